Source: an optimization exercise on an open RTL-to-GDS flow (aim: small area, a short achievable clock period and few clock cycles per item). Production flows keep margins and buffers that such runs may drop.
Where RTL was checked, it was by simulation tests only, not by an equivalence proof against the original.
Order is by start time. A run may have started before the one above it ended, and the first run may already hold edits.
Not every run is shown, and edits may drop behaviour that the tests do not exercise.
Function not checked in runs 1, 4 and 11: the RTL went through the layout flow alone.
In runs 7 to 9, 11 to 13 and 15 to 17 the design's own scripts or RTL, not TritonCTS, make the clock network.
The flow treats the clock pin as an ideal source. Dropping or thinning the clock tree relies on that and would not hold on a real chip.
No activity file was given, so power comes from the tool's default toggle rates.

File: design/flow/run.sh
#!/bin/bash
# synth_recipe.tcl (not shown) runs the flow's synth.tcl, then flattens the netlist and writes it again
# the make line also repeats each setting of config.mk as NAME=value (left out here)
make -C /OpenROAD-flow-scripts/flow DESIGN_CONFIG=/design/flow/config.mk WORK_HOME=/design/flow/orfs CLKGATE_MAP_FILE= SYNTH_SCRIPT=/design/flow/synth_recipe.tcl finish
File: design/flow/config.mk
export PLATFORM = sky130hd
export DESIGN_NAME = playfair_digraph_encryptor
export DESIGN_NICKNAME = playfair_digraph_encryptor
export VERILOG_FILES = /design/flow/design.v
export SDC_FILE = /design/flow/constraint.sdc
export NUM_CORES = 4
export LEC_CHECK = 0
export CAP_MARGIN = 20
export CORE_MARGIN = 2
export CORE_UTILIZATION = 40
export SLEW_MARGIN = 20
File: design/flow/constraint.sdc
create_clock -name core_clock -period 11.0 [get_ports {clk_i}]
set_input_delay 2.2000 -clock core_clock [delete_from_list [all_inputs] [get_ports {clk_i}]]
set_output_delay 2.2000 -clock core_clock [all_outputs]
set_load 0.01 [all_outputs]
File: design/flow/design.v
`timescale 1ns / 1ps
package pfe_pkg;
  localparam int unsigned LETTER_W = 5;
  localparam int unsigned NUM_ROWS = 5;
  localparam int unsigned NUM_COLS = 5;
  typedef logic [LETTER_W-1:0] letter_t;
  typedef logic [2:0]          idx_t;
  typedef logic [NUM_COLS*LETTER_W-1:0]          row_t;
  typedef logic [NUM_ROWS*NUM_COLS*LETTER_W-1:0] rows_t;
  localparam letter_t LETTER_X = 5'd23;
  localparam letter_t LETTER_J = 5'd9;
  localparam letter_t LETTER_I = 5'd8;
  localparam rows_t ROWS_RESET = {
    25'd27025109,
    25'd21613104,
    25'd16201099,
    25'd10755269,
    25'd4294688
  };
  typedef enum logic [2:0] {
    REG_ROW_0 = 3'd0,
    REG_ROW_1 = 3'd1,
    REG_ROW_2 = 3'd2,
    REG_ROW_3 = 3'd3,
    REG_ROW_4 = 3'd4
  } reg_idx_e;
  typedef struct packed {
    letter_t e1;
    letter_t e2;
    logic    quad;
  } result_t;
  function automatic letter_t sq_at(rows_t rows, idx_t r, idx_t c);
    sq_at = rows[25*r + 5*c +: 5];
  endfunction
  function automatic idx_t inc_wrap(idx_t i);
    inc_wrap = (i == 3'd4) ? 3'd0 : i + 3'd1;
  endfunction
endpackage
`timescale 1ns / 1ps
module pfe_cfg_regs (
  input  logic        clk_i,
  input  logic        rst_ni,
  input  logic        psel,
  input  logic        penable,
  input  logic        pwrite,
  input  logic [4:0]  paddr,
  input  logic [31:0] pwdata,
  output logic [31:0] prdata,
  output logic        pready,
  output pfe_pkg::rows_t       rows_o
);
  pfe_pkg::rows_t    rows_q, rows_d;
  logic [2:0] idx;
  logic     wr_en;
  assign idx    = paddr[4:2];
  assign wr_en  = psel & penable & pwrite;
  assign pready = 1'b1;
  always_comb begin
    rows_d = rows_q;
    if (wr_en) begin
      case (idx)
        pfe_pkg::REG_ROW_0: rows_d[0 +: 25] = pwdata[24:0];
        pfe_pkg::REG_ROW_1: rows_d[25 +: 25] = pwdata[24:0];
        pfe_pkg::REG_ROW_2: rows_d[50 +: 25] = pwdata[24:0];
        pfe_pkg::REG_ROW_3: rows_d[75 +: 25] = pwdata[24:0];
        pfe_pkg::REG_ROW_4: rows_d[100 +: 25] = pwdata[24:0];
        default: ;
      endcase
    end
  end
  always_comb begin
    case (idx)
      pfe_pkg::REG_ROW_0: prdata = {7'd0, rows_q[0 +: 25]};
      pfe_pkg::REG_ROW_1: prdata = {7'd0, rows_q[25 +: 25]};
      pfe_pkg::REG_ROW_2: prdata = {7'd0, rows_q[50 +: 25]};
      pfe_pkg::REG_ROW_3: prdata = {7'd0, rows_q[75 +: 25]};
      pfe_pkg::REG_ROW_4: prdata = {7'd0, rows_q[100 +: 25]};
      default:   prdata = '0;
    endcase
  end
  always_ff @(posedge clk_i or negedge rst_ni) begin
    if (!rst_ni) begin
      rows_q <= pfe_pkg::ROWS_RESET;
    end else begin
      rows_q <= rows_d;
    end
  end
  assign rows_o = rows_q;
endmodule
`timescale 1ns / 1ps
module pfe_pair_cipher (
  input  pfe_pkg::rows_t   rows_i,
  input  pfe_pkg::letter_t a_i,
  input  pfe_pkg::letter_t b_i,
  output pfe_pkg::letter_t e1_o,
  output pfe_pkg::letter_t e2_o
);
  typedef struct packed {
    pfe_pkg::idx_t row;
    pfe_pkg::idx_t col;
  } pos_t;
  function automatic pos_t locate(pfe_pkg::rows_t rows, pfe_pkg::letter_t v);
    pos_t p;
    p = '0;
    for (int r = 0; r < pfe_pkg::NUM_ROWS; r++) begin
      for (int c = 0; c < pfe_pkg::NUM_COLS; c++) begin
        if (rows[25*r + 5*c +: 5] == v) begin
          p.row = r[2:0];
          p.col = c[2:0];
        end
      end
    end
    locate = p;
  endfunction
  pos_t p1, p2;
  assign p1 = locate(rows_i, a_i);
  assign p2 = locate(rows_i, b_i);
  always_comb begin
    if (p1.row == p2.row) begin
      e1_o = pfe_pkg::sq_at(rows_i, p1.row, pfe_pkg::inc_wrap(p1.col));
      e2_o = pfe_pkg::sq_at(rows_i, p2.row, pfe_pkg::inc_wrap(p2.col));
    end else if (p1.col == p2.col) begin
      e1_o = pfe_pkg::sq_at(rows_i, pfe_pkg::inc_wrap(p1.row), p1.col);
      e2_o = pfe_pkg::sq_at(rows_i, pfe_pkg::inc_wrap(p2.row), p2.col);
    end else begin
      e1_o = pfe_pkg::sq_at(rows_i, p1.row, p2.col);
      e2_o = pfe_pkg::sq_at(rows_i, p2.row, p1.col);
    end
  end
endmodule
`timescale 1ns / 1ps
module pfe_out_buf (
  input  logic       clk_i,
  input  logic       rst_ni,
  input  logic       load_i,
  input  pfe_pkg::result_t    res_i,
  output logic       free_o,
  output logic       m_axis_tvalid,
  input  logic       m_axis_tready,
  output logic [7:0] m_axis_tdata,    
  output logic       m_axis_tlast     
);
  pfe_pkg::result_t    res_q;
  logic [2:0] rem_q, rem_d;
  assign m_axis_tvalid = (rem_q != 3'd0);
  assign m_axis_tlast  = (rem_q == 3'd1);
  assign m_axis_tdata  = {3'd0, rem_q[0] ? res_q.e2 : res_q.e1};
  assign free_o        = (rem_q == 3'd0) || ((rem_q == 3'd1) && m_axis_tready);
  always_comb begin
    rem_d = rem_q;
    if (m_axis_tvalid && m_axis_tready) begin
      rem_d = rem_q - 3'd1;
    end
    if (load_i) begin
      rem_d = res_i.quad ? 3'd4 : 3'd2;
    end
  end
  always_ff @(posedge clk_i or negedge rst_ni) begin
    if (!rst_ni) begin
      rem_q <= '0;
    end else begin
      rem_q <= rem_d;
    end
  end
  always_ff @(posedge clk_i) begin
    if (load_i) begin
      res_q <= res_i;
    end
  end
endmodule
`timescale 1ns / 1ps
module playfair_digraph_encryptor (
  input  logic        clk_i,
  input  logic        rst_ni,
  input  logic        psel,
  input  logic        penable,
  input  logic        pwrite,
  input  logic [4:0]  paddr,
  input  logic [31:0] pwdata,
  output logic [31:0] prdata,
  output logic        pready,
  input  logic        s_axis_tvalid,
  output logic        s_axis_tready,
  input  logic [7:0]  s_axis_tdata,    
  input  logic        s_axis_tlast,    
  output logic        m_axis_tvalid,
  input  logic        m_axis_tready,
  output logic [7:0]  m_axis_tdata,    
  output logic        m_axis_tlast     
);
  pfe_pkg::rows_t   rows;
  logic    in_v_q, in_v_d;
  pfe_pkg::letter_t in_letter_q;
  logic    in_last_q;
  logic    held_v_q, held_v_d;
  pfe_pkg::letter_t held_q, held_d;
  logic    buf_free, adv, s_accept, emit, load;
  pfe_pkg::letter_t a, pa, pb;
  pfe_pkg::letter_t res_e1, res_e2;
  logic    res_quad;
  pfe_pkg::result_t res;
  pfe_cfg_regs u_regs (
    .clk_i   (clk_i),
    .rst_ni  (rst_ni),
    .psel    (psel),
    .penable (penable),
    .pwrite  (pwrite),
    .paddr   (paddr),
    .pwdata  (pwdata),
    .prdata  (prdata),
    .pready  (pready),
    .rows_o  (rows)
  );
  assign adv           = in_v_q & buf_free;
  assign s_axis_tready = ~in_v_q | buf_free;
  assign s_accept      = s_axis_tvalid & s_axis_tready;
  always_comb begin
    in_v_d = in_v_q;
    if (s_accept) begin
      in_v_d = 1'b1;
    end else if (adv) begin
      in_v_d = 1'b0;
    end
  end
  always_ff @(posedge clk_i or negedge rst_ni) begin
    if (!rst_ni) begin
      in_v_q   <= 1'b0;
      held_v_q <= 1'b0;
      held_q   <= '0;
    end else begin
      in_v_q   <= in_v_d;
      held_v_q <= held_v_d;
      held_q   <= held_d;
    end
  end
  always_ff @(posedge clk_i) begin
    if (s_accept) begin
      in_letter_q <= s_axis_tdata[4:0];
      in_last_q   <= s_axis_tlast;
    end
  end
  assign a = (in_letter_q == pfe_pkg::LETTER_J) ? pfe_pkg::LETTER_I : in_letter_q;
  always_comb begin
    pa       = a;
    pb       = pfe_pkg::LETTER_X;
    emit     = 1'b0;
    res_quad = 1'b0;
    held_v_d = held_v_q;
    held_d   = held_q;
    if (adv) begin
      if (!held_v_q) begin
        if (in_last_q) begin
          emit = 1'b1;
        end else begin
          held_v_d = 1'b1;
          held_d   = a;
        end
      end else if (held_q != a) begin
        pa       = held_q;
        pb       = a;
        emit     = 1'b1;
        held_v_d = 1'b0;
        held_d   = '0;
      end else begin
        emit = 1'b1;
        if (in_last_q) begin
          res_quad = 1'b1;
          held_v_d = 1'b0;
          held_d   = '0;
        end
      end
    end
  end
  pfe_pair_cipher u_cipher (
    .rows_i (rows),
    .a_i    (pa),
    .b_i    (pb),
    .e1_o   (res_e1),
    .e2_o   (res_e2)
  );
  assign res  = {res_e1, res_e2, res_quad};
  assign load = adv & emit;
  pfe_out_buf u_out (
    .clk_i         (clk_i),
    .rst_ni        (rst_ni),
    .load_i        (load),
    .res_i         (res),
    .free_o        (buf_free),
    .m_axis_tvalid (m_axis_tvalid),
    .m_axis_tready (m_axis_tready),
    .m_axis_tdata  (m_axis_tdata),
    .m_axis_tlast  (m_axis_tlast)
  );
endmodule
==> results of run 1 <==
## critical path, delay by kind of cell
kind / cells / cell delay, ns
compound gates: 9 / 3.03
simple gates: 6 / 1.82
buf+inv: 6 / 1.65
mux: 3 / 1.04
fa+ha+maj: 3 / 0.85
xor+xnor: 2 / 0.20
## routing by layer
layer	part of all wire	global-route usage
met5	0.000087	0
met4	0.085	0.3104
met3	0.13	0.1583
met2	0.40	0.6227
met1	0.39	0.5778
## kinds of logic (layout without fill, tap and decap cells)
kind of cell             Yosys count  count (layout)
AO/OA/AOI/OAI                    759             759
AND/OR/NAND/NOR                  749             749
multiplexers                     474             474
buffers and inverters            382             400
XOR/XNOR                         252             252
flip-flops                       151             151
adder cells (fa/ha/maj)           81              81
other                              2              14
## synthesized netlist by cell type, drive strengths merged, types with 44 or more instances
master  count
o21ai     128
a211oi     47
nand3      94
nand2     270
buf       146
xnor2     138
a21oi     188
dfrtp      80
inv        60
xor2      114
o22ai      44
dfstp      55
mux2i     308
clkbuf    169
nor3       65
nor2      139
ha         75
mux2      151
## per-stage QoR
step                      setup WS (ns)  instances  hold WS (ns)  utilization
after floorplan                   2.599       2859        0.4387            -
after global placement           0.3622       3600        0.4617       0.4445
after detailed placement         0.2886       3601        0.4660       0.4446
after CTS                        0.7733       3633        0.4897       0.4556
after global routing            0.09014       3633        0.5065       0.4556
final                            0.4183       3636        0.4861       0.4557
## area by class of cell
cell class,count,area (um2)
antenna,3,7.507
clock buffer,17,425.4
clock inverter,15,198.9
fill,5626,30870
inverter,67,251.5
multi-input combinational,2326,17480
sequential,151,3928
tap,756,945.9
timing repair buffer,301,2611
## state kept, by name, summed over array words and instances (netlist names)
signal	count
in_last_q	1
in_letter_q	5
held_v_q	1
held_q	5
u_out.res_q	10
in_v_q	1
u_regs.rows_q	125
u_out.rem_q	3
## how the worst min path moves through the flow
stage	startpoint	end	depth (start not counted)
after floorplan	u_out.rem_q[1]	u_out.rem_q[1]	2
after global placement	u_out.rem_q[1]	u_out.rem_q[1]	2
after detailed placement	u_out.rem_q[1]	u_out.rem_q[1]	2
after CTS	u_out.rem_q[1]	u_out.rem_q[1]	2
after global routing	u_out.rem_q[1]	u_out.rem_q[1]	2
final	u_out.rem_q[1]	u_out.rem_q[1]	2
==> run_results.csv, run 1 <==
group,metric,value,unit
routing,antenna_left,0,
synth,leading_area_contributor_after_synthesis,"mux2i_1",
sta,timing.final.hold_violations,0,
routing,total_wire_length,137700,um
sta,layout_worst_path_cycle_share,0.9620,
synth,synth-adder-area-share,0.04594,
place,dpl-instance-area,25210,um2
synth,yosys_warnings,4,
clock_network,cts_tree,"built",
clock_network,clk_latency,0.52,ns
critical_path,worstSetupEndpointType,"flop",
clock_network,cts-root-buf,"clkbuf_16",
sta,clock-skew-final,0.05160,ns
global_routing,grt_first_pass_wirelength,188800,um
sta,timing.max_slew.rel_slack,0.2209,
synth,combinational_family_with_the_most_area_after_synthesis,"compound AO/OA/AOI/OAI gates",
critical_path,timing.critical_path.from_type,"primary input",
floorplanning,io-pin-count,97,
cells_and_area,post_route_standard_cell_area_excluding_fillers,25850,um2
floorplanning,placement_rows,87,
critical_path,timing.rr.start,"u_out.rem_q[0]",
synth,synth_edf_count,16,
synth,synth_top_flop_cell,"dfrtp_1",
critical_path,timing.critical_path.to,"u_out.res_q[6]",
place,gp_routability_congestion,1.036,
cells_and_area,area.growth.synth_to_final,12.17,%
routing,num_vias,25760,
synth,synth_seq_area_share,0.1704,
sta,rsz_0062_raised_after_global_routing,"false",
floorplanning,die_extent_in_y,244.0,um
global_routing,grt.total_usage,0.4490,
synth,postSynthCellCount,2850,
routing,drt_drc_violations_left,0,
global_routing,antenna_found_initial,4,
global_routing,grt_start_max_net_pins,78,
clock_network,holdBufCountCts,0,
routing,wire_per_inst,37.86,um
synth,synthDominantCellAreaShare,0.1325,
critical_path,worstPathRequired,11.24,ns
cells_and_area,final_common_cell,"mux2i_1",
critical_path,reg2reg_to,"u_out.res_q[6]",
synth,synth.avg_cell_area,8.085,um2
critical_path,setup.worst_path.class,"primary input to flop",
sta,min_period,10.58,ns
place,port_buffers,73,
critical_path,setup_slack_reg_to_reg,1.44,ns
critical_path,startpoint,"m_axis_tready",
cells_and_area,mostFrequentLayoutCells,"mux2i_1, nand2_1, buf_4",
clock_network,numCtsBuffers,17,
sta,achievable_freq,94.50,MHz
floorplanning,dieArea,59540,um2
critical_path,slowest_delay,0.79,ns
global_routing,via_count_of_the_first_global_routing_pass,24020,
sta,slew_violations,0,
critical_path,r2r.worst_path.cells,29,
cells_and_area,layout-drive-gt1-share,0.1894,
critical_path,crit_top_cell,"buf_4",
sta,transition_time_at_the_pin_with_the_least_slew_margin,1.169,ns
floorplanning,floorplan.initialDensity,0.4063,
synth,synth_async_sr_flop_share,0.8940,
place,dpl.hpwl,98140,um
synth,synth_mux_area_frac,0.2233,
critical_path,timing.critical_path.fanout_max,22,
clock_network,clk_path_buf_depth,2,
clock_network,cts_setup_buffers,0,
global_routing,grt_overflow,0,
floorplanning,die_w,244.0,um
outcome,status,"finished clean",
routing,dr.pass1.iters,9,
run,max_cap_violations,0,
synth,syn_area,23040,um2
synth,area_share_of_and_or_nand_nor_cells_after_synthesis,0.1582,
synth,synth.distinct_cells,110,
synth,yosys-top-cells-area,"mux2i_1, dfrtp_1, mux2_2, dfstp_2, xnor2_1",
synth,ys_ff_latch,151,
critical_path,worst_ep_arrival_time,10.82,ns
sta,finalSetupViolCount,0,
routing,detailedRoute.firstIterationViolations,3639,
synth,synth-xor-area-share,0.09611,
sta,final.setup.tns,0,ns
floorplanning,core-area,56710,um2
critical_path,crit_slowest_cell,"nor4_2",
clock_network,htreeDepth,4,
synth,share_of_the_synthesized_area_in_compound_gates_ao_oa_aoi_oai,0.2297,
cells_and_area,nets,2998,
clock_network,clock_transition_at_the_registers_of_the_reported_paths,0.09,ns
min_path,hp-class,"flop to flop",
clock_network,total_number_of_clock_tree_sinks,151,
routing,vias_per_cell,7.086,
clock_network,postCtsResizedCells,0,
Power of run 1 is not shown: default switching activity piles up to over one toggle a cycle in this logic, so the estimate is an artifact.
==> run 2: changes to the inputs <==
==> design/flow/design.v (replaced) <==
`timescale 1ns / 1ps
package pfe_pkg;
  localparam int unsigned LETTER_W = 5;
  localparam int unsigned NUM_ROWS = 5;
  localparam int unsigned NUM_COLS = 5;
  typedef logic [LETTER_W-1:0] letter_t;
  typedef logic [2:0]          idx_t;
  typedef logic [NUM_COLS*LETTER_W-1:0]          row_t;
  typedef logic [NUM_ROWS*NUM_COLS*LETTER_W-1:0] rows_t;
  typedef logic [9:0] pos_t;
  localparam letter_t LETTER_X = 5'd23;
  localparam letter_t LETTER_J = 5'd9;
  localparam letter_t LETTER_I = 5'd8;
  localparam rows_t ROWS_RESET = {
    25'd27025109,
    25'd21613104,
    25'd16201099,
    25'd10755269,
    25'd4294688
  };
  typedef enum logic [2:0] {
    REG_ROW_0 = 3'd0,
    REG_ROW_1 = 3'd1,
    REG_ROW_2 = 3'd2,
    REG_ROW_3 = 3'd3,
    REG_ROW_4 = 3'd4
  } reg_idx_e;
  function automatic logic [4:0] rot1(logic [4:0] i);
    rot1 = {i[3:0], i[4]};
  endfunction
  function automatic pos_t locate(rows_t rows, letter_t v);
    logic [4:0] rhit, chit, rsel, csel;
    logic [24:0] m;
    for (int k = 0; k < 25; k++) m[k] = (rows[5*k +: 5] == v);
    for (int r = 0; r < 5; r++) rhit[r] = |m[5*r +: 5];
    rsel[4] = rhit[4];
    rsel[3] = rhit[3] & ~rhit[4];
    rsel[2] = rhit[2] & ~(rhit[3] | rhit[4]);
    rsel[1] = rhit[1] & ~(rhit[2] | rhit[3] | rhit[4]);
    rsel[0] = ~(rhit[1] | rhit[2] | rhit[3] | rhit[4]);
    chit = '0;
    for (int r = 0; r < 5; r++) chit = chit | ({5{rsel[r]}} & m[5*r +: 5]);
    csel[4] = chit[4];
    csel[3] = chit[3] & ~chit[4];
    csel[2] = chit[2] & ~(chit[3] | chit[4]);
    csel[1] = chit[1] & ~(chit[2] | chit[3] | chit[4]);
    csel[0] = ~(chit[1] | chit[2] | chit[3] | chit[4]);
    locate = {rsel, csel};
  endfunction
  function automatic letter_t read_at(rows_t rows, pos_t p);
    letter_t l, rv;
    l = '0;
    for (int r = 0; r < 5; r++) begin
      rv = '0;
      for (int c = 0; c < 5; c++) rv = rv | ({5{p[c]}} & rows[25*r + 5*c +: 5]);
      l = l | ({5{p[5+r]}} & rv);
    end
    read_at = l;
  endfunction
endpackage
`timescale 1ns / 1ps
module pfe_cfg_regs (
  input  logic        clk_i,
  input  logic        rst_ni,
  input  logic        psel,
  input  logic        penable,
  input  logic        pwrite,
  input  logic [4:0]  paddr,
  input  logic [31:0] pwdata,
  output logic [31:0] prdata,
  output logic        pready,
  output pfe_pkg::rows_t       rows_o
);
  pfe_pkg::rows_t    rows_q, rows_d;
  logic [2:0] idx;
  logic     wr_en;
  assign idx    = paddr[4:2];
  assign wr_en  = psel & penable & pwrite;
  assign pready = 1'b1;
  always_comb begin
    rows_d = rows_q;
    if (wr_en) begin
      case (idx)
        pfe_pkg::REG_ROW_0: rows_d[0 +: 25] = pwdata[24:0];
        pfe_pkg::REG_ROW_1: rows_d[25 +: 25] = pwdata[24:0];
        pfe_pkg::REG_ROW_2: rows_d[50 +: 25] = pwdata[24:0];
        pfe_pkg::REG_ROW_3: rows_d[75 +: 25] = pwdata[24:0];
        pfe_pkg::REG_ROW_4: rows_d[100 +: 25] = pwdata[24:0];
        default: ;
      endcase
    end
  end
  always_comb begin
    case (idx)
      pfe_pkg::REG_ROW_0: prdata = {7'd0, rows_q[0 +: 25]};
      pfe_pkg::REG_ROW_1: prdata = {7'd0, rows_q[25 +: 25]};
      pfe_pkg::REG_ROW_2: prdata = {7'd0, rows_q[50 +: 25]};
      pfe_pkg::REG_ROW_3: prdata = {7'd0, rows_q[75 +: 25]};
      pfe_pkg::REG_ROW_4: prdata = {7'd0, rows_q[100 +: 25]};
      default:   prdata = '0;
    endcase
  end
  always_ff @(posedge clk_i or negedge rst_ni) begin
    if (!rst_ni) begin
      rows_q <= pfe_pkg::ROWS_RESET;
    end else begin
      rows_q <= rows_d;
    end
  end
  assign rows_o = rows_q;
endmodule
`timescale 1ns / 1ps
module pfe_pair_cipher (
  input  pfe_pkg::pos_t p1_i,
  input  pfe_pkg::pos_t p2_i,
  output pfe_pkg::pos_t t1_o,
  output pfe_pkg::pos_t t2_o
);
  logic [4:0] r1, c1, r2, c2;
  logic       same_row, same_col;
  assign r1 = p1_i[9:5];
  assign c1 = p1_i[4:0];
  assign r2 = p2_i[9:5];
  assign c2 = p2_i[4:0];
  assign same_row = |(r1 & r2);
  assign same_col = |(c1 & c2);
  always_comb begin
    if (same_row) begin
      t1_o = {r1, pfe_pkg::rot1(c1)};
      t2_o = {r2, pfe_pkg::rot1(c2)};
    end else if (same_col) begin
      t1_o = {pfe_pkg::rot1(r1), c1};
      t2_o = {pfe_pkg::rot1(r2), c2};
    end else begin
      t1_o = {r1, c2};
      t2_o = {r2, c1};
    end
  end
endmodule
`timescale 1ns / 1ps
module pfe_out_buf (
  input  logic          clk_i,
  input  logic          rst_ni,
  input  pfe_pkg::rows_t rows_i,
  input  logic          load_i,
  input  pfe_pkg::pos_t t1_i,
  input  pfe_pkg::pos_t t2_i,
  input  logic          quad_i,
  output logic          free_o,
  output logic          m_axis_tvalid,
  input  logic          m_axis_tready,
  output logic [7:0]    m_axis_tdata,    
  output logic          m_axis_tlast     
);
  pfe_pkg::pos_t t1_q, t2_q;
  logic          v_q, sec_q, rep_q;
  logic          hs;
  assign hs            = v_q & m_axis_tready;
  assign m_axis_tvalid = v_q;
  assign m_axis_tlast  = sec_q & ~rep_q;
  assign m_axis_tdata  = {3'd0, pfe_pkg::read_at(rows_i, sec_q ? t2_q : t1_q)};
  assign free_o        = ~v_q | (sec_q & ~rep_q & m_axis_tready);
  always_ff @(posedge clk_i or negedge rst_ni) begin
    if (!rst_ni) begin
      v_q <= 1'b0;
    end else if (free_o) begin
      v_q <= load_i;
    end
  end
  always_ff @(posedge clk_i) begin
    if (free_o) begin
      t1_q  <= t1_i;
      t2_q  <= t2_i;
      sec_q <= 1'b0;
      rep_q <= quad_i;
    end else if (hs) begin
      sec_q <= ~sec_q;
      if (sec_q) rep_q <= 1'b0;
    end
  end
endmodule
`timescale 1ns / 1ps
module playfair_digraph_encryptor (
  input  logic        clk_i,
  input  logic        rst_ni,
  input  logic        psel,
  input  logic        penable,
  input  logic        pwrite,
  input  logic [4:0]  paddr,
  input  logic [31:0] pwdata,
  output logic [31:0] prdata,
  output logic        pready,
  input  logic        s_axis_tvalid,
  output logic        s_axis_tready,
  input  logic [7:0]  s_axis_tdata,    
  input  logic        s_axis_tlast,    
  output logic        m_axis_tvalid,
  input  logic        m_axis_tready,
  output logic [7:0]  m_axis_tdata,    
  output logic        m_axis_tlast     
);
  pfe_pkg::rows_t   rows;
  pfe_pkg::letter_t a;
  pfe_pkg::pos_t    pos_a, pos_x, p1, p2, t1, t2;
  logic             held_v_q;
  pfe_pkg::letter_t held_q;
  pfe_pkg::pos_t    held_pos_q;
  logic             buf_free, s_accept, split, pair, load, quad;
  pfe_cfg_regs u_regs (
    .clk_i   (clk_i),
    .rst_ni  (rst_ni),
    .psel    (psel),
    .penable (penable),
    .pwrite  (pwrite),
    .paddr   (paddr),
    .pwdata  (pwdata),
    .prdata  (prdata),
    .pready  (pready),
    .rows_o  (rows)
  );
  assign a = (s_axis_tdata[4:0] == pfe_pkg::LETTER_J) ? pfe_pkg::LETTER_I : s_axis_tdata[4:0];
  assign pair          = held_v_q | s_axis_tlast;
  assign s_axis_tready = buf_free | ~pair;
  assign s_accept      = s_axis_tvalid & s_axis_tready;
  assign load          = s_accept & pair;
  assign split = held_v_q & (held_q != a);
  assign quad  = held_v_q & ~split & s_axis_tlast;
  assign pos_a = pfe_pkg::locate(rows, a);
  assign pos_x = pfe_pkg::locate(rows, pfe_pkg::LETTER_X);
  assign p1    = held_v_q ? held_pos_q : pos_a;
  assign p2    = split ? pos_a : pos_x;
  always_ff @(posedge clk_i or negedge rst_ni) begin
    if (!rst_ni) begin
      held_v_q <= 1'b0;
    end else if (s_accept) begin
      held_v_q <= ~s_axis_tlast & ~split;
    end
  end
  always_ff @(posedge clk_i) begin
    if (s_accept) begin
      held_q     <= a;
      held_pos_q <= pos_a;
    end
  end
  pfe_pair_cipher u_cipher (
    .p1_i (p1),
    .p2_i (p2),
    .t1_o (t1),
    .t2_o (t2)
  );
  pfe_out_buf u_out (
    .clk_i         (clk_i),
    .rst_ni        (rst_ni),
    .rows_i        (rows),
    .load_i        (load),
    .t1_i          (t1),
    .t2_i          (t2),
    .quad_i        (quad),
    .free_o        (buf_free),
    .m_axis_tvalid (m_axis_tvalid),
    .m_axis_tready (m_axis_tready),
    .m_axis_tdata  (m_axis_tdata),
    .m_axis_tlast  (m_axis_tlast)
  );
endmodule
==> run 2 against run 1 <==
  * Still clean
  * Die area shrank 52%
  * First-iteration DRC count shrank 68%
  * Cell count shrank 60%
  * Via count shrank 64%
  * Sequential share of layout area grew 20 points
  * Critical path type unchanged
==> run_results.csv, run 2 <==
group,metric,value,unit
global_routing,grt_first_pass_wirelength,54100,um
place,port_buffers,73,
power_and_ir_drop,power.static_leakage,4.815,nW
critical_path,worst-path-buf-inv,3,
global_routing,antenna_found_initial,0,
floorplanning,die_extent_in_y,169.5,um
clock_network,clk_latency,0.44,ns
place,gp_routability_congestion,0.9375,
synth,ys_ff_latch,164,
cells_and_area,finalNonFillerCells,1447,
global_routing,grt.total_usage,0.2496,
routing,detailedRoute.firstIterationViolations,1163,
synth,yosys_warnings,4,
sta,finalSetupViolCount,0,
synth,combinational_family_with_the_most_area_after_synthesis,"multiplexers",
synth,synth-xor-area-share,0.08550,
cells_and_area,largest-register,"u_regs.rows_q",
power_and_ir_drop,fraction_of_power_consumed_by_the_clock_network,0.207,
power_and_ir_drop,power.share.sequential,0.358,
clock_network,cts_tree,"built",
critical_path,worstPathRequired,11.14,ns
synth,synth_mux_area_frac,0.1731,
critical_path,worstSetupEndpointType,"flop",
run,max_cap_violations,0,
sta,rsz_0062_raised_after_global_routing,"false",
synth,synth_edf_count,36,
critical_path,slowest_delay,1.07,ns
synth,share_of_the_synthesized_area_in_compound_gates_ao_oa_aoi_oai,0.1487,
clock_network,clock_transition_at_the_registers_of_the_reported_paths,0.07,ns
synth,synth.avg_cell_area,10.34,um2
clock_network,htreeDepth,4,
cells_and_area,nets,1146,
routing,antenna_left,0,
synth,post_synth_most_frequent_cells,"mux2_2, dfrtp_1, nand2_1",
clock_network,clk_path_buf_depth,2,
power_and_ir_drop,vdd.ir_drop.worst,0.1304,mV
clock_network,numCtsBuffers,17,
sta,slew_violations,0,
floorplanning,dieArea,28740,um2
critical_path,setup.worst_path.class,"primary input to flop",
synth,leading_area_contributor_after_synthesis,"dfrtp_1",
critical_path,timing.critical_path.fanout_max,23,
sta,timing.max_slew.rel_slack,0.2669,
cells_and_area,filler_instances,2500,
synth,syn_area,10960,um2
routing,vias_per_cell,6.347,
cells_and_area,antennaDiodeCount,0,
floorplanning,io-pin-count,97,
synth,synth.distinct_cells,81,
routing,wire_per_inst,24.51,um
floorplanning,core-area,26950,um2
outcome,status,"finished clean",
cells_and_area,mostFrequentLayoutCells,"mux2_2, dfrtp_1, clkdlybuf4s50_1",
routing,dr.pass1.iters,11,
clock_network,total_number_of_clock_tree_sinks,164,
clock_network,postCtsResizedCells,0,
clock_network,holdBufCountCts,0,
synth,synthDominantCellAreaShare,0.1644,
synth,postSynthCellCount,1060,
sta,transition_time_at_the_pin_with_the_least_slew_margin,1.093,ns
power_and_ir_drop,share_of_total_power_consumed_by_net_switching,0.4252,
min_path,hp-class,"flop to flop",
sta,clock-skew-final,0.01525,ns
power_and_ir_drop,combPwrFrac,0.435,
power_and_ir_drop,pwr_density_cell,237.7,nW/um2
sta,min_period,7.440,ns
cells_and_area,largest_reg_flops,125,
critical_path,crit_slowest_cell,"clkdlybuf4s50_1",
critical_path,worst_ep_arrival_time,7.58,ns
power_and_ir_drop,total_switching_power,1.261,mW
synth,synthMostInstantiatedCell,"mux2_2",
synth,area_share_of_and_or_nand_nor_cells_after_synthesis,0.1507,
sta,layout_worst_path_cycle_share,0.6763,
place,dpl.hpwl,25590,um
synth,yosys-top-cells-area,"dfrtp_1, mux2_2, dfstp_2, edfxtp_1, xnor2_1",
floorplanning,placement_rows,60,
floorplanning,die_w,169.5,um
global_routing,via_count_of_the_first_global_routing_pass,8625,
cells_and_area,final_common_cell,"mux2_2",
routing,num_vias,9184,
critical_path,cp_cell_sequence,"clkdlybuf4s50_1, inv_1, or3_1, nand3_1, nor3b_2, nand4_2, a31o_1, and2_1, clkinv_2, o41a_1, o22ai_2, o31ai_2, mux2i_1",
critical_path,critical-path-top-delay-family,"compound AO/OA/AOI/OAI gates",
cells_and_area,layout-drive-gt1-share,0.2459,
clock_network,cts_setup_buffers,0,
sta,final.setup.tns,0,ns
routing,total_wire_length,35470,um
synth,synth_seq_area_share,0.3967,
global_routing,grt_overflow,0,
power_and_ir_drop,internal_power,1.704,mW
cells_and_area,area.growth.synth_to_final,13.79,%
synth,synth_async_sr_flop_share,0.7744,
routing,drt_drc_violations_left,0,
place,post-place-cells,1415,
global_routing,grt_start_max_net_pins,79,
sta,fin_hold_ws,0.5705,ns
synth,synth_top_flop_cell,"dfrtp_1",
sta,achievable_freq,134.4,MHz
critical_path,timing.critical_path.from_type,"primary input",
clock_network,cts-root-buf,"clkbuf_16",
synth,synth-adder-area-share,0,
sta,timing.final.hold_violations,0,
floorplanning,floorplan.initialDensity,0.4067,
cells_and_area,final_util,0.4628,
run 2: cell count changes in the layout (fill, tap and decap cells not counted), moves of 45 or more:
| cell | change |
|---|---|
| nand3_1 | -81 |
| a211oi_1 | -47 |
| nand2_1 | -200 |
| mux2i_1 | -264 |
| ha_1 | -75 |
| xor2_1 | -68 |
| nor2_1 | -91 |
| o21ai_0 | -69 |
| buf_4 | -196 |
| xnor2_1 | -76 |
| inv_1 | -45 |
| a21oi_1 | -158 |
run 2: stage by stage:
stage	cell area, um2	total power, mW	setup WS [ns]
final	12470	2.965	3.560
after global routing	12470	3.117	3.282
after CTS	12460	2.951	3.615
after detailed placement	11860	2.330	3.152
after global placement	11860	2.306	3.277
after floorplan	10990	1.880	5.168
run 2: path summary, 6_finish.rpt:
| check | startpoint | end | slack, ns | cells after the start |
|---|---|---|---|---|
| max in group asynchronous | rst_ni | u_regs.rows_q[117] | 7.71 | 2 |
| max reg2reg | u_regs.rows_q[68] | u_out.t2_q[8] | 6.44 | 11 |
| min | u_out.v_q | u_out.sec_q | 0.57 | 1 |
| min reg2reg | u_out.v_q | u_out.sec_q | 0.57 | 1 |
| max | s_axis_tdata[0] | u_out.t2_q[8] | 3.56 | 13 |
| min in group asynchronous | rst_ni | u_regs.rows_q[54] | 1.78 | 1 |
run 2: logic make-up after synthesis:
| group | after synthesis |
|---|---|
| AOI/OAI and AO/OA | 218 |
| other | 2 |
| xor gates and xnor gates | 107 |
| muxes | 172 |
| and+or+nand+nor | 295 |
| buffers and inverters | 102 |
| DFF | 164 |
run 2: per-layer routing:
metal	track usage	vias up	part of all wire
met4	0.07581	0	0.024
met3	0.03521	57	0.071
met2	0.3881	452	0.45
met5	0	-	0
met1	0.3611	4609	0.45
li1	-	4066	-
run 2: layout make-up:
type,instances,area [um2],area share
clock buffers,17,425.4,0.03411
clock inverters,15,181.4,0.01455
inverters,18,68.82,0.005518
multi-input cells,803,6198,0.4970
flip-flops and latches,164,4348,0.3486
well taps,341,426.7,0.03421
repair buffers,89,823.3,0.06601
run 2: power groups by stage:
stage               clock network (mW)  registers (mW)  logic (mW)
finish                           0.613            1.06        1.29
global route                     0.649            1.08        1.39
CTS                              0.625            1.05        1.27
detailed placement                   0            1.07        1.27
global placement                     0            1.06        1.25
floorplan                            0           0.965       0.914
run 2: worst reg2reg max path: stages, from the launching register on:
cell and delay, ns:
dfstp_2 0.61, xor2_1 0.08, nor4_1 0.43, nand3_1 0.19, and4_1 0.31, nand2_1 0.36, nor3_1 0.10, nor3_1 0.53
o32a_1 0.29, o22ai_2 0.19, o31ai_2 0.96, mux2i_1 0.21
Testbench counts for the RTL of run 2, summed over its fixed seeds: cycles 10,414, items 9,600.
==> run 3: changes to the inputs <==
--- a/design/flow/config.mk
+++ b/design/flow/config.mk
@@ -7,2 +7,3 @@
 export LEC_CHECK = 0
+export ABC_CLOCK_PERIOD_IN_PS = 5000
 export CAP_MARGIN = 20
@@ -10,2 +11,3 @@
 export CORE_UTILIZATION = 40
+export SETUP_SLACK_MARGIN = 5
 export SLEW_MARGIN = 20
==> run 3 against run 2 <==
  * Design area increased by 3.8%
  * Worst setup slack better by 1.5 ns
  * Via count up 3.1%
  * Global-route usage up 1.1 points
  * Clock power hardly changed
  * Synthesized cell count is the same
  * Flip-flop and latch count is the same
  * First-iteration DRC count grew 14%
  * Utilization increased by 1.8 points
  * Clock skew increased by 0.00059 ns
  * Clock-buffer cell count is the same
  * Critical endpoint is now prdata[13]
  * Largest cell class unchanged
==> run_results.csv, run 3 <==
group,metric,value,unit
outcome,status,"finished clean",
synth,postSynthCellCount,1060,
synth,synthMostInstantiatedCell,"mux2_2",
synth,yosys-top-cells-area,"dfrtp_1, mux2_2, dfstp_2, edfxtp_1, xnor2_1",
routing,dr.pass1.iters,8,
global_routing,top_usage_layer,"met2",
synth,synthDominantCellAreaShare,0.1644,
critical_path,worstSetupEndpointType,"primary output",
synth,post_synth_most_frequent_cells,"mux2_2, dfrtp_1, nand2_1",
floorplanning,core-area,26950,um2
routing,detailedRoute.firstIterationViolations,1321,
power_and_ir_drop,power.static_leakage,5.086,nW
critical_path,cp_cell_sequence,"buf_12, nor2_4, and2_4, nand2_1, o21ai_0, a221o_1, clkdlybuf4s50_1",
critical_path,reg2reg_to,"u_out.t1_q[0]",
place,dpl.hpwl,25590,um
critical_path,setup.worst_path.class,"primary input to primary output",
synth,synth.avg_cell_area,10.34,um2
routing,wire_per_inst,25.45,um
clock_network,clk_path_buf_depth,2,
place,gp_routability_congestion,0.9375,
min_path,hp-class,"flop to flop",
sta,rsz_0062_raised_after_global_routing,"true",
routing,total_wire_length,37740,um
critical_path,worst_ep_arrival_time,3.78,ns
synth,synth_edf_count,36,
critical_path,worst-path-buf-inv,2,
critical_path,worstPathRequired,8.80,ns
floorplanning,die_extent_in_y,169.5,um
sta,transition_time_at_the_pin_with_the_least_slew_margin,0.9926,ns
sta,min_period,5.978,ns
clock_network,htreeDepth,4,
synth,ys_ff_latch,164,
clock_network,total_number_of_clock_tree_sinks,164,
critical_path,setup_slack_reg_to_reg,6.98,ns
cells_and_area,layout-drive-gt1-share,0.2837,
cells_and_area,antennaDiodeCount,0,
global_routing,grt_start_max_net_pins,79,
clock_network,clk_latency,0.44,ns
global_routing,grt_util_met2,0.4034,
synth,leading_area_contributor_after_synthesis,"dfrtp_1",
cells_and_area,nets,1182,
global_routing,met3_usage,0.03755,
synth,syn_area,10960,um2
sta,timing.final.hold_violations,0,
global_routing,grt_overflow,0,
cells_and_area,largest_reg_flops,125,
critical_path,timing.rr.start,"u_regs.rows_q[67]",
sta,clock-skew-final,0.01584,ns
cells_and_area,largest-register,"u_regs.rows_q",
cells_and_area,mostFrequentLayoutCells,"mux2_2, dfrtp_1, nand2_1",
floorplanning,io-pin-count,97,
sta,timing.max_slew.rel_slack,0.3383,
critical_path,critical-path-top-delay-family,"buffers and inverters",
place,port_buffers,73,
cells_and_area,final_util,0.4805,
run,max_cap_violations,0,
sta,achievable_freq,167.3,MHz
floorplanning,placement_rows,60,
clock_network,cts_tree,"built",
global_routing,grt.total_usage,0.2603,
critical_path,timing.critical_path.from_type,"primary input",
min_path,min_path_cells,1,
routing,vias_per_cell,6.385,
sta,slew_violations,0,
clock_network,numCtsBuffers,17,
synth,yosys_warnings,4,
global_routing,via_count_of_the_first_global_routing_pass,8822,
global_routing,antenna_found_initial,0,
min_path,whs_endpoint,"u_out.sec_q",
synth,synth.distinct_cells,81,
power_and_ir_drop,pwr_density_cell,237.8,nW/um2
routing,drt_drc_violations_left,0,
global_routing,grt_first_pass_wirelength,56260,um
cells_and_area,filler_instances,2471,
critical_path,slowest_delay,0.56,ns
sta,final.setup.tns,0,ns
floorplanning,die_w,169.5,um
power_and_ir_drop,vdd.ir_drop.worst,0.1350,mV
synth,synth_async_sr_flop_share,0.7744,
sta,layout_worst_path_cycle_share,0.5435,
sta,finalSetupViolCount,0,
synth,synth_top_flop_cell,"dfrtp_1",
clock_network,clock_transition_at_the_registers_of_the_reported_paths,0.08,ns
synth,synth_seq_area_share,0.3967,
clock_network,cts-root-buf,"clkbuf_16",
critical_path,crit_slowest_cell,"clkdlybuf4s50_1",
floorplanning,floorplan.initialDensity,0.4067,
cells_and_area,area.growth.synth_to_final,18.16,%
floorplanning,dieArea,28740,um2
global_routing,grt_met1_use,0.3733,
cells_and_area,final_common_cell,"mux2_2",
min_path,min-delay-start,"u_out.v_q",
routing,num_vias,9469,
critical_path,r2r.worst_path.cells,12,
critical_path,timing.critical_path.fanout_max,31,
routing,antenna_left,0,
==> run 3: cell counts after synthesis <==
Identical to the previous run, type by type.
==> run 3: through the flow <==
step	cells	setup slack, ns	power (mW)	area, um2	hold slack, ns
floorplan	1069	5.168	1.880	10990	0.5040
global placement	1415	3.277	2.306	11860	0.5486
detailed placement	1415	3.152	2.330	11860	0.5653
CTS	1459	4.953	2.996	12660	0.5739
global route	1483	4.966	3.228	12950	0.6106
finish	1483	5.022	3.080	12950	0.5770
==> run 3: cell families after synthesis <==
kind of cell,Yosys count,share of synthesized area
xor+xnor,107,0.08550
buf+inv,102,0.04463
compound gates,218,0.1487
other cells,2,0.0006852
flops,164,0.3967
simple gates,295,0.1507
mux,172,0.1731
==> run 3: cell type report <==
cell class,count,area (um2),share of cell area
Clock buffer,17,425.4,0.03285
Clock inverter,15,181.4,0.01401
Inverter,18,72.57,0.005603
Multi-Input combinational cell,810,6395,0.4938
Sequential cell,164,4349,0.3358
Tap cell,341,426.7,0.03294
Timing Repair Buffer,117,1094,0.08444
Timing Repair inverter,1,7.507,0.0005797
==> run 3: layer usage <==
| metal | share of wire | wire length [um] |
|---|---|---|
| met3 | 0.084 | 3158 |
| met2 | 0.45 | 16930 |
| met5 | 0 | 0 |
| met4 | 0.036 | 1364 |
| met1 | 0.43 | 16290 |
==> run 3: worst max path at each step <==
| stage | startpoint | end | slack (ns) | cells after the start |
|---|---|---|---|---|
| 2_1_floorplan | paddr[3] | prdata[10] | 5.17 | 5 |
| 5_1_grt | paddr[2] | prdata[24] | 4.97 | 7 |
| 3_3_place_gp | s_axis_tdata[0] | u_out.t2_q[5] | 3.28 | 13 |
| 3_5_place_dp | s_axis_tdata[0] | u_out.t1_q[9] | 3.15 | 12 |
| 4_1_cts | paddr[4] | prdata[19] | 4.95 | 5 |
| 6_report | paddr[3] | prdata[13] | 5.02 | 7 |
==> run 3: repair_timing <==
action                     in CTS  in global routing
setup endpoints to repair      45                 46
hold buffers                    0                  0
setup buffers                   5                 21
resized for setup              39                 31
cloned                          7                  2
pin swaps                       6                  7
==> run 3: worst register-to-register path, cell delays in order, from the launching register on <==
cell	delay [ns]
dfstp_2	0.59
xor2_1	0.08
nor4_1	0.46
nand3_1	0.20
and4_1	0.33
nand2_2	0.29
nor4_4	0.10
or2_2	0.33
nand2_1	0.14
inv_2	0.06
a211o_2	0.42
or3_4	0.45
a221o_1	0.33
==> run 3: power by group <==
group | leakage, nW | switching [mW] | internal, mW
clock network | 0.296 | 0.306 | 0.310
registers | 1.85 | 0.215 | 0.850
logic | 2.94 | 0.791 | 0.608
==> run 4: changes to the inputs <==
--- a/design/flow/design.v
+++ b/design/flow/design.v
@@ -74,2 +74,3 @@
   pfe_pkg::rows_t    rows_q, rows_d;
+  pfe_pkg::row_t     rd_q, rd_d;
   logic [2:0] idx;
@@ -94,8 +95,8 @@
     case (idx)
-      pfe_pkg::REG_ROW_0: prdata = {7'd0, rows_q[0 +: 25]};
-      pfe_pkg::REG_ROW_1: prdata = {7'd0, rows_q[25 +: 25]};
-      pfe_pkg::REG_ROW_2: prdata = {7'd0, rows_q[50 +: 25]};
-      pfe_pkg::REG_ROW_3: prdata = {7'd0, rows_q[75 +: 25]};
-      pfe_pkg::REG_ROW_4: prdata = {7'd0, rows_q[100 +: 25]};
-      default:   prdata = '0;
+      pfe_pkg::REG_ROW_0: rd_d = rows_q[0 +: 25];
+      pfe_pkg::REG_ROW_1: rd_d = rows_q[25 +: 25];
+      pfe_pkg::REG_ROW_2: rd_d = rows_q[50 +: 25];
+      pfe_pkg::REG_ROW_3: rd_d = rows_q[75 +: 25];
+      pfe_pkg::REG_ROW_4: rd_d = rows_q[100 +: 25];
+      default:   rd_d = '0;
     endcase
@@ -109,2 +110,6 @@
   end
+  always_ff @(posedge clk_i) begin
+    rd_q <= rd_d;
+  end
+  assign prdata = {7'd0, rd_q};
   assign rows_o = rows_q;
@@ -145,4 +150,4 @@
   input  logic          load_i,
-  input  pfe_pkg::pos_t t1_i,
-  input  pfe_pkg::pos_t t2_i,
+  input  pfe_pkg::pos_t p1_i,
+  input  pfe_pkg::pos_t p2_i,
   input  logic          quad_i,
@@ -154,15 +159,26 @@
 );
-  pfe_pkg::pos_t t1_q, t2_q;
-  logic          v_q, sec_q, rep_q;
-  logic          hs;
-  assign hs            = v_q & m_axis_tready;
-  assign m_axis_tvalid = v_q;
-  assign m_axis_tlast  = sec_q & ~rep_q;
-  assign m_axis_tdata  = {3'd0, pfe_pkg::read_at(rows_i, sec_q ? t2_q : t1_q)};
-  assign free_o        = ~v_q | (sec_q & ~rep_q & m_axis_tready);
+  pfe_pkg::pos_t    p1_q, p2_q, t1, t2;
+  logic             jv_q, sec_q, rep_q;
+  logic             wv_q, wlast_q;
+  pfe_pkg::letter_t wdata_q;
+  logic             adv;
+  pfe_pair_cipher u_cipher (
+    .p1_i (p1_q),
+    .p2_i (p2_q),
+    .t1_o (t1),
+    .t2_o (t2)
+  );
+  assign adv    = ~wv_q | m_axis_tready;
+  assign free_o = ~jv_q | (adv & sec_q & ~rep_q);
   always_ff @(posedge clk_i or negedge rst_ni) begin
     if (!rst_ni) begin
-      v_q <= 1'b0;
-    end else if (free_o) begin
-      v_q <= load_i;
+      jv_q <= 1'b0;
+      wv_q <= 1'b0;
+    end else begin
+      if (free_o) begin
+        jv_q <= load_i;
+      end
+      if (adv) begin
+        wv_q <= jv_q;
+      end
     end
@@ -171,7 +187,7 @@
     if (free_o) begin
-      t1_q  <= t1_i;
-      t2_q  <= t2_i;
+      p1_q  <= p1_i;
+      p2_q  <= p2_i;
       sec_q <= 1'b0;
       rep_q <= quad_i;
-    end else if (hs) begin
+    end else if (adv) begin
       sec_q <= ~sec_q;
@@ -179,3 +195,10 @@
     end
-  end
+    if (adv) begin
+      wdata_q <= pfe_pkg::read_at(rows_i, sec_q ? t2 : t1);
+      wlast_q <= sec_q & ~rep_q;
+    end
+  end
+  assign m_axis_tvalid = wv_q;
+  assign m_axis_tdata  = {3'd0, wdata_q};
+  assign m_axis_tlast  = wlast_q;
 endmodule
@@ -202,4 +225,8 @@
   pfe_pkg::rows_t   rows;
-  pfe_pkg::letter_t a;
-  pfe_pkg::pos_t    pos_a, pos_x, p1, p2, t1, t2;
+  pfe_pkg::letter_t in_a;
+  logic             rdy_q, s_accept;
+  logic             hd_v_q, sk_v_q;
+  pfe_pkg::letter_t hd_q, sk_q;
+  logic             hd_last_q, sk_last_q;
+  pfe_pkg::pos_t    pos_a, pos_x, p1, p2;
   logic             held_v_q;
@@ -207,3 +234,3 @@
   pfe_pkg::pos_t    held_pos_q;
-  logic             buf_free, s_accept, split, pair, load, quad;
+  logic             buf_free, pop, split, pair, load, quad;
   pfe_cfg_regs u_regs (
@@ -220,10 +247,43 @@
   );
-  assign a = (s_axis_tdata[4:0] == pfe_pkg::LETTER_J) ? pfe_pkg::LETTER_I : s_axis_tdata[4:0];
-  assign pair          = held_v_q | s_axis_tlast;
-  assign s_axis_tready = buf_free | ~pair;
-  assign s_accept      = s_axis_tvalid & s_axis_tready;
-  assign load          = s_accept & pair;
-  assign split = held_v_q & (held_q != a);
-  assign quad  = held_v_q & ~split & s_axis_tlast;
-  assign pos_a = pfe_pkg::locate(rows, a);
+  assign in_a          = (s_axis_tdata[4:0] == pfe_pkg::LETTER_J) ? pfe_pkg::LETTER_I
+                                                                  : s_axis_tdata[4:0];
+  assign s_axis_tready = rdy_q;
+  assign s_accept      = s_axis_tvalid & rdy_q;
+  always_ff @(posedge clk_i or negedge rst_ni) begin
+    if (!rst_ni) begin
+      hd_v_q <= 1'b0;
+      sk_v_q <= 1'b0;
+      rdy_q  <= 1'b1;
+    end else begin
+      if (pop || !hd_v_q) begin
+        hd_v_q <= sk_v_q | s_accept;
+        sk_v_q <= 1'b0;
+        rdy_q  <= 1'b1;
+      end else if (s_accept) begin
+        sk_v_q <= 1'b1;
+        rdy_q  <= 1'b0;
+      end
+    end
+  end
+  always_ff @(posedge clk_i) begin
+    if (pop || !hd_v_q) begin
+      if (sk_v_q) begin
+        hd_q      <= sk_q;
+        hd_last_q <= sk_last_q;
+      end else begin
+        hd_q      <= in_a;
+        hd_last_q <= s_axis_tlast;
+      end
+    end
+    if (!sk_v_q) begin
+      sk_q      <= in_a;
+      sk_last_q <= s_axis_tlast;
+    end
+  end
+  assign pair = held_v_q | hd_last_q;
+  assign pop  = hd_v_q & (buf_free | ~pair);
+  assign load = pop & pair;
+  assign split = held_v_q & (held_q != hd_q);
+  assign quad  = held_v_q & ~split & hd_last_q;
+  assign pos_a = pfe_pkg::locate(rows, hd_q);
   assign pos_x = pfe_pkg::locate(rows, pfe_pkg::LETTER_X);
@@ -234,4 +294,4 @@
       held_v_q <= 1'b0;
-    end else if (s_accept) begin
-      held_v_q <= ~s_axis_tlast & ~split;
+    end else if (pop) begin
+      held_v_q <= ~hd_last_q & ~split;
     end
@@ -239,4 +299,4 @@
   always_ff @(posedge clk_i) begin
-    if (s_accept) begin
-      held_q     <= a;
+    if (pop) begin
+      held_q     <= hd_q;
       held_pos_q <= pos_a;
@@ -244,8 +304,2 @@
   end
-  pfe_pair_cipher u_cipher (
-    .p1_i (p1),
-    .p2_i (p2),
-    .t1_o (t1),
-    .t2_o (t2)
-  );
   pfe_out_buf u_out (
@@ -255,4 +309,4 @@
     .load_i        (load),
-    .t1_i          (t1),
-    .t2_i          (t2),
+    .p1_i          (p1),
+    .p2_i          (p2),
     .quad_i        (quad),
==> design/flow/flow/run.sh (new file) <==
#!/bin/bash
set -euo pipefail
MARGIN=${MARGIN:-8}
bash standard.sh SETUP_SLACK_MARGIN=$MARGIN finish > flow_make.log 2>&1
==> design/flow/standard.sh (new file) <==
#!/bin/bash
# synth_recipe.tcl (not shown) runs the flow's synth.tcl, then flattens the netlist and writes it again
# the make line also repeats each setting of config.mk as NAME=value (left out here)
make -C /OpenROAD-flow-scripts/flow DESIGN_CONFIG=/design/flow/config.mk WORK_HOME=/design/flow/orfs CLKGATE_MAP_FILE= SYNTH_SCRIPT=/design/flow/synth_recipe.tcl "${@:-finish}"
--- a/design/flow/config.mk
+++ b/design/flow/config.mk
@@ -7,3 +7,2 @@
 export LEC_CHECK = 0
-export ABC_CLOCK_PERIOD_IN_PS = 5000
 export CAP_MARGIN = 20
@@ -11,3 +10,2 @@
 export CORE_UTILIZATION = 40
-export SETUP_SLACK_MARGIN = 5
 export SLEW_MARGIN = 20
removed: design/flow/run.sh
==> run 4 against run 3 <==
  * Still clean
  * Cell count grew 12%
  * Synthesized cell count grew 2.3%
  * Register-to-register slack gained 0.89 ns
  * Die area grew 6.8%
  * Flip-flop and latch count grew 47
  * Combinational power grew 120%
  * Critical endpoint is now s_axis_tready
  * Largest cell class unchanged
  * Highest routed layer unchanged
==> run_results.csv, run 4 <==
group,metric,value,unit
global_routing,grt_first_pass_wirelength,63470,um
synth,synth-xor-area-share,0.09411,
sta,clock-skew-final,0.01589,ns
synth,syn_area,11730,um2
clock_network,clock_transition_at_the_registers_of_the_reported_paths,0.06,ns
power_and_ir_drop,internal_power,2.961,mW
critical_path,worst_ep_arrival_time,1.19,ns
cells_and_area,largest_reg_flops,125,
floorplanning,dieArea,30700,um2
floorplanning,io-pin-count,97,
place,dpl.hpwl,27150,um
critical_path,slowest_delay,0.55,ns
routing,wire_per_inst,29.32,um
sta,slew_violations,0,
synth,synth_mux_area_frac,0.1538,
outcome,status,"finished clean",
critical_path,worst-path-buf-inv,1,
routing,vias_per_cell,6.271,
synth,share_of_the_synthesized_area_in_compound_gates_ao_oa_aoi_oai,0.1286,
synth,ys_ff_latch,211,
floorplanning,die_w,175.2,um
place,gp_routability_congestion,1.014,
global_routing,grt_overflow,0,
cells_and_area,area.growth.synth_to_final,39.12,%
floorplanning,die_extent_in_y,175.2,um
critical_path,critical-path-top-delay-family,"flip-flops",
global_routing,via_count_of_the_first_global_routing_pass,9538,
power_and_ir_drop,p_total,5.363,mW
synth,synthDominantCellAreaShare,0.1601,
synth,post_synth_most_frequent_cells,"mux2_2, nand2_1, dfrtp_1",
power_and_ir_drop,power.static_leakage,6.565,nW
critical_path,worstPathRequired,8.80,ns
routing,num_vias,10460,
sta,min_period,3.391,ns
sta,final.setup.tns,0,ns
cells_and_area,antennaDiodeCount,0,
clock_network,clk_path_buf_depth,3,
clock_network,numCtsBuffers,24,
clock_network,cts-root-buf,"clkbuf_16",
routing,detailedRoute.firstIterationViolations,1318,
critical_path,timing.critical_path.fanout_max,3,
synth,synth.distinct_cells,65,
floorplanning,placement_rows,62,
synth,synth_seq_area_share,0.4631,
place,port_buffers,73,
place,dpl-instance-area,12940,um2
synth,area_share_of_and_or_nand_nor_cells_after_synthesis,0.1191,
routing,dr.pass1.iters,6,
global_routing,grt_start_max_net_pins,70,
synth,synth-adder-area-share,0,
routing,drt_drc_violations_left,0,
synth,synth_async_sr_flop_share,0.6209,
sta,timing.final.hold_violations,0,
synth,synth_edf_count,48,
clock_network,htreeDepth,1,
routing,total_wire_length,48900,um
critical_path,crit_slowest_cell,"dfstp_2",
cells_and_area,post_route_standard_cell_area_excluding_fillers,16310,um2
run,max_cap_violations,0,
clock_network,total_number_of_clock_tree_sinks,211,
clock_network,clk_latency,0.54,ns
power_and_ir_drop,combPwrFrac,0.574,
power_and_ir_drop,fraction_of_power_consumed_by_the_clock_network,0.156,
power_and_ir_drop,vdd.ir_drop.worst,0.1663,mV
sta,layout_worst_path_cycle_share,0.3083,
power_and_ir_drop,total_switching_power,2.402,mW
synth,synth_top_flop_cell,"dfrtp_1",
global_routing,antenna_found_initial,0,
cells_and_area,filler_instances,2360,
synth,yosys-top-cells-area,"dfrtp_1, mux2_2, dfstp_2, edfxtp_1, dfxtp_1",
cells_and_area,reg.largest.list,"u_regs.rows_q: 125 flops, u_regs.rd_q: 25 flops",
floorplanning,floorplan.initialDensity,0.4074,
min_path,hp-class,"flop to flop",
routing,antenna_left,0,
sta,finalSetupViolCount,0,
power_and_ir_drop,power.share.sequential,0.270,
cells_and_area,largest-register,"u_regs.rows_q",
synth,yosys_warnings,4,
cells_and_area,mostFrequentLayoutCells,"nand2_1, mux2_4, dfrtp_1",
clock_network,cts_tree,"built",
synth,synthMostInstantiatedCell,"mux2_2",
synth,leading_area_contributor_after_synthesis,"dfrtp_1",
critical_path,worstSetupEndpointType,"primary output",
cells_and_area,nets,1319,
global_routing,grt.total_usage,0.2773,
synth,combinational_family_with_the_most_area_after_synthesis,"multiplexers",
synth,postSynthCellCount,1084,
sta,achievable_freq,294.9,MHz
power_and_ir_drop,pwr_density_cell,328.8,nW/um2
critical_path,setup.worst_path.class,"flop to primary output",
cells_and_area,final_common_cell,"nand2_1",
cells_and_area,ff_latch_area,5443,um2
sta,transition_time_at_the_pin_with_the_least_slew_margin,1.020,ns
sta,timing.max_slew.rel_slack,0.3148,
synth,synth.avg_cell_area,10.82,um2
critical_path,cp_cell_sequence,"buf_6",
critical_path,timing.critical_path.from_type,"flop",
cells_and_area,area_of_the_multi_input_gates,7157,um2
floorplanning,core-area,28780,um2
sta,rsz_0062_raised_after_global_routing,"true",
cells_and_area,layout-drive-gt1-share,0.4245,
power_and_ir_drop,share_of_total_power_consumed_by_net_switching,0.4479,
[run 4: cell count changes after synthesis, moves of 11 or more]
cell / delta
dfxtp_1: +31
buf_2: -16
nand2_1: +38
edfxtp_1: +12
a22oi_1: +34
nand3_1: +33
xor2_1: +15
nor4_1: -24
a222oi_1: -25
a31oi_1: +21
mux2i_1: -15
a21oi_1: -14
nand4_1: -12
nor2_1: -11
[run 4: kinds of logic after synthesis]
| family | after synthesis |
|---|---|
| compound gates | 214 |
| xor+xnor | 126 |
| buf+inv | 82 |
| flops | 211 |
| mux | 163 |
| other cells | 2 |
| simple gates | 286 |
[run 4: final timing paths]
kind	start	endpoint	slack [ns]	depth (start not counted)
worst max-delay path	rdy_q	s_axis_tready	7.61	1
worst min-delay path	sk_q[0]	sk_q[0]	0.47	2
worst min register to register	sk_q[0]	sk_q[0]	0.47	2
worst max register to register	hd_q[2]	held_pos_q[0]	7.87	13
max in group asynchronous	rst_ni	held_v_q	8.30	2
min in group asynchronous	rst_ni	u_regs.rows_q[23]	1.68	1
[run 4: final cells by class]
type / instances / share of cell area
Multi-Input combinational cell: 813 / 0.4387
Sequential cell: 211 / 0.3336
Timing Repair Buffer: 205 / 0.1444
Clock buffer: 32 / 0.04249
Tap cell: 384 / 0.02945
Clock inverter: 12 / 0.008284
Inverter: 11 / 0.002991
[run 4: power by group through the flow]
stage / logic (mW) / registers (mW) / clock network, mW
after floorplan: 1.41 / 1.29 / 0
after global placement: 1.90 / 1.39 / 0
after detailed placement: 1.91 / 1.40 / 0
after CTS: 2.11 / 1.40 / 0.846
after global routing: 3.20 / 1.46 / 0.884
final: 3.08 / 1.45 / 0.839
[run 4: per-stage QoR]
step,hold slack [ns],std cells,setup slack [ns],util
floorplan,0.4266,1093,7.513,-
global placement,0.4536,1496,6.017,0.4497
global route,0.4912,1668,7.586,0.5668
CTS,0.4758,1596,7.606,0.5130
finish,0.4740,1668,7.609,0.5668
detailed placement,0.4602,1496,5.999,0.4497
[run 4: per-layer routing]
metal  part of all wire  GRT usage
met5                  0          0
met4              0.052    0.09896
met3              0.097    0.05070
met2               0.45     0.4406
met1               0.41     0.3794
[run 4: timing repair]
| item | 4_1_cts | 5_1_grt |
|---|---|---|
| setup buffers | 40 | 58 |
| hold buffers | 0 | 0 |
| gates resized for setup | 266 | 179 |
| cloned | 16 | 14 |
| pin swaps | 18 | 51 |
| setup endpoints to repair | 291 | 218 |
==> run 5: changes to the inputs <==
--- a/design/flow/design.v
+++ b/design/flow/design.v
@@ -226,3 +226,3 @@
   pfe_pkg::letter_t in_a;
-  logic             rdy_q, s_accept;
+  logic             s_accept;
   logic             hd_v_q, sk_v_q;
@@ -249,4 +249,4 @@
                                                                   : s_axis_tdata[4:0];
-  assign s_axis_tready = rdy_q;
-  assign s_accept      = s_axis_tvalid & rdy_q;
+  assign s_axis_tready = ~sk_v_q;
+  assign s_accept      = s_axis_tvalid & ~sk_v_q;
   always_ff @(posedge clk_i or negedge rst_ni) begin
@@ -255,3 +255,2 @@
       sk_v_q <= 1'b0;
-      rdy_q  <= 1'b1;
     end else begin
@@ -260,6 +259,4 @@
         sk_v_q <= 1'b0;
-        rdy_q  <= 1'b1;
       end else if (s_accept) begin
         sk_v_q <= 1'b1;
-        rdy_q  <= 1'b0;
       end
==> design/flow/flow/run.sh (replaced) <==
#!/bin/bash
set -euo pipefail
bash standard.sh SETUP_SLACK_MARGIN=7.5 finish > flow_make.log 2>&1
==> run 5 against run 4 <==
  * Via count is 15% lower
  * Wire length is 21% lower
  * Critical path type is now primary input to flop
  * Fmax fell by 2.0%
  * Highest routed layer unchanged
  * Largest cell class unchanged
  * Critical endpoint is now u_regs.rows_q[116]
==> run_results.csv, run 5 <==
group,metric,value,unit
power_and_ir_drop,total_switching_power,1.680,mW
synth,synth.distinct_cells,67,
global_routing,grt.total_usage,0.2493,
sta,fin_hold_ws,0.4719,ns
global_routing,grt_first_pass_wirelength,56790,um
min_path,min-delay-start,"sk_q[3]",
synth,share_of_the_synthesized_area_in_compound_gates_ao_oa_aoi_oai,0.1281,
synth,yosys_warnings,4,
critical_path,startpoint,"psel",
clock_network,total_number_of_clock_tree_sinks,210,
place,gp_routability_congestion,1.001,
cells_and_area,reg.largest.list,"u_regs.rows_q: 125 flops, u_regs.rd_q: 25 flops",
floorplanning,core-area,28550,um2
cells_and_area,layout-drive-gt1-share,0.2625,
synth,synth.avg_cell_area,11.12,um2
clock_network,clock_transition_at_the_registers_of_the_reported_paths,0.06,ns
routing,num_vias,8934,
clock_network,clk_path_buf_depth,3,
cells_and_area,filler_instances,2678,
global_routing,grt_start_max_net_pins,69,
critical_path,crit_slowest_cell,"clkdlybuf4s50_1",
power_and_ir_drop,combPwrFrac,0.442,
power_and_ir_drop,share_of_total_power_consumed_by_net_switching,0.4227,
power_and_ir_drop,vdd.ir_drop.worst,0.1268,mV
cells_and_area,largest_reg_flops,125,
cells_and_area,area_of_the_multi_input_gates,5933,um2
critical_path,setup.worst_path.class,"primary input to flop",
global_routing,via_count_of_the_first_global_routing_pass,8785,
power_and_ir_drop,fraction_of_power_consumed_by_the_clock_network,0.203,
cells_and_area,largest-register,"u_regs.rows_q",
outcome,status,"finished clean",
sta,clock-skew-final,0.02277,ns
routing,antenna_left,0,
clock_network,htreeDepth,1,
floorplanning,floorplan.initialDensity,0.4049,
cells_and_area,mostFrequentLayoutCells,"mux2_2, nand2_1, dfrtp_1",
routing,vias_per_cell,5.924,
critical_path,timing.critical_path.fanout_max,13,
critical_path,worst_ep_arrival_time,3.85,ns
critical_path,slowest_delay,0.50,ns
cells_and_area,final_common_cell,"mux2_2",
critical_path,critical-path-top-delay-family,"buffers and inverters",
synth,postSynthCellCount,1039,
floorplanning,die_w,174.0,um
place,post-place-ws,6.054,ns
critical_path,timing.critical_path.from_type,"primary input",
critical_path,timing.rr.start,"hd_q[4]",
power_and_ir_drop,power.static_leakage,5.476,nW
sta,rsz_0062_raised_after_global_routing,"true",
cells_and_area,nets,1159,
synth,post_synth_most_frequent_cells,"mux2_2, nand2_1, dfrtp_1",
sta,layout_worst_path_cycle_share,0.3144,
synth,synth_seq_area_share,0.4675,
sta,achievable_freq,289.1,MHz
critical_path,worstSetupEndpointType,"flop",
sta,slew_violations,0,
critical_path,cp_cell_sequence,"clkdlybuf4s50_1, nand3_4, nor4_4, buf_4, buf_12, mux2_2",
min_path,hp-class,"flop to flop",
cells_and_area,ff_latch_area,5405,um2
run,max_cap_violations,0,
sta,min_period,3.459,ns
floorplanning,dieArea,30270,um2
global_routing,antenna_found_initial,0,
synth,syn_area,11560,um2
clock_network,cts-root-buf,"clkbuf_16",
global_routing,grt_overflow,0,
sta,timing.max_slew.rel_slack,0.3343,
power_and_ir_drop,internal_power,2.294,mW
synth,combinational_family_with_the_most_area_after_synthesis,"multiplexers",
power_and_ir_drop,pwr_density_cell,290.1,nW/um2
synth,synth-adder-area-share,0,
cells_and_area,antennaDiodeCount,0,
place,post-place-cells,1451,
place,dpl.hpwl,26730,um
synth,synth-xor-area-share,0.09548,
clock_network,cts_tree,"built",
clock_network,holdBufCountCts,0,
cells_and_area,area.growth.synth_to_final,18.53,%
synth,synth_edf_count,48,
routing,detailedRoute.firstIterationViolations,1159,
sta,final.setup.tns,0,ns
synth,leading_area_contributor_after_synthesis,"dfrtp_1",
synth,synth_async_sr_flop_share,0.6190,
cells_and_area,finalNonFillerCells,1508,
critical_path,worstPathRequired,11.39,ns
synth,synth_top_flop_cell,"dfrtp_1",
floorplanning,die_extent_in_y,174.0,um
routing,wire_per_inst,25.68,um
synth,area_share_of_and_or_nand_nor_cells_after_synthesis,0.1092,
place,port_buffers,73,
synth,synthDominantCellAreaShare,0.1624,
synth,ys_ff_latch,210,
sta,timing.final.hold_violations,0,
clock_network,numCtsBuffers,24,
clock_network,clk_latency,0.52,ns
power_and_ir_drop,power.share.sequential,0.355,
synth,yosys-top-cells-area,"dfrtp_1, mux2_2, dfstp_2, edfxtp_1, dfxtp_1",
routing,total_wire_length,38730,um
routing,drt_drc_violations_left,0,
power_and_ir_drop,p_total,3.974,mW
routing,dr.pass1.iters,11,
sta,fin_ws,7.541,ns
floorplanning,placement_rows,62,
synth,synthMostInstantiatedCell,"mux2_2",
sta,finalSetupViolCount,0,
synth,synth_mux_area_frac,0.1582,
critical_path,worst-path-buf-inv,3,
sta,transition_time_at_the_pin_with_the_least_slew_margin,0.9882,ns
floorplanning,io-pin-count,97,
==> run 5: changes by cell type in the layout (fill, tap and decap cells not counted), moves of 9 or more <==
cell,before,now
a222oi_1,1,26
a22oi_2,24,0
a31oi_1,22,6
buf_12,28,5
buf_2,25,1
buf_4,65,17
buf_6,37,2
dlygate4sd2_1,0,33
mux2_2,57,125
mux2_4,80,7
nor3_2,11,2
==> run 5: final cells by class <==
cell class | instances | area share
clock buffers | 36 | 0.05388
clock inverters | 8 | 0.005571
inverters | 21 | 0.005936
multi-input cells | 750 | 0.4331
flip-flops and latches | 210 | 0.3945
well taps | 384 | 0.03507
repair buffers | 99 | 0.07196
==> run 5: what timing repair did <==
action / CTS / global route
setup buffers: 4 / 5
gates cloned: 1 / 3
pin swaps: 2 / 3
setup endpoints to repair: 189 / 125
resized for setup: 56 / 9
==> run 5: worst reg2reg max path, cell delays in order (launching register included) <==
cell      delay (ns)
edfxtp_1        0.32
buf_4           0.40
xnor2_1         0.23
nand3_1         0.13
nor3_1          0.56
or4b_1          0.24
nand2b_1        0.27
inv_1           0.13
a21oi_1         0.42
nand4_1         0.32
o21ai_1         0.22
==> run 5: cells by family (layout without fill, tap and decap cells) <==
group,count (synthesis),after routing
and+or+nand+nor,255,256
DFF,210,210
AOI/OAI and AO/OA,195,196
muxes,161,161
xor gates and xnor gates,126,126
buffers and inverters,90,164
other,2,11
==> run 5: final timing paths <==
kind,to,slack [ns],cells past startpoint
min in group asynchronous,u_regs.rows_q[2],1.79,1
max in group asynchronous,u_regs.rows_q[93],7.84,2
worst max register to register,u_out.p1_q[0],7.61,10
worst min register to register,sk_q[3],0.47,2
worst min-delay path,sk_q[3],0.47,2
worst max-delay path,u_regs.rows_q[116],7.54,6
==> run 5: per-stage QoR <==
| step | instance area (um2) | util |
|---|---|---|
| finish | 13700 | 0.4799 |
| floorplan | 11830 | - |
| detailed placement | 12650 | 0.4433 |
| global placement | 12650 | 0.4433 |
| global route | 13700 | 0.4799 |
| CTS | 13590 | 0.4759 |
==> run 5: power groups by stage <==
stage	clock network [mW]	logic (mW)	registers (mW)
finish	0.807	1.76	1.41
global route	0.853	1.90	1.43
CTS	0.824	1.72	1.40
detailed placement	0	1.70	1.41
global placement	0	1.68	1.40
floorplan	0	1.32	1.28
==> run 5: layer usage <==
layer	global-route usage	routed length [um]
met1	0.3457	17100
met2	0.3780	17060
met3	0.05227	2858
met4	0.1068	1713
met5	0	0
Testbench counts for the RTL of run 5, summed over its fixed seeds: cycles 10,430, items 9,600.
==> run 6: changes to the inputs <==
==> design/flow/flow/run.sh (replaced) <==
#!/bin/bash
set -euo pipefail
bash standard.sh "BUFFER_PORTS_ARGS=-buffer_cell sky130_fd_sc_hd__buf_4" \
  SETUP_SLACK_MARGIN=7.8 finish > flow_make.log 2>&1
==> run 6 against run 5 <==
  * Die area is the same
  * Worst hold slack got worse by 0.0033 ns
  * Register-to-register slack improved by 0.19 ns
  * Clock-buffer cell count shrank 8
  * Clock skew rose by 0.012 ns
  * Wire length grew 7.0%
  * Synthesized cell count unchanged
  * Flip-flop and latch count unchanged
  * Power increased by 10%
  * Sequential power hardly changed
  * Worst setup slack gained 0.20 ns
  * Critical path type is now flop to primary output
  * Highest routed layer unchanged
==> run_results.csv, run 6 <==
group,metric,value,unit
outcome,status,"finished clean",
critical_path,cp_cell_sequence,"inv_2, buf_6",
clock_network,clk_latency,0.53,ns
critical_path,setup_slack_reg_to_reg,7.80,ns
cells_and_area,reg.largest.list,"u_regs.rows_q: 125 flops, u_regs.rd_q: 25 flops",
clock_network,total_number_of_clock_tree_sinks,210,
cells_and_area,final_common_cell,"buf_4",
global_routing,grt.total_usage,0.2558,
floorplanning,io-pin-count,97,
routing,drt_drc_violations_left,0,
critical_path,worstSetupEndpointType,"primary output",
global_routing,grt_start_max_net_pins,75,
synth,synth.avg_cell_area,11.12,um2
critical_path,worst_ep_arrival_time,1.06,ns
clock_network,clock_transition_at_the_registers_of_the_reported_paths,0.06,ns
power_and_ir_drop,pwr_density_cell,306.9,nW/um2
critical_path,setup.worst_path.class,"flop to primary output",
routing,vias_per_cell,6.107,
synth,yosys_warnings,4,
critical_path,worst-path-buf-inv,2,
critical_path,timing.critical_path.fanout_max,2,
power_and_ir_drop,vdd.ir_drop.worst,0.1443,mV
synth,ys_ff_latch,210,
cells_and_area,antennaDiodeCount,0,
floorplanning,core-area,28550,um2
clock_network,clk_path_buf_depth,3,
sta,rsz_0062_raised_after_global_routing,"true",
synth,synthDominantCellAreaShare,0.1624,
synth,synth_async_sr_flop_share,0.6190,
synth,synth_seq_area_share,0.4675,
routing,wire_per_inst,27.04,um
sta,timing.final.hold_violations,0,
sta,achievable_freq,306.9,MHz
sta,layout_worst_path_cycle_share,0.2963,
routing,antenna_left,0,
clock_network,holdBufCountCts,0,
clock_network,cts-root-buf,"clkbuf_16",
critical_path,crit_slowest_cell,"dfrtp_2",
cells_and_area,area.growth.synth_to_final,23.20,%
place,port_buffers,73,
critical_path,worstPathRequired,8.80,ns
sta,clock-skew-final,0.03475,ns
global_routing,via_count_of_the_first_global_routing_pass,8698,
critical_path,r2r.worst_path.cells,10,
global_routing,grt_first_pass_wirelength,58180,um
floorplanning,floorplan.initialDensity,0.4049,
clock_network,cts_tree,"built",
synth,synthMostInstantiatedCell,"mux2_2",
place,dpl.hpwl,26930,um
floorplanning,die_extent_in_y,174.0,um
place,gp_routability_congestion,1.000,
cells_and_area,nets,1185,
sta,final.setup.tns,0,ns
clock_network,htreeDepth,1,
sta,min_period,3.259,ns
sta,fin_ws,7.741,ns
sta,transition_time_at_the_pin_with_the_least_slew_margin,0.9216,ns
synth,yosys-top-cells-area,"dfrtp_1, mux2_2, dfstp_2, edfxtp_1, dfxtp_1",
routing,dr.pass1.iters,12,
global_routing,antenna_found_initial,0,
critical_path,critical-path-top-delay-family,"flip-flops",
cells_and_area,mostFrequentLayoutCells,"buf_4, mux2_2, nand2_1",
global_routing,grt_overflow,0,
floorplanning,die_w,174.0,um
place,post-place-ws,6.171,ns
synth,postSynthCellCount,1039,
power_and_ir_drop,power.static_leakage,5.751,nW
min_path,min-delay-start,"sk_q[4]",
run,max_cap_violations,0,
sta,slew_violations,0,
critical_path,startpoint,"sk_v_q",
critical_path,reg2reg_to,"u_out.wdata_q[0]",
routing,detailedRoute.firstIterationViolations,1238,
floorplanning,placement_rows,62,
routing,num_vias,9362,
synth,leading_area_contributor_after_synthesis,"dfrtp_1",
cells_and_area,largest_reg_flops,125,
synth,syn_area,11560,um2
min_path,whs_endpoint,"sk_q[4]",
critical_path,slowest_delay,0.42,ns
cells_and_area,largest-register,"u_regs.rows_q",
cells_and_area,layout-drive-gt1-share,0.3629,
critical_path,timing.critical_path.from_type,"flop",
synth,synth_edf_count,48,
min_path,hp-class,"flop to flop",
min_path,min_path_cells,1,
synth,synth_top_flop_cell,"dfrtp_1",
floorplanning,dieArea,30270,um2
synth,synth.distinct_cells,67,
synth,post_synth_most_frequent_cells,"mux2_2, nand2_1, dfrtp_1",
sta,timing.max_slew.rel_slack,0.3791,
clock_network,numCtsBuffers,23,
routing,total_wire_length,41450,um
sta,finalSetupViolCount,0,
critical_path,timing.rr.start,"u_out.p1_q[6]",
-- run 6: cell counts after synthesis --
No cell type changed its count.
-- run 6: cells by family after synthesis --
| kind of cell | count (synthesis) | share of synthesized area |
|---|---|---|
| AO/OA/AOI/OAI | 195 | 0.1281 |
| flip-flops | 210 | 0.4675 |
| other | 2 | 0.0006497 |
| AND/OR/NAND/NOR | 255 | 0.1092 |
| multiplexers | 161 | 0.1582 |
| buffers and inverters | 90 | 0.04092 |
| XOR/XNOR | 126 | 0.09548 |
-- run 6: timing repair --
item | in CTS | in global routing
pin swaps | 7 | 16
gates resized for setup | 40 | 39
cloned | 4 | 4
endpoints found under the setup margin | 146 | 111
setup buffers | 8 | 26
-- run 6: worst max path at each step --
stage | slack, ns | end | depth (start not counted)
after global placement | 6.19 | u_regs.rows_q[52] | 6
final | 7.74 | s_axis_tready | 2
after global routing | 7.70 | m_axis_tdata[1] | 1
after floorplan | 7.51 | u_regs.rows_q[54] | 6
after CTS | 7.71 | m_axis_tvalid | 1
after detailed placement | 6.17 | u_regs.rows_q[52] | 6
-- run 6: final cells by class --
class | count | area (um2)
Inverter | 21 | 85.08
Clock inverter | 14 | 116.4
Timing Repair Buffer | 122 | 1116
Tap cell | 384 | 480.5
Sequential cell | 210 | 5408
Multi-Input combinational cell | 754 | 6377
Fill cell | 2648 | 14310
Clock buffer | 28 | 656.9
-- run 6: report_power, final --
| part | internal, mW | switching [mW] |
|---|---|---|
| sequential | 1.11 | 0.304 |
| combinational | 0.878 | 1.29 |
| clock | 0.453 | 0.329 |
-- run 6: per-stage QoR --
step | area, um2 | instances | hold WS, ns | power (mW) | utilization
floorplan | 12040 | 1048 | 0.4266 | 2.619 | -
global placement | 12600 | 1448 | 0.4438 | 3.105 | 0.4414
detailed placement | 12620 | 1449 | 0.4590 | 3.142 | 0.4419
CTS | 13770 | 1503 | 0.4730 | 4.014 | 0.4822
global route | 14240 | 1533 | 0.5034 | 4.565 | 0.4988
finish | 14240 | 1533 | 0.4686 | 4.370 | 0.4988
-- run 6: worst reg2reg max path, cell delays in order (launching register included) --
cell and delay [ns]:
edfxtp_1 0.44, a222oi_1 0.36, buf_4 0.20, nand2_8 0.13, a221oi_4 0.33, buf_4 0.18
o2bb2ai_2 0.19, a222oi_1 0.49, nand2_1 0.13, a211oi_2 0.32, nand2_1 0.16
-- run 6: routing by layer --
metal | track usage | up-vias | part of all wire
li1 | - | 4051 | -
met1 | 0.3689 | 4736 | 0.43
met2 | 0.3861 | 490 | 0.44
met3 | 0.04462 | 85 | 0.093
met4 | 0.09209 | 0 | 0.037
met5 | 0 | - | 0
==> run 7: changes to the inputs <==
==> design/flow/flow/run.sh (replaced) <==
#!/bin/bash
set -euo pipefail
bash standard.sh "BUFFER_PORTS_ARGS=-buffer_cell sky130_fd_sc_hd__buf_4" \
  "PRE_CTS_TCL=$PWD/flow/mycts.tcl" \
  SETUP_SLACK_MARGIN=7.8 finish > flow_make.log 2>&1
==> design/flow/flow/mycts.tcl (new file) <==
# Manual clock tree: the clock port drives one root buffer, which drives
# NLEAF leaf buffers, each placed at the centre of a cluster of flip-flops.
proc mk_clock_tree { nleaf rootmaster leafmaster {noroot 0} } {
  set block [ord::get_db_block]
  set db [ord::get_db]
  set clknet [$block findNet clk_i]
  set sinks {}
  foreach it [$clknet getITerms] {
    lappend sinks $it
  }
  set n [llength $sinks]
  # sink locations
  set pts {}
  foreach it $sinks {
    set inst [$it getInst]
    set bb [$inst getBBox]
    lappend pts [list [expr {([$bb xMin] + [$bb xMax]) / 2}] [expr {([$bb yMin] + [$bb yMax]) / 2}]]
  }
  # k-means with balanced seeds: sort by x then y strips
  set idx {}
  for {set i 0} {$i < $n} {incr i} { lappend idx $i }
  set k $nleaf
  # initial centres: spread along sorted order
  set sorted [lsort -command [list apply {{pts a b} {
      set xa [lindex $pts $a 0]; set xb [lindex $pts $b 0]
      expr {$xa < $xb ? -1 : ($xa > $xb ? 1 : 0)} }} $pts] $idx]
  set cent {}
  for {set c 0} {$c < $k} {incr c} {
    set j [lindex $sorted [expr {int(($c + 0.5) * $n / $k)}]]
    lappend cent [lindex $pts $j]
  }
  set cap [expr {int(ceil(double($n) / $k)) + 2}]
  for {set iter 0} {$iter < 30} {incr iter} {
    # capacity-limited assignment: nearest centre with room, points in order of best distance
    set cand {}
    for {set i 0} {$i < $n} {incr i} {
      set p [lindex $pts $i]
      for {set c 0} {$c < $k} {incr c} {
        set q [lindex $cent $c]
        set d [expr {abs([lindex $p 0] - [lindex $q 0]) + abs([lindex $p 1] - [lindex $q 1])}]
        lappend cand [list $d $i $c]
      }
    }
    set cand [lsort -integer -index 0 $cand]
    set asg [lrepeat $n -1]
    set cnt [lrepeat $k 0]
    foreach e $cand {
      lassign $e d i c
      if {[lindex $asg $i] >= 0} continue
      if {[lindex $cnt $c] >= $cap} continue
      lset asg $i $c
      lset cnt $c [expr {[lindex $cnt $c] + 1}]
    }
    set sx [lrepeat $k 0]; set sy [lrepeat $k 0]
    for {set i 0} {$i < $n} {incr i} {
      set c [lindex $asg $i]
      lset sx $c [expr {[lindex $sx $c] + [lindex $pts $i 0]}]
      lset sy $c [expr {[lindex $sy $c] + [lindex $pts $i 1]}]
    }
    for {set c 0} {$c < $k} {incr c} {
      set m [lindex $cnt $c]
      if {$m > 0} { lset cent $c [list [expr {[lindex $sx $c] / $m}] [expr {[lindex $sy $c] / $m}]] }
    }
  }
  set rm [$db findMaster $rootmaster]
  set lm [$db findMaster $leafmaster]
  # root buffer at the centre of the leaf buffers
  set rx 0; set ry 0
  foreach q $cent { set rx [expr {$rx + [lindex $q 0]}]; set ry [expr {$ry + [lindex $q 1]}] }
  set rx [expr {$rx / $k}]; set ry [expr {$ry / $k}]
  # mid level: the clock port drives nmid buffers (noroot is their count), each
  # driving the leaf buffers nearest to it
  set nmid $noroot
  set midnets {}
  set leafmid {}
  if {$nmid > 0} {
    # pair leaves to mids: sort leaf centres by angle around the middle
    set order [lsort -real -command [list apply {{cent rx ry a b} {
        set aa [expr {atan2([lindex $cent $a 1] - $ry, [lindex $cent $a 0] - $rx)}]
        set bb [expr {atan2([lindex $cent $b 1] - $ry, [lindex $cent $b 0] - $rx)}]
        expr {$aa < $bb ? -1 : ($aa > $bb ? 1 : 0)} }} $cent $rx $ry] [lsearch -all [lrepeat $k x] x]]
    set leafmid [lrepeat $k 0]
    for {set j 0} {$j < $k} {incr j} {
      lset leafmid [lindex $order $j] [expr {$j * $nmid / $k}]
    }
    for {set m 0} {$m < $nmid} {incr m} {
      set mx 0; set my 0; set mc 0
      for {set c 0} {$c < $k} {incr c} {
        if {[lindex $leafmid $c] == $m} {
          set mx [expr {$mx + [lindex $cent $c 0]}]; set my [expr {$my + [lindex $cent $c 1]}]; incr mc
        }
      }
      set b [odb::dbInst_create $block $rm clkbuf_mid_$m]
      $b setLocation [expr {$mx / $mc}] [expr {$my / $mc}]
      $b setPlacementStatus PLACED
      set mn [odb::dbNet_create $block clknet_mid_$m]
      $mn setSigType CLOCK
      [$b findITerm A] connect $clknet
      [$b findITerm X] connect $mn
      lappend midnets $mn
    }
  } else {
    set root [odb::dbInst_create $block $rm clkbuf_root]
    $root setLocation $rx $ry
    $root setPlacementStatus PLACED
    set rnet [odb::dbNet_create $block clknet_root]
    $rnet setSigType CLOCK
    [$root findITerm A] connect $clknet
    [$root findITerm X] connect $rnet
    set midnets [list $rnet]
    set leafmid [lrepeat $k 0]
  }
  set leafnets {}
  for {set c 0} {$c < $k} {incr c} {
    set b [odb::dbInst_create $block $lm clkbuf_leaf_$c]
    $b setLocation [lindex $cent $c 0] [lindex $cent $c 1]
    $b setPlacementStatus PLACED
    set ln [odb::dbNet_create $block clknet_leaf_$c]
    $ln setSigType CLOCK
    [$b findITerm A] connect [lindex $midnets [lindex $leafmid $c]]
    [$b findITerm X] connect $ln
    lappend leafnets $ln
  }
  for {set i 0} {$i < $n} {incr i} {
    set it [lindex $sinks $i]
    $it disconnect
    $it connect [lindex $leafnets [lindex $asg $i]]
  }
  $clknet setSigType CLOCK
  puts "mk_clock_tree: $n sinks, $k leaves, sizes $cnt"
}

# Runs as PRE_CTS_TCL: build a two-level clock tree by hand (the clock port
# drives 4 buffers, each driving 2 leaf buffers at the centres of balanced
# flip-flop clusters), then stand in for clock_tree_synthesis, whose place in
# cts.tcl this takes. Everything after it in cts.tcl (legalisation, timing
# repair) runs as usual.
mk_clock_tree 8 sky130_fd_sc_hd__clkbuf_16 sky130_fd_sc_hd__clkbuf_16 4
rename clock_tree_synthesis tritoncts_unused
proc clock_tree_synthesis { args } {
  puts "clock tree built by hand in PRE_CTS_TCL; clock_tree_synthesis $args not run"
  set_propagated_clock [all_clocks]
}
==> run 7 against run 6 <==
  * Fmax increased by 0.23%
  * Power down 9.3%
  * Worst setup slack better by 0.0074 ns
  * Largest cell class unchanged
  * Highest routed layer unchanged
==> run_results.csv, run 7 <==
group,metric,value,unit
synth,yosys_warnings,4,
cells_and_area,post_route_standard_cell_area_excluding_fillers,14240,um2
cells_and_area,ff_latch_area,5406,um2
floorplanning,placement_rows,62,
floorplanning,floorplan.initialDensity,0.4049,
synth,leading_area_contributor_after_synthesis,"dfrtp_1",
cells_and_area,layout-drive-gt1-share,0.3593,
clock_network,holdBufCountCts,0,
cells_and_area,largest-register,"u_regs.rows_q",
routing,dr.pass1.iters,10,
sta,achievable_freq,307.6,MHz
critical_path,startpoint,"paddr[2]",
critical_path,setup.worst_path.class,"primary input to flop",
critical_path,timing.critical_path.from_type,"primary input",
synth,ys_ff_latch,210,
floorplanning,die_extent_in_y,174.0,um
sta,slew_violations,0,
place,dpl-instance-area,12620,um2
min_path,hp-class,"flop to flop",
synth,post_synth_most_frequent_cells,"mux2_2, nand2_1, dfrtp_1",
place,dpl.hpwl,26930,um
sta,transition_time_at_the_pin_with_the_least_slew_margin,1.083,ns
sta,clock-skew-final,0.02668,ns
global_routing,antenna_found_initial,1,
place,gp_routability_congestion,1.000,
clock_network,clk_latency,0.30,ns
cells_and_area,filler_instances,2635,
floorplanning,dieArea,30270,um2
routing,antenna_left,0,
synth,syn_area,11560,um2
sta,layout_worst_path_cycle_share,0.2956,
critical_path,worst-path-buf-inv,5,
critical_path,timing.critical_path.fanout_max,6,
synth,postSynthCellCount,1039,
global_routing,grt_overflow,0,
critical_path,crit_slowest_cell,"mux2_4",
critical_path,worst_ep_arrival_time,3.45,ns
min_path,min-delay-start,"sk_q[3]",
cells_and_area,finalNonFillerCells,1529,
global_routing,grt_start_max_net_pins,75,
power_and_ir_drop,p_total,3.965,mW
floorplanning,io-pin-count,97,
synth,synthDominantCellAreaShare,0.1624,
critical_path,crit_top_cell,"buf_6",
critical_path,worstSetupEndpointType,"flop",
routing,total_wire_length,42500,um
synth,yosys-top-cells-area,"dfrtp_1, mux2_2, dfstp_2, edfxtp_1, dfxtp_1",
sta,timing.max_slew.rel_slack,0.2701,
routing,vias_per_cell,6.166,
critical_path,critical-path-top-delay-family,"buffers and inverters",
power_and_ir_drop,pwr_density_cell,278.4,nW/um2
routing,drt_drc_violations_left,0,
sta,rsz_0062_raised_after_global_routing,"true",
routing,detailedRoute.firstIterationViolations,1283,
cells_and_area,nets,1199,
cells_and_area,area.growth.synth_to_final,23.22,%
synth,synth_seq_area_share,0.4675,
sta,timing.final.hold_violations,0,
synth,synth.distinct_cells,67,
sta,finalSetupViolCount,0,
critical_path,worstPathRequired,11.20,ns
global_routing,via_count_of_the_first_global_routing_pass,8860,
synth,synth_async_sr_flop_share,0.6190,
sta,min_period,3.251,ns
cells_and_area,area_of_the_multi_input_gates,6476,um2
global_routing,grt_first_pass_wirelength,60100,um
outcome,status,"finished clean",
place,port_buffers,73,
cells_and_area,mostFrequentLayoutCells,"buf_4, nand2_1, mux2_2",
synth,synthMostInstantiatedCell,"mux2_2",
synth,synth_top_flop_cell,"dfrtp_1",
synth,synth.avg_cell_area,11.12,um2
cells_and_area,final_util,0.4989,
critical_path,cp_cell_sequence,"buf_16, buf_8, nor4_4, buf_6, buf_6, buf_12, mux2_4",
critical_path,timing.rr.start,"u_out.p2_q[6]",
power_and_ir_drop,vdd.ir_drop.worst,0.1351,mV
synth,synth_edf_count,48,
routing,wire_per_inst,27.80,um
cells_and_area,final_common_cell,"buf_4",
floorplanning,die_w,174.0,um
sta,final.setup.tns,0,ns
routing,num_vias,9428,
power_and_ir_drop,power.static_leakage,5.726,nW
clock_network,clock_transition_at_the_registers_of_the_reported_paths,0.11,ns
place,post-place-cells,1449,
global_routing,grt.total_usage,0.2616,
cells_and_area,reg.largest.list,"u_regs.rows_q: 125 flops, u_regs.rd_q: 25 flops",
critical_path,slowest_delay,0.30,ns
cells_and_area,largest_reg_flops,125,
run,max_cap_violations,0,
floorplanning,core-area,28550,um2
[run 7: metal layers]
layer | vias up | part of all wire | GRT usage
li1 | 4060 | - | -
met1 | 4773 | 0.43 | 0.3878
met2 | 489 | 0.44 | 0.4027
met3 | 106 | 0.092 | 0.03303
met4 | 0 | 0.040 | 0.07178
met5 | - | 0 | 0
[run 7: kinds of logic after synthesis]
family | after synthesis | share of synthesized area
simple gates | 255 | 0.1092
compound gates | 195 | 0.1281
flops | 210 | 0.4675
other cells | 2 | 0.0006497
mux | 161 | 0.1582
xor+xnor | 126 | 0.09548
buf+inv | 90 | 0.04092
[run 7: report_power, final]
part | switching, mW | internal (mW)
clock network | 0.222 | 0.197
logic | 1.27 | 0.865
registers | 0.302 | 1.11
[run 7: through the flow]
step                setup WS (ns)  hold WS (ns)
finish                      7.749        0.4723
global route                7.715        0.5112
CTS                         7.727        0.4805
detailed placement          6.171        0.4590
global placement            6.187        0.4438
floorplan                   7.513        0.4266
[run 7: repair_timing]
action / 4_1_cts / 5_1_grt
setup buffers: 25 / 28
cloned: 10 / 4
pin swaps: 10 / 15
gates resized for setup: 81 / 41
endpoints found under the setup margin: 202 / 97
[run 7: worst min-delay path, cell delays in order (launching register included)]
cell and delay, ns:
dfxtp_1 0.32, nand2_1 0.04, o21ai_0 0.08
[run 7: final timing paths]
| kind | slack [ns] | cells after the start | end |
|---|---|---|---|
| worst max register to register | 7.77 | 10 | u_out.wdata_q[0] |
| worst min register to register | 0.47 | 2 | sk_q[3] |
| worst max-delay path | 7.75 | 7 | u_regs.rows_q[10] |
| worst min-delay path | 0.47 | 2 | sk_q[3] |
| max in group asynchronous | 8.06 | 2 | sk_v_q |
| min in group asynchronous | 1.83 | 1 | u_regs.rows_q[98] |
[run 7: area by class of cell]
class / count / share of cell area
Antenna cell: 1 / 0.0001757
Multi-Input combinational cell: 755 / 0.4547
Buffer: 12 / 0.02108
Sequential cell: 210 / 0.3796
Timing Repair Buffer: 146 / 0.1035
Tap cell: 384 / 0.03373
Inverter: 21 / 0.007204
==> run 8: changes to the inputs <==
--- a/design/flow/design.v
+++ b/design/flow/design.v
@@ -76,17 +76,19 @@
   logic [2:0] idx;
-  logic     wr_en;
+  logic     setup, access;
+  logic [4:0] we_q;
   assign idx    = paddr[4:2];
-  assign wr_en  = psel & penable & pwrite;
+  assign setup  = psel & ~penable;
+  assign access = psel & penable;
   assign pready = 1'b1;
+  always_ff @(posedge clk_i or negedge rst_ni) begin
+    if (!rst_ni) begin
+      we_q <= '0;
+    end else begin
+      for (int r = 0; r < 5; r++) we_q[r] <= setup & pwrite & (idx == r[2:0]);
+    end
+  end
   always_comb begin
     rows_d = rows_q;
-    if (wr_en) begin
-      case (idx)
-        pfe_pkg::REG_ROW_0: rows_d[0 +: 25] = pwdata[24:0];
-        pfe_pkg::REG_ROW_1: rows_d[25 +: 25] = pwdata[24:0];
-        pfe_pkg::REG_ROW_2: rows_d[50 +: 25] = pwdata[24:0];
-        pfe_pkg::REG_ROW_3: rows_d[75 +: 25] = pwdata[24:0];
-        pfe_pkg::REG_ROW_4: rows_d[100 +: 25] = pwdata[24:0];
-        default: ;
-      endcase
+    for (int r = 0; r < 5; r++) begin
+      if (access && we_q[r]) rows_d[25*r +: 25] = pwdata[24:0];
     end
==> run 8 against run 7 <==
  * First-iteration DRC count down 27%
  * Sequential power down 13%
  * Utilization fell by 3.8 points
  * Clock power rose by 3%
  * Critical path depth increased by 3
  * Via count fell by 6.0%
  * Area after synthesis is 0.92% higher
  * Cell count is 3.3% lower
  * Power is 18% lower
  * Register-to-register slack improved by 0.08 ns
  * Worst hold slack improved by 0.0067 ns
  * Critical path type is now flop to flop
==> run_results.csv, run 8 <==
group,metric,value,unit
synth,leading_area_contributor_after_synthesis,"dfrtp_1",
synth,synth_top_flop_cell,"dfrtp_1",
min_path,hp-class,"flop to flop",
critical_path,worst_ep_arrival_time,3.26,ns
cells_and_area,nets,1149,
place,gp_routability_congestion,1.012,
cells_and_area,layout-drive-gt1-share,0.3218,
cells_and_area,mostFrequentLayoutCells,"mux2_2, nand2_1, buf_4",
cells_and_area,final_common_cell,"mux2_2",
floorplanning,floorplan.initialDensity,0.4064,
synth,synthDominantCellAreaShare,0.1716,
critical_path,crit_slowest_cell,"nor3_1",
cells_and_area,finalNonFillerCells,1478,
power_and_ir_drop,pwr_density_cell,246.9,nW/um2
place,dpl.hpwl,26760,um
power_and_ir_drop,vdd.ir_drop.worst,0.1406,mV
sta,fin_ws,7.846,ns
synth,yosys_warnings,4,
synth,post_synth_most_frequent_cells,"mux2_2, nand2_1, dfrtp_1",
outcome,status,"finished clean",
power_and_ir_drop,p_total,3.263,mW
cells_and_area,antennaDiodeCount,0,
synth,postSynthCellCount,1045,
global_routing,grt.total_usage,0.2374,
critical_path,timing.critical_path.fanout_max,26,
critical_path,timing.rr.start,"hd_q[0]",
routing,vias_per_cell,5.997,
place,post-place-ws,6.946,ns
cells_and_area,reg.largest.list,"u_regs.rows_q: 125 flops, u_regs.rd_q: 25 flops",
clock_network,holdBufCountCts,0,
cells_and_area,largest-register,"u_regs.rows_q",
cells_and_area,area.growth.synth_to_final,13.29,%
floorplanning,placement_rows,62,
floorplanning,die_extent_in_y,174.8,um
sta,transition_time_at_the_pin_with_the_least_slew_margin,0.8014,ns
floorplanning,dieArea,30540,um2
sta,min_period,3.154,ns
power_and_ir_drop,power.static_leakage,5.543,nW
sta,clock-skew-final,0.02172,ns
critical_path,worstPathRequired,11.11,ns
global_routing,via_count_of_the_first_global_routing_pass,8698,
critical_path,cp_cell_sequence,"buf_6, xnor2_1, nand3_1, nor3_1, nor4_1, nor2b_4, a41oi_1, o221a_4, nand3_2, o31ai_1",
global_routing,grt_first_pass_wirelength,55520,um
place,post-place-cells,1458,
sta,timing.max_slew.rel_slack,0.4646,
cells_and_area,filler_instances,2732,
floorplanning,io-pin-count,97,
synth,ys_ff_latch,215,
sta,layout_worst_path_cycle_share,0.2868,
routing,dr.pass1.iters,8,
sta,slew_violations,0,
synth,yosys-top-cells-area,"dfrtp_1, mux2_2, dfstp_2, edfxtp_1, dfxtp_1",
sta,final.setup.tns,0,ns
sta,finalSetupViolCount,0,
sta,achievable_freq,317.0,MHz
routing,drt_drc_violations_left,0,
critical_path,slowest_delay,0.44,ns
synth,synth_edf_count,48,
min_path,min-delay-start,"sk_q[3]",
routing,wire_per_inst,25.22,um
cells_and_area,post_route_standard_cell_area_excluding_fillers,13220,um2
routing,total_wire_length,37270,um
place,dpl-instance-area,12580,um2
clock_network,clock_transition_at_the_registers_of_the_reported_paths,0.10,ns
routing,num_vias,8864,
floorplanning,core-area,28700,um2
synth,synth.avg_cell_area,11.16,um2
synth,synthMostInstantiatedCell,"mux2_2",
sta,rsz_0062_raised_after_global_routing,"true",
floorplanning,die_w,174.8,um
critical_path,startpoint,"hd_q[0]",
place,port_buffers,73,
global_routing,grt_overflow,0,
synth,synth_seq_area_share,0.4740,
synth,synth.distinct_cells,65,
routing,antenna_left,0,
critical_path,timing.critical_path.from_type,"flop",
synth,syn_area,11660,um2
global_routing,antenna_found_initial,0,
critical_path,worstSetupEndpointType,"flop",
clock_network,clk_latency,0.31,ns
sta,timing.final.hold_violations,0,
cells_and_area,largest_reg_flops,125,
routing,detailedRoute.firstIterationViolations,934,
global_routing,grt_start_max_net_pins,70,
critical_path,setup.worst_path.class,"flop to flop",
synth,synth_async_sr_flop_share,0.6279,
run,max_cap_violations,0,
run 8: repair_timing:
item	in CTS	in global routing
pin swaps	1	8
endpoints found under the setup margin	123	36
resized for setup	21	37
gates cloned	0	2
setup buffers	2	4
run 8: kinds of logic (layout without fill, tap and decap cells):
logic type      after synthesis  count (layout)  share of synthesized area
simple gates                270             270                     0.1158
flops                       215             215                     0.4740
compound gates              188             188                     0.1239
mux                         161             161                     0.1557
xor+xnor                    126             126                    0.09460
buf+inv                      83             123                    0.03529
other cells                   2              11                  0.0006438
run 8: routing by layer:
metal	GRT usage	wire [um]
met4	0.07882	1363
met1	0.3303	16170
met2	0.3862	17400
met5	0	0
met3	0.02763	2336
run 8: critical path, delay by kind of cell (launching register included):
family                    cells  cell delay (ns)
buffers and inverters         1             0.31
DFF                           1             0.35
xor gates and xnor gates      1             0.16
AOI/OAI and AO/OA             3             1.05
and+or+nand+nor               5             1.06
run 8: final timing paths:
| path | end | slack [ns] | cells past startpoint |
|---|---|---|---|
| max | u_out.p1_q[1] | 7.85 | 10 |
| min | sk_q[3] | 0.48 | 2 |
| max reg2reg | u_out.p1_q[1] | 7.85 | 10 |
| min in group asynchronous | u_regs.rows_q[7] | 1.90 | 1 |
| min reg2reg | sk_q[3] | 0.48 | 2 |
| max in group asynchronous | u_regs.rows_q[91] | 8.12 | 2 |
run 8: final cells by class:
type / count / area [um2] / share of cell area
tap: 384 / 480.5 / 0.03636
inverter: 14 / 56.30 / 0.004261
buffer: 12 / 300.3 / 0.02272
timing repair buffer: 97 / 868.3 / 0.06571
sequential: 215 / 5530 / 0.4185
multi-input combinational: 756 / 5979 / 0.4525
run 8: metrics by stage:
stage          hold slack, ns    util
2_1_floorplan          0.4266       -
3_3_place_gp           0.4520  0.4378
3_5_place_dp           0.4643  0.4381
4_1_cts                0.4840  0.4519
5_1_grt                0.5038  0.4604
6_report               0.4791  0.4604
run 8: report_power, final:
part,internal [mW],switching [mW]
clock network,0.198,0.235
logic,0.627,0.985
registers,1.05,0.170
Testbench counts for the RTL of run 8, summed over its fixed seeds: cycles 10,430, items 9,600.
==> run 9: changes to the inputs <==
--- a/design/flow/config.mk
+++ b/design/flow/config.mk
@@ -9,3 +9,3 @@
 export CORE_MARGIN = 2
-export CORE_UTILIZATION = 40
+export CORE_UTILIZATION = 55
 export SLEW_MARGIN = 20
==> run 9 against run 8 <==
  * Still clean
  * Utilization grew 17 points
  * Via count grew 3.2%
  * Synthesized cell count is the same
  * Register-to-register slack is essentially flat
  * Highest routed layer unchanged
==> run_results.csv, run 9 <==
group,metric,value,unit
cells_and_area,post_route_standard_cell_area_excluding_fillers,13270,um2
routing,drt_drc_violations_left,0,
sta,rsz_0062_raised_after_global_routing,"true",
synth,yosys_warnings,4,
cells_and_area,area.growth.synth_to_final,13.73,%
synth,synth.avg_cell_area,11.16,um2
synth,synth_async_sr_flop_share,0.6279,
critical_path,setup_slack_reg_to_reg,7.86,ns
sta,clock-skew-final,0.02085,ns
floorplanning,dieArea,22390,um2
critical_path,worst_ep_arrival_time,0.97,ns
clock_network,holdBufCountCts,0,
floorplanning,die_extent_in_y,149.6,um
sta,timing.max_slew.rel_slack,0.3534,
global_routing,grt.total_usage,0.3382,
power_and_ir_drop,fraction_of_power_consumed_by_the_clock_network,0.129,
outcome,status,"finished clean",
cells_and_area,reg.largest.list,"u_regs.rows_q: 125 flops, u_regs.rd_q: 25 flops",
global_routing,antenna_found_initial,0,
min_path,min-delay-start,"sk_q[3]",
critical_path,timing.critical_path.fanout_max,7,
critical_path,worstPathRequired,8.80,ns
cells_and_area,final_util,0.6351,
critical_path,startpoint,"sk_v_q",
power_and_ir_drop,internal_power,1.914,mW
cells_and_area,largest-register,"u_regs.rows_q",
sta,layout_worst_path_cycle_share,0.2886,
critical_path,slowest_delay,0.48,ns
routing,detailedRoute.firstIterationViolations,1108,
sta,transition_time_at_the_pin_with_the_least_slew_margin,0.9597,ns
routing,wire_per_inst,27.64,um
place,dpl-instance-area,12420,um2
routing,vias_per_cell,6.596,
place,gp_routability_congestion,1.040,
cells_and_area,largest_reg_flops,125,
power_and_ir_drop,combPwrFrac,0.505,
critical_path,path_depth,2,
global_routing,grt_overflow,0,
sta,slew_violations,0,
power_and_ir_drop,p_total,3.349,mW
synth,synth_seq_area_share,0.4740,
routing,dr.pass1.iters,10,
synth,synthDominantCellAreaShare,0.1716,
synth,synth_edf_count,48,
power_and_ir_drop,power.static_leakage,5.634,nW
floorplanning,core-area,20890,um2
sta,timing.final.hold_violations,0,
global_routing,grt_start_max_net_pins,76,
place,port_buffers,73,
cells_and_area,antennaDiodeCount,0,
synth,synthMostInstantiatedCell,"mux2_2",
power_and_ir_drop,power.share.sequential,0.366,
critical_path,r2r.worst_path.cells,10,
critical_path,cp_cell_sequence,"inv_1, buf_4",
cells_and_area,mostFrequentLayoutCells,"mux2_2, buf_4, nand2_1",
sta,final.setup.tns,0,ns
critical_path,setup.worst_path.class,"flop to primary output",
critical_path,critical-path-top-delay-family,"flip-flops",
global_routing,grt_first_pass_wirelength,55950,um
min_path,hp-class,"flop to flop",
synth,synth.distinct_cells,65,
sta,fin_hold_ws,0.4736,ns
power_and_ir_drop,total_switching_power,1.435,mW
global_routing,via_count_of_the_first_global_routing_pass,8551,
place,dpl.hpwl,25840,um
run,max_cap_violations,0,
critical_path,timing.critical_path.from_type,"flop",
routing,num_vias,9149,
critical_path,reg2reg_to,"u_out.p2_q[1]",
cells_and_area,nets,1167,
critical_path,worst-path-buf-inv,2,
synth,post_synth_most_frequent_cells,"mux2_2, nand2_1, dfrtp_1",
power_and_ir_drop,share_of_total_power_consumed_by_net_switching,0.4285,
critical_path,crit_slowest_cell,"dfrtp_2",
clock_network,clk_latency,0.31,ns
critical_path,timing.rr.start,"hd_q[2]",
sta,finalSetupViolCount,0,
critical_path,worstSetupEndpointType,"primary output",
critical_path,timing.critical_path.to,"s_axis_tready",
synth,synth_top_flop_cell,"dfrtp_1",
floorplanning,die_w,149.6,um
power_and_ir_drop,pwr_density_cell,252.4,nW/um2
power_and_ir_drop,vdd.ir_drop.worst,0.1650,mV
routing,antenna_left,0,
cells_and_area,final_common_cell,"mux2_2",
floorplanning,io-pin-count,97,
sta,achievable_freq,315.0,MHz
sta,min_period,3.175,ns
routing,total_wire_length,38330,um
clock_network,clock_transition_at_the_registers_of_the_reported_paths,0.11,ns
synth,ys_ff_latch,215,
floorplanning,placement_rows,53,
synth,yosys-top-cells-area,"dfrtp_1, mux2_2, dfstp_2, edfxtp_1, dfxtp_1",
synth,leading_area_contributor_after_synthesis,"dfrtp_1",
synth,syn_area,11660,um2
synth,postSynthCellCount,1045,
cells_and_area,layout-drive-gt1-share,0.3264,
floorplanning,floorplan.initialDensity,0.5584,
-- run 9: worst min path at each step --
stage	endpoint	slack [ns]	cells past startpoint
after floorplan	sk_q[3]	0.43	2
after global placement	sk_q[3]	0.45	2
after detailed placement	sk_q[3]	0.45	2
after CTS	sk_q[3]	0.48	2
after global routing	sk_q[1]	0.50	1
final	sk_q[3]	0.47	2
-- run 9: logic make-up after synthesis --
| family | synth area share |
|---|---|
| DFF | 0.4740 |
| and+or+nand+nor | 0.1158 |
| buffers and inverters | 0.03529 |
| AOI/OAI and AO/OA | 0.1239 |
| other | 0.0006438 |
| muxes | 0.1557 |
| xor gates and xnor gates | 0.09460 |
-- run 9: area by class of cell --
type | count | area (um2)
inverter | 14 | 56.30
multi-input combinational | 759 | 5984
buffer | 12 | 300.3
timing repair buffer | 112 | 1050
sequential | 215 | 5532
tap | 275 | 344.1
fill | 1739 | 7622
-- run 9: power by group through the flow --
stage,logic (mW),registers (mW),clock network (mW)
2_1_floorplan,1.09,1.15,0
3_3_place_gp,1.41,1.22,0
3_5_place_dp,1.42,1.22,0
4_1_cts,1.51,1.22,0.439
5_1_grt,1.81,1.24,0.468
6_report,1.69,1.22,0.432
-- run 9: worst reg2reg max path, delay by kind of cell, from the launching register on --
family | cells | cell delay [ns]
flops | 1 | 0.44
compound gates | 2 | 0.40
xor+xnor | 1 | 0.18
buf+inv | 1 | 0.20
simple gates | 6 | 1.64
-- run 9: stage by stage --
stage / std cells / setup WS (ns)
global placement: 1348 / 6.882
CTS: 1368 / 7.803
detailed placement: 1348 / 6.903
global route: 1387 / 7.765
finish: 1387 / 7.825
floorplan: 1054 / 7.754
-- run 9: timing repair --
action	in CTS	in global routing
resized for setup	23	28
setup endpoints to repair	90	40
setup buffers	6	16
pin swaps	6	7
gates cloned	2	3
-- run 9: per-layer routing --
metal	vias to the layer above	share of wire	track usage
met5	-	0	0
met4	0	0.041	0.1114
met3	80	0.088	0.04085
met2	488	0.44	0.5108
met1	4576	0.43	0.5075
li1	4005	-	-
==> run 10: changes to the inputs <==
==> design/flow/design.v: back to that of run 2 <==
==> design/flow/flow/run.sh (replaced) <==
#!/bin/bash
set -euo pipefail
bash standard.sh "BUFFER_PORTS_ARGS=-buffer_cell sky130_fd_sc_hd__buf_4" \
  SETUP_SLACK_MARGIN=5.7 finish > flow_make.log 2>&1
--- a/design/flow/config.mk
+++ b/design/flow/config.mk
@@ -9,3 +9,3 @@
 export CORE_MARGIN = 2
-export CORE_UTILIZATION = 55
+export CORE_UTILIZATION = 40
 export SLEW_MARGIN = 20
removed: design/flow/flow/mycts.tcl
==> run 10 against run 9 <==
  * First-iteration DRC count is 33% higher
  * Design area grew 3.7%
  * Power is 3.0% lower
  * Cell count rose by 8.8%
  * Clock power increased by 48%
  * Highest routed layer unchanged
==> run_results.csv, run 10 <==
group,metric,value,unit
synth,synth_seq_area_share,0.3967,
sta,timing.max_slew.rel_slack,0.2868,
critical_path,timing.rr.start,"u_regs.rows_q[88]",
synth,synth_async_sr_flop_share,0.7744,
global_routing,grt_overflow,0,
synth,leading_area_contributor_after_synthesis,"dfrtp_1",
power_and_ir_drop,fraction_of_power_consumed_by_the_clock_network,0.197,
cells_and_area,area_of_the_multi_input_gates,6666,um2
synth,synth_top_flop_cell,"dfrtp_1",
sta,transition_time_at_the_pin_with_the_least_slew_margin,1.064,ns
routing,vias_per_cell,6.424,
sta,fin_hold_ws,0.5593,ns
synth,yosys_warnings,4,
routing,wire_per_inst,26.46,um
clock_network,cts-root-buf,"clkbuf_16",
sta,layout_worst_path_cycle_share,0.4954,
routing,drt_drc_violations_left,0,
min_path,min-delay-start,"u_out.v_q",
min_path,hp-class,"flop to flop",
sta,finalSetupViolCount,0,
cells_and_area,largest_reg_flops,125,
outcome,status,"finished clean",
critical_path,timing.critical_path.from_type,"primary input",
cells_and_area,nets,1208,
critical_path,worst_ep_arrival_time,3.25,ns
cells_and_area,layout-drive-gt1-share,0.3981,
floorplanning,die_extent_in_y,169.5,um
synth,synthMostInstantiatedCell,"mux2_2",
clock_network,clock_transition_at_the_registers_of_the_reported_paths,0.07,ns
cells_and_area,area.growth.synth_to_final,25.49,%
critical_path,startpoint,"paddr[3]",
cells_and_area,antennaDiodeCount,0,
routing,dr.pass1.iters,9,
global_routing,grt_met1_use,0.3687,
place,dpl.hpwl,25990,um
sta,timing.final.hold_violations,0,
floorplanning,placement_rows,60,
synth,post_synth_most_frequent_cells,"mux2_2, dfrtp_1, nand2_1",
cells_and_area,filler_instances,2402,
global_routing,via_count_of_the_first_global_routing_pass,9499,
global_routing,grt_first_pass_wirelength,59320,um
run,max_cap_violations,0,
power_and_ir_drop,total_switching_power,1.376,mW
synth,yosys-top-cells-area,"dfrtp_1, mux2_2, dfstp_2, edfxtp_1, xnor2_1",
clock_network,holdBufCountCts,0,
critical_path,timing.critical_path.fanout_max,8,
global_routing,top_usage_layer,"met2",
power_and_ir_drop,power.static_leakage,5.480,nW
power_and_ir_drop,pwr_density_cell,236.3,nW/um2
place,port_buffers,73,
power_and_ir_drop,internal_power,1.873,mW
place,gp_routability_congestion,0.9612,
critical_path,crit_slowest_cell,"and2_4",
clock_network,clk_latency,0.45,ns
clock_network,clk_path_buf_depth,2,
critical_path,slowest_delay,0.32,ns
power_and_ir_drop,vdd.ir_drop.worst,0.1747,mV
global_routing,antenna_found_initial,1,
synth,synth.avg_cell_area,10.34,um2
synth,syn_area,10960,um2
global_routing,grt.total_usage,0.2768,
cells_and_area,mostFrequentLayoutCells,"mux2_2, buf_4, dfrtp_1",
cells_and_area,largest-register,"u_regs.rows_q",
floorplanning,die_w,169.5,um
clock_network,numCtsBuffers,17,
sta,final.setup.tns,0,ns
power_and_ir_drop,share_of_total_power_consumed_by_net_switching,0.4235,
cells_and_area,ff_latch_area,4349,um2
clock_network,total_number_of_clock_tree_sinks,164,
cells_and_area,final_common_cell,"mux2_2",
clock_network,cts_tree,"built",
floorplanning,core-area,26950,um2
clock_network,htreeDepth,4,
routing,antenna_left,0,
critical_path,worstPathRequired,8.80,ns
routing,num_vias,9694,
global_routing,grt_util_met2,0.4335,
sta,slew_violations,0,
synth,postSynthCellCount,1060,
synth,synthDominantCellAreaShare,0.1644,
synth,ys_ff_latch,164,
floorplanning,floorplan.initialDensity,0.4067,
power_and_ir_drop,combPwrFrac,0.470,
global_routing,met3_usage,0.05924,
power_and_ir_drop,power.share.sequential,0.333,
critical_path,setup.worst_path.class,"primary input to primary output",
sta,achievable_freq,183.5,MHz
critical_path,worstSetupEndpointType,"primary output",
synth,synth_edf_count,36,
sta,rsz_0062_raised_after_global_routing,"true",
routing,detailedRoute.firstIterationViolations,1475,
sta,clock-skew-final,0.01657,ns
synth,synth.distinct_cells,81,
global_routing,grt_start_max_net_pins,70,
floorplanning,dieArea,28740,um2
floorplanning,io-pin-count,97,
critical_path,cp_cell_sequence,"buf_16, nor2_4, and2_4, nand2_1, o21ai_1, a221o_1, buf_4",
sta,min_period,5.449,ns
routing,total_wire_length,39920,um
run 10: cell count changes in the layout (fill, tap and decap cells not counted), moves of 16 or more:
cell | previous run | this run
dfxtp_1 | 31 | 0
nand3_1 | 42 | 11
nor2_1 | 20 | 36
xor2_1 | 62 | 46
nand2_1 | 92 | 47
buf_6 | 3 | 21
nand2_2 | 0 | 16
nor4_1 | 5 | 21
run 10: worst paths after layout:
kind | endpoint | slack, ns | depth (start not counted)
worst max-delay path | prdata[22] | 5.55 | 7
worst min-delay path | u_out.sec_q | 0.56 | 1
worst max register to register | u_out.t1_q[0] | 6.85 | 12
worst min register to register | u_out.sec_q | 0.56 | 1
max in group asynchronous | u_regs.rows_q[115] | 7.81 | 2
min in group asynchronous | u_regs.rows_q[54] | 1.87 | 1
run 10: what timing repair did:
action | 4_1_cts | 5_1_grt
pin swaps | 41 | 20
setup endpoints to repair | 51 | 50
cloned | 16 | 1
setup buffers | 39 | 10
gates resized for setup | 83 | 58
hold endpoints to repair | 0 | 0
run 10: layout make-up:
| type | count | share of cell area |
|---|---|---|
| clock inverters | 15 | 0.01510 |
| repair inverters | 2 | 0.001092 |
| flip-flops and latches | 164 | 0.3162 |
| repair buffers | 143 | 0.1154 |
| well taps | 341 | 0.03102 |
| multi-input cells | 809 | 0.4847 |
| inverters | 18 | 0.005549 |
| clock buffers | 17 | 0.03093 |
run 10: worst max-delay path: cells and delay by family:
| kind | cells | cell delay [ns] |
|---|---|---|
| compound gates | 2 | 0.22 |
| simple gates | 3 | 0.58 |
| buf+inv | 2 | 0.25 |
run 10: logic make-up after synthesis:
logic type,Yosys count,share of synthesized area
compound gates,218,0.1487
xor+xnor,107,0.08550
buf+inv,102,0.04463
flops,164,0.3967
mux,172,0.1731
other cells,2,0.0006852
simple gates,295,0.1507
run 10: through the flow:
stage	power [mW]	setup WS (ns)	cell area, um2	utilization	instances
floorplan	1.910	5.437	11240	-	1069
global placement	2.302	3.840	11790	0.4373	1411
detailed placement	2.332	3.788	11790	0.4373	1411
CTS	3.126	5.586	13440	0.4985	1498
global route	3.394	5.513	13750	0.5104	1509
finish	3.250	5.551	13750	0.5104	1509
run 10: per-layer routing:
layer  wire length [um]  share of wire
met1              16320           0.41
met3               3744          0.094
met2              17930           0.45
met5                  0              0
met4               1922          0.048
run 10: power by group through the flow:
stage	logic, mW	registers, mW	clock network, mW
after detailed placement	1.26	1.08	0
final	1.53	1.08	0.641
after floorplan	0.945	0.965	0
after global placement	1.23	1.07	0
after CTS	1.41	1.07	0.649
after global routing	1.62	1.10	0.675
Testbench counts for the RTL of run 10, summed over its fixed seeds: cycles 10,414, items 9,600.
==> run 11: changes to the inputs <==
--- a/design/flow/design.v
+++ b/design/flow/design.v
@@ -31,6 +31,13 @@
   function automatic pos_t locate(rows_t rows, letter_t v);
-    logic [4:0] rhit, chit, rsel, csel;
-    logic [24:0] m;
+    logic [4:0] rhit, rsel, csel;
+    logic [24:0] m, lc;
     for (int k = 0; k < 25; k++) m[k] = (rows[5*k +: 5] == v);
-    for (int r = 0; r < 5; r++) rhit[r] = |m[5*r +: 5];
+    for (int r = 0; r < 5; r++) begin
+      rhit[r]      = |m[5*r +: 5];
+      lc[5*r + 4]  = m[5*r + 4];
+      lc[5*r + 3]  = m[5*r + 3] & ~m[5*r + 4];
+      lc[5*r + 2]  = m[5*r + 2] & ~(m[5*r + 3] | m[5*r + 4]);
+      lc[5*r + 1]  = m[5*r + 1] & ~(m[5*r + 2] | m[5*r + 3] | m[5*r + 4]);
+      lc[5*r + 0]  = ~(m[5*r + 1] | m[5*r + 2] | m[5*r + 3] | m[5*r + 4]);
+    end
     rsel[4] = rhit[4];
@@ -40,9 +47,4 @@
     rsel[0] = ~(rhit[1] | rhit[2] | rhit[3] | rhit[4]);
-    chit = '0;
-    for (int r = 0; r < 5; r++) chit = chit | ({5{rsel[r]}} & m[5*r +: 5]);
-    csel[4] = chit[4];
-    csel[3] = chit[3] & ~chit[4];
-    csel[2] = chit[2] & ~(chit[3] | chit[4]);
-    csel[1] = chit[1] & ~(chit[2] | chit[3] | chit[4]);
-    csel[0] = ~(chit[1] | chit[2] | chit[3] | chit[4]);
+    csel = '0;
+    for (int r = 0; r < 5; r++) csel = csel | ({5{rsel[r]}} & lc[5*r +: 5]);
     locate = {rsel, csel};
@@ -74,18 +76,21 @@
   pfe_pkg::rows_t    rows_q, rows_d;
+  pfe_pkg::row_t     rd_q, rd_d;
   logic [2:0] idx;
-  logic     wr_en;
+  logic     setup, access;
+  logic [4:0] we_q;
   assign idx    = paddr[4:2];
-  assign wr_en  = psel & penable & pwrite;
+  assign setup  = psel & ~penable;
+  assign access = psel & penable;
   assign pready = 1'b1;
+  always_ff @(posedge clk_i or negedge rst_ni) begin
+    if (!rst_ni) begin
+      we_q <= '0;
+    end else begin
+      for (int r = 0; r < 5; r++) we_q[r] <= setup & pwrite & (idx == r[2:0]);
+    end
+  end
   always_comb begin
     rows_d = rows_q;
-    if (wr_en) begin
-      case (idx)
-        pfe_pkg::REG_ROW_0: rows_d[0 +: 25] = pwdata[24:0];
-        pfe_pkg::REG_ROW_1: rows_d[25 +: 25] = pwdata[24:0];
-        pfe_pkg::REG_ROW_2: rows_d[50 +: 25] = pwdata[24:0];
-        pfe_pkg::REG_ROW_3: rows_d[75 +: 25] = pwdata[24:0];
-        pfe_pkg::REG_ROW_4: rows_d[100 +: 25] = pwdata[24:0];
-        default: ;
-      endcase
+    for (int r = 0; r < 5; r++) begin
+      if (access && we_q[r]) rows_d[25*r +: 25] = pwdata[24:0];
     end
@@ -94,8 +99,8 @@
     case (idx)
-      pfe_pkg::REG_ROW_0: prdata = {7'd0, rows_q[0 +: 25]};
-      pfe_pkg::REG_ROW_1: prdata = {7'd0, rows_q[25 +: 25]};
-      pfe_pkg::REG_ROW_2: prdata = {7'd0, rows_q[50 +: 25]};
-      pfe_pkg::REG_ROW_3: prdata = {7'd0, rows_q[75 +: 25]};
-      pfe_pkg::REG_ROW_4: prdata = {7'd0, rows_q[100 +: 25]};
-      default:   prdata = '0;
+      pfe_pkg::REG_ROW_0: rd_d = rows_q[0 +: 25];
+      pfe_pkg::REG_ROW_1: rd_d = rows_q[25 +: 25];
+      pfe_pkg::REG_ROW_2: rd_d = rows_q[50 +: 25];
+      pfe_pkg::REG_ROW_3: rd_d = rows_q[75 +: 25];
+      pfe_pkg::REG_ROW_4: rd_d = rows_q[100 +: 25];
+      default:   rd_d = '0;
     endcase
@@ -109,2 +114,6 @@
   end
+  always_ff @(posedge clk_i) begin
+    rd_q <= rd_d;
+  end
+  assign prdata = {7'd0, rd_q};
   assign rows_o = rows_q;
@@ -145,4 +154,4 @@
   input  logic          load_i,
-  input  pfe_pkg::pos_t t1_i,
-  input  pfe_pkg::pos_t t2_i,
+  input  pfe_pkg::pos_t p1_i,
+  input  pfe_pkg::pos_t p2_i,
   input  logic          quad_i,
@@ -154,15 +163,26 @@
 );
-  pfe_pkg::pos_t t1_q, t2_q;
-  logic          v_q, sec_q, rep_q;
-  logic          hs;
-  assign hs            = v_q & m_axis_tready;
-  assign m_axis_tvalid = v_q;
-  assign m_axis_tlast  = sec_q & ~rep_q;
-  assign m_axis_tdata  = {3'd0, pfe_pkg::read_at(rows_i, sec_q ? t2_q : t1_q)};
-  assign free_o        = ~v_q | (sec_q & ~rep_q & m_axis_tready);
-  always_ff @(posedge clk_i or negedge rst_ni) begin
-    if (!rst_ni) begin
-      v_q <= 1'b0;
-    end else if (free_o) begin
-      v_q <= load_i;
+  pfe_pkg::pos_t    p1_q, p2_q, t1, t2;
+  logic             jv_q, sec_q, rep_q;
+  logic             wv_q, wlast_q;
+  pfe_pkg::letter_t wdata_q;
+  logic             adv;
+  pfe_pair_cipher u_cipher (
+    .p1_i (p1_q),
+    .p2_i (p2_q),
+    .t1_o (t1),
+    .t2_o (t2)
+  );
+  assign adv    = ~wv_q | m_axis_tready;
+  assign free_o = ~jv_q | (adv & sec_q & ~rep_q);
+  always_ff @(posedge clk_i or negedge rst_ni) begin
+    if (!rst_ni) begin
+      jv_q <= 1'b0;
+      wv_q <= 1'b0;
+    end else begin
+      if (free_o) begin
+        jv_q <= load_i;
+      end
+      if (adv) begin
+        wv_q <= jv_q;
+      end
     end
@@ -171,7 +191,7 @@
     if (free_o) begin
-      t1_q  <= t1_i;
-      t2_q  <= t2_i;
+      p1_q  <= p1_i;
+      p2_q  <= p2_i;
       sec_q <= 1'b0;
       rep_q <= quad_i;
-    end else if (hs) begin
+    end else if (adv) begin
       sec_q <= ~sec_q;
@@ -179,3 +199,10 @@
     end
-  end
+    if (adv) begin
+      wdata_q <= pfe_pkg::read_at(rows_i, sec_q ? t2 : t1);
+      wlast_q <= sec_q & ~rep_q;
+    end
+  end
+  assign m_axis_tvalid = wv_q;
+  assign m_axis_tdata  = {3'd0, wdata_q};
+  assign m_axis_tlast  = wlast_q;
 endmodule
@@ -202,4 +229,8 @@
   pfe_pkg::rows_t   rows;
-  pfe_pkg::letter_t a;
-  pfe_pkg::pos_t    pos_a, pos_x, p1, p2, t1, t2;
+  pfe_pkg::letter_t in_a;
+  logic             s_accept;
+  logic             hd_v_q, sk_v_q;
+  pfe_pkg::letter_t hd_q, sk_q;
+  logic             hd_last_q, sk_last_q;
+  pfe_pkg::pos_t    pos_a, pos_x, p1, p2;
   logic             held_v_q;
@@ -207,3 +238,3 @@
   pfe_pkg::pos_t    held_pos_q;
-  logic             buf_free, s_accept, split, pair, load, quad;
+  logic             buf_free, pop, split, pair, load, quad;
   pfe_cfg_regs u_regs (
@@ -220,10 +251,40 @@
   );
-  assign a = (s_axis_tdata[4:0] == pfe_pkg::LETTER_J) ? pfe_pkg::LETTER_I : s_axis_tdata[4:0];
-  assign pair          = held_v_q | s_axis_tlast;
-  assign s_axis_tready = buf_free | ~pair;
-  assign s_accept      = s_axis_tvalid & s_axis_tready;
-  assign load          = s_accept & pair;
-  assign split = held_v_q & (held_q != a);
-  assign quad  = held_v_q & ~split & s_axis_tlast;
-  assign pos_a = pfe_pkg::locate(rows, a);
+  assign in_a          = (s_axis_tdata[4:0] == pfe_pkg::LETTER_J) ? pfe_pkg::LETTER_I
+                                                                  : s_axis_tdata[4:0];
+  assign s_axis_tready = ~sk_v_q;
+  assign s_accept      = s_axis_tvalid & ~sk_v_q;
+  always_ff @(posedge clk_i or negedge rst_ni) begin
+    if (!rst_ni) begin
+      hd_v_q <= 1'b0;
+      sk_v_q <= 1'b0;
+    end else begin
+      if (pop || !hd_v_q) begin
+        hd_v_q <= sk_v_q | s_accept;
+        sk_v_q <= 1'b0;
+      end else if (s_accept) begin
+        sk_v_q <= 1'b1;
+      end
+    end
+  end
+  always_ff @(posedge clk_i) begin
+    if (pop || !hd_v_q) begin
+      if (sk_v_q) begin
+        hd_q      <= sk_q;
+        hd_last_q <= sk_last_q;
+      end else begin
+        hd_q      <= in_a;
+        hd_last_q <= s_axis_tlast;
+      end
+    end
+    if (!sk_v_q) begin
+      sk_q      <= in_a;
+      sk_last_q <= s_axis_tlast;
+    end
+  end
+  assign pair = held_v_q | hd_last_q;
+  assign pop  = hd_v_q & (buf_free | ~pair);
+  assign load = pop & pair;
+  assign split = held_v_q & (held_q != hd_q);
+  assign quad  = held_v_q & ~split & hd_last_q;
+  assign pos_a = pfe_pkg::locate(rows, hd_q);
   assign pos_x = pfe_pkg::locate(rows, pfe_pkg::LETTER_X);
@@ -234,4 +295,4 @@
       held_v_q <= 1'b0;
-    end else if (s_accept) begin
-      held_v_q <= ~s_axis_tlast & ~split;
+    end else if (pop) begin
+      held_v_q <= ~hd_last_q & ~split;
     end
@@ -239,4 +300,4 @@
   always_ff @(posedge clk_i) begin
-    if (s_accept) begin
-      held_q     <= a;
+    if (pop) begin
+      held_q     <= hd_q;
       held_pos_q <= pos_a;
@@ -244,8 +305,2 @@
   end
-  pfe_pair_cipher u_cipher (
-    .p1_i (p1),
-    .p2_i (p2),
-    .t1_o (t1),
-    .t2_o (t2)
-  );
   pfe_out_buf u_out (
@@ -255,4 +310,4 @@
     .load_i        (load),
-    .t1_i          (t1),
-    .t2_i          (t2),
+    .p1_i          (p1),
+    .p2_i          (p2),
     .quad_i        (quad),
==> design/flow/flow/run.sh (replaced) <==
#!/bin/bash
set -euo pipefail
bash standard.sh "BUFFER_PORTS_ARGS=-buffer_cell sky130_fd_sc_hd__buf_1" \
  "PRE_CTS_TCL=$PWD/flow/mycts.tcl" \
  SETUP_SLACK_MARGIN=7.8 finish > flow_make.log 2>&1
==> design/flow/flow/mycts.tcl: back to that of run 7 <==
==> run 11 against run 10 <==
  * Sequential share of layout area is 9.9 points higher
  * Sequential power increased by 12%
  * First-iteration DRC count down 33%
  * Highest routed layer unchanged
  * Worst hold slack worse by 0.088 ns
  * Critical path depth up 3
==> run_results.csv, run 11 <==
group,metric,value,unit
global_routing,via_count_of_the_first_global_routing_pass,8842,
place,gp_routability_congestion,0.9998,
run,max_cap_violations,0,
critical_path,timing.critical_path.fanout_max,8,
place,post-place-cells,1485,
global_routing,antenna_found_initial,0,
global_routing,grt_first_pass_wirelength,57300,um
cells_and_area,nets,1199,
routing,wire_per_inst,26.31,um
sta,clock-skew-final,0.01304,ns
floorplanning,die_extent_in_y,176.2,um
clock_network,holdBufCountCts,0,
floorplanning,dieArea,31040,um2
critical_path,worst-path-buf-inv,2,
cells_and_area,mostFrequentLayoutCells,"mux2_2, nand2_1, dfrtp_1",
critical_path,timing.rr.start,"u_out.p2_q[5]",
synth,synth_edf_count,48,
cells_and_area,final_common_cell,"mux2_2",
global_routing,grt_overflow,0,
sta,finalSetupViolCount,0,
critical_path,setup_slack_reg_to_reg,7.65,ns
clock_network,clk_latency,0.31,ns
synth,synth_seq_area_share,0.4662,
sta,min_period,3.352,ns
outcome,status,"finished clean",
cells_and_area,largest_reg_flops,125,
place,port_buffers,73,
place,dpl.hpwl,27060,um
critical_path,slowest_delay,0.58,ns
cells_and_area,finalNonFillerCells,1535,
sta,transition_time_at_the_pin_with_the_least_slew_margin,0.7693,ns
routing,total_wire_length,40380,um
synth,synth-xor-area-share,0.09232,
routing,antenna_left,0,
critical_path,setup.worst_path.class,"flop to flop",
floorplanning,core-area,29400,um2
synth,synth.distinct_cells,65,
synth,synth_top_flop_cell,"dfrtp_1",
power_and_ir_drop,vdd.ir_drop.worst,0.1547,mV
place,dpl-instance-area,12460,um2
synth,synth-adder-area-share,0,
synth,leading_area_contributor_after_synthesis,"dfrtp_1",
synth,combinational_family_with_the_most_area_after_synthesis,"multiplexers",
floorplanning,placement_rows,63,
routing,drt_drc_violations_left,0,
routing,detailedRoute.firstIterationViolations,985,
synth,synthMostInstantiatedCell,"mux2_2",
synth,yosys_warnings,4,
cells_and_area,layout-drive-gt1-share,0.2684,
min_path,hp-class,"flop to flop",
routing,m1_wl,16840,um
critical_path,startpoint,"u_out.p2_q[5]",
synth,area_share_of_and_or_nand_nor_cells_after_synthesis,0.1202,
sta,achievable_freq,298.3,MHz
critical_path,timing.critical_path.from_type,"flop",
critical_path,reg2reg_to,"u_out.wdata_q[1]",
floorplanning,io-pin-count,97,
synth,synth_async_sr_flop_share,0.6279,
critical_path,path_depth,10,
sta,final.setup.tns,0,ns
synth,synth_mux_area_frac,0.1639,
clock_network,clock_transition_at_the_registers_of_the_reported_paths,0.11,ns
critical_path,cp_cell_sequence,"a22oi_2, and2_4, buf_4, buf_4, and4_1, a211o_4, a222oi_1, nand2_1, a222oi_1, nand2_1",
critical_path,worst_ep_arrival_time,3.36,ns
synth,postSynthCellCount,1069,
power_and_ir_drop,pwr_density_cell,257.6,nW/um2
routing,detailroute.wirelength.met2,18340,um
sta,fin_hold_ws,0.4712,ns
sta,timing.final.hold_violations,0,
cells_and_area,post_route_standard_cell_area_excluding_fillers,13330,um2
routing,highest_layer,"met4",
critical_path,critical-path-top-delay-family,"compound AO/OA/AOI/OAI gates",
synth,syn_area,11860,um2
sta,layout_worst_path_cycle_share,0.3047,
power_and_ir_drop,power.static_leakage,5.565,nW
synth,ys_ff_latch,215,
critical_path,r2r.worst_path.cells,10,
cells_and_area,largest-register,"u_regs.rows_q",
critical_path,timing.critical_path.to,"u_out.wdata_q[1]",
sta,timing.max_slew.rel_slack,0.4832,
routing,vias_per_cell,6.173,
critical_path,worstPathRequired,11.01,ns
synth,post_synth_most_frequent_cells,"mux2_2, nand2_1, dfrtp_1",
cells_and_area,area.growth.synth_to_final,12.37,%
global_routing,grt_start_max_net_pins,76,
synth,synth.avg_cell_area,11.09,um2
synth,synthDominantCellAreaShare,0.1688,
critical_path,crit_slowest_cell,"a222oi_1",
global_routing,grt.total_usage,0.2436,
critical_path,worstSetupEndpointType,"flop",
cells_and_area,reg.largest.list,"u_regs.rows_q: 125 flops, u_regs.rd_q: 25 flops",
synth,share_of_the_synthesized_area_in_compound_gates_ao_oa_aoi_oai,0.1192,
sta,slew_violations,0,
sta,rsz_0062_raised_after_global_routing,"true",
routing,num_vias,9475,
routing,dr.pass1.iters,10,
floorplanning,floorplan.initialDensity,0.4033,
cells_and_area,final_util,0.4532,
routing,routed-wl-met3,3655,um
floorplanning,die_w,176.2,um
synth,yosys-top-cells-area,"dfrtp_1, mux2_2, dfstp_2, edfxtp_1, dfxtp_1",
## run 11: cell count changes in the layout (fill, tap and decap cells not counted), moves of 24 or more
cell	change
buf_1	+67
buf_4	-63
dfxtp_1	+31
nand2_1	+33
nand3_1	+26
xor2_1	+24
## run 11: cell type report
| cell class | count | area [um2] |
|---|---|---|
| multi-input cells | 785 | 6267 |
| flip-flops and latches | 215 | 5534 |
| inverters | 17 | 67.56 |
| plain buffers | 12 | 300.3 |
| well taps | 390 | 488.0 |
| repair buffers | 115 | 665.6 |
| diodes | 1 | 2.502 |
| fillers | 2780 | 16080 |
## run 11: worst min path at each step
stage            start  endpoint  slack (ns)  cells after the start
3_5_place_dp   sk_q[3]   sk_q[3]        0.45                      2
2_1_floorplan  sk_q[3]   sk_q[3]        0.43                      2
5_1_grt        sk_q[4]   sk_q[4]        0.51                      1
6_report       sk_q[3]   sk_q[3]        0.47                      2
4_1_cts        sk_q[3]   sk_q[3]        0.48                      2
3_3_place_gp   sk_q[3]   sk_q[3]        0.46                      2
## run 11: logic make-up (layout without fill, tap and decap cells)
logic type,after synthesis,count (layout)
compound gates,190,193
simple gates,280,283
xor+xnor,125,125
other cells,2,12
flops,215,215
mux,173,173
buf+inv,84,144
## run 11: worst register-to-register path: cells and delay by family, from the launching register on
kind            cells  cell delay (ns)
flops               1             0.43
compound gates      4             1.58
buf+inv             2             0.28
simple gates        4             0.78
## run 11: timing repair
item	CTS	global route
setup endpoints to repair	242	124
cloned	2	4
setup buffers	16	15
gates resized for setup	35	25
pin swaps	18	21
endpoints found under the hold margin	0	0
## run 11: power by group
group	switching [mW]	internal (mW)	total, mW
clock network	0.247	0.198	0.445
logic	1.10	0.677	1.78
registers	0.157	1.05	1.21
## run 11: through the flow
step	setup WS (ns)	total power, mW
3_5_place_dp	6.867	2.673
6_report	7.648	3.432
5_1_grt	7.623	3.596
2_1_floorplan	7.754	2.268
3_3_place_gp	6.897	2.652
4_1_cts	7.762	3.201
## run 11: layer usage
metal,GRT usage,vias to the layer above
met5,0,-
met4,0.07094,0
met3,0.04005,94
met2,0.3995,440
met1,0.3326,4810
li1,-,4131
==> run 12: changes to the inputs <==
--- a/design/flow/design.v
+++ b/design/flow/design.v
@@ -31,13 +31,6 @@
   function automatic pos_t locate(rows_t rows, letter_t v);
-    logic [4:0] rhit, rsel, csel;
-    logic [24:0] m, lc;
+    logic [4:0] rhit, chit, rsel, csel;
+    logic [24:0] m;
     for (int k = 0; k < 25; k++) m[k] = (rows[5*k +: 5] == v);
-    for (int r = 0; r < 5; r++) begin
-      rhit[r]      = |m[5*r +: 5];
-      lc[5*r + 4]  = m[5*r + 4];
-      lc[5*r + 3]  = m[5*r + 3] & ~m[5*r + 4];
-      lc[5*r + 2]  = m[5*r + 2] & ~(m[5*r + 3] | m[5*r + 4]);
-      lc[5*r + 1]  = m[5*r + 1] & ~(m[5*r + 2] | m[5*r + 3] | m[5*r + 4]);
-      lc[5*r + 0]  = ~(m[5*r + 1] | m[5*r + 2] | m[5*r + 3] | m[5*r + 4]);
-    end
+    for (int r = 0; r < 5; r++) rhit[r] = |m[5*r +: 5];
     rsel[4] = rhit[4];
@@ -47,4 +40,9 @@
     rsel[0] = ~(rhit[1] | rhit[2] | rhit[3] | rhit[4]);
-    csel = '0;
-    for (int r = 0; r < 5; r++) csel = csel | ({5{rsel[r]}} & lc[5*r +: 5]);
+    chit = '0;
+    for (int r = 0; r < 5; r++) chit = chit | ({5{rsel[r]}} & m[5*r +: 5]);
+    csel[4] = chit[4];
+    csel[3] = chit[3] & ~chit[4];
+    csel[2] = chit[2] & ~(chit[3] | chit[4]);
+    csel[1] = chit[1] & ~(chit[2] | chit[3] | chit[4]);
+    csel[0] = ~(chit[1] | chit[2] | chit[3] | chit[4]);
     locate = {rsel, csel};
==> design/flow/flow/run.sh (replaced) <==
#!/bin/bash
set -euo pipefail
bash standard.sh "BUFFER_PORTS_ARGS=-buffer_cell sky130_fd_sc_hd__buf_1" \
  "PRE_CTS_TCL=$PWD/flow/mycts.tcl" \
  SETUP_SLACK_MARGIN=8.0 finish > flow_make.log 2>&1
==> run 12 against run 11 <==
  * Synthesized cell count down 2.2%
  * Still clean on timing, DRC and antenna
  * Wire length up 11%
  * Via count up 3.9%
  * Highest routed layer unchanged
  * Largest power group unchanged
==> run_results.csv, run 12 <==
group,metric,value,unit
outcome,status,"finished clean",
routing,drt_drc_violations_left,0,
synth,synth_seq_area_share,0.4740,
global_routing,grt_met1_use,0.3953,
routing,wire_per_inst,28.83,um
global_routing,antenna_found_initial,0,
critical_path,crit_slowest_cell,"mux2_4",
critical_path,critical-path-top-delay-family,"buffers and inverters",
critical_path,slowest_delay,0.30,ns
cells_and_area,final_util,0.5123,
power_and_ir_drop,vdd.ir_drop.worst,0.1584,mV
synth,synthMostInstantiatedCell,"mux2_2",
cells_and_area,finalNonFillerCells,1554,
routing,total_wire_length,44810,um
clock_network,clk_latency,0.31,ns
floorplanning,io-pin-count,97,
synth,synthDominantCellAreaShare,0.1716,
cells_and_area,post_route_standard_cell_area_excluding_fillers,14710,um2
synth,ys_ff_latch,215,
critical_path,timing.critical_path.from_type,"primary input",
routing,detailedRoute.firstIterationViolations,1492,
synth,synth_edf_count,48,
synth,synth.distinct_cells,65,
floorplanning,core-area,28700,um2
global_routing,grt.total_usage,0.2806,
place,dpl-instance-area,12690,um2
global_routing,met3_usage,0.06201,
critical_path,worst-path-buf-inv,4,
sta,layout_worst_path_cycle_share,0.2828,
cells_and_area,final_common_cell,"mux2_4",
cells_and_area,reg.largest.list,"u_regs.rows_q: 125 flops, u_regs.rd_q: 25 flops",
critical_path,startpoint,"paddr[3]",
cells_and_area,mostFrequentLayoutCells,"mux2_4, nand2_1, dfrtp_1",
sta,transition_time_at_the_pin_with_the_least_slew_margin,0.8088,ns
min_path,min_path_cells,2,
power_and_ir_drop,total_switching_power,1.558,mW
synth,synth_top_flop_cell,"dfrtp_1",
critical_path,setup.worst_path.class,"primary input to flop",
sta,timing.max_slew.rel_slack,0.4551,
synth,yosys_warnings,4,
place,port_buffers,73,
floorplanning,placement_rows,62,
cells_and_area,largest-register,"u_regs.rows_q",
synth,postSynthCellCount,1045,
power_and_ir_drop,share_of_total_power_consumed_by_net_switching,0.4295,
global_routing,grt_overflow,0,
clock_network,clock_transition_at_the_registers_of_the_reported_paths,0.10,ns
critical_path,worstSetupEndpointType,"flop",
critical_path,worst_ep_arrival_time,3.29,ns
critical_path,timing.rr.start,"u_regs.rows_q[91]",
power_and_ir_drop,power.share.sequential,0.343,
critical_path,reg2reg_to,"u_out.p1_q[0]",
cells_and_area,nets,1225,
run,max_cap_violations,0,
synth,synth.avg_cell_area,11.16,um2
sta,achievable_freq,321.5,MHz
routing,dr.pass1.iters,10,
global_routing,grt_util_met2,0.4200,
place,dpl.hpwl,26690,um
critical_path,worstPathRequired,11.18,ns
power_and_ir_drop,power.static_leakage,6.304,nW
sta,final.setup.tns,0,ns
cells_and_area,area.growth.synth_to_final,26.06,%
synth,syn_area,11660,um2
floorplanning,dieArea,30540,um2
synth,leading_area_contributor_after_synthesis,"dfrtp_1",
floorplanning,die_extent_in_y,174.8,um
power_and_ir_drop,pwr_density_cell,246.7,nW/um2
critical_path,timing.critical_path.fanout_max,6,
sta,slew_violations,0,
place,post-place-cells,1453,
power_and_ir_drop,combPwrFrac,0.539,
synth,post_synth_most_frequent_cells,"mux2_2, nand2_1, dfrtp_1",
place,gp_routability_congestion,1.013,
routing,antenna_left,0,
sta,rsz_0062_raised_after_global_routing,"true",
global_routing,grt_first_pass_wirelength,63770,um
cells_and_area,layout-drive-gt1-share,0.3547,
floorplanning,die_w,174.8,um
global_routing,top_usage_layer,"met2",
synth,yosys-top-cells-area,"dfrtp_1, mux2_2, dfstp_2, edfxtp_1, dfxtp_1",
critical_path,r2r.worst_path.cells,9,
critical_path,path_depth,7,
sta,timing.final.hold_violations,0,
critical_path,cp_cell_sequence,"clkbuf_16, buf_12, buf_12, buf_12, mux2_4, a22oi_2, o22ai_1",
critical_path,setup_slack_reg_to_reg,7.94,ns
min_path,hp-class,"flop to flop",
critical_path,crit_top_cell,"buf_12",
power_and_ir_drop,internal_power,2.069,mW
power_and_ir_drop,p_total,3.627,mW
floorplanning,floorplan.initialDensity,0.4064,
synth,synth_async_sr_flop_share,0.6279,
cells_and_area,largest_reg_flops,125,
routing,num_vias,9840,
global_routing,grt_start_max_net_pins,77,
power_and_ir_drop,fraction_of_power_consumed_by_the_clock_network,0.118,
critical_path,timing.critical_path.to,"u_regs.rd_q[23]",
sta,finalSetupViolCount,0,
cells_and_area,antennaDiodeCount,0,
sta,min_period,3.111,ns
routing,vias_per_cell,6.332,
global_routing,via_count_of_the_first_global_routing_pass,9280,
sta,clock-skew-final,0.01788,ns
## run 12: changes by cell type in the layout (fill, tap and decap cells not counted), moves of 10 or more
cell / before / now
buf_1: 67 / 46
buf_12: 3 / 22
nor3_1: 31 / 21
o21ai_1: 0 / 23
mux2_2: 139 / 33
clkbuf_2: 1 / 17
buf_4: 34 / 52
mux2_4: 0 / 101
o21ai_0: 41 / 19
## run 12: per-stage QoR
step                hold slack (ns)  worst slack [ns]
finish                       0.4810             7.889
global placement             0.4555             6.918
global route                 0.5046             7.852
floorplan                    0.4266             7.843
CTS                          0.4844             7.904
detailed placement           0.4599             6.920
## run 12: kinds of logic (layout without fill, tap and decap cells)
kind of cell | Yosys count | count (layout) | share of synthesized area
AND/OR/NAND/NOR | 270 | 277 | 0.1158
flip-flops | 215 | 215 | 0.4740
AO/OA/AOI/OAI | 188 | 190 | 0.1239
multiplexers | 161 | 163 | 0.1557
XOR/XNOR | 126 | 126 | 0.09460
buffers and inverters | 83 | 188 | 0.03529
other | 2 | 11 | 0.0006438
## run 12: worst min-delay path by stage
stage,start,to,slack (ns)
CTS,sk_q[3],sk_q[3],0.48
global route,sk_q[4],sk_q[4],0.50
global placement,sk_q[3],sk_q[3],0.46
detailed placement,sk_q[3],sk_q[3],0.46
finish,sk_q[3],sk_q[3],0.48
floorplan,sk_q[3],sk_q[3],0.43
## run 12: layout make-up
type / instances / area (um2)
fill: 2540 / 14000
multi-input combinational: 767 / 6800
sequential: 215 / 5533
timing repair buffer: 162 / 1531
tap: 384 / 480.5
buffer: 12 / 300.3
inverter: 14 / 60.06
## run 12: timing repair
item	CTS	global route
hold buffers	0	0
gates resized for setup	109	67
endpoints found under the setup margin	274	83
cloned	16	4
setup buffers	56	13
pin swaps	23	21
## run 12: routing by layer
metal / up-vias / part of all wire
li1: 4140 / -
met1: 4888 / 0.40
met2: 640 / 0.43
met3: 172 / 0.11
met4: 0 / 0.059
met5: - / 0
## run 12: worst reg2reg max path: stages, from the launching register on
cell     delay [ns]
dfstp_2        0.66
xnor2_1        0.11
nand3_1        0.09
nor3_1         0.07
or4_4          0.55
or4b_4         0.50
or2_4          0.29
o211a_4        0.29
nand4_1        0.14
o21ai_1        0.08
## run 12: power groups by stage
stage	logic (mW)	clock network, mW	registers (mW)
after floorplan	1.11	0	1.15
after global placement	1.38	0	1.22
after detailed placement	1.40	0	1.23
after CTS	1.71	0.437	1.22
after global routing	2.06	0.465	1.26
final	1.96	0.427	1.24
Testbench counts for the RTL of run 12, summed over its fixed seeds: cycles 10,430, items 9,600.
==> run 13: changes to the inputs <==
==> design/flow/flow/run.sh (replaced) <==
#!/bin/bash
set -euo pipefail
bash standard.sh "BUFFER_PORTS_ARGS=-buffer_cell sky130_fd_sc_hd__buf_1" \
  "PRE_CTS_TCL=$PWD/flow/mycts.tcl" \
  SETUP_SLACK_MARGIN=7.8 finish > flow_make.log 2>&1
==> run 13 against run 12 <==
  * Still clean on timing, DRC and antenna
  * Via count decreased by 7.7%
  * Worst setup slack got worse by 0.075 ns
  * Die area unchanged
  * Critical path depth down 1
  * Sequential share of layout area grew 4.1 points
  * Flip-flop and latch count is the same
  * Power down 5.7%
  * Synthesized cell count is the same
  * Worst hold slack got worse by 0.0034 ns
  * Utilization shrank 5.1 points
  * Clock power up 2%
  * Critical path type unchanged
  * Highest routed layer is now met5
==> run_results.csv, run 13 <==
group,metric,value,unit
routing,highest_layer,"met5",
routing,total_wire_length,40240,um
sta,clock-skew-final,0.03542,ns
place,gp_routability_congestion,1.040,
floorplanning,floorplan.initialDensity,0.4064,
synth,synthDominantCellAreaShare,0.1716,
cells_and_area,area.growth.synth_to_final,13.54,%
sta,final.setup.tns,0,ns
routing,routed-wl-met3,3075,um
global_routing,grt_first_pass_wirelength,55230,um
global_routing,antenna_found_initial,2,
floorplanning,core-area,28700,um2
sta,timing.max_slew.rel_slack,0.3730,
power_and_ir_drop,pwr_density_cell,258.2,nW/um2
sta,timing.final.hold_violations,0,
critical_path,worstSetupEndpointType,"flop",
critical_path,worst-path-buf-inv,4,
cells_and_area,largest_reg_flops,125,
run,max_cap_violations,0,
synth,postSynthCellCount,1045,
sta,finalSetupViolCount,0,
critical_path,cp_cell_sequence,"clkbuf_2, buf_12, inv_1, nor3_4, buf_4, a221o_1",
synth,synth.avg_cell_area,11.16,um2
routing,antenna_left,0,
synth,synth_async_sr_flop_share,0.6279,
global_routing,grt_start_max_net_pins,70,
critical_path,setup.worst_path.class,"primary input to flop",
floorplanning,dieArea,30540,um2
floorplanning,placement_rows,62,
critical_path,slowest_delay,0.27,ns
place,dpl.hpwl,27350,um
synth,syn_area,11660,um2
synth,synth_top_flop_cell,"dfrtp_1",
floorplanning,die_extent_in_y,174.8,um
routing,dr.pass1.iters,8,
critical_path,worstPathRequired,11.23,ns
floorplanning,io-pin-count,97,
synth,yosys_warnings,4,
synth,ys_ff_latch,215,
synth,synth.distinct_cells,65,
synth,synthMostInstantiatedCell,"mux2_2",
synth,leading_area_contributor_after_synthesis,"dfrtp_1",
clock_network,clk_latency,0.31,ns
global_routing,grt.total_usage,0.2402,
cells_and_area,final_common_cell,"mux2_2",
place,port_buffers,73,
routing,drt_drc_violations_left,0,
sta,rsz_0062_raised_after_global_routing,"true",
critical_path,crit_slowest_cell,"a221o_1",
cells_and_area,antennaDiodeCount,0,
sta,transition_time_at_the_pin_with_the_least_slew_margin,0.9307,ns
min_path,hp-class,"flop to flop",
cells_and_area,nets,1169,
synth,yosys-top-cells-area,"dfrtp_1, mux2_2, dfstp_2, edfxtp_1, dfxtp_1",
cells_and_area,layout-drive-gt1-share,0.2765,
power_and_ir_drop,vdd.ir_drop.worst,0.1443,mV
sta,slew_violations,0,
critical_path,timing.critical_path.from_type,"primary input",
critical_path,critical-path-top-delay-family,"buffers and inverters",
cells_and_area,largest-register,"u_regs.rows_q",
cells_and_area,reg.largest.list,"u_regs.rows_q: 125 flops, u_regs.rd_q: 25 flops",
outcome,status,"finished clean",
routing,wire_per_inst,26.86,um
routing,detailroute.wirelength.met2,18450,um
global_routing,grt_overflow,0,
power_and_ir_drop,p_total,3.419,mW
sta,achievable_freq,313.9,MHz
clock_network,clock_transition_at_the_registers_of_the_reported_paths,0.11,ns
floorplanning,die_w,174.8,um
sta,layout_worst_path_cycle_share,0.2897,
routing,detailedRoute.firstIterationViolations,1051,
critical_path,timing.critical_path.fanout_max,17,
routing,num_vias,9086,
synth,synth_seq_area_share,0.4740,
routing,m1_wl,17220,um
cells_and_area,mostFrequentLayoutCells,"mux2_2, nand2_1, dfrtp_1",
routing,vias_per_cell,6.065,
critical_path,worst_ep_arrival_time,3.42,ns
global_routing,via_count_of_the_first_global_routing_pass,8311,
synth,synth_edf_count,48,
synth,post_synth_most_frequent_cells,"mux2_2, nand2_1, dfrtp_1",
sta,min_period,3.186,ns
power_and_ir_drop,power.static_leakage,5.405,nW
run 13: cell counts after synthesis:
Identical to the previous run, type by type.
run 13: cell families after synthesis:
| group | Yosys count | share of synthesized area |
|---|---|---|
| and+or+nand+nor | 270 | 0.1158 |
| muxes | 161 | 0.1557 |
| xor gates and xnor gates | 126 | 0.09460 |
| buffers and inverters | 83 | 0.03529 |
| AOI/OAI and AO/OA | 188 | 0.1239 |
| DFF | 215 | 0.4740 |
| other | 2 | 0.0006438 |
run 13: what timing repair did:
item | CTS | global route
gates cloned | 0 | 5
hold buffers | 0 | 0
gates resized for setup | 30 | 40
endpoints found under the setup margin | 142 | 33
setup buffers | 5 | 16
pin swaps | 4 | 6
run 13: final cells by class:
type	instances	area, um2
Sequential cell	215	5532
Tap cell	384	480.5
Multi-Input combinational cell	757	6073
Buffer	12	300.3
Fill cell	2733	15460
Timing Repair Buffer	116	802.0
Inverter	14	56.30
run 13: worst paths after layout:
check                          from                end  slack [ns]  depth (start not counted)
setup / recovery           paddr[3]    u_regs.rd_q[11]        7.81                          6
hold / removal              sk_q[3]            sk_q[3]        0.48                          2
setup reg to reg            hd_q[1]      u_out.p2_q[1]        7.84                         10
hold reg to reg             sk_q[3]            sk_q[3]        0.48                          2
max in group asynchronous    rst_ni  u_regs.rows_q[91]        8.05                          2
min in group asynchronous    rst_ni   u_regs.rows_q[4]        1.90                          1
run 13: worst reg2reg max path, cell delays in order, from the launching register on:
cell      delay, ns
edfxtp_1       0.45
buf_12         0.19
xnor2_1        0.16
nand3_1        0.09
nor3_1         0.10
or4_4          0.56
or4b_4         0.54
or2_4          0.28
o211a_4        0.29
nand3_2        0.11
o32ai_1        0.12
run 13: where the power goes:
part           switching [mW]  internal (mW)  leakage, nW
Combinational            1.08          0.675         2.88
Clock                   0.236          0.198        0.148
Sequential              0.178           1.05         2.38
run 13: routing by layer:
metal	vias to the layer above	global-route usage
li1	4011	-
met1	4608	0.3361
met2	371	0.3911
met3	92	0.03046
met4	4	0.06979
met5	-	0
run 13: through the flow:
step                      hold WS [ns]  instance area (um2)  setup WS, ns  utilization  instances
after global placement          0.4466                12310         6.645       0.4288       1459
final                           0.4776                13240         7.814       0.4614       1498
after detailed placement        0.4608                12320         6.649       0.4293       1460
after floorplan                 0.4266                11840         7.754            -       1054
after global routing            0.4950                13240         7.783       0.4614       1498
after CTS                       0.4852                12790         7.782       0.4456       1477
==> run 14: changes to the inputs <==
--- a/design/flow/design.v
+++ b/design/flow/design.v
@@ -74,21 +74,18 @@
   pfe_pkg::rows_t    rows_q, rows_d;
-  pfe_pkg::row_t     rd_q, rd_d;
   logic [2:0] idx;
-  logic     setup, access;
-  logic [4:0] we_q;
+  logic     wr_en;
   assign idx    = paddr[4:2];
-  assign setup  = psel & ~penable;
-  assign access = psel & penable;
+  assign wr_en  = psel & penable & pwrite;
   assign pready = 1'b1;
-  always_ff @(posedge clk_i or negedge rst_ni) begin
-    if (!rst_ni) begin
-      we_q <= '0;
-    end else begin
-      for (int r = 0; r < 5; r++) we_q[r] <= setup & pwrite & (idx == r[2:0]);
-    end
-  end
   always_comb begin
     rows_d = rows_q;
-    for (int r = 0; r < 5; r++) begin
-      if (access && we_q[r]) rows_d[25*r +: 25] = pwdata[24:0];
+    if (wr_en) begin
+      case (idx)
+        pfe_pkg::REG_ROW_0: rows_d[0 +: 25] = pwdata[24:0];
+        pfe_pkg::REG_ROW_1: rows_d[25 +: 25] = pwdata[24:0];
+        pfe_pkg::REG_ROW_2: rows_d[50 +: 25] = pwdata[24:0];
+        pfe_pkg::REG_ROW_3: rows_d[75 +: 25] = pwdata[24:0];
+        pfe_pkg::REG_ROW_4: rows_d[100 +: 25] = pwdata[24:0];
+        default: ;
+      endcase
     end
@@ -97,8 +94,8 @@
     case (idx)
-      pfe_pkg::REG_ROW_0: rd_d = rows_q[0 +: 25];
-      pfe_pkg::REG_ROW_1: rd_d = rows_q[25 +: 25];
-      pfe_pkg::REG_ROW_2: rd_d = rows_q[50 +: 25];
-      pfe_pkg::REG_ROW_3: rd_d = rows_q[75 +: 25];
-      pfe_pkg::REG_ROW_4: rd_d = rows_q[100 +: 25];
-      default:   rd_d = '0;
+      pfe_pkg::REG_ROW_0: prdata = {7'd0, rows_q[0 +: 25]};
+      pfe_pkg::REG_ROW_1: prdata = {7'd0, rows_q[25 +: 25]};
+      pfe_pkg::REG_ROW_2: prdata = {7'd0, rows_q[50 +: 25]};
+      pfe_pkg::REG_ROW_3: prdata = {7'd0, rows_q[75 +: 25]};
+      pfe_pkg::REG_ROW_4: prdata = {7'd0, rows_q[100 +: 25]};
+      default:   prdata = '0;
     endcase
@@ -112,6 +109,2 @@
   end
-  always_ff @(posedge clk_i) begin
-    rd_q <= rd_d;
-  end
-  assign prdata = {7'd0, rd_q};
   assign rows_o = rows_q;
==> design/flow/flow/run.sh (replaced) <==
#!/bin/bash
set -euo pipefail
bash standard.sh "BUFFER_PORTS_ARGS=-buffer_cell sky130_fd_sc_hd__buf_4" \
  SETUP_SLACK_MARGIN=5.6 finish > flow_make.log 2>&1
removed: design/flow/flow/mycts.tcl
==> run 14 against run 13 <==
  * Still clean
  * Sequential share of layout area is 3.5 points lower
  * Clock power increased by 36%
  * Combinational power grew 3%
  * Clock skew fell by 0.016 ns
  * Sequential power increased by 6%
  * Worst setup slack got worse by 2.5 ns
  * Via count fell by 2.1%
  * Die area is 4.1% lower
  * Area after synthesis decreased by 4.2%
  * Wire length is 2.8% lower
  * Critical endpoint is now prdata[8]
==> run_results.csv, run 14 <==
group,metric,value,unit
routing,vias_per_cell,6.082,
synth,post_synth_most_frequent_cells,"mux2_2, nand2_1, dfrtp_1",
clock_network,htreeDepth,4,
routing,total_wire_length,39100,um
global_routing,grt_first_pass_wirelength,57550,um
sta,final.setup.tns,0,ns
synth,synth_async_sr_flop_share,0.7027,
critical_path,setup_slack_reg_to_reg,7.01,ns
synth,synth_top_flop_cell,"dfrtp_1",
routing,num_vias,8898,
synth,synth.distinct_cells,73,
cells_and_area,area.growth.synth_to_final,14.75,%
synth,yosys_warnings,4,
critical_path,timing.critical_path.from_type,"primary input",
clock_network,clk_latency,0.45,ns
floorplanning,placement_rows,61,
place,dpl.hpwl,27430,um
sta,clock-skew-final,0.01921,ns
sta,transition_time_at_the_pin_with_the_least_slew_margin,1.071,ns
min_path,whs_endpoint,"sk_q[3]",
clock_network,total_number_of_clock_tree_sinks,185,
routing,antenna_left,0,
floorplanning,floorplan.initialDensity,0.4045,
synth,yosys-top-cells-area,"dfrtp_1, mux2_2, dfstp_2, edfxtp_1, xor2_1",
global_routing,grt_start_max_net_pins,69,
synth,combinational_family_with_the_most_area_after_synthesis,"multiplexers",
routing,drt_drc_violations_left,0,
synth,area_share_of_and_or_nand_nor_cells_after_synthesis,0.1198,
critical_path,timing.rr.start,"u_out.p1_q[6]",
clock_network,cts_tree,"built",
critical_path,reg2reg_to,"u_out.wdata_q[3]",
sta,finalSetupViolCount,0,
critical_path,worstPathRequired,8.80,ns
synth,synth_edf_count,48,
sta,layout_worst_path_cycle_share,0.5149,
clock_network,clock_transition_at_the_registers_of_the_reported_paths,0.08,ns
synth,synth.avg_cell_area,11.04,um2
sta,rsz_0062_raised_after_global_routing,"true",
cells_and_area,nets,1125,
cells_and_area,largest-register,"u_regs.rows_q",
min_path,hp-class,"flop to flop",
place,dpl-instance-area,11970,um2
critical_path,worstSetupEndpointType,"primary output",
synth,synthMostInstantiatedCell,"mux2_2",
sta,achievable_freq,176.6,MHz
critical_path,setup.worst_path.class,"primary input to primary output",
clock_network,clk_path_buf_depth,2,
sta,min_period,5.663,ns
run,max_cap_violations,0,
synth,synth-xor-area-share,0.1008,
critical_path,worst_ep_arrival_time,3.46,ns
power_and_ir_drop,pwr_density_cell,288.6,nW/um2
synth,synth_seq_area_share,0.4387,
clock_network,cts-root-buf,"clkbuf_16",
floorplanning,io-pin-count,97,
cells_and_area,antennaDiodeCount,0,
place,post-place-ws,4.691,ns
cells_and_area,largest_reg_flops,125,
min_path,min-delay-start,"sk_q[3]",
critical_path,r2r.worst_path.cells,9,
clock_network,numCtsBuffers,17,
sta,timing.max_slew.rel_slack,0.2819,
global_routing,grt.total_usage,0.2732,
floorplanning,die_extent_in_y,171.2,um
synth,postSynthCellCount,1012,
cells_and_area,final_common_cell,"mux2_2",
global_routing,antenna_found_initial,0,
synth,synth_mux_area_frac,0.1646,
synth,ys_ff_latch,185,
cells_and_area,mostFrequentLayoutCells,"mux2_2, nand2_1, buf_4",
place,port_buffers,73,
synth,synth-adder-area-share,0,
floorplanning,die_w,171.2,um
cells_and_area,ff_latch_area,4903,um2
routing,dr.pass1.iters,6,
cells_and_area,filler_instances,2637,
cells_and_area,area_of_the_multi_input_gates,5919,um2
sta,fin_ws,5.337,ns
outcome,status,"finished clean",
sta,fin_hold_ws,0.4681,ns
synth,syn_area,11180,um2
floorplanning,dieArea,29300,um2
routing,detailedRoute.firstIterationViolations,1024,
sta,timing.final.hold_violations,0,
synth,leading_area_contributor_after_synthesis,"dfrtp_1",
place,gp_routability_congestion,0.9878,
routing,wire_per_inst,26.73,um
critical_path,timing.critical_path.fanout_max,6,
cells_and_area,layout-drive-gt1-share,0.3327,
synth,share_of_the_synthesized_area_in_compound_gates_ao_oa_aoi_oai,0.1314,
power_and_ir_drop,power.static_leakage,5.140,nW
floorplanning,core-area,27630,um2
power_and_ir_drop,vdd.ir_drop.worst,0.1138,mV
global_routing,via_count_of_the_first_global_routing_pass,8542,
min_path,min_path_cells,2,
global_routing,grt_overflow,0,
synth,synthDominantCellAreaShare,0.1679,
cells_and_area,post_route_standard_cell_area_excluding_fillers,12830,um2
sta,slew_violations,0,
cells_and_area,final_util,0.4642,
-- run 14: cell count changes after synthesis, moves of 8 or more --
cell / previous run / this run
o21ai_0: 40 / 48
clkbuf_1: 39 / 30
nor3_1: 33 / 20
nor3_2: 0 / 8
buf_6: 3 / 14
dfxtp_1: 32 / 7
-- run 14: layer usage --
layer / vias up / global-route usage / part of all wire
met2: 385 / 0.4355 / 0.46
met5: - / 0 / 0
met3: 96 / 0.05274 / 0.074
met4: 0 / 0.1010 / 0.037
li1: 3876 / - / -
met1: 4541 / 0.3694 / 0.42
-- run 14: critical path, cell delays in order --
cell        delay [ns]
buf_12            0.08
clkinvlp_4        0.09
buf_12            0.14
nor3_4            0.19
buf_6             0.16
buf_16            0.13
nand2_1           0.05
o21ai_1           0.09
a221o_1           0.19
buf_6             0.12
-- run 14: timing repair --
item,in CTS,in global routing
endpoints found under the setup margin,25,24
pin swaps,3,1
endpoints found under the hold margin,0,0
gates resized for setup,31,10
gates cloned,3,1
hold buffers,0,0
setup buffers,8,0
-- run 14: area by class of cell --
class | instances | share of cell area
repair buffers | 100 | 0.07219
multi-input cells | 754 | 0.4615
well taps | 378 | 0.03687
flip-flops and latches | 185 | 0.3823
inverters | 14 | 0.004390
clock inverters | 13 | 0.008975
clock buffers | 19 | 0.03375
-- run 14: kinds of logic (layout without fill, tap and decap cells) --
kind of cell,count (synthesis),in the layout
simple gates,263,264
compound gates,191,191
flops,185,185
mux,162,162
xor+xnor,126,126
buf+inv,83,146
other cells,2,11
-- run 14: where the power goes --
part           internal [mW]  switching [mW]  total (mW)
Combinational          0.691            1.12        1.82
Sequential              1.01           0.290        1.30
Clock                  0.296           0.293       0.589
-- run 14: per-stage QoR --
| stage | cells | power (mW) |
|---|---|---|
| after CTS | 1462 | 3.666 |
| final | 1463 | 3.702 |
| after global placement | 1418 | 3.025 |
| after detailed placement | 1419 | 3.058 |
| after global routing | 1463 | 3.901 |
| after floorplan | 1021 | 2.532 |
-- run 14: worst max-delay path by stage --
stage,startpoint,endpoint,slack (ns),cells past startpoint
after floorplan,paddr[4],prdata[10],5.62,6
final,paddr[4],prdata[8],5.34,10
after global routing,paddr[4],prdata[2],5.28,10
after CTS,paddr[4],prdata[13],5.40,10
after detailed placement,paddr[3],prdata[1],4.69,6
after global placement,paddr[3],prdata[9],4.72,6
Testbench counts for the RTL of run 14, summed over its fixed seeds: cycles 10,430, items 9,600.
==> run 15: changes to the inputs <==
--- a/design/flow/design.v
+++ b/design/flow/design.v
@@ -74,18 +74,21 @@
   pfe_pkg::rows_t    rows_q, rows_d;
+  pfe_pkg::row_t     rd_q, rd_d;
   logic [2:0] idx;
-  logic     wr_en;
+  logic     setup, access;
+  logic [4:0] we_q;
   assign idx    = paddr[4:2];
-  assign wr_en  = psel & penable & pwrite;
+  assign setup  = psel & ~penable;
+  assign access = psel & penable;
   assign pready = 1'b1;
+  always_ff @(posedge clk_i or negedge rst_ni) begin
+    if (!rst_ni) begin
+      we_q <= '0;
+    end else begin
+      for (int r = 0; r < 5; r++) we_q[r] <= setup & pwrite & (idx == r[2:0]);
+    end
+  end
   always_comb begin
     rows_d = rows_q;
-    if (wr_en) begin
-      case (idx)
-        pfe_pkg::REG_ROW_0: rows_d[0 +: 25] = pwdata[24:0];
-        pfe_pkg::REG_ROW_1: rows_d[25 +: 25] = pwdata[24:0];
-        pfe_pkg::REG_ROW_2: rows_d[50 +: 25] = pwdata[24:0];
-        pfe_pkg::REG_ROW_3: rows_d[75 +: 25] = pwdata[24:0];
-        pfe_pkg::REG_ROW_4: rows_d[100 +: 25] = pwdata[24:0];
-        default: ;
-      endcase
+    for (int r = 0; r < 5; r++) begin
+      if (access && we_q[r]) rows_d[25*r +: 25] = pwdata[24:0];
     end
@@ -94,8 +97,8 @@
     case (idx)
-      pfe_pkg::REG_ROW_0: prdata = {7'd0, rows_q[0 +: 25]};
-      pfe_pkg::REG_ROW_1: prdata = {7'd0, rows_q[25 +: 25]};
-      pfe_pkg::REG_ROW_2: prdata = {7'd0, rows_q[50 +: 25]};
-      pfe_pkg::REG_ROW_3: prdata = {7'd0, rows_q[75 +: 25]};
-      pfe_pkg::REG_ROW_4: prdata = {7'd0, rows_q[100 +: 25]};
-      default:   prdata = '0;
+      pfe_pkg::REG_ROW_0: rd_d = rows_q[0 +: 25];
+      pfe_pkg::REG_ROW_1: rd_d = rows_q[25 +: 25];
+      pfe_pkg::REG_ROW_2: rd_d = rows_q[50 +: 25];
+      pfe_pkg::REG_ROW_3: rd_d = rows_q[75 +: 25];
+      pfe_pkg::REG_ROW_4: rd_d = rows_q[100 +: 25];
+      default:   rd_d = '0;
     endcase
@@ -109,2 +112,6 @@
   end
+  always_ff @(posedge clk_i) begin
+    rd_q <= rd_d;
+  end
+  assign prdata = {7'd0, rd_q};
   assign rows_o = rows_q;
==> design/flow/flow/run.sh (replaced) <==
#!/bin/bash
set -euo pipefail
bash standard.sh "BUFFER_PORTS_ARGS=-buffer_cell sky130_fd_sc_hd__buf_1" \
  "PRE_CTS_TCL=$PWD/flow/mycts.tcl" \
  SETUP_SLACK_MARGIN=7.6 finish > flow_make.log 2>&1
==> design/flow/flow/mycts.tcl: back to that of run 7 <==
==> run 15 against run 14 <==
  * Still clean on timing, DRC and antenna
  * Area after synthesis grew 4.4%
  * Register-to-register slack gained 0.74 ns
  * Critical endpoint is now hd_last_q
  * Combinational power shrank about 20%
  * First-iteration DRC count shrank 9.4%
  * Fmax grew 73%
==> run_results.csv, run 15 <==
group,metric,value,unit
synth,synth_edf_count,48,
min_path,hp-class,"flop to flop",
floorplanning,io-pin-count,97,
synth,synth_top_flop_cell,"dfrtp_1",
synth,synth_async_sr_flop_share,0.6279,
sta,final.setup.tns,0,ns
global_routing,antenna_found_initial,1,
floorplanning,die_w,174.8,um
cells_and_area,area.growth.synth_to_final,9.321,%
global_routing,grt_overflow,0,
power_and_ir_drop,pwr_density_cell,243.7,nW/um2
place,dpl-instance-area,12260,um2
cells_and_area,filler_instances,2779,
clock_network,clock_transition_at_the_registers_of_the_reported_paths,0.11,ns
synth,syn_area,11660,um2
routing,drt_drc_violations_left,0,
routing,dr.pass1.iters,12,
sta,transition_time_at_the_pin_with_the_least_slew_margin,1.009,ns
cells_and_area,layout-drive-gt1-share,0.2470,
run,max_cap_violations,0,
cells_and_area,final_util,0.4443,
place,post-place-cells,1457,
outcome,status,"finished clean",
synth,yosys_warnings,4,
cells_and_area,post_route_standard_cell_area_excluding_fillers,12750,um2
place,dpl.hpwl,27070,um
synth,synth.distinct_cells,65,
power_and_ir_drop,vdd.ir_drop.worst,0.1151,mV
synth,yosys-top-cells-area,"dfrtp_1, mux2_2, dfstp_2, edfxtp_1, dfxtp_1",
floorplanning,die_extent_in_y,174.8,um
sta,finalSetupViolCount,0,
routing,total_wire_length,37540,um
sta,min_period,3.267,ns
clock_network,clk_latency,0.31,ns
floorplanning,core-area,28700,um2
synth,synthMostInstantiatedCell,"mux2_2",
power_and_ir_drop,power.static_leakage,5.180,nW
sta,layout_worst_path_cycle_share,0.2970,
critical_path,worst_ep_arrival_time,3.32,ns
power_and_ir_drop,p_total,3.108,mW
place,port_buffers,73,
global_routing,grt.total_usage,0.2417,
cells_and_area,largest_reg_flops,125,
cells_and_area,final_common_cell,"mux2_2",
synth,synth_seq_area_share,0.4740,
routing,wire_per_inst,25.47,um
routing,detailedRoute.firstIterationViolations,928,
global_routing,grt_first_pass_wirelength,56310,um
sta,slew_violations,0,
floorplanning,dieArea,30540,um2
cells_and_area,reg.largest.list,"u_regs.rows_q: 125 flops, u_regs.rd_q: 25 flops",
cells_and_area,largest-register,"u_regs.rows_q",
sta,rsz_0062_raised_after_global_routing,"true",
routing,num_vias,8921,
cells_and_area,mostFrequentLayoutCells,"mux2_2, nand2_1, dfrtp_1",
global_routing,via_count_of_the_first_global_routing_pass,8509,
routing,antenna_left,0,
sta,clock-skew-final,0.02754,ns
synth,synthDominantCellAreaShare,0.1716,
critical_path,timing.critical_path.from_type,"primary input",
cells_and_area,finalNonFillerCells,1474,
floorplanning,placement_rows,62,
synth,post_synth_most_frequent_cells,"mux2_2, nand2_1, dfrtp_1",
routing,vias_per_cell,6.052,
sta,timing.final.hold_violations,0,
critical_path,timing.critical_path.fanout_max,25,
place,gp_routability_congestion,1.011,
clock_network,holdBufCountCts,0,
synth,ys_ff_latch,215,
global_routing,grt_start_max_net_pins,77,
synth,synth.avg_cell_area,11.16,um2
cells_and_area,nets,1144,
critical_path,worstPathRequired,11.05,ns
sta,achievable_freq,306.1,MHz
synth,leading_area_contributor_after_synthesis,"dfrtp_1",
floorplanning,floorplan.initialDensity,0.4064,
critical_path,setup.worst_path.class,"primary input to flop",
synth,postSynthCellCount,1045,
critical_path,worstSetupEndpointType,"flop",
sta,timing.max_slew.rel_slack,0.3206,
## run 15: changes by cell type after synthesis, sizes merged, moves of 4 or more
cell,previous run,this run
a21oi,15,20
buf,39,30
clkbuf,30,39
dfrtp,75,80
dfxtp,7,32
nand2,100,96
nand3,38,44
nor3,29,33
o21ai,51,45
or2,2,6
## run 15: layout make-up
class	instances	area (um2)	area share
multi-input combinational	757	5943	0.4661
sequential	215	5529	0.4336
tap	384	480.5	0.03768
timing repair buffer	91	444.2	0.03483
buffer	12	300.3	0.02355
inverter	14	52.55	0.004121
antenna	1	2.502	0.0001962
## run 15: timing repair
action	CTS	global route
setup endpoints to repair	107	69
gates resized for setup	17	13
setup buffers	1	2
pin swaps	1	5
cloned	0	1
## run 15: final timing paths
path | from | to | slack (ns) | cells past startpoint
max | m_axis_tready | hd_last_q | 7.73 | 5
min | sk_q[2] | sk_q[2] | 0.48 | 1
max reg2reg | hd_q[4] | u_out.p2_q[2] | 7.75 | 10
min reg2reg | sk_q[2] | sk_q[2] | 0.48 | 1
max in group asynchronous | rst_ni | u_regs.rows_q[103] | 7.88 | 2
min in group asynchronous | rst_ni | u_regs.rows_q[64] | 1.95 | 1
## run 15: routing by layer
| layer | part of all wire | GRT usage | up-vias |
|---|---|---|---|
| met5 | 0 | 0 | - |
| met4 | 0.026 | 0.04722 | 0 |
| met3 | 0.069 | 0.02937 | 66 |
| met2 | 0.45 | 0.3821 | 382 |
| met1 | 0.46 | 0.3582 | 4525 |
| li1 | - | - | 3948 |
## run 15: worst max-delay path, cell delays in order
cell and delay, ns:
buf_1 0.06, nand2b_2 0.30, nand2_2 0.17, nand2_8 0.14, or2_2 0.43
## run 15: cells by family (layout without fill, tap and decap cells)
family | Yosys count | after routing | share of synthesized area
other | 2 | 12 | 0.0006438
xor gates and xnor gates | 126 | 126 | 0.09460
DFF | 215 | 215 | 0.4740
muxes | 161 | 161 | 0.1557
AOI/OAI and AO/OA | 188 | 189 | 0.1239
buffers and inverters | 83 | 117 | 0.03529
and+or+nand+nor | 270 | 270 | 0.1158
## run 15: metrics by stage
stage	hold WS, ns	setup slack, ns
after CTS	0.4863	7.605
after detailed placement	0.4612	6.807
after global placement	0.4568	6.825
after floorplan	0.4266	7.587
final	0.4824	7.733
after global routing	0.5110	7.600
## run 15: report_power, final
| part | switching, mW | internal, mW |
|---|---|---|
| Combinational | 0.938 | 0.518 |
| Clock | 0.238 | 0.198 |
| Sequential | 0.169 | 1.05 |
| Total | 1.35 | 1.76 |
Testbench counts for the RTL of run 15, summed over its fixed seeds: cycles 10,430, items 9,600.
==> run 16: changes to the inputs <==
==> design/flow/flow/run.sh (replaced) <==
#!/bin/bash
set -euo pipefail
bash standard.sh "BUFFER_PORTS_ARGS=-buffer_cell sky130_fd_sc_hd__buf_1" \
  "PRE_CTS_TCL=$PWD/flow/mycts.tcl" \
  SETUP_SLACK_MARGIN=7.45 finish > flow_make.log 2>&1
==> run 16 against run 15 <==
  * Worst setup slack worse by 0.21 ns
  * Synthesized cell count unchanged
  * Worst hold slack lost 0.0019 ns
  * Still clean on timing, DRC and antenna
  * Power shrank 1.2%
  * Die area did not move
  * Critical path type unchanged
  * Largest cell class unchanged
  * Sequential power is essentially flat
==> run_results.csv, run 16 <==
group,metric,value,unit
outcome,status,"finished clean",
place,gp_routability_congestion,0.9882,
place,port_buffers,73,
power_and_ir_drop,pwr_density_cell,242.8,nW/um2
routing,antenna_left,0,
min_path,hp-class,"flop to flop",
global_routing,met3_usage,0.03481,
global_routing,top_usage_layer,"met2",
cells_and_area,layout-drive-gt1-share,0.2374,
critical_path,timing.critical_path.fanout_max,33,
critical_path,startpoint,"paddr[3]",
synth,leading_area_contributor_after_synthesis,"dfrtp_1",
cells_and_area,largest-register,"u_regs.rows_q",
critical_path,slowest_delay,0.35,ns
cells_and_area,filler_instances,2777,
routing,wire_per_inst,25.22,um
critical_path,setup.worst_path.class,"primary input to flop",
critical_path,worst-path-buf-inv,4,
synth,yosys_warnings,4,
cells_and_area,nets,1142,
sta,timing.max_slew.rel_slack,0.2559,
cells_and_area,final_common_cell,"mux2_2",
global_routing,grt_start_max_net_pins,77,
sta,min_period,3.479,ns
synth,synthMostInstantiatedCell,"mux2_2",
synth,synth.distinct_cells,65,
sta,clock-skew-final,0.02641,ns
cells_and_area,largest_reg_flops,125,
critical_path,critical-path-top-delay-family,"buffers and inverters",
routing,vias_per_cell,5.978,
critical_path,worst_ep_arrival_time,3.68,ns
synth,postSynthCellCount,1045,
sta,layout_worst_path_cycle_share,0.3162,
synth,synth.avg_cell_area,11.16,um2
place,post-place-ws,6.817,ns
critical_path,timing.critical_path.from_type,"primary input",
place,dpl.hpwl,27140,um
power_and_ir_drop,power.static_leakage,5.151,nW
critical_path,worstSetupEndpointType,"flop",
routing,total_wire_length,37120,um
synth,synth_async_sr_flop_share,0.6279,
floorplanning,core-area,28700,um2
floorplanning,die_w,174.8,um
cells_and_area,final_util,0.4409,
global_routing,grt_overflow,0,
floorplanning,dieArea,30540,um2
sta,rsz_0062_raised_after_global_routing,"true",
sta,final.setup.tns,0,ns
sta,fin_ws,7.521,ns
sta,transition_time_at_the_pin_with_the_least_slew_margin,1.104,ns
cells_and_area,area.growth.synth_to_final,8.495,%
synth,yosys-top-cells-area,"dfrtp_1, mux2_2, dfstp_2, edfxtp_1, dfxtp_1",
routing,dr.pass1.iters,8,
global_routing,antenna_found_initial,1,
routing,drt_drc_violations_left,0,
routing,num_vias,8800,
synth,synth_top_flop_cell,"dfrtp_1",
power_and_ir_drop,vdd.ir_drop.worst,0.1414,mV
critical_path,cp_cell_sequence,"clkbuf_2, buf_6, inv_1, nor3_2, buf_4, a221o_1",
sta,achievable_freq,287.5,MHz
critical_path,crit_slowest_cell,"buf_6",
global_routing,grt_met1_use,0.3490,
synth,syn_area,11660,um2
synth,synth_edf_count,48,
floorplanning,die_extent_in_y,174.8,um
critical_path,worstPathRequired,11.20,ns
floorplanning,io-pin-count,97,
critical_path,timing.rr.start,"hd_q[4]",
floorplanning,floorplan.initialDensity,0.4064,
cells_and_area,mostFrequentLayoutCells,"mux2_2, nand2_1, dfrtp_1",
global_routing,via_count_of_the_first_global_routing_pass,8455,
clock_network,clk_latency,0.31,ns
synth,synth_seq_area_share,0.4740,
synth,synthDominantCellAreaShare,0.1716,
run,max_cap_violations,0,
routing,detailedRoute.firstIterationViolations,898,
sta,timing.final.hold_violations,0,
global_routing,grt_first_pass_wirelength,55590,um
cells_and_area,reg.largest.list,"u_regs.rows_q: 125 flops, u_regs.rd_q: 25 flops",
synth,ys_ff_latch,215,
sta,slew_violations,0,
clock_network,clock_transition_at_the_registers_of_the_reported_paths,0.10,ns
clock_network,holdBufCountCts,0,
floorplanning,placement_rows,62,
synth,post_synth_most_frequent_cells,"mux2_2, nand2_1, dfrtp_1",
global_routing,grt_util_met2,0.3684,
global_routing,grt.total_usage,0.2391,
min_path,min-delay-start,"sk_q[0]",
sta,finalSetupViolCount,0,
==> run 16: cell counts after synthesis <==
No cell type changed its count.
==> run 16: power breakdown <==
part           internal [mW]  total (mW)  switching [mW]
sequential              1.05        1.21           0.166
combinational          0.506        1.43           0.927
clock                  0.197       0.427           0.230
total                   1.75        3.07            1.32
==> run 16: final timing paths <==
path                                     end  cells after the start  slack, ns
setup / recovery             u_regs.rd_q[24]                      6       7.52
hold / removal                       sk_q[0]                      2       0.48
setup reg to reg               u_out.p1_q[2]                     10       7.61
hold reg to reg                      sk_q[0]                      2       0.48
max in group asynchronous   u_regs.rows_q[1]                      2       7.79
min in group asynchronous  u_regs.rows_q[64]                      1       2.01
==> run 16: per-stage QoR <==
step                      hold slack (ns)  std cells  power (mW)  area (um2)
final                              0.4805       1472       3.072       12660
after global routing               0.4976       1471       3.249       12650
after CTS                          0.4820       1469       3.060       12620
after detailed placement           0.4561       1457       2.607       12260
after global placement             0.4569       1457       2.586       12260
after floorplan                    0.4266       1054       2.228       11720
==> run 16: cell type report <==
class                   instances  area [um2]  area share
diodes                          1       2.502   0.0001977
plain buffers                  12       300.3     0.02373
inverters                      14       52.55    0.004152
multi-input cells             756        5873      0.4641
flip-flops and latches        215        5529      0.4369
well taps                     384       480.5     0.03796
repair buffers                 90       417.9     0.03302
==> run 16: kinds of logic after synthesis <==
| group | Yosys count | share of synthesized area |
|---|---|---|
| compound gates | 188 | 0.1239 |
| mux | 161 | 0.1557 |
| buf+inv | 83 | 0.03529 |
| flops | 215 | 0.4740 |
| xor+xnor | 126 | 0.09460 |
| other cells | 2 | 0.0006438 |
| simple gates | 270 | 0.1158 |
==> run 16: repair_timing <==
action / in CTS / in global routing
setup buffers: 0 / 2
endpoints found under the setup margin: 91 / 14
cloned: 0 / 0
gates resized for setup: 9 / 5
pin swaps: 0 / 2
==> run 16: worst min-delay path, delay by kind of cell (launching register included) <==
kind,cells,cell delay (ns)
AOI/OAI and AO/OA,1,0.08
DFF,1,0.32
and+or+nand+nor,1,0.04
==> run 16: metal layers <==
layer  part of all wire  wire length, um
met4              0.034             1269
met5                  0                0
met1               0.45            16580
met3              0.076             2823
met2               0.44            16460
==> run 17: changes to the inputs <==
==> design/flow/flow/run.sh (replaced) <==
#!/bin/bash
set -euo pipefail
bash standard.sh "BUFFER_PORTS_ARGS=-buffer_cell sky130_fd_sc_hd__buf_1" \
  "PRE_CTS_TCL=$PWD/flow/mycts.tcl" \
  SETUP_SLACK_MARGIN=7.8 TNS_END_PERCENT=0 finish > flow_make.log 2>&1
==> run 17 against run 16 <==
  * Still clean on timing, DRC and antenna
  * Synthesized cell count stayed put
  * Cell count grew 1.5%
  * Power grew 5.1%
  * Critical path depth decreased by 4
  * First-iteration DRC count is 20% higher
  * Design area is 3.3% higher
  * Worst setup slack better by 0.28 ns
  * Worst hold slack worse by 0.0075 ns
  * Sequential share of layout area fell by 1.4 points
  * Critical path type is now flop to primary output
==> run_results.csv, run 17 <==
group,metric,value,unit
critical_path,startpoint,"sk_v_q",
critical_path,worstPathRequired,8.80,ns
cells_and_area,final_common_cell,"mux2_2",
routing,num_vias,9026,
critical_path,timing.rr.start,"u_out.p1_q[3]",
cells_and_area,final_util,0.4554,
sta,clock-skew-final,0.02351,ns
routing,detailedRoute.firstIterationViolations,1079,
critical_path,worst_ep_arrival_time,1.00,ns
synth,synth_seq_area_share,0.4740,
global_routing,grt_start_max_net_pins,74,
synth,leading_area_contributor_after_synthesis,"dfrtp_1",
sta,layout_worst_path_cycle_share,0.2905,
critical_path,timing.critical_path.from_type,"flop",
power_and_ir_drop,vdd.ir_drop.worst,0.1290,mV
routing,drt_drc_violations_left,0,
synth,yosys_warnings,4,
cells_and_area,reg.largest.list,"u_regs.rows_q: 125 flops, u_regs.rd_q: 25 flops",
min_path,min-delay-start,"sk_q[3]",
min_path,whs_endpoint,"sk_q[3]",
power_and_ir_drop,power.static_leakage,5.355,nW
global_routing,grt_overflow,0,
routing,antenna_left,0,
sta,finalSetupViolCount,0,
sta,slew_violations,0,
power_and_ir_drop,pwr_density_cell,247.2,nW/um2
cells_and_area,area.growth.synth_to_final,12.05,%
routing,vias_per_cell,6.041,
critical_path,worstSetupEndpointType,"primary output",
routing,dr.pass1.iters,5,
run,max_cap_violations,0,
sta,timing.max_slew.rel_slack,0.3429,
cells_and_area,area_of_the_multi_input_gates,5954,um2
place,dpl.hpwl,27160,um
place,port_buffers,73,
place,gp_routability_congestion,1.026,
synth,ys_ff_latch,215,
routing,wire_per_inst,26.50,um
synth,synth_top_flop_cell,"dfrtp_1",
global_routing,grt_first_pass_wirelength,55920,um
critical_path,reg2reg_to,"u_out.wdata_q[2]",
global_routing,via_count_of_the_first_global_routing_pass,8304,
critical_path,setup_slack_reg_to_reg,7.82,ns
sta,fin_hold_ws,0.4730,ns
cells_and_area,post_route_standard_cell_area_excluding_fillers,13070,um2
cells_and_area,filler_instances,2733,
global_routing,grt.total_usage,0.2409,
cells_and_area,nets,1164,
min_path,hp-class,"flop to flop",
clock_network,holdBufCountCts,0,
synth,post_synth_most_frequent_cells,"mux2_2, nand2_1, dfrtp_1",
floorplanning,core-area,28700,um2
synth,synthDominantCellAreaShare,0.1716,
min_path,min_path_cells,2,
sta,transition_time_at_the_pin_with_the_least_slew_margin,0.9753,ns
synth,synth_async_sr_flop_share,0.6279,
floorplanning,floorplan.initialDensity,0.4064,
clock_network,clock_transition_at_the_registers_of_the_reported_paths,0.09,ns
outcome,status,"finished clean",
cells_and_area,largest_reg_flops,125,
place,dpl-instance-area,12300,um2
synth,synthMostInstantiatedCell,"mux2_2",
power_and_ir_drop,p_total,3.230,mW
clock_network,clk_latency,0.31,ns
routing,total_wire_length,39600,um
sta,timing.final.hold_violations,0,
critical_path,timing.critical_path.fanout_max,7,
cells_and_area,mostFrequentLayoutCells,"mux2_2, nand2_1, dfrtp_1",
floorplanning,dieArea,30540,um2
floorplanning,die_extent_in_y,174.8,um
synth,synth.avg_cell_area,11.16,um2
cells_and_area,ff_latch_area,5530,um2
synth,syn_area,11660,um2
sta,final.setup.tns,0,ns
cells_and_area,largest-register,"u_regs.rows_q",
critical_path,r2r.worst_path.cells,8,
sta,min_period,3.196,ns
cells_and_area,layout-drive-gt1-share,0.2615,
synth,synth.distinct_cells,65,
synth,yosys-top-cells-area,"dfrtp_1, mux2_2, dfstp_2, edfxtp_1, dfxtp_1",
global_routing,antenna_found_initial,2,
sta,achievable_freq,312.9,MHz
floorplanning,placement_rows,62,
sta,rsz_0062_raised_after_global_routing,"true",
floorplanning,io-pin-count,97,
critical_path,setup.worst_path.class,"flop to primary output",
floorplanning,die_w,174.8,um
synth,synth_edf_count,48,
synth,postSynthCellCount,1045,
==> run 17: worst max path at each step <==
stage | cells past startpoint | end
final | 2 | s_axis_tready
after global routing | 10 | u_out.wdata_q[4]
after CTS | 5 | u_regs.rd_q[24]
after detailed placement | 6 | u_regs.rd_q[24]
after global placement | 6 | u_regs.rd_q[24]
after floorplan | 5 | u_regs.rd_q[16]
==> run 17: critical path, stage by stage, from the launching register on <==
cell and delay [ns]:
dfrtp_2 0.46, inv_1 0.08, buf_1 0.16
==> run 17: layout make-up <==
type | instances | area share
diodes | 1 | 0.0001915
plain buffers | 12 | 0.02298
inverters | 14 | 0.004308
multi-input cells | 757 | 0.4556
flip-flops and latches | 215 | 0.4231
well taps | 384 | 0.03676
repair buffers | 111 | 0.05706
==> run 17: routing by layer <==
metal	global-route usage	wire (um)
met1	0.3576	17700
met2	0.3852	18150
met3	0.02546	2733
met4	0.04271	1015
met5	0	0
==> run 17: kinds of logic (layout without fill, tap and decap cells) <==
logic type | count (synthesis) | count (layout) | synth area share
compound gates | 188 | 188 | 0.1239
xor+xnor | 126 | 126 | 0.09460
buf+inv | 83 | 137 | 0.03529
flops | 215 | 215 | 0.4740
mux | 161 | 162 | 0.1557
other cells | 2 | 12 | 0.0006438
simple gates | 270 | 270 | 0.1158
==> run 17: repair_timing <==
item / in CTS / in global routing
endpoints found under the setup margin: 113 / 44
gates cloned: 0 / 5
resized for setup: 16 / 40
setup buffers: 1 / 15
pin swaps: 1 / 3
==> run 17: per-stage QoR <==
stage | std cells | worst slack [ns]
6_report | 1494 | 7.804
5_1_grt | 1493 | 7.713
4_1_cts | 1473 | 7.682
3_5_place_dp | 1460 | 6.773
3_3_place_gp | 1459 | 6.788
2_1_floorplan | 1054 | 7.747
==> run 17: power breakdown <==
part	internal [mW]	switching, mW	total [mW]
clock	0.197	0.227	0.424
sequential	1.05	0.175	1.22
combinational	0.597	0.987	1.58

-- port drivers added, routing unchanged --
How much do the figures lean on ideal ports? The routed layouts below were timed once more, with nothing changed but the port constraints.
Step 1: set_driving_cell puts a clkbuf_16 on clk_i and a buf_2 on each other input, an assumption about the parent block.
Step 2 moves the port delays by t, midway between the first and last clock arrival at a register: inputs arrive t later, outputs are due t later. That takes back most of the time a late clock gives input paths.
Three values: ideal, step 1, step 2; two values: the first two.
run	shift t [ns]	slack for setup (ns)	latest minus earliest clock arrival (ns)	worst data-port slew with drivers (ns)
run 1	0.548	0.418 / 0.438 / -0.110	0.053 / 0.053	0.05
run 2	0.483	3.560 / 3.574 / 3.091	0.016 / 0.015	0.04
run 3	0.482	5.022 / 4.976 / 4.656	0.016 / 0.016	0.06
run 4	0.579	7.609 / 7.559 / 7.168	0.018 / 0.018	0.05
run 5	0.564	7.541 / 7.530 / 7.000	0.024 / 0.024	0.05
run 6	0.567	7.741 / 7.690 / 7.211	0.035 / 0.035	0.15
run 7	0.407	7.749 / 7.725 / 7.317	0.031 / 0.031	0.20
run 8	0.394	7.846 / 7.785 / 7.530	0.023 / 0.024	0.06
run 9	0.403	7.825 / 7.719 / 7.520	0.021 / 0.021	0.06
run 10	0.493	5.551 / 5.407 / 4.998	0.017 / 0.016	0.18
run 11	0.412	7.648 / 7.648 / 7.449	0.016 / 0.016	0.04
run 12	0.412	7.889 / 7.814 / 7.553	0.018 / 0.018	0.05
run 13	0.405	7.814 / 7.792 / 7.496	0.036 / 0.037	0.06
run 14	0.489	5.337 / 5.271 / 5.271	0.020 / 0.019	0.13
run 15	0.406	7.733 / 7.647 / 7.413	0.029 / 0.030	0.11
run 16	0.408	7.521 / 7.608 / 7.200	0.028 / 0.028	0.10
run 17	0.408	7.804 / 7.694 / 7.471	0.024 / 0.024	0.09
With both steps, setup timing fails in run 1, where it was met with ideal ports. For run 10, which loses most, drivers alone change the setup slack by -0.144 ns; drivers and shift together by -0.553 ns.
